Context: an optimization exercise on an open-source flow, tuned for small area, a short achievable clock period and few clock cycles per item. The choices shown serve that exercise and are no tape-out recipe. RTL that was checked went through simulation tests only; none was proved equivalent to the original. The runs stand in the order in which they began. Some may have run side by side, so a run need not build on the results above it, and the first need not be the original design. The series may have gaps, and a smaller design here may also do less where the tests do not look. For run 3, only the layout was checked, not whether the RTL still works.

==> design.v <==
package mkc_pkg;
  localparam int unsigned KW        = 11;
  localparam int unsigned XW        = 16;
  localparam int unsigned SQ_OUT_W  = 34;
  localparam int unsigned FIX_OUT_W = 33;
  localparam int unsigned FRAC_BITS = 16;
  localparam logic [KW-1:0] K_RESET = 11'd2;
  localparam logic [KW-1:0] MIN_K   = 11'd2;
  typedef enum logic [4:0] {
    OP_NONE,
    OP_LOAD,
    OP_LOAD_LAST,
    OP_BAD,
    OP_PINIT,
    OP_RDNEW,
    OP_LATNEW,
    OP_RD,
    OP_DIFF,
    OP_SQ,
    OP_UPD,
    OP_ENDR,
    OP_SINIT,
    OP_CRD,
    OP_CLAT,
    OP_JRD,
    OP_JCMP,
    OP_CCHK,
    OP_SQRT,
    OP_OUT
  } mkc_op_e;
  typedef struct packed {
    mkc_op_e op;
  } cmd_t;
  typedef struct packed {
    logic bad_k;
    logic last_v;
    logic last_round;
    logic last_j;
    logic found;
    logic sqrt_done;
  } status_t;
  typedef struct packed {
    logic signed [XW-1:0] point_x;
    logic signed [XW-1:0] point_y;
    logic                 last_point;
  } in_t;
  typedef struct packed {
    logic [SQ_OUT_W-1:0]  squared_spacing;
    logic [FIX_OUT_W-1:0] spacing_fixed;
    logic                 bad_count;
  } out_t;
endpackage
module mkc_sqrt
#(
  parameter int unsigned VW = 36
) (
  input  logic                       clk_i,
  input  logic                       rst_ni,
  input  logic                       start_i,
  input  logic [VW-1:0]              value_i,
  output logic                       done_o,
  output logic [VW/2+mkc_pkg::FRAC_BITS-1:0]  root_o
);
  localparam int unsigned ITER = VW / 2 + mkc_pkg::FRAC_BITS;
  localparam int unsigned RMW  = ITER + 2;
  localparam int unsigned CW   = $clog2(ITER + 1);
  logic [CW-1:0]   cnt_q;
  logic            done_q;
  logic [VW-1:0]   vs_q;
  logic [RMW-1:0]  rem_q, rem_d, rs, trial;
  logic [ITER-1:0] root_q, root_d;
  always_comb begin
    rs    = {rem_q[RMW-3:0], vs_q[VW-1:VW-2]};
    trial = {root_q, 2'b01};
    if (rs >= trial) begin
      rem_d  = rs - trial;
      root_d = {root_q[ITER-2:0], 1'b1};
    end else begin
      rem_d  = rs;
      root_d = {root_q[ITER-2:0], 1'b0};
    end
  end
  always_ff @(posedge clk_i or negedge rst_ni) begin
    if (!rst_ni) begin
      cnt_q  <= '0;
      done_q <= 1'b0;
    end else begin
      done_q <= (cnt_q == CW'(1));
      if (start_i) begin
        cnt_q <= CW'(ITER);
      end else if (cnt_q != '0) begin
        cnt_q <= cnt_q - CW'(1);
      end
    end
  end
  always_ff @(posedge clk_i) begin
    if (start_i) begin
      vs_q   <= value_i;
      rem_q  <= '0;
      root_q <= '0;
    end else if (cnt_q != '0) begin
      vs_q   <= vs_q << 2;
      rem_q  <= rem_d;
      root_q <= root_d;
    end
  end
  assign done_o = done_q;
  assign root_o = root_q;
endmodule
module mkc_ctrl
(
  input  logic    clk_i,
  input  logic    rst_ni,
  input  logic    in_valid_i,
  input  logic    last_point_i,
  input  logic    out_free_i,
  input  mkc_pkg::status_t status_i,
  output logic    in_ready_o,
  output mkc_pkg::cmd_t    cmd_o
);
  typedef enum logic [4:0] {
    S_IDLE, S_CHK, S_PINIT, S_RDNEW, S_LATNEW, S_RD, S_DIFF, S_SQ, S_UPD,
    S_ENDR, S_SINIT, S_CRD, S_CLAT, S_JRD, S_JCMP, S_CCHK, S_SQRT,
    S_SWAIT, S_DONE
  } state_e;
  state_e state_q;
  logic   in_fire;
  assign in_ready_o = (state_q == S_IDLE);
  assign in_fire    = in_valid_i && in_ready_o;
  always_ff @(posedge clk_i or negedge rst_ni) begin
    if (!rst_ni) begin
      state_q <= S_IDLE;
    end else begin
      unique case (state_q)
        S_IDLE:   if (in_fire && last_point_i) state_q <= S_CHK;
        S_CHK:    state_q <= status_i.bad_k ? S_SQRT : S_PINIT;
        S_PINIT:  state_q <= S_RDNEW;
        S_RDNEW:  state_q <= S_LATNEW;
        S_LATNEW: state_q <= S_RD;
        S_RD:     state_q <= S_DIFF;
        S_DIFF:   state_q <= S_SQ;
        S_SQ:     state_q <= S_UPD;
        S_UPD:    state_q <= status_i.last_v ? S_ENDR : S_RD;
        S_ENDR:   state_q <= status_i.last_round ? S_SINIT : S_RDNEW;
        S_SINIT:  state_q <= S_CRD;
        S_CRD:    state_q <= S_CLAT;
        S_CLAT:   state_q <= S_JRD;
        S_JRD:    state_q <= S_JCMP;
        S_JCMP:   state_q <= status_i.last_j ? S_CCHK : S_JRD;
        S_CCHK:   state_q <= status_i.found ? S_SQRT : S_CRD;
        S_SQRT:   state_q <= S_SWAIT;
        S_SWAIT:  if (status_i.sqrt_done) state_q <= S_DONE;
        S_DONE:   if (out_free_i) state_q <= S_IDLE;
        default:  state_q <= S_IDLE;
      endcase
    end
  end
  always_comb begin
    cmd_o.op = mkc_pkg::OP_NONE;
    unique case (state_q)
      S_IDLE:   if (in_fire) cmd_o.op = last_point_i ? mkc_pkg::OP_LOAD_LAST : mkc_pkg::OP_LOAD;
      S_CHK:    cmd_o.op = status_i.bad_k ? mkc_pkg::OP_BAD : mkc_pkg::OP_NONE;
      S_PINIT:  cmd_o.op = mkc_pkg::OP_PINIT;
      S_RDNEW:  cmd_o.op = mkc_pkg::OP_RDNEW;
      S_LATNEW: cmd_o.op = mkc_pkg::OP_LATNEW;
      S_RD:     cmd_o.op = mkc_pkg::OP_RD;
      S_DIFF:   cmd_o.op = mkc_pkg::OP_DIFF;
      S_SQ:     cmd_o.op = mkc_pkg::OP_SQ;
      S_UPD:    cmd_o.op = mkc_pkg::OP_UPD;
      S_ENDR:   cmd_o.op = mkc_pkg::OP_ENDR;
      S_SINIT:  cmd_o.op = mkc_pkg::OP_SINIT;
      S_CRD:    cmd_o.op = mkc_pkg::OP_CRD;
      S_CLAT:   cmd_o.op = mkc_pkg::OP_CLAT;
      S_JRD:    cmd_o.op = mkc_pkg::OP_JRD;
      S_JCMP:   cmd_o.op = mkc_pkg::OP_JCMP;
      S_CCHK:   cmd_o.op = mkc_pkg::OP_CCHK;
      S_SQRT:   cmd_o.op = mkc_pkg::OP_SQRT;
      S_SWAIT:  cmd_o.op = mkc_pkg::OP_NONE;
      S_DONE:   if (out_free_i) cmd_o.op = mkc_pkg::OP_OUT;
      default:  cmd_o.op = mkc_pkg::OP_NONE;
    endcase
  end
endmodule
module mkc_dpath
#(
  parameter int unsigned MAX_POINTS = 32,
  parameter int unsigned COORD_BITS = 16
) (
  input  logic                          clk_i,
  input  logic                          rst_ni,
  input  mkc_pkg::cmd_t                          cmd_i,
  input  mkc_pkg::in_t                           in_data_i,
  input  logic                          cfg_we_i,
  input  logic [mkc_pkg::KW-1:0]                 cfg_data_i,
  output mkc_pkg::status_t                       status_o,
  output logic [2*COORD_BITS+2:0]       res_sq_o,
  output logic                          res_bad_o,
  output logic [COORD_BITS+mkc_pkg::FRAC_BITS+1:0] res_root_o
);
  localparam int unsigned IW   = $clog2(MAX_POINTS);
  localparam int unsigned CNTW = $clog2(MAX_POINTS + 1);
  localparam int unsigned CB   = COORD_BITS;
  localparam int unsigned DW   = CB + 1;
  localparam int unsigned SUMW = 2 * DW + 1;
  logic signed [CB-1:0] x_mem [MAX_POINTS];
  logic signed [CB-1:0] y_mem [MAX_POINTS];
  logic [SUMW-1:0]      dist_mem [MAX_POINTS];
  logic [SUMW-1:0]      w_mem [MAX_POINTS];
  logic [mkc_pkg::KW-1:0]   k_q;
  logic [CNTW-1:0] cnt_q, n_q, t_q, lt_q, le_q;
  logic            full;
  logic [CB+mkc_pkg::XW-1:0] px_ext, py_ext;
  logic signed [CB-1:0] x_rd_q, y_rd_q, nx_q, ny_q;
  logic [SUMW-1:0]      dist_rd_q, w_rd_q, min_q, cw_q, d, nd;
  logic signed [DW-1:0] dx_q, dy_q;
  logic [2*DW-1:0]      sqx_q, sqy_q;
  logic [MAX_POINTS-1:0] in_tree_q;
  logic [IW-1:0]        v_q, new_q, arg_q, round_q, cand_q, j_q, xy_addr, w_addr;
  logic                 first_q;
  logic [SUMW-1:0]      res_sq_q;
  logic                 res_bad_q;
  logic                 sqrt_done;
  assign full   = (cnt_q == CNTW'(MAX_POINTS));
  assign px_ext = {{CB{1'b0}}, in_data_i.point_x};
  assign py_ext = {{CB{1'b0}}, in_data_i.point_y};
  always_ff @(posedge clk_i or negedge rst_ni) begin
    if (!rst_ni) begin
      cnt_q <= '0;
      k_q   <= mkc_pkg::K_RESET;
    end else begin
      if (cfg_we_i) k_q <= cfg_data_i;
      if (cmd_i.op == mkc_pkg::OP_LOAD_LAST) begin
        cnt_q <= '0;
      end else if (cmd_i.op == mkc_pkg::OP_LOAD && !full) begin
        cnt_q <= cnt_q + CNTW'(1);
      end
    end
  end
  always_ff @(posedge clk_i) begin
    if ((cmd_i.op == mkc_pkg::OP_LOAD || cmd_i.op == mkc_pkg::OP_LOAD_LAST) && !full) begin
      x_mem[cnt_q[IW-1:0]] <= px_ext[CB-1:0];
      y_mem[cnt_q[IW-1:0]] <= py_ext[CB-1:0];
    end
    if (cmd_i.op == mkc_pkg::OP_LOAD_LAST) begin
      n_q <= full ? cnt_q : cnt_q + CNTW'(1);
    end
  end
  assign xy_addr = (cmd_i.op == mkc_pkg::OP_RDNEW) ? new_q : v_q;
  assign w_addr  = (cmd_i.op == mkc_pkg::OP_CRD) ? cand_q : j_q;
  always_ff @(posedge clk_i) begin
    if (cmd_i.op == mkc_pkg::OP_RD || cmd_i.op == mkc_pkg::OP_RDNEW) begin
      x_rd_q <= x_mem[xy_addr];
      y_rd_q <= y_mem[xy_addr];
    end
    if (cmd_i.op == mkc_pkg::OP_RD) dist_rd_q <= dist_mem[v_q];
    if (cmd_i.op == mkc_pkg::OP_CRD || cmd_i.op == mkc_pkg::OP_JRD) w_rd_q <= w_mem[w_addr];
    if (cmd_i.op == mkc_pkg::OP_UPD && !in_tree_q[v_q]) dist_mem[v_q] <= nd;
    if (cmd_i.op == mkc_pkg::OP_ENDR) w_mem[round_q] <= min_q;
  end
  assign d  = {1'b0, sqx_q} + {1'b0, sqy_q};
  assign nd = (first_q || d < dist_rd_q) ? d : dist_rd_q;
  always_ff @(posedge clk_i) begin
    unique case (cmd_i.op)
      mkc_pkg::OP_PINIT: begin
        new_q     <= '0;
        in_tree_q <= MAX_POINTS'(1);
        first_q   <= 1'b1;
        round_q   <= '0;
      end
      mkc_pkg::OP_LATNEW: begin
        nx_q  <= x_rd_q;
        ny_q  <= y_rd_q;
        v_q   <= '0;
        min_q <= '1;
      end
      mkc_pkg::OP_DIFF: begin
        dx_q <= $signed({x_rd_q[CB-1], x_rd_q}) - $signed({nx_q[CB-1], nx_q});
        dy_q <= $signed({y_rd_q[CB-1], y_rd_q}) - $signed({ny_q[CB-1], ny_q});
      end
      mkc_pkg::OP_SQ: begin
        sqx_q <= (2*DW)'(dx_q * dx_q);
        sqy_q <= (2*DW)'(dy_q * dy_q);
      end
      mkc_pkg::OP_UPD: begin
        if (!in_tree_q[v_q] && nd < min_q) begin
          min_q <= nd;
          arg_q <= v_q;
        end
        v_q <= v_q + IW'(1);
      end
      mkc_pkg::OP_ENDR: begin
        in_tree_q[arg_q] <= 1'b1;
        new_q            <= arg_q;
        round_q          <= round_q + IW'(1);
        first_q          <= 1'b0;
      end
      mkc_pkg::OP_SINIT: begin
        cand_q <= '0;
        t_q    <= n_q - CNTW'(k_q);
      end
      mkc_pkg::OP_CLAT: begin
        cw_q <= w_rd_q;
        j_q  <= '0;
        lt_q <= '0;
        le_q <= '0;
      end
      mkc_pkg::OP_JCMP: begin
        if (w_rd_q < cw_q)  lt_q <= lt_q + CNTW'(1);
        if (w_rd_q <= cw_q) le_q <= le_q + CNTW'(1);
        j_q <= j_q + IW'(1);
      end
      mkc_pkg::OP_CCHK: begin
        if (status_o.found) begin
          res_sq_q  <= cw_q;
          res_bad_q <= 1'b0;
        end else begin
          cand_q <= cand_q + IW'(1);
        end
      end
      mkc_pkg::OP_BAD: begin
        res_sq_q  <= '0;
        res_bad_q <= 1'b1;
      end
      default: ;
    endcase
  end
  always_comb begin
    status_o.bad_k      = (k_q < mkc_pkg::MIN_K) || (k_q > mkc_pkg::KW'(n_q));
    status_o.last_v     = (CNTW'(v_q) + CNTW'(1) == n_q);
    status_o.last_round = (CNTW'(round_q) + CNTW'(2) == n_q);
    status_o.last_j     = (CNTW'(j_q) + CNTW'(2) == n_q);
    status_o.found      = (lt_q <= t_q) && (t_q < le_q);
    status_o.sqrt_done  = sqrt_done;
  end
  mkc_sqrt #(
    .VW(SUMW + 1)
  ) u_sqrt (
    .clk_i   (clk_i),
    .rst_ni  (rst_ni),
    .start_i (cmd_i.op == mkc_pkg::OP_SQRT),
    .value_i ({1'b0, res_sq_q}),
    .done_o  (sqrt_done),
    .root_o  (res_root_o)
  );
  assign res_sq_o  = res_sq_q;
  assign res_bad_o = res_bad_q;
endmodule
module mst_k_clustering_distance
#(
  parameter int unsigned MAX_POINTS = 32,
  parameter int unsigned COORD_BITS = 16
) (
  input  logic                 clk_i,
  input  logic                 rst_ni,
  input  logic                 in_valid_i,
  output logic                 in_ready_o,
  input  logic [mkc_pkg::XW-1:0]        point_x_i,
  input  logic [mkc_pkg::XW-1:0]        point_y_i,
  input  logic                 last_point_i,
  output logic                 out_valid_o,
  input  logic                 out_ready_i,
  output logic [mkc_pkg::SQ_OUT_W-1:0]  squared_spacing_o,
  output logic [mkc_pkg::FIX_OUT_W-1:0] spacing_fixed_o,
  output logic                 bad_count_o,
  input  logic                 cfg_we_i,
  input  logic [mkc_pkg::KW-1:0]        cfg_data_i
);
  localparam int unsigned SUMW = 2 * COORD_BITS + 3;
  localparam int unsigned RW   = COORD_BITS + mkc_pkg::FRAC_BITS + 2;
  mkc_pkg::in_t             in_data_i;
  mkc_pkg::cmd_t            cmd;
  mkc_pkg::status_t         status;
  logic [SUMW-1:0] res_sq;
  logic [RW-1:0]   res_root;
  logic            res_bad;
  logic            out_free;
  logic            out_valid_q;
  mkc_pkg::out_t            out_q;
  logic [SUMW+mkc_pkg::SQ_OUT_W-1:0] sq_ext;
  logic [RW+mkc_pkg::FIX_OUT_W-1:0]  root_ext;
  assign in_data_i.point_x    = point_x_i;
  assign in_data_i.point_y    = point_y_i;
  assign in_data_i.last_point = last_point_i;
  assign out_free = !out_valid_q || out_ready_i;
  assign sq_ext   = {{mkc_pkg::SQ_OUT_W{1'b0}}, res_sq};
  assign root_ext = {{mkc_pkg::FIX_OUT_W{1'b0}}, res_root};
  mkc_ctrl u_ctrl (
    .clk_i        (clk_i),
    .rst_ni       (rst_ni),
    .in_valid_i   (in_valid_i),
    .last_point_i (in_data_i.last_point),
    .out_free_i   (out_free),
    .status_i     (status),
    .in_ready_o   (in_ready_o),
    .cmd_o        (cmd)
  );
  mkc_dpath #(
    .MAX_POINTS (MAX_POINTS),
    .COORD_BITS (COORD_BITS)
  ) u_dpath (
    .clk_i      (clk_i),
    .rst_ni     (rst_ni),
    .cmd_i      (cmd),
    .in_data_i  (in_data_i),
    .cfg_we_i   (cfg_we_i),
    .cfg_data_i (cfg_data_i),
    .status_o   (status),
    .res_sq_o   (res_sq),
    .res_bad_o  (res_bad),
    .res_root_o (res_root)
  );
  always_ff @(posedge clk_i or negedge rst_ni) begin
    if (!rst_ni) begin
      out_valid_q <= 1'b0;
    end else if (cmd.op == mkc_pkg::OP_OUT) begin
      out_valid_q <= 1'b1;
    end else if (out_ready_i) begin
      out_valid_q <= 1'b0;
    end
  end
  always_ff @(posedge clk_i) begin
    if (cmd.op == mkc_pkg::OP_OUT) begin
      out_q.squared_spacing <= sq_ext[mkc_pkg::SQ_OUT_W-1:0];
      out_q.spacing_fixed   <= root_ext[mkc_pkg::FIX_OUT_W-1:0];
      out_q.bad_count       <= res_bad;
    end
  end
  assign out_valid_o       = out_valid_q;
  assign squared_spacing_o = out_q.squared_spacing;
  assign spacing_fixed_o   = out_q.spacing_fixed;
  assign bad_count_o       = out_q.bad_count;
endmodule
==> run.sh <==
#!/bin/bash
# synth_recipe.tcl (not shown) runs the flow's synth.tcl, then flattens the netlist and writes it again
# the make line also repeats each setting of config.mk as NAME=value (left out here)
make -C /OpenROAD-flow-scripts/flow DESIGN_CONFIG=/design/flow/config.mk WORK_HOME=/design/flow/orfs CLKGATE_MAP_FILE= SYNTH_SCRIPT=/design/flow/synth_recipe.tcl finish
==> config.mk <==
export PLATFORM = sky130hd
export DESIGN_NAME = mst_k_clustering_distance
export DESIGN_NICKNAME = mst_k_clustering_distance
export VERILOG_FILES = /design/flow/design.v
export SDC_FILE = /design/flow/constraint.sdc
export NUM_CORES = 4
export LEC_CHECK = 0
export CAP_MARGIN = 20
export CORE_MARGIN = 2
export CORE_UTILIZATION = 40
export SLEW_MARGIN = 20
==> constraint.sdc <==
create_clock -name core_clock -period 8.0 [get_ports {clk_i}]
set_input_delay 1.6000 -clock core_clock [delete_from_list [all_inputs] [get_ports {clk_i}]]
set_output_delay 1.6000 -clock core_clock [all_outputs]
set_load 0.01 [all_outputs]
==> run summary, run 1 <==
Tcrit/Tclk final a little over nine tenths; via count of the first global-routing pass 101k; area leader, netlist edfxtp_1; Seq/Total Area, Yosys 65.4%; Crit Path Class flop to flop; Crit path required time between 8000 and 9000 ps; status timing/DRC/antenna clean; Cells after Synth 12.4k; worst-path maximum fanout 33; clock buffer depth 4; pre-CTS WS 222 ps; placed cell count between 15k and 20k; Syn Nets between 10k and 15k; Rows ~240; share of post-route cells with drive strength above 1 between 10% and 20%; CP max stage cell mux2_2; Pre-antenna DRT Iters 5; R2R Path Start u_dpath.sqy_q[3]; Starting Density about two fifths; CP delay by family, top compound AO/OA/AOI/OAI gates; Fin. Hold Viols 0; final std cells w/o fill 18.8k; H-tree lvl count 5; Data arrival, critical path around 8400 ps; synth top area cells edfxtp_1, fa_1, mux4_2; Setup TNS 0 ps; Die W about 670 um; slack of the critical path ~400 ps; syn_area_per_cell roughly 14 um2; initial antenna violation count 24; CP max stage delay approximately 600 ps; Final Core Density between 40% and 50%; Die ar. between 0.4 and 0.5 mm2; WL/cell about 25 um; CTS buffer count 398; Post-DRT Antenna Nets 0; f_max ~130 MHz; Hold Path End out_q[0]; hold path start u_dpath.res_bad_q; routed vias/inst about 5.5; post-synthesis cell type count 98; final setup vio count 0; Core ar. ~0.44 mm2; CP startpoint kind flop; Pins Over Slew Limit 0; clk root buf clkbuf_16; Iter 0 DRT Violations around 11k; DP Wirelength between 200000 and 300000 um; nets@finish approximately 14k; DRT Wirelength between 400000 and 500000 um; CTS sink count 3893; Max-slew headroom between 20 and 25%; worst hold-check path type flop to flop; async set-reset flop share out of synthesis less than 1%; hold_buf cts 0; hold depth 0; Via Count 103k; GRT Overall Usage between 20% and 30%; Area Growth Syn to Fin 12.3%; most used cell, CP ha_1; # Max-Cap Violations 0; CTS tree done; flops & latches, synth between 3k and 4k; area fraction of the dominant cell type after synthesis 64.2%; die height 670 um; drt drc 0; top_reg_cell synth edfxtp_1; global-route wire length before repair 676000 um; Final Wtd Congestion ~0.84; YS warnings 4; RSZ-0062 raised after global routing false; R2R cell count 28; EDFF count, synth 3794; Final min period about 7600 ps; Post-Syn Area roughly 0.18 mm2; crit end category flop; clock-pin transition on the worst setup and hold timing paths around 60 ps; Buf+Inv Stages, Crit Path 2; Tightest Pin Transition 1190 ps; flop2flop setup slack ~390 ps; GRT Residual Overflow 0; largest net degree at the start of global routing 183; Port-buffer cells ~120; Top Ports roughly 120; Worst-Skew Late Latency between 1000 and 1500 ps; worst reg2reg path endpoint u_dpath.min_q[8]; Clock Skew ~140 ps
-- metal layers --
metal  global-route usage, %  up-vias  share of wire [%]
met5                       0        -              0.023
met1                    27.8    52800                 43
met4                    5.61       16                2.9
li1                        -    46200                  -
met3                    2.58      717                6.2
met2                    33.3     3295                 48
-- cell type report --
type | count | area (um2)
Clock buffer | 512 | 10500
Timing Repair Buffer | 398 | 3740
Antenna cell | 18 | 45.0
Tap cell | 5904 | 7390
Clock inverter | 203 | 1750
Multi-Input combinational cell | 6967 | 56700
Fill cell | 38900 | 242000
Inverter | 855 | 3210
Sequential cell | 3893 | 116000
-- per-stage QoR --
| step | instance area, um2 | hold slack, ps |
|---|---|---|
| 2_1_floorplan | 178000 | 400 |
| 3_3_place_gp | 187000 | 414 |
| 3_5_place_dp | 187000 | 413 |
| 4_1_cts | 199000 | 426 |
| 5_1_grt | 199000 | 438 |
| 6_report | 199000 | 426 |
-- cells in the final DEF (no fill, tap or decap), types with 40 or more instances in the layout --
cell,count
o211ai_1,76
a211oi_1,678
nand4_1,71
inv_1,852
clkinv_2,56
xor2_1,56
clkinv_1,96
nor2_4,99
nor2_1,331
xnor2_1,147
a311o_1,65
o21ai_0,111
clkdlybuf4s50_1,110
fa_1,545
and2_1,575
nand2_1,1715
nand2b_1,72
a31oi_1,251
mux4_2,288
ha_1,424
nor2b_1,41
edfxtp_1,3794
a311oi_1,236
nand3_1,123
nor3_1,49
a21oi_1,325
a21o_1,159
buf_4,240
a22oi_1,146
clkbuf_1,104
and2_0,40
dfxtp_1,69
clkbuf_16,403
-- sequential cells by signal, summed over array words and instances (netlist names), 17 cells and up --
register               cells
out_q                     68
u_dpath.cw_q              35
u_dpath.dist_mem        1120
u_dpath.dist_rd_q         35
u_dpath.dx_q              17
u_dpath.dy_q              17
u_dpath.in_tree_q         32
u_dpath.min_q             35
u_dpath.res_sq_q          35
u_dpath.sqx_q             33
u_dpath.sqy_q             33
u_dpath.u_sqrt.rem_q      34
u_dpath.u_sqrt.root_q     34
u_dpath.u_sqrt.vs_q       36
u_dpath.w_mem           1120
u_dpath.w_rd_q            35
u_dpath.x_mem            512
u_dpath.y_mem            512
-- synth_stat cells (all sizes together) (5+ instances only) --
cell,n
inv,852
a221oi,8
nor3b,9
mux4,288
nand2,1716
a22oi,146
edfxtp,3794
a31oi,252
a211oi,681
buf,144
and3,19
o211ai,76
and2,617
a21o,159
mux2i,18
o22ai,11
a21boi,12
xor2,56
mux2,26
nand3b,13
o21a,29
a211o,11
o22a,5
clkbuf,539
a311oi,238
or3,17
xnor2,147
or2,20
nand3,124
fa,545
dfxtp,69
o21bai,10
o31ai,7
ha,424
nor2b,42
a311o,65
o21ai,138
a21oi,326
nand4,71
nor2,430
nand2b,74
dfrtp,29
a31o,6
nor3,60
nor4,9
-- worst max-delay path by stage --
stage,from,to,slack [ps],depth (start not counted)
floorplan,u_dpath.sqy_q[3],u_dpath.min_q[0],30,26
global placement,u_dpath.sqy_q[3],u_dpath.min_q[3],150,30
detailed placement,u_dpath.sqy_q[3],u_dpath.min_q[7],220,30
CTS,u_dpath.sqy_q[3],u_dpath.min_q[8],290,30
global route,u_dpath.sqy_q[3],u_dpath.min_q[7],40,32
finish,u_dpath.sqy_q[3],u_dpath.min_q[8],390,28
-- timing repair --
action                     CTS  global route
setup buffers                0             4
setup endpoints to repair    0            40
gates resized for setup      0             5
-- cells by family after synthesis --
family | after synthesis | share of synthesized area, %
DFF | 3893 | 65.4
adders and majority gates | 969 | 9.13
buffers and inverters | 1538 | 3.33
xor gates and xnor gates | 203 | 1.00
and+or+nand+nor | 3243 | 8.34
muxes | 332 | 3.93
AOI/OAI and AO/OA | 2220 | 8.90
-- worst register-to-register path, delay by kind of cell, from the launching register on --
family	cells	cell delay (ps)
AND/OR/NAND/NOR	8	2000
adder cells (fa/ha/maj)	3	1090
buffers and inverters	2	510
AO/OA/AOI/OAI	13	2630
multiplexers	1	620
XOR/XNOR	1	250
flip-flops	1	360
Testbench counts, summed over its fixed seeds: cycles 496,654, sets 192.
Power of run 1 is not shown: the default activity estimate is doubtful for this run.
==> run 2: changes to the inputs <==
==> design.v (replaced) <==
package mkc_pkg;
  localparam int unsigned KW        = 11;
  localparam int unsigned XW        = 16;
  localparam int unsigned SQ_OUT_W  = 34;
  localparam int unsigned FIX_OUT_W = 33;
  localparam int unsigned FRAC_BITS = 16;
  localparam logic [KW-1:0] K_RESET = 11'd2;
  localparam int unsigned NL   = 2;
  localparam int unsigned KEYW = 33;
  localparam int unsigned EW   = 2 * XW + KEYW;
endpackage
module mkc_sqrt (
  input  logic        clk_i,
  input  logic        rst_ni,
  input  logic        start_i,
  input  logic [35:0] value_i,
  input  logic        take_i,
  output logic        idle_o,
  output logic        full_o,
  output logic [33:0] root_o
);
  logic [4:0]  cnt_q;
  logic        full_q;
  logic [35:0] vs_q;
  logic [35:0] rem_q, rem_m, rem_d;
  logic [33:0] root_q, root_m, root_d;
  function automatic logic [69:0] step(input logic [35:0] rem, input logic [33:0] root,
                                       input logic [1:0] two);
    logic [35:0] rs, trial;
    rs    = {rem[33:0], two};
    trial = {root, 2'b01};
    if (rs >= trial) step = {rs - trial, root[32:0], 1'b1};
    else             step = {rs, root[32:0], 1'b0};
  endfunction
  assign {rem_m, root_m} = step(rem_q, root_q, vs_q[35:34]);
  assign {rem_d, root_d} = step(rem_m, root_m, vs_q[33:32]);
  always_ff @(posedge clk_i or negedge rst_ni) begin
    if (!rst_ni) begin
      cnt_q  <= '0;
      full_q <= 1'b0;
    end else begin
      if (start_i) begin
        cnt_q <= 5'd17;
      end else if (cnt_q != '0) begin
        cnt_q <= cnt_q - 5'd1;
      end
      if (cnt_q == 5'd1) begin
        full_q <= 1'b1;
      end else if (take_i) begin
        full_q <= 1'b0;
      end
    end
  end
  always_ff @(posedge clk_i) begin
    if (start_i) begin
      vs_q   <= value_i;
      rem_q  <= '0;
      root_q <= '0;
    end else if (cnt_q != '0) begin
      vs_q   <= vs_q << 4;
      rem_q  <= rem_d;
      root_q <= root_d;
    end
  end
  assign idle_o = (cnt_q == '0) && !full_q;
  assign full_o = full_q;
  assign root_o = root_q;
endmodule
module mkc_lane #(
  parameter int unsigned S = 16
) (
  input  logic                     clk_i,
  input  logic                     rst_ni,
  input  logic                     clear_i,      
  input  logic                     issue_i,      
  input  logic                     src_in_i,     
  input  logic [mkc_pkg::EW-1:0]   in_elem_i,
  input  logic [mkc_pkg::XW-1:0]   nx_i,
  input  logic [mkc_pkg::XW-1:0]   ny_i,
  input  logic                     flush_i,      
  input  logic                     ret_ld_i,     
  input  logic                     ret_w_i,      
  input  logic [mkc_pkg::EW-1:0]   ret_i,
  input  logic                     shift_all_i,
  input  logic                     set_occ_i,
  input  logic [S-1:0]             occ_therm_i,
  output logic                     d_valid_o,
  output logic [mkc_pkg::EW-1:0]   d_elem_o,
  output logic [mkc_pkg::KEYW-1:0] d_dist_o
);
  localparam int unsigned XW   = mkc_pkg::XW;
  localparam int unsigned KEYW = mkc_pkg::KEYW;
  localparam int unsigned EW   = mkc_pkg::EW;
  logic [S-1:0][EW-1:0] slot_q;
  logic [S-1:0]         therm_q;     
  logic [S-1:0]         wp_q;        
  logic                 ret_v_q, ret_w_q;
  logic [EW-1:0]        ret_q;
  logic                 shift, ins_p, ins_w;
  logic [S-1:0]         wr_sel, en;
  assign shift = issue_i && !src_in_i;
  assign ins_p = ret_v_q && !ret_w_q;
  assign ins_w = ret_v_q && ret_w_q;
  for (genvar i = 0; i < S; i++) begin : g_slot
    logic tail_ns, tail_s, above;
    assign above   = (i + 1 < S) ? therm_q[(i + 1) % S] : 1'b0;
    assign tail_ns = !therm_q[i] && ((i == 0) ? 1'b1 : therm_q[(i + S - 1) % S]);
    assign tail_s  = therm_q[i] && !above;
    assign wr_sel[i] = (ins_p && (shift ? tail_s : tail_ns)) || (ins_w && wp_q[i]);
    assign en[i]     = shift_all_i || (shift && therm_q[i]) || wr_sel[i];
    always_ff @(posedge clk_i) begin
      if (en[i]) begin
        if (wr_sel[i]) slot_q[i] <= ret_q;
        else if (i + 1 < S) slot_q[i] <= slot_q[(i + 1) % S];
        else slot_q[i] <= ret_q;
      end
    end
  end
  always_ff @(posedge clk_i or negedge rst_ni) begin
    if (!rst_ni) begin
      therm_q <= '0;
      wp_q    <= S'(1) << (S - 1);
      ret_v_q <= 1'b0;
      ret_w_q <= 1'b0;
    end else begin
      ret_v_q <= ret_ld_i;
      ret_w_q <= ret_w_i;
      if (clear_i) begin
        therm_q <= '0;
        wp_q    <= S'(1) << (S - 1);
      end else if (set_occ_i) begin
        therm_q <= occ_therm_i;
      end else begin
        if (shift && !ins_p) therm_q <= therm_q >> 1;
        else if (ins_p && !shift) therm_q <= {therm_q[S-2:0], 1'b1};
        if (ins_w) wp_q <= wp_q >> 1;
      end
    end
  end
  always_ff @(posedge clk_i) begin
    if (ret_ld_i) ret_q <= ret_i;
  end
  logic                 a_v_q;
  logic [EW-1:0]        a_elem_q;
  logic [XW-1:0]        a_dx_q, a_dy_q;
  logic [EW-1:0]        src;
  logic [XW:0]          dx1, dx2, dy1, dy2;
  assign src = src_in_i ? in_elem_i : slot_q[0];
  assign dx1 = {src[EW-1], src[EW-1 -: XW]} - {nx_i[XW-1], nx_i};
  assign dx2 = {nx_i[XW-1], nx_i} - {src[EW-1], src[EW-1 -: XW]};
  assign dy1 = {src[EW-XW-1], src[EW-XW-1 -: XW]} - {ny_i[XW-1], ny_i};
  assign dy2 = {ny_i[XW-1], ny_i} - {src[EW-XW-1], src[EW-XW-1 -: XW]};
  always_ff @(posedge clk_i or negedge rst_ni) begin
    if (!rst_ni) a_v_q <= 1'b0;
    else a_v_q <= issue_i && !flush_i;
  end
  always_ff @(posedge clk_i) begin
    if (issue_i) begin
      a_elem_q <= src;
      a_dx_q   <= dx1[XW] ? dx2[XW-1:0] : dx1[XW-1:0];
      a_dy_q   <= dy1[XW] ? dy2[XW-1:0] : dy1[XW-1:0];
    end
  end
  function automatic logic [KEYW-1:0] sqsum(input logic [XW-1:0] p, input logic [XW-1:0] q);
    logic [KEYW-1:0] acc;
    acc = '0;
    for (int i = 0; i < XW; i++) begin
      acc = acc + (KEYW'(p[i]) << (2 * i)) + (KEYW'(q[i]) << (2 * i));
      for (int j = i + 1; j < XW; j++) begin
        acc = acc + (KEYW'(p[i] & p[j]) << (i + j + 1)) + (KEYW'(q[i] & q[j]) << (i + j + 1));
      end
    end
    sqsum = acc;
  endfunction
  logic                 d_v_q;
  logic [EW-1:0]        d_elem_q;
  logic [KEYW-1:0]      d_dist_q;
  always_ff @(posedge clk_i or negedge rst_ni) begin
    if (!rst_ni) d_v_q <= 1'b0;
    else d_v_q <= a_v_q && !flush_i;
  end
  always_ff @(posedge clk_i) begin
    if (a_v_q) begin
      d_elem_q <= a_elem_q;
      d_dist_q <= sqsum(a_dx_q, a_dy_q);
    end
  end
  assign d_valid_o = d_v_q;
  assign d_elem_o  = d_elem_q;
  assign d_dist_o  = d_dist_q;
endmodule
module mst_k_clustering_distance
#(
  parameter int unsigned MAX_POINTS = 32,
  parameter int unsigned COORD_BITS = 16
) (
  input  logic                 clk_i,
  input  logic                 rst_ni,
  input  logic                 in_valid_i,
  output logic                 in_ready_o,
  input  logic [mkc_pkg::XW-1:0]        point_x_i,
  input  logic [mkc_pkg::XW-1:0]        point_y_i,
  input  logic                 last_point_i,
  output logic                 out_valid_o,
  input  logic                 out_ready_i,
  output logic [mkc_pkg::SQ_OUT_W-1:0]  squared_spacing_o,
  output logic [mkc_pkg::FIX_OUT_W-1:0] spacing_fixed_o,
  output logic                 bad_count_o,
  input  logic                 cfg_we_i,
  input  logic [mkc_pkg::KW-1:0]        cfg_data_i
);
  localparam int unsigned NL   = mkc_pkg::NL;
  localparam int unsigned XW   = mkc_pkg::XW;
  localparam int unsigned KEYW = mkc_pkg::KEYW;
  localparam int unsigned EW   = mkc_pkg::EW;
  localparam int unsigned KW   = mkc_pkg::KW;
  localparam int unsigned CW   = 6;                
  localparam int unsigned LW   = (NL > 1) ? $clog2(NL) : 1;
  localparam logic [KEYW-1:0] INF = '1;
  typedef enum logic [3:0] {
    ST_LOAD, ST_ISSUE, ST_W1, ST_W2, ST_WB1, ST_WB2, ST_SHIFT, ST_RES
  } state_e;
  state_e          state_q;
  logic [KW-1:0]   k_q;
  logic [CW-1:0]   cnt_q;           
  logic            root_q;          
  logic [LW-1:0]   lp_q;            
  logic            in_v_q, in_last_q;
  logic [XW-1:0]   in_x_q, in_y_q;
  logic [KW-1:0]   kset_q;
  logic            round0_q;        
  logic            selm_q;          
  logic            dirmax_q;        
  logic [CW-1:0]   left_q;          
  logic            first_q;         
  logic [XW-1:0]   nx_q, ny_q;
  logic            best_v_q;
  logic [EW-1:0]   best_q;
  logic            wpend_q;
  logic [KEYW-1:0] wreg_q;
  logic [LW-1:0]   wlane_q;
  logic [CW-1:0]   sc_q;
  logic            res_bad_q;
  logic [KEYW-1:0] res_sq_q;
  logic            out_valid_q;
  logic            out_bad_q;
  logic [KEYW-1:0] out_sq_q;
  logic [32:0]     out_root_q;
  logic [NL-1:0][CW-1:0] act_q, cl_q, rem_q, act_eff;
  logic [NL-1:0]         delay_q;
  logic            in_fire;
  logic            ld_issue;        
  logic            round_end;
  logic            going_on;        
  logic            to_res;
  logic [CW-1:0]   n_pts, c_pts;
  logic            bad_now;
  logic [CW-1:0]   max_act;
  logic [NL-1:0]           issue, src_in, ret_ld, ret_w, shift_all, set_occ;
  logic [NL-1:0][EW-1:0]   ret_d;
  logic [NL-1:0]           d_v;
  logic [NL-1:0][EW-1:0]   d_e;
  logic [NL-1:0][KEYW-1:0] d_dist;
  logic                    lanes_clear, flush;
  assign in_ready_o = (state_q == ST_LOAD) && !in_last_q;
  assign in_fire    = in_valid_i && in_ready_o;
  assign ld_issue   = (state_q == ST_LOAD) && in_v_q && root_q;
  always_ff @(posedge clk_i or negedge rst_ni) begin
    if (!rst_ni) begin
      k_q       <= mkc_pkg::K_RESET;
      in_v_q    <= 1'b0;
      in_last_q <= 1'b0;
    end else begin
      if (cfg_we_i) k_q <= cfg_data_i;
      in_v_q <= in_fire && (cnt_q != CW'(MAX_POINTS));
      if (in_fire) in_last_q <= last_point_i;
      else if (state_q != ST_LOAD) in_last_q <= 1'b0;
    end
  end
  always_ff @(posedge clk_i) begin
    if (in_fire) begin
      in_x_q <= point_x_i;
      in_y_q <= point_y_i;
    end
  end
  localparam int unsigned NC = NL + 1;
  logic [NC-1:0]           cv;
  logic [NC-1:0][KEYW-1:0] ck;
  logic [NC-1:0][EW-1:0]   ce;
  logic [NC-1:0]           win;
  logic                    anyv;
  logic [EW-1:0]           best_next;
  logic [NL-1:0]           donor_now;
  logic [NL-1:0][KEYW-1:0] nk;
  always_comb begin
    cv[0] = best_v_q;
    ck[0] = best_q[KEYW-1:0];
    ce[0] = best_q;
    for (int l = 0; l < NL; l++) begin
      nk[l] = (selm_q || !(d_dist[l] < d_e[l][KEYW-1:0])) ? d_e[l][KEYW-1:0] : d_dist[l];
      cv[l+1] = d_v[l];
      ck[l+1] = nk[l];
      ce[l+1] = {d_e[l][EW-1:KEYW], nk[l]};
    end
    for (int a = 0; a < NC; a++) begin
      win[a] = cv[a];
      for (int b = 0; b < NC; b++) begin
        if (b > a) win[a] = win[a] && (!cv[b] || !(ck[b] < ck[a]));
        if (b < a) win[a] = win[a] && (!cv[b] || (ck[a] < ck[b]));
      end
    end
    anyv = |cv;
    best_next = best_q;
    for (int a = 0; a < NC; a++) begin
      if (win[a]) best_next = ce[a];
    end
    for (int l = 0; l < NL; l++) begin
      donor_now[l] = d_v[l] && win[l+1] && !best_v_q;
      ret_d[l]  = win[l+1] ? best_q : ce[l+1];
      ret_ld[l] = d_v[l] && (!win[l+1] || best_v_q);
      ret_w[l]  = 1'b0;
      if (wpend_q && (wlane_q == LW'(l))) begin
        ret_ld[l] = 1'b1;
        ret_w[l]  = 1'b1;
        ret_d[l]  = {{(EW-KEYW){1'b0}}, wreg_q};
      end
    end
  end
  assign n_pts   = cnt_q;
  assign c_pts   = cnt_q - CW'(1);
  assign bad_now = (kset_q < KW'(2)) || (kset_q > KW'(n_pts));
  always_comb begin
    max_act = '0;
    for (int l = 0; l < NL; l++) begin
      act_eff[l] = act_q[l] - CW'(donor_now[l]);
      if (act_eff[l] > max_act) max_act = act_eff[l];
    end
  end
  assign round_end = (state_q == ST_W2);
  assign going_on  = round_end && !(round0_q && bad_now) &&
                     (round0_q ? (c_pts > CW'(1)) : (left_q != '0));
  logic all_done;
  always_comb begin
    all_done = 1'b1;
    for (int l = 0; l < NL; l++) begin
      issue[l]  = 1'b0;
      src_in[l] = 1'b0;
      if (state_q == ST_ISSUE && rem_q[l] != '0 && !(first_q && delay_q[l])) issue[l] = 1'b1;
      if (ld_issue && lp_q == LW'(l)) begin
        issue[l]  = 1'b1;
        src_in[l] = 1'b1;
      end
      if (rem_q[l] > CW'(issue[l])) all_done = 1'b0;
    end
  end
  logic [CW-1:0] pcount;    
  logic          dmax;
  assign dmax   = ({kset_q, 1'b0} <= KW'(n_pts) + KW'(2));
  assign pcount = dmax ? CW'(kset_q) - CW'(1) : n_pts - CW'(kset_q) + CW'(1);
  logic          shift_last;
  logic [NL-1:0] shift_more;
  assign shift_last = !(|shift_more);
  logic [LW-1:0] donor_q, donor_idx;
  always_comb begin
    donor_idx = donor_q;
    for (int l = 0; l < NL; l++) if (donor_now[l]) donor_idx = LW'(l);
  end
  always_ff @(posedge clk_i or negedge rst_ni) begin
    if (!rst_ni) begin
      state_q   <= ST_LOAD;
      cnt_q     <= '0;
      root_q    <= 1'b0;
      lp_q      <= '0;
      round0_q  <= 1'b1;
      selm_q    <= 1'b0;
      dirmax_q  <= 1'b0;
      left_q    <= '0;
      first_q   <= 1'b0;
      best_v_q  <= 1'b0;
      wpend_q   <= 1'b0;
      wlane_q   <= '0;
      donor_q   <= '0;
      sc_q      <= '0;
      act_q     <= '0;
      cl_q      <= '0;
      rem_q     <= '0;
      delay_q   <= '0;
      kset_q    <= '0;
    end else begin
      first_q <= 1'b0;
      wpend_q <= 1'b0;
      donor_q <= donor_idx;
      if (anyv) best_v_q <= 1'b1;
      for (int l = 0; l < NL; l++) begin
        act_q[l] <= act_eff[l] + CW'(ld_issue && lp_q == LW'(l));
        if (ld_issue && lp_q == LW'(l)) cl_q[l] <= cl_q[l] + CW'(1);
        if (issue[l] && !src_in[l]) rem_q[l] <= rem_q[l] - CW'(1);
      end
      unique case (state_q)
        ST_LOAD: begin
          if (in_fire && cnt_q != CW'(MAX_POINTS)) cnt_q <= cnt_q + CW'(1);
          if (in_v_q) root_q <= 1'b1;
          if (ld_issue) lp_q <= (lp_q == LW'(NL - 1)) ? '0 : lp_q + LW'(1);
          if (in_last_q) begin
            kset_q  <= k_q;
            state_q <= ST_W1;
          end
        end
        ST_ISSUE: if (all_done) state_q <= ST_W1;
        ST_W1:    state_q <= ST_W2;
        ST_W2: begin
          best_v_q <= 1'b0;
          round0_q <= 1'b0;
          if (round0_q) begin
            dirmax_q <= dmax;
          end
          if (!selm_q && !(round0_q && bad_now)) begin
            wpend_q <= 1'b1;
            wlane_q <= donor_idx;
          end
          if (round0_q) left_q <= c_pts - CW'(2);
          else if (left_q != '0) left_q <= left_q - CW'(1);
          if (going_on) begin
            state_q <= ST_ISSUE;
            first_q <= 1'b1;
            for (int l = 0; l < NL; l++) begin
              rem_q[l]   <= act_eff[l];
              delay_q[l] <= (act_eff[l] < max_act) || (max_act == CW'(1));
            end
          end else if (round0_q && bad_now) begin
            state_q <= ST_RES;
          end else if (!selm_q) begin
            state_q <= ST_WB1;
          end else begin
            state_q <= ST_RES;
          end
        end
        ST_WB1:   state_q <= ST_WB2;
        ST_WB2: begin
          state_q <= ST_SHIFT;
          sc_q    <= '0;
        end
        ST_SHIFT: begin
          sc_q <= sc_q + CW'(1);
          if (shift_last) begin
            state_q <= ST_ISSUE;
            first_q <= 1'b1;
            selm_q  <= 1'b1;
            left_q  <= pcount - CW'(1);
            for (int l = 0; l < NL; l++) begin
              act_q[l]   <= cl_q[l];
              rem_q[l]   <= cl_q[l];
              delay_q[l] <= 1'b0;
            end
          end
        end
        ST_RES: begin
          if (sqrt_idle) begin
            state_q  <= ST_LOAD;
            cnt_q    <= '0;
            root_q   <= 1'b0;
            lp_q     <= '0;
            round0_q <= 1'b1;
            selm_q   <= 1'b0;
            act_q    <= '0;
            cl_q     <= '0;
            rem_q    <= '0;
            best_v_q <= 1'b0;
          end
        end
        default: state_q <= ST_LOAD;
      endcase
    end
  end
  always_ff @(posedge clk_i) begin
    if (state_q == ST_LOAD && in_v_q && !root_q) begin
      nx_q <= in_x_q;
      ny_q <= in_y_q;
    end else if (round_end) begin
      nx_q <= best_next[EW-1 -: XW];
      ny_q <= best_next[EW-XW-1 -: XW];
    end
    if (anyv) best_q <= best_next;
    if (round_end) begin
      wreg_q <= (round0_q ? dmax : dirmax_q) ? ~best_next[KEYW-1:0] : best_next[KEYW-1:0];
    end
    if (round_end && selm_q) begin
      res_sq_q <= dirmax_q ? ~best_next[KEYW-1:0] : best_next[KEYW-1:0];
    end
    if (round_end && round0_q && bad_now) res_sq_q <= '0;
    if (round_end) res_bad_q <= round0_q && bad_now;
  end
  logic        sqrt_idle, sqrt_full, sqrt_take, out_free;
  logic [33:0] sqrt_root;
  assign lanes_clear = (state_q == ST_RES) && sqrt_idle;
  assign flush       = 1'b0;
  for (genvar l = 0; l < NL; l++) begin : g_lane
    localparam int unsigned SL = (MAX_POINTS - 1 - l + NL - 1) / NL;
    logic [SL-1:0] therm;
    for (genvar i = 0; i < SL; i++) begin : g_t
      assign therm[i] = (CW'(i) < cl_q[l]);
    end
    assign shift_more[l] = (sc_q + CW'(1) < CW'(SL) - cl_q[l]);
    mkc_lane #(.S(SL)) u_lane (
      .clk_i       (clk_i),
      .rst_ni      (rst_ni),
      .clear_i     (lanes_clear),
      .issue_i     (issue[l]),
      .src_in_i    (src_in[l]),
      .in_elem_i   ({in_x_q, in_y_q, INF}),
      .nx_i        (nx_q),
      .ny_i        (ny_q),
      .flush_i     (flush),
      .ret_ld_i    (ret_ld[l]),
      .ret_w_i     (ret_w[l]),
      .ret_i       (ret_d[l]),
      .shift_all_i (state_q == ST_SHIFT && sc_q < CW'(SL) - cl_q[l]),
      .set_occ_i   (state_q == ST_SHIFT && shift_last),
      .occ_therm_i (therm),
      .d_valid_o   (d_v[l]),
      .d_elem_o    (d_e[l]),
      .d_dist_o    (d_dist[l])
    );
  end
  assign out_free  = !out_valid_q || out_ready_i;
  assign sqrt_take = sqrt_full && out_free;
  mkc_sqrt u_sqrt (
    .clk_i   (clk_i),
    .rst_ni  (rst_ni),
    .start_i (lanes_clear),
    .value_i ({3'b000, res_sq_q}),
    .take_i  (sqrt_take),
    .idle_o  (sqrt_idle),
    .full_o  (sqrt_full),
    .root_o  (sqrt_root)
  );
  logic        hold_bad_q;
  logic [KEYW-1:0] hold_sq_q;
  always_ff @(posedge clk_i) begin
    if (lanes_clear) begin
      hold_bad_q <= res_bad_q;
      hold_sq_q  <= res_sq_q;
    end
    if (sqrt_take) begin
      out_bad_q  <= hold_bad_q;
      out_sq_q   <= hold_sq_q;
      out_root_q <= sqrt_root[32:0];
    end
  end
  always_ff @(posedge clk_i or negedge rst_ni) begin
    if (!rst_ni) out_valid_q <= 1'b0;
    else if (sqrt_take) out_valid_q <= 1'b1;
    else if (out_ready_i) out_valid_q <= 1'b0;
  end
  assign out_valid_o       = out_valid_q;
  assign squared_spacing_o = {1'b0, out_sq_q};
  assign spacing_fixed_o   = out_root_q;
  assign bad_count_o       = out_bad_q;
endmodule
==> run 2 against run 1 <==
  * Cell area decreased by 8.9%
  * Synthesized cell count fell by 3.7%
  * Count of clock-buffer cells in the layout decreased by 89
  * Area after synthesis down 9.4%
==> run summary, run 2 <==
nets@finish 13.4k (-1.2%); CP startpoint kind flop; CTS buffer count 340 (-15%); via count of the first global-routing pass 102k (+1.6%); routed vias/inst 5.58 (+1.5%); placed cell count 17.1k (-4.8%); most frequent cell after synthesis edfxtp_1; synth top area cells edfxtp_1, mux2_2, fa_1; Data arrival, critical path 8440 ps (+70 ps); Post-DP Area 0.170 mm2 (-8.8%); Syn Nets 13.1k (-2.5%); final setup vio count 0 (unchanged); post-route cell area 0.182 mm2 (-8.9%); Reg with most FFs g_lane.u_lane.slot_q; DRT Wirelength 477000 um (+3.1%); R2R Path Start g_lane[1].u_lane.d_elem_q[18]; Max-slew headroom 14.4% (-6.2 points); Starting Density 40.2% (about the same); Rows 232 (-4.9%); GRT Overall Usage 23.0% (+3.0 points); CTS tree done; Area Growth Syn to Fin 12.9%; Post-DRT Antenna Nets 0 (unchanged); syn_area_per_cell 13.5 um2 (-6.0%); share of post-route cells with drive strength above 1 25.4% (+15 points); die height 638 um (-4.8%); flop2flop setup slack 380 ps (about the same); async set-reset flop share out of synthesis 5.47% (+4.7 points); Via Count 99.2k (-3.7%); largest net degree at the start of global routing 129 (-30%); Crit Path Class flop to flop; most common cell after layout, fill and taps aside edfxtp_1; synth cell count leaders edfxtp_1, mux2_2, nand2_1; final std cells w/o fill 17.8k (-5.1%); flops & latches, synth 3106 (-20%); clk root buf clkbuf_16; Iter 0 DRT Violations 8345 (-22%); Final Wtd Congestion 0.942 (+13%); Pins Over Slew Limit 0 (unchanged); Crit path required time 8810 ps (+50 ps); Pre-antenna DRT Iters 6 (+1); most used cell, CP buf_4; max reg flops a little over 2k; crit end category flop; Die W 638 um (-4.8%); worst hold-check path type flop to flop; R2R cell count 39 (+39%); most frequent cells in the layout edfxtp_1, mux2_2, nand2_1; Worst-Skew Late Latency 960 ps (-70 ps); # Max-Cap Violations 0 (unchanged); H-tree lvl count 5 (unchanged); hold_buf cts 0 (unchanged); post-synthesis cell type count 85 (-13%); Seq/Total Area, Yosys 56.8% (-8.5 points); status timing/DRC/antenna clean; top_reg_cell synth edfxtp_1; YS warnings 4 (unchanged); clock buffer depth 4 (unchanged); hold path start g_lane[0].u_lane.a_elem_q[60]; Top Ports 119 (unchanged); initial antenna violation count 29 (+21%); slack of the critical path 379 ps (-9.42 ps); area fraction of the dominant cell type after synthesis 52.9% (-11 points); drt drc 0 (unchanged); Post-Syn Area 0.161 mm2 (-9.4%); Port-buffer cells 117 (-0.85%); hold depth 0 (unchanged); DP Wirelength 334000 um (+25%); EDFF count, synth 2832 (-25%); worst-path maximum fanout 7 (-79%); WL/cell 26.8 um (+8.6%); f_max 131 MHz (-0.12%); clock-pin transition on the worst setup and hold timing paths 60 ps (about the same); Cells after Synth 11.9k (-3.7%); Clock Skew 53.5 ps (-85.8 ps); worst reg2reg path endpoint delay_q[0]; Die ar. 0.407 mm2 (-9.4%); CP max stage delay 380 ps (-230 ps); pre-CTS WS -496 ps (-718 ps); Hold Path End g_lane[0].u_lane.d_elem_q[60]; CP max stage cell edfxtp_1; GRT Residual Overflow 0 (unchanged); Tcrit/Tclk final 95.3% (+0.12 points); Fin. Hold Viols 0 (unchanged); area leader, netlist edfxtp_1; CTS sink count 3106 (-20%); Tightest Pin Transition 1250 ps (+60.7 ps); global-route wire length before repair 701000 um (+3.6%); Core ar. 0.400 mm2 (-9.5%); Final min period 7620 ps (+9.42 ps)
-- run 2: worst max path at each step --
stage	start	endpoint	slack (ps)	cells after the start
2_1_floorplan	g_lane[0].u_lane.d_dist_q[20]	delay_q[1]	50	37
3_3_place_gp	g_lane[0].u_lane.d_elem_q[19]	delay_q[1]	-470	38
3_5_place_dp	g_lane[1].u_lane.d_dist_q[2]	delay_q[1]	-500	38
4_1_cts	g_lane[0].u_lane.d_dist_q[20]	delay_q[0]	10	41
5_1_grt	g_lane[1].u_lane.d_elem_q[18]	delay_q[0]	-40	40
6_report	g_lane[1].u_lane.d_elem_q[18]	delay_q[0]	380	39
-- run 2: cells by family after synthesis --
logic type,count (synthesis),synth area share (%)
XOR/XNOR,266,1.45
buffers and inverters,1515,3.67
AND/OR/NAND/NOR,2107,6.09
multiplexers,2138,14.8
AO/OA/AOI/OAI,1723,6.67
other,1,0.00233
flip-flops,3106,56.8
adder cells (fa/ha/maj),1086,10.5
-- run 2: critical path: cells and delay by family, from the launching register on --
family,cells,cell delay [ps]
flip-flops,1,380
AND/OR/NAND/NOR,10,1430
AO/OA/AOI/OAI,16,3180
adder cells (fa/ha/maj),6,1520
buffers and inverters,7,980
-- run 2: per-layer routing --
layer	global-route usage [%]	wire length, um	part of all wire, %	vias up
li1	-	-	-	43900
met1	30.7	206000	43	51400
met2	38.0	225000	47	3100
met3	3.22	25000	5.2	799
met4	9.04	21400	4.5	10
met5	0	74	0.015	-
-- run 2: what timing repair did --
item                       4_1_cts  5_1_grt
setup buffers                    2       12
gates resized for setup         12       46
pin swaps                        2       17
setup endpoints to repair        2        2
-- run 2: area by class of cell --
class / instances / area, um2
well taps: 5265 / 6590
multi-input cells: 7321 / 64400
flip-flops and latches: 3106 / 91400
fillers: 35300 / 218000
clock buffers: 423 / 8980
repair buffers: 636 / 5230
inverters: 825 / 3100
clock inverters: 197 / 1870
diodes: 17 / 42.5
-- run 2: per-stage QoR --
step / hold WS, ps / utilization, % / TNS [ps]
after floorplan: 400 / - / 0
after global placement: 401 / 42.6 / -911
after detailed placement: 405 / 42.6 / -940
after CTS: 414 / 45.3 / 0
after global routing: 415 / 45.4 / -41.1
final: 411 / 45.4 / 0
Testbench counts for the RTL of run 2, summed over its fixed seeds: cycles 45,676, sets 192.
Power of run 2 is left out: the tool's default activity adds up to more than one toggle a clock period on the data nets, which glitch-free logic cannot reach.
==> run 3: changes to the inputs <==
--- a/design.v
+++ b/design.v
@@ -20,9 +20,9 @@
   output logic [33:0] root_o
 );
-  logic [4:0]  cnt_q;
+  logic [5:0]  cnt_q;
   logic        full_q;
   logic [35:0] vs_q;
-  logic [35:0] rem_q, rem_m, rem_d;
-  logic [33:0] root_q, root_m, root_d;
+  logic [35:0] rem_q, rem_d;
+  logic [33:0] root_q, root_d;
   function automatic logic [69:0] step(input logic [35:0] rem, input logic [33:0] root,
                                        input logic [1:0] two);
@@ -33,6 +33,5 @@
     else             step = {rs, root[32:0], 1'b0};
   endfunction
-  assign {rem_m, root_m} = step(rem_q, root_q, vs_q[35:34]);
-  assign {rem_d, root_d} = step(rem_m, root_m, vs_q[33:32]);
+  assign {rem_d, root_d} = step(rem_q, root_q, vs_q[35:34]);
   always_ff @(posedge clk_i or negedge rst_ni) begin
     if (!rst_ni) begin
@@ -41,9 +40,9 @@
     end else begin
       if (start_i) begin
-        cnt_q <= 5'd17;
+        cnt_q <= 6'd34;
       end else if (cnt_q != '0) begin
-        cnt_q <= cnt_q - 5'd1;
+        cnt_q <= cnt_q - 6'd1;
       end
-      if (cnt_q == 5'd1) begin
+      if (cnt_q == 6'd1) begin
         full_q <= 1'b1;
       end else if (take_i) begin
@@ -58,5 +57,5 @@
       root_q <= '0;
     end else if (cnt_q != '0) begin
-      vs_q   <= vs_q << 4;
+      vs_q   <= vs_q << 2;
       rem_q  <= rem_d;
       root_q <= root_d;
@@ -67,4 +66,1271 @@
   assign root_o = root_q;
 endmodule
+module mkc_sqsum_b (
+  input  logic [15:0] a,
+  input  logic        s,
+  input  logic [15:0] b,
+  input  logic        t,
+  output logic [94:0] heap_o
+);
+  logic w0;
+  assign w0 = (a[0] & a[15]) ^ (a[1] & a[14]);
+  logic w1;
+  assign w1 = (a[0] & a[15]) & (a[1] & a[14]);
+  logic w2;
+  assign w2 = (a[0] & a[9]) ^ (a[1] & a[8]);
+  logic w3;
+  assign w3 = (a[0] & a[9]) & (a[1] & a[8]);
+  logic w4;
+  assign w4 = (a[0] & a[11]) ^ (a[1] & a[10]) ^ (a[2] & a[9]);
+  logic w5;
+  assign w5 = ((a[0] & a[11]) & (a[1] & a[10])) | ((a[2] & a[9]) & ((a[0] & a[11]) ^ (a[1] & a[10])));
+  logic w6;
+  assign w6 = (a[3] & a[8]) ^ (a[4] & a[7]);
+  logic w7;
+  assign w7 = (a[3] & a[8]) & (a[4] & a[7]);
+  logic w8;
+  assign w8 = (a[0] & a[12]) ^ (a[1] & a[11]) ^ (a[2] & a[10]);
+  logic w9;
+  assign w9 = ((a[0] & a[12]) & (a[1] & a[11])) | ((a[2] & a[10]) & ((a[0] & a[12]) ^ (a[1] & a[11])));
+  logic w10;
+  assign w10 = (a[3] & a[9]) ^ (a[4] & a[8]);
+  logic w11;
+  assign w11 = (a[3] & a[9]) & (a[4] & a[8]);
+  logic w12;
+  assign w12 = (a[0] & a[13]) ^ (a[1] & a[12]) ^ (a[2] & a[11]);
+  logic w13;
+  assign w13 = ((a[0] & a[13]) & (a[1] & a[12])) | ((a[2] & a[11]) & ((a[0] & a[13]) ^ (a[1] & a[12])));
+  logic w14;
+  assign w14 = (a[3] & a[10]) ^ (a[4] & a[9]) ^ (a[5] & a[8]);
+  logic w15;
+  assign w15 = ((a[3] & a[10]) & (a[4] & a[9])) | ((a[5] & a[8]) & ((a[3] & a[10]) ^ (a[4] & a[9])));
+  logic w16;
+  assign w16 = (a[6] & a[7]) ^ a[7] ^ (s & a[13]);
+  logic w17;
+  assign w17 = ((a[6] & a[7]) & a[7]) | ((s & a[13]) & ((a[6] & a[7]) ^ a[7]));
+  logic w18;
+  assign w18 = (b[0] & b[13]) ^ (b[1] & b[12]);
+  logic w19;
+  assign w19 = (b[0] & b[13]) & (b[1] & b[12]);
+  logic w20;
+  assign w20 = (a[0] & a[14]) ^ (a[1] & a[13]) ^ (a[2] & a[12]);
+  logic w21;
+  assign w21 = ((a[0] & a[14]) & (a[1] & a[13])) | ((a[2] & a[12]) & ((a[0] & a[14]) ^ (a[1] & a[13])));
+  logic w22;
+  assign w22 = (a[3] & a[11]) ^ (a[4] & a[10]) ^ (a[5] & a[9]);
+  logic w23;
+  assign w23 = ((a[3] & a[11]) & (a[4] & a[10])) | ((a[5] & a[9]) & ((a[3] & a[11]) ^ (a[4] & a[10])));
+  logic w24;
+  assign w24 = (a[6] & a[8]) ^ (s & a[14]) ^ (b[0] & b[14]);
+  logic w25;
+  assign w25 = ((a[6] & a[8]) & (s & a[14])) | ((b[0] & b[14]) & ((a[6] & a[8]) ^ (s & a[14])));
+  logic w26;
+  assign w26 = (b[1] & b[13]) ^ (b[2] & b[12]);
+  logic w27;
+  assign w27 = (b[1] & b[13]) & (b[2] & b[12]);
+  logic w28;
+  assign w28 = w0 ^ (a[2] & a[13]) ^ (a[3] & a[12]);
+  logic w29;
+  assign w29 = (w0 & (a[2] & a[13])) | ((a[3] & a[12]) & (w0 ^ (a[2] & a[13])));
+  logic w30;
+  assign w30 = (a[4] & a[11]) ^ (a[5] & a[10]) ^ (a[6] & a[9]);
+  logic w31;
+  assign w31 = ((a[4] & a[11]) & (a[5] & a[10])) | ((a[6] & a[9]) & ((a[4] & a[11]) ^ (a[5] & a[10])));
+  logic w32;
+  assign w32 = (a[7] & a[8]) ^ a[8] ^ (s & a[15]);
+  logic w33;
+  assign w33 = ((a[7] & a[8]) & a[8]) | ((s & a[15]) & ((a[7] & a[8]) ^ a[8]));
+  logic w34;
+  assign w34 = (b[0] & b[15]) ^ (b[1] & b[14]) ^ (b[2] & b[13]);
+  logic w35;
+  assign w35 = ((b[0] & b[15]) & (b[1] & b[14])) | ((b[2] & b[13]) & ((b[0] & b[15]) ^ (b[1] & b[14])));
+  logic w36;
+  assign w36 = (b[3] & b[12]) ^ (b[4] & b[11]) ^ (b[5] & b[10]);
+  logic w37;
+  assign w37 = ((b[3] & b[12]) & (b[4] & b[11])) | ((b[5] & b[10]) & ((b[3] & b[12]) ^ (b[4] & b[11])));
+  logic w38;
+  assign w38 = w1 ^ (a[1] & a[15]) ^ (a[2] & a[14]);
+  logic w39;
+  assign w39 = (w1 & (a[1] & a[15])) | ((a[2] & a[14]) & (w1 ^ (a[1] & a[15])));
+  logic w40;
+  assign w40 = (a[3] & a[13]) ^ (a[4] & a[12]) ^ (a[5] & a[11]);
+  logic w41;
+  assign w41 = ((a[3] & a[13]) & (a[4] & a[12])) | ((a[5] & a[11]) & ((a[3] & a[13]) ^ (a[4] & a[12])));
+  logic w42;
+  assign w42 = (a[6] & a[10]) ^ (a[7] & a[9]) ^ (b[1] & b[15]);
+  logic w43;
+  assign w43 = ((a[6] & a[10]) & (a[7] & a[9])) | ((b[1] & b[15]) & ((a[6] & a[10]) ^ (a[7] & a[9])));
+  logic w44;
+  assign w44 = (b[2] & b[14]) ^ (b[3] & b[13]);
+  logic w45;
+  assign w45 = (b[2] & b[14]) & (b[3] & b[13]);
+  logic w46;
+  assign w46 = (a[2] & a[15]) ^ (a[3] & a[14]) ^ (a[4] & a[13]);
+  logic w47;
+  assign w47 = ((a[2] & a[15]) & (a[3] & a[14])) | ((a[4] & a[13]) & ((a[2] & a[15]) ^ (a[3] & a[14])));
+  logic w48;
+  assign w48 = (a[5] & a[12]) ^ (a[6] & a[11]) ^ (a[7] & a[10]);
+  logic w49;
+  assign w49 = ((a[5] & a[12]) & (a[6] & a[11])) | ((a[7] & a[10]) & ((a[5] & a[12]) ^ (a[6] & a[11])));
+  logic w50;
+  assign w50 = (a[8] & a[9]) ^ a[9] ^ (b[2] & b[15]);
+  logic w51;
+  assign w51 = ((a[8] & a[9]) & a[9]) | ((b[2] & b[15]) & ((a[8] & a[9]) ^ a[9]));
+  logic w52;
+  assign w52 = (b[3] & b[14]) ^ (b[4] & b[13]);
+  logic w53;
+  assign w53 = (b[3] & b[14]) & (b[4] & b[13]);
+  logic w54;
+  assign w54 = (a[3] & a[15]) ^ (a[4] & a[14]) ^ (a[5] & a[13]);
+  logic w55;
+  assign w55 = ((a[3] & a[15]) & (a[4] & a[14])) | ((a[5] & a[13]) & ((a[3] & a[15]) ^ (a[4] & a[14])));
+  logic w56;
+  assign w56 = (a[6] & a[12]) ^ (a[7] & a[11]);
+  logic w57;
+  assign w57 = (a[6] & a[12]) & (a[7] & a[11]);
+  logic w58;
+  assign w58 = (a[4] & a[15]) ^ (a[5] & a[14]) ^ (a[6] & a[13]);
+  logic w59;
+  assign w59 = ((a[4] & a[15]) & (a[5] & a[14])) | ((a[6] & a[13]) & ((a[4] & a[15]) ^ (a[5] & a[14])));
+  logic w60;
+  assign w60 = (a[7] & a[12]) ^ (a[8] & a[11]);
+  logic w61;
+  assign w61 = (a[7] & a[12]) & (a[8] & a[11]);
+  logic w62;
+  assign w62 = (a[0] & a[5]) ^ (a[1] & a[4]);
+  logic w63;
+  assign w63 = (a[0] & a[5]) & (a[1] & a[4]);
+  logic w64;
+  assign w64 = (a[0] & a[7]) ^ (a[1] & a[6]) ^ (a[2] & a[5]);
+  logic w65;
+  assign w65 = ((a[0] & a[7]) & (a[1] & a[6])) | ((a[2] & a[5]) & ((a[0] & a[7]) ^ (a[1] & a[6])));
+  logic w66;
+  assign w66 = (a[3] & a[4]) ^ a[4];
+  logic w67;
+  assign w67 = (a[3] & a[4]) & a[4];
+  logic w68;
+  assign w68 = (a[0] & a[8]) ^ (a[1] & a[7]) ^ (a[2] & a[6]);
+  logic w69;
+  assign w69 = ((a[0] & a[8]) & (a[1] & a[7])) | ((a[2] & a[6]) & ((a[0] & a[8]) ^ (a[1] & a[7])));
+  logic w70;
+  assign w70 = (a[3] & a[5]) ^ (s & a[8]);
+  logic w71;
+  assign w71 = (a[3] & a[5]) & (s & a[8]);
+  logic w72;
+  assign w72 = w2 ^ (a[2] & a[7]) ^ (a[3] & a[6]);
+  logic w73;
+  assign w73 = (w2 & (a[2] & a[7])) | ((a[3] & a[6]) & (w2 ^ (a[2] & a[7])));
+  logic w74;
+  assign w74 = (a[4] & a[5]) ^ a[5] ^ (s & a[9]);
+  logic w75;
+  assign w75 = ((a[4] & a[5]) & a[5]) | ((s & a[9]) & ((a[4] & a[5]) ^ a[5]));
+  logic w76;
+  assign w76 = (b[0] & b[9]) ^ (b[1] & b[8]) ^ (b[2] & b[7]);
+  logic w77;
+  assign w77 = ((b[0] & b[9]) & (b[1] & b[8])) | ((b[2] & b[7]) & ((b[0] & b[9]) ^ (b[1] & b[8])));
+  logic w78;
+  assign w78 = w3 ^ (a[0] & a[10]) ^ (a[1] & a[9]);
+  logic w79;
+  assign w79 = (w3 & (a[0] & a[10])) | ((a[1] & a[9]) & (w3 ^ (a[0] & a[10])));
+  logic w80;
+  assign w80 = (a[2] & a[8]) ^ (a[3] & a[7]) ^ (a[4] & a[6]);
+  logic w81;
+  assign w81 = ((a[2] & a[8]) & (a[3] & a[7])) | ((a[4] & a[6]) & ((a[2] & a[8]) ^ (a[3] & a[7])));
+  logic w82;
+  assign w82 = (s & a[10]) ^ (b[0] & b[10]) ^ (b[1] & b[9]);
+  logic w83;
+  assign w83 = ((s & a[10]) & (b[0] & b[10])) | ((b[1] & b[9]) & ((s & a[10]) ^ (b[0] & b[10])));
+  logic w84;
+  assign w84 = (b[2] & b[8]) ^ (b[3] & b[7]);
+  logic w85;
+  assign w85 = (b[2] & b[8]) & (b[3] & b[7]);
+  logic w86;
+  assign w86 = w4 ^ w6 ^ (a[5] & a[6]);
+  logic w87;
+  assign w87 = (w4 & w6) | ((a[5] & a[6]) & (w4 ^ w6));
+  logic w88;
+  assign w88 = a[6] ^ (s & a[11]) ^ (b[0] & b[11]);
+  logic w89;
+  assign w89 = (a[6] & (s & a[11])) | ((b[0] & b[11]) & (a[6] ^ (s & a[11])));
+  logic w90;
+  assign w90 = (b[1] & b[10]) ^ (b[2] & b[9]) ^ (b[3] & b[8]);
+  logic w91;
+  assign w91 = ((b[1] & b[10]) & (b[2] & b[9])) | ((b[3] & b[8]) & ((b[1] & b[10]) ^ (b[2] & b[9])));
+  logic w92;
+  assign w92 = (b[4] & b[7]) ^ (b[5] & b[6]) ^ b[6];
+  logic w93;
+  assign w93 = ((b[4] & b[7]) & (b[5] & b[6])) | (b[6] & ((b[4] & b[7]) ^ (b[5] & b[6])));
+  logic w94;
+  assign w94 = w5 ^ w7 ^ w8;
+  logic w95;
+  assign w95 = (w5 & w7) | (w8 & (w5 ^ w7));
+  logic w96;
+  assign w96 = w10 ^ (a[5] & a[7]) ^ (s & a[12]);
+  logic w97;
+  assign w97 = (w10 & (a[5] & a[7])) | ((s & a[12]) & (w10 ^ (a[5] & a[7])));
+  logic w98;
+  assign w98 = (b[0] & b[12]) ^ (b[1] & b[11]) ^ (b[2] & b[10]);
+  logic w99;
+  assign w99 = ((b[0] & b[12]) & (b[1] & b[11])) | ((b[2] & b[10]) & ((b[0] & b[12]) ^ (b[1] & b[11])));
+  logic w100;
+  assign w100 = (b[3] & b[9]) ^ (b[4] & b[8]) ^ (b[5] & b[7]);
+  logic w101;
+  assign w101 = ((b[3] & b[9]) & (b[4] & b[8])) | ((b[5] & b[7]) & ((b[3] & b[9]) ^ (b[4] & b[8])));
+  logic w102;
+  assign w102 = w9 ^ w11 ^ w12;
+  logic w103;
+  assign w103 = (w9 & w11) | (w12 & (w9 ^ w11));
+  logic w104;
+  assign w104 = w14 ^ w16 ^ w18;
+  logic w105;
+  assign w105 = (w14 & w16) | (w18 & (w14 ^ w16));
+  logic w106;
+  assign w106 = (b[2] & b[11]) ^ (b[3] & b[10]) ^ (b[4] & b[9]);
+  logic w107;
+  assign w107 = ((b[2] & b[11]) & (b[3] & b[10])) | ((b[4] & b[9]) & ((b[2] & b[11]) ^ (b[3] & b[10])));
+  logic w108;
+  assign w108 = (b[5] & b[8]) ^ (b[6] & b[7]) ^ b[7];
+  logic w109;
+  assign w109 = ((b[5] & b[8]) & (b[6] & b[7])) | (b[7] & ((b[5] & b[8]) ^ (b[6] & b[7])));
+  logic w110;
+  assign w110 = w13 ^ w15 ^ w17;
+  logic w111;
+  assign w111 = (w13 & w15) | (w17 & (w13 ^ w15));
+  logic w112;
+  assign w112 = w19 ^ w20 ^ w22;
+  logic w113;
+  assign w113 = (w19 & w20) | (w22 & (w19 ^ w20));
+  logic w114;
+  assign w114 = w24 ^ w26 ^ (b[3] & b[11]);
+  logic w115;
+  assign w115 = (w24 & w26) | ((b[3] & b[11]) & (w24 ^ w26));
+  logic w116;
+  assign w116 = (b[4] & b[10]) ^ (b[5] & b[9]) ^ (b[6] & b[8]);
+  logic w117;
+  assign w117 = ((b[4] & b[10]) & (b[5] & b[9])) | ((b[6] & b[8]) & ((b[4] & b[10]) ^ (b[5] & b[9])));
+  logic w118;
+  assign w118 = w21 ^ w23 ^ w25;
+  logic w119;
+  assign w119 = (w21 & w23) | (w25 & (w21 ^ w23));
+  logic w120;
+  assign w120 = w27 ^ w28 ^ w30;
+  logic w121;
+  assign w121 = (w27 & w28) | (w30 & (w27 ^ w28));
+  logic w122;
+  assign w122 = w32 ^ w34 ^ w36;
+  logic w123;
+  assign w123 = (w32 & w34) | (w36 & (w32 ^ w34));
+  logic w124;
+  assign w124 = (b[6] & b[9]) ^ (b[7] & b[8]) ^ b[8];
+  logic w125;
+  assign w125 = ((b[6] & b[9]) & (b[7] & b[8])) | (b[8] & ((b[6] & b[9]) ^ (b[7] & b[8])));
+  logic w126;
+  assign w126 = w29 ^ w31 ^ w33;
+  logic w127;
+  assign w127 = (w29 & w31) | (w33 & (w29 ^ w31));
+  logic w128;
+  assign w128 = w35 ^ w37 ^ w38;
+  logic w129;
+  assign w129 = (w35 & w37) | (w38 & (w35 ^ w37));
+  logic w130;
+  assign w130 = w40 ^ w42 ^ w44;
+  logic w131;
+  assign w131 = (w40 & w42) | (w44 & (w40 ^ w42));
+  logic w132;
+  assign w132 = (b[4] & b[12]) ^ (b[5] & b[11]) ^ (b[6] & b[10]);
+  logic w133;
+  assign w133 = ((b[4] & b[12]) & (b[5] & b[11])) | ((b[6] & b[10]) & ((b[4] & b[12]) ^ (b[5] & b[11])));
+  logic w134;
+  assign w134 = w39 ^ w41 ^ w43;
+  logic w135;
+  assign w135 = (w39 & w41) | (w43 & (w39 ^ w41));
+  logic w136;
+  assign w136 = w45 ^ w46 ^ w48;
+  logic w137;
+  assign w137 = (w45 & w46) | (w48 & (w45 ^ w46));
+  logic w138;
+  assign w138 = w50 ^ w52 ^ (b[5] & b[12]);
+  logic w139;
+  assign w139 = (w50 & w52) | ((b[5] & b[12]) & (w50 ^ w52));
+  logic w140;
+  assign w140 = (b[6] & b[11]) ^ (b[7] & b[10]) ^ (b[8] & b[9]);
+  logic w141;
+  assign w141 = ((b[6] & b[11]) & (b[7] & b[10])) | ((b[8] & b[9]) & ((b[6] & b[11]) ^ (b[7] & b[10])));
+  logic w142;
+  assign w142 = w47 ^ w49 ^ w51;
+  logic w143;
+  assign w143 = (w47 & w49) | (w51 & (w47 ^ w49));
+  logic w144;
+  assign w144 = w53 ^ w54 ^ w56;
+  logic w145;
+  assign w145 = (w53 & w54) | (w56 & (w53 ^ w54));
+  logic w146;
+  assign w146 = (a[8] & a[10]) ^ (b[3] & b[15]) ^ (b[4] & b[14]);
+  logic w147;
+  assign w147 = ((a[8] & a[10]) & (b[3] & b[15])) | ((b[4] & b[14]) & ((a[8] & a[10]) ^ (b[3] & b[15])));
+  logic w148;
+  assign w148 = (b[5] & b[13]) ^ (b[6] & b[12]) ^ (b[7] & b[11]);
+  logic w149;
+  assign w149 = ((b[5] & b[13]) & (b[6] & b[12])) | ((b[7] & b[11]) & ((b[5] & b[13]) ^ (b[6] & b[12])));
+  logic w150;
+  assign w150 = w55 ^ w57 ^ w58;
+  logic w151;
+  assign w151 = (w55 & w57) | (w58 & (w55 ^ w57));
+  logic w152;
+  assign w152 = w60 ^ (a[9] & a[10]) ^ a[10];
+  logic w153;
+  assign w153 = (w60 & (a[9] & a[10])) | (a[10] & (w60 ^ (a[9] & a[10])));
+  logic w154;
+  assign w154 = (b[4] & b[15]) ^ (b[5] & b[14]) ^ (b[6] & b[13]);
+  logic w155;
+  assign w155 = ((b[4] & b[15]) & (b[5] & b[14])) | ((b[6] & b[13]) & ((b[4] & b[15]) ^ (b[5] & b[14])));
+  logic w156;
+  assign w156 = (b[7] & b[12]) ^ (b[8] & b[11]) ^ (b[9] & b[10]);
+  logic w157;
+  assign w157 = ((b[7] & b[12]) & (b[8] & b[11])) | ((b[9] & b[10]) & ((b[7] & b[12]) ^ (b[8] & b[11])));
+  logic w158;
+  assign w158 = w59 ^ w61 ^ (a[5] & a[15]);
+  logic w159;
+  assign w159 = (w59 & w61) | ((a[5] & a[15]) & (w59 ^ w61));
+  logic w160;
+  assign w160 = (a[6] & a[14]) ^ (a[7] & a[13]) ^ (a[8] & a[12]);
+  logic w161;
+  assign w161 = ((a[6] & a[14]) & (a[7] & a[13])) | ((a[8] & a[12]) & ((a[6] & a[14]) ^ (a[7] & a[13])));
+  logic w162;
+  assign w162 = (a[9] & a[11]) ^ (b[5] & b[15]) ^ (b[6] & b[14]);
+  logic w163;
+  assign w163 = ((a[9] & a[11]) & (b[5] & b[15])) | ((b[6] & b[14]) & ((a[9] & a[11]) ^ (b[5] & b[15])));
+  logic w164;
+  assign w164 = (b[7] & b[13]) ^ (b[8] & b[12]);
+  logic w165;
+  assign w165 = (b[7] & b[13]) & (b[8] & b[12]);
+  logic w166;
+  assign w166 = (a[6] & a[15]) ^ (a[7] & a[14]) ^ (a[8] & a[13]);
+  logic w167;
+  assign w167 = ((a[6] & a[15]) & (a[7] & a[14])) | ((a[8] & a[13]) & ((a[6] & a[15]) ^ (a[7] & a[14])));
+  logic w168;
+  assign w168 = (a[9] & a[12]) ^ (a[10] & a[11]) ^ a[11];
+  logic w169;
+  assign w169 = ((a[9] & a[12]) & (a[10] & a[11])) | (a[11] & ((a[9] & a[12]) ^ (a[10] & a[11])));
+  logic w170;
+  assign w170 = (b[6] & b[15]) ^ (b[7] & b[14]) ^ (b[8] & b[13]);
+  logic w171;
+  assign w171 = ((b[6] & b[15]) & (b[7] & b[14])) | ((b[8] & b[13]) & ((b[6] & b[15]) ^ (b[7] & b[14])));
+  logic w172;
+  assign w172 = (b[9] & b[12]) ^ (b[10] & b[11]);
+  logic w173;
+  assign w173 = (b[9] & b[12]) & (b[10] & b[11]);
+  logic w174;
+  assign w174 = (a[7] & a[15]) ^ (a[8] & a[14]) ^ (a[9] & a[13]);
+  logic w175;
+  assign w175 = ((a[7] & a[15]) & (a[8] & a[14])) | ((a[9] & a[13]) & ((a[7] & a[15]) ^ (a[8] & a[14])));
+  logic w176;
+  assign w176 = (a[10] & a[12]) ^ (b[7] & b[15]);
+  logic w177;
+  assign w177 = (a[10] & a[12]) & (b[7] & b[15]);
+  logic w178;
+  assign w178 = (a[8] & a[15]) ^ (a[9] & a[14]) ^ (a[10] & a[13]);
+  logic w179;
+  assign w179 = ((a[8] & a[15]) & (a[9] & a[14])) | ((a[10] & a[13]) & ((a[8] & a[15]) ^ (a[9] & a[14])));
+  logic w180;
+  assign w180 = (a[11] & a[12]) ^ a[12];
+  logic w181;
+  assign w181 = (a[11] & a[12]) & a[12];
+  logic w182;
+  assign w182 = (a[0] & a[3]) ^ (a[1] & a[2]) ^ a[2];
+  logic w183;
+  assign w183 = ((a[0] & a[3]) & (a[1] & a[2])) | (a[2] & ((a[0] & a[3]) ^ (a[1] & a[2])));
+  logic w184;
+  assign w184 = (a[0] & a[4]) ^ (a[1] & a[3]);
+  logic w185;
+  assign w185 = (a[0] & a[4]) & (a[1] & a[3]);
+  logic w186;
+  assign w186 = w62 ^ (a[2] & a[3]) ^ a[3];
+  logic w187;
+  assign w187 = (w62 & (a[2] & a[3])) | (a[3] & (w62 ^ (a[2] & a[3])));
+  logic w188;
+  assign w188 = (s & a[5]) ^ (b[0] & b[5]) ^ (b[1] & b[4]);
+  logic w189;
+  assign w189 = ((s & a[5]) & (b[0] & b[5])) | ((b[1] & b[4]) & ((s & a[5]) ^ (b[0] & b[5])));
+  logic w190;
+  assign w190 = w63 ^ (a[0] & a[6]) ^ (a[1] & a[5]);
+  logic w191;
+  assign w191 = (w63 & (a[0] & a[6])) | ((a[1] & a[5]) & (w63 ^ (a[0] & a[6])));
+  logic w192;
+  assign w192 = (a[2] & a[4]) ^ (s & a[6]) ^ (b[0] & b[6]);
+  logic w193;
+  assign w193 = ((a[2] & a[4]) & (s & a[6])) | ((b[0] & b[6]) & ((a[2] & a[4]) ^ (s & a[6])));
+  logic w194;
+  assign w194 = (b[1] & b[5]) ^ (b[2] & b[4]);
+  logic w195;
+  assign w195 = (b[1] & b[5]) & (b[2] & b[4]);
+  logic w196;
+  assign w196 = w64 ^ w66 ^ (s & a[7]);
+  logic w197;
+  assign w197 = (w64 & w66) | ((s & a[7]) & (w64 ^ w66));
+  logic w198;
+  assign w198 = (b[0] & b[7]) ^ (b[1] & b[6]) ^ (b[2] & b[5]);
+  logic w199;
+  assign w199 = ((b[0] & b[7]) & (b[1] & b[6])) | ((b[2] & b[5]) & ((b[0] & b[7]) ^ (b[1] & b[6])));
+  logic w200;
+  assign w200 = (b[3] & b[4]) ^ b[4] ^ (t & b[7]);
+  logic w201;
+  assign w201 = ((b[3] & b[4]) & b[4]) | ((t & b[7]) & ((b[3] & b[4]) ^ b[4]));
+  logic w202;
+  assign w202 = w65 ^ w67 ^ w68;
+  logic w203;
+  assign w203 = (w65 & w67) | (w68 & (w65 ^ w67));
+  logic w204;
+  assign w204 = w70 ^ (b[0] & b[8]) ^ (b[1] & b[7]);
+  logic w205;
+  assign w205 = (w70 & (b[0] & b[8])) | ((b[1] & b[7]) & (w70 ^ (b[0] & b[8])));
+  logic w206;
+  assign w206 = (b[2] & b[6]) ^ (b[3] & b[5]) ^ (t & b[8]);
+  logic w207;
+  assign w207 = ((b[2] & b[6]) & (b[3] & b[5])) | ((t & b[8]) & ((b[2] & b[6]) ^ (b[3] & b[5])));
+  logic w208;
+  assign w208 = w69 ^ w71 ^ w72;
+  logic w209;
+  assign w209 = (w69 & w71) | (w72 & (w69 ^ w71));
+  logic w210;
+  assign w210 = w74 ^ w76 ^ (b[3] & b[6]);
+  logic w211;
+  assign w211 = (w74 & w76) | ((b[3] & b[6]) & (w74 ^ w76));
+  logic w212;
+  assign w212 = (b[4] & b[5]) ^ b[5] ^ (t & b[9]);
+  logic w213;
+  assign w213 = ((b[4] & b[5]) & b[5]) | ((t & b[9]) & ((b[4] & b[5]) ^ b[5]));
+  logic w214;
+  assign w214 = w73 ^ w75 ^ w77;
+  logic w215;
+  assign w215 = (w73 & w75) | (w77 & (w73 ^ w75));
+  logic w216;
+  assign w216 = w78 ^ w80 ^ w82;
+  logic w217;
+  assign w217 = (w78 & w80) | (w82 & (w78 ^ w80));
+  logic w218;
+  assign w218 = w84 ^ (b[4] & b[6]) ^ (t & b[10]);
+  logic w219;
+  assign w219 = (w84 & (b[4] & b[6])) | ((t & b[10]) & (w84 ^ (b[4] & b[6])));
+  logic w220;
+  assign w220 = w79 ^ w81 ^ w83;
+  logic w221;
+  assign w221 = (w79 & w81) | (w83 & (w79 ^ w81));
+  logic w222;
+  assign w222 = w85 ^ w86 ^ w88;
+  logic w223;
+  assign w223 = (w85 & w86) | (w88 & (w85 ^ w86));
+  logic w224;
+  assign w224 = w90 ^ w92 ^ (t & b[11]);
+  logic w225;
+  assign w225 = (w90 & w92) | ((t & b[11]) & (w90 ^ w92));
+  logic w226;
+  assign w226 = w87 ^ w89 ^ w91;
+  logic w227;
+  assign w227 = (w87 & w89) | (w91 & (w87 ^ w89));
+  logic w228;
+  assign w228 = w93 ^ w94 ^ w96;
+  logic w229;
+  assign w229 = (w93 & w94) | (w96 & (w93 ^ w94));
+  logic w230;
+  assign w230 = w98 ^ w100 ^ (t & b[12]);
+  logic w231;
+  assign w231 = (w98 & w100) | ((t & b[12]) & (w98 ^ w100));
+  logic w232;
+  assign w232 = w95 ^ w97 ^ w99;
+  logic w233;
+  assign w233 = (w95 & w97) | (w99 & (w95 ^ w97));
+  logic w234;
+  assign w234 = w101 ^ w102 ^ w104;
+  logic w235;
+  assign w235 = (w101 & w102) | (w104 & (w101 ^ w102));
+  logic w236;
+  assign w236 = w106 ^ w108 ^ (t & b[13]);
+  logic w237;
+  assign w237 = (w106 & w108) | ((t & b[13]) & (w106 ^ w108));
+  logic w238;
+  assign w238 = w103 ^ w105 ^ w107;
+  logic w239;
+  assign w239 = (w103 & w105) | (w107 & (w103 ^ w105));
+  logic w240;
+  assign w240 = w109 ^ w110 ^ w112;
+  logic w241;
+  assign w241 = (w109 & w110) | (w112 & (w109 ^ w110));
+  logic w242;
+  assign w242 = w114 ^ w116 ^ (t & b[14]);
+  logic w243;
+  assign w243 = (w114 & w116) | ((t & b[14]) & (w114 ^ w116));
+  logic w244;
+  assign w244 = w111 ^ w113 ^ w115;
+  logic w245;
+  assign w245 = (w111 & w113) | (w115 & (w111 ^ w113));
+  logic w246;
+  assign w246 = w117 ^ w118 ^ w120;
+  logic w247;
+  assign w247 = (w117 & w118) | (w120 & (w117 ^ w118));
+  logic w248;
+  assign w248 = w122 ^ w124 ^ (t & b[15]);
+  logic w249;
+  assign w249 = (w122 & w124) | ((t & b[15]) & (w122 ^ w124));
+  logic w250;
+  assign w250 = w119 ^ w121 ^ w123;
+  logic w251;
+  assign w251 = (w119 & w121) | (w123 & (w119 ^ w121));
+  logic w252;
+  assign w252 = w125 ^ w126 ^ w128;
+  logic w253;
+  assign w253 = (w125 & w126) | (w128 & (w125 ^ w126));
+  logic w254;
+  assign w254 = w130 ^ w132 ^ (b[7] & b[9]);
+  logic w255;
+  assign w255 = (w130 & w132) | ((b[7] & b[9]) & (w130 ^ w132));
+  logic w256;
+  assign w256 = w127 ^ w129 ^ w131;
+  logic w257;
+  assign w257 = (w127 & w129) | (w131 & (w127 ^ w129));
+  logic w258;
+  assign w258 = w133 ^ w134 ^ w136;
+  logic w259;
+  assign w259 = (w133 & w134) | (w136 & (w133 ^ w134));
+  logic w260;
+  assign w260 = w138 ^ w140 ^ b[9];
+  logic w261;
+  assign w261 = (w138 & w140) | (b[9] & (w138 ^ w140));
+  logic w262;
+  assign w262 = w135 ^ w137 ^ w139;
+  logic w263;
+  assign w263 = (w135 & w137) | (w139 & (w135 ^ w137));
+  logic w264;
+  assign w264 = w141 ^ w142 ^ w144;
+  logic w265;
+  assign w265 = (w141 & w142) | (w144 & (w141 ^ w142));
+  logic w266;
+  assign w266 = w146 ^ w148 ^ (b[8] & b[10]);
+  logic w267;
+  assign w267 = (w146 & w148) | ((b[8] & b[10]) & (w146 ^ w148));
+  logic w268;
+  assign w268 = w143 ^ w145 ^ w147;
+  logic w269;
+  assign w269 = (w143 & w145) | (w147 & (w143 ^ w145));
+  logic w270;
+  assign w270 = w149 ^ w150 ^ w152;
+  logic w271;
+  assign w271 = (w149 & w150) | (w152 & (w149 ^ w150));
+  logic w272;
+  assign w272 = w154 ^ w156 ^ b[10];
+  logic w273;
+  assign w273 = (w154 & w156) | (b[10] & (w154 ^ w156));
+  logic w274;
+  assign w274 = w151 ^ w153 ^ w155;
+  logic w275;
+  assign w275 = (w151 & w153) | (w155 & (w151 ^ w153));
+  logic w276;
+  assign w276 = w157 ^ w158 ^ w160;
+  logic w277;
+  assign w277 = (w157 & w158) | (w160 & (w157 ^ w158));
+  logic w278;
+  assign w278 = w162 ^ w164 ^ (b[9] & b[11]);
+  logic w279;
+  assign w279 = (w162 & w164) | ((b[9] & b[11]) & (w162 ^ w164));
+  logic w280;
+  assign w280 = w159 ^ w161 ^ w163;
+  logic w281;
+  assign w281 = (w159 & w161) | (w163 & (w159 ^ w161));
+  logic w282;
+  assign w282 = w165 ^ w166 ^ w168;
+  logic w283;
+  assign w283 = (w165 & w166) | (w168 & (w165 ^ w166));
+  logic w284;
+  assign w284 = w170 ^ w172 ^ b[11];
+  logic w285;
+  assign w285 = (w170 & w172) | (b[11] & (w170 ^ w172));
+  logic w286;
+  assign w286 = w167 ^ w169 ^ w171;
+  logic w287;
+  assign w287 = (w167 & w169) | (w171 & (w167 ^ w169));
+  logic w288;
+  assign w288 = w173 ^ w174 ^ w176;
+  logic w289;
+  assign w289 = (w173 & w174) | (w176 & (w173 ^ w174));
+  logic w290;
+  assign w290 = (b[8] & b[14]) ^ (b[9] & b[13]) ^ (b[10] & b[12]);
+  logic w291;
+  assign w291 = ((b[8] & b[14]) & (b[9] & b[13])) | ((b[10] & b[12]) & ((b[8] & b[14]) ^ (b[9] & b[13])));
+  logic w292;
+  assign w292 = w175 ^ w177 ^ w178;
+  logic w293;
+  assign w293 = (w175 & w177) | (w178 & (w175 ^ w177));
+  logic w294;
+  assign w294 = w180 ^ (b[8] & b[15]) ^ (b[9] & b[14]);
+  logic w295;
+  assign w295 = (w180 & (b[8] & b[15])) | ((b[9] & b[14]) & (w180 ^ (b[8] & b[15])));
+  logic w296;
+  assign w296 = (b[10] & b[13]) ^ (b[11] & b[12]) ^ b[12];
+  logic w297;
+  assign w297 = ((b[10] & b[13]) & (b[11] & b[12])) | (b[12] & ((b[10] & b[13]) ^ (b[11] & b[12])));
+  logic w298;
+  assign w298 = w179 ^ w181 ^ (a[9] & a[15]);
+  logic w299;
+  assign w299 = (w179 & w181) | ((a[9] & a[15]) & (w179 ^ w181));
+  logic w300;
+  assign w300 = (a[10] & a[14]) ^ (a[11] & a[13]) ^ (b[9] & b[15]);
+  logic w301;
+  assign w301 = ((a[10] & a[14]) & (a[11] & a[13])) | ((b[9] & b[15]) & ((a[10] & a[14]) ^ (a[11] & a[13])));
+  logic w302;
+  assign w302 = (b[10] & b[14]) ^ (b[11] & b[13]);
+  logic w303;
+  assign w303 = (b[10] & b[14]) & (b[11] & b[13]);
+  logic w304;
+  assign w304 = (a[10] & a[15]) ^ (a[11] & a[14]) ^ (a[12] & a[13]);
+  logic w305;
+  assign w305 = ((a[10] & a[15]) & (a[11] & a[14])) | ((a[12] & a[13]) & ((a[10] & a[15]) ^ (a[11] & a[14])));
+  logic w306;
+  assign w306 = a[13] ^ (b[10] & b[15]) ^ (b[11] & b[14]);
+  logic w307;
+  assign w307 = (a[13] & (b[10] & b[15])) | ((b[11] & b[14]) & (a[13] ^ (b[10] & b[15])));
+  logic w308;
+  assign w308 = (b[12] & b[13]) ^ b[13];
+  logic w309;
+  assign w309 = (b[12] & b[13]) & b[13];
+  logic w310;
+  assign w310 = (a[11] & a[15]) ^ (a[12] & a[14]);
+  logic w311;
+  assign w311 = (a[11] & a[15]) & (a[12] & a[14]);
+  logic w312;
+  assign w312 = (a[12] & a[15]) ^ (a[13] & a[14]);
+  logic w313;
+  assign w313 = (a[12] & a[15]) & (a[13] & a[14]);
+  logic w314;
+  assign w314 = (a[0] & a[1]) ^ a[1] ^ (s & a[1]);
+  logic w315;
+  assign w315 = ((a[0] & a[1]) & a[1]) | ((s & a[1]) & ((a[0] & a[1]) ^ a[1]));
+  logic w316;
+  assign w316 = (a[0] & a[2]) ^ (s & a[2]);
+  logic w317;
+  assign w317 = (a[0] & a[2]) & (s & a[2]);
+  logic w318;
+  assign w318 = w182 ^ (s & a[3]) ^ (b[0] & b[3]);
+  logic w319;
+  assign w319 = (w182 & (s & a[3])) | ((b[0] & b[3]) & (w182 ^ (s & a[3])));
+  logic w320;
+  assign w320 = (b[1] & b[2]) ^ b[2];
+  logic w321;
+  assign w321 = (b[1] & b[2]) & b[2];
+  logic w322;
+  assign w322 = w183 ^ w184 ^ (s & a[4]);
+  logic w323;
+  assign w323 = (w183 & w184) | ((s & a[4]) & (w183 ^ w184));
+  logic w324;
+  assign w324 = (b[0] & b[4]) ^ (b[1] & b[3]) ^ (t & b[4]);
+  logic w325;
+  assign w325 = ((b[0] & b[4]) & (b[1] & b[3])) | ((t & b[4]) & ((b[0] & b[4]) ^ (b[1] & b[3])));
+  logic w326;
+  assign w326 = w185 ^ w186 ^ w188;
+  logic w327;
+  assign w327 = (w185 & w186) | (w188 & (w185 ^ w186));
+  logic w328;
+  assign w328 = (b[2] & b[3]) ^ b[3] ^ (t & b[5]);
+  logic w329;
+  assign w329 = ((b[2] & b[3]) & b[3]) | ((t & b[5]) & ((b[2] & b[3]) ^ b[3]));
+  logic w330;
+  assign w330 = w187 ^ w189 ^ w190;
+  logic w331;
+  assign w331 = (w187 & w189) | (w190 & (w187 ^ w189));
+  logic w332;
+  assign w332 = w192 ^ w194 ^ (t & b[6]);
+  logic w333;
+  assign w333 = (w192 & w194) | ((t & b[6]) & (w192 ^ w194));
+  logic w334;
+  assign w334 = w191 ^ w193 ^ w195;
+  logic w335;
+  assign w335 = (w191 & w193) | (w195 & (w191 ^ w193));
+  logic w336;
+  assign w336 = w196 ^ w198 ^ w200;
+  logic w337;
+  assign w337 = (w196 & w198) | (w200 & (w196 ^ w198));
+  logic w338;
+  assign w338 = w197 ^ w199 ^ w201;
+  logic w339;
+  assign w339 = (w197 & w199) | (w201 & (w197 ^ w199));
+  logic w340;
+  assign w340 = w202 ^ w204 ^ w206;
+  logic w341;
+  assign w341 = (w202 & w204) | (w206 & (w202 ^ w204));
+  logic w342;
+  assign w342 = w203 ^ w205 ^ w207;
+  logic w343;
+  assign w343 = (w203 & w205) | (w207 & (w203 ^ w205));
+  logic w344;
+  assign w344 = w208 ^ w210 ^ w212;
+  logic w345;
+  assign w345 = (w208 & w210) | (w212 & (w208 ^ w210));
+  logic w346;
+  assign w346 = w209 ^ w211 ^ w213;
+  logic w347;
+  assign w347 = (w209 & w211) | (w213 & (w209 ^ w211));
+  logic w348;
+  assign w348 = w214 ^ w216 ^ w218;
+  logic w349;
+  assign w349 = (w214 & w216) | (w218 & (w214 ^ w216));
+  logic w350;
+  assign w350 = w215 ^ w217 ^ w219;
+  logic w351;
+  assign w351 = (w215 & w217) | (w219 & (w215 ^ w217));
+  logic w352;
+  assign w352 = w220 ^ w222 ^ w224;
+  logic w353;
+  assign w353 = (w220 & w222) | (w224 & (w220 ^ w222));
+  logic w354;
+  assign w354 = w221 ^ w223 ^ w225;
+  logic w355;
+  assign w355 = (w221 & w223) | (w225 & (w221 ^ w223));
+  logic w356;
+  assign w356 = w226 ^ w228 ^ w230;
+  logic w357;
+  assign w357 = (w226 & w228) | (w230 & (w226 ^ w228));
+  logic w358;
+  assign w358 = w227 ^ w229 ^ w231;
+  logic w359;
+  assign w359 = (w227 & w229) | (w231 & (w227 ^ w229));
+  logic w360;
+  assign w360 = w232 ^ w234 ^ w236;
+  logic w361;
+  assign w361 = (w232 & w234) | (w236 & (w232 ^ w234));
+  logic w362;
+  assign w362 = w233 ^ w235 ^ w237;
+  logic w363;
+  assign w363 = (w233 & w235) | (w237 & (w233 ^ w235));
+  logic w364;
+  assign w364 = w238 ^ w240 ^ w242;
+  logic w365;
+  assign w365 = (w238 & w240) | (w242 & (w238 ^ w240));
+  logic w366;
+  assign w366 = w239 ^ w241 ^ w243;
+  logic w367;
+  assign w367 = (w239 & w241) | (w243 & (w239 ^ w241));
+  logic w368;
+  assign w368 = w244 ^ w246 ^ w248;
+  logic w369;
+  assign w369 = (w244 & w246) | (w248 & (w244 ^ w246));
+  logic w370;
+  assign w370 = w245 ^ w247 ^ w249;
+  logic w371;
+  assign w371 = (w245 & w247) | (w249 & (w245 ^ w247));
+  logic w372;
+  assign w372 = w250 ^ w252 ^ w254;
+  logic w373;
+  assign w373 = (w250 & w252) | (w254 & (w250 ^ w252));
+  logic w374;
+  assign w374 = w251 ^ w253 ^ w255;
+  logic w375;
+  assign w375 = (w251 & w253) | (w255 & (w251 ^ w253));
+  logic w376;
+  assign w376 = w256 ^ w258 ^ w260;
+  logic w377;
+  assign w377 = (w256 & w258) | (w260 & (w256 ^ w258));
+  logic w378;
+  assign w378 = w257 ^ w259 ^ w261;
+  logic w379;
+  assign w379 = (w257 & w259) | (w261 & (w257 ^ w259));
+  logic w380;
+  assign w380 = w262 ^ w264 ^ w266;
+  logic w381;
+  assign w381 = (w262 & w264) | (w266 & (w262 ^ w264));
+  logic w382;
+  assign w382 = w263 ^ w265 ^ w267;
+  logic w383;
+  assign w383 = (w263 & w265) | (w267 & (w263 ^ w265));
+  logic w384;
+  assign w384 = w268 ^ w270 ^ w272;
+  logic w385;
+  assign w385 = (w268 & w270) | (w272 & (w268 ^ w270));
+  logic w386;
+  assign w386 = w269 ^ w271 ^ w273;
+  logic w387;
+  assign w387 = (w269 & w271) | (w273 & (w269 ^ w271));
+  logic w388;
+  assign w388 = w274 ^ w276 ^ w278;
+  logic w389;
+  assign w389 = (w274 & w276) | (w278 & (w274 ^ w276));
+  logic w390;
+  assign w390 = w275 ^ w277 ^ w279;
+  logic w391;
+  assign w391 = (w275 & w277) | (w279 & (w275 ^ w277));
+  logic w392;
+  assign w392 = w280 ^ w282 ^ w284;
+  logic w393;
+  assign w393 = (w280 & w282) | (w284 & (w280 ^ w282));
+  logic w394;
+  assign w394 = w281 ^ w283 ^ w285;
+  logic w395;
+  assign w395 = (w281 & w283) | (w285 & (w281 ^ w283));
+  logic w396;
+  assign w396 = w286 ^ w288 ^ w290;
+  logic w397;
+  assign w397 = (w286 & w288) | (w290 & (w286 ^ w288));
+  logic w398;
+  assign w398 = w287 ^ w289 ^ w291;
+  logic w399;
+  assign w399 = (w287 & w289) | (w291 & (w287 ^ w289));
+  logic w400;
+  assign w400 = w292 ^ w294 ^ w296;
+  logic w401;
+  assign w401 = (w292 & w294) | (w296 & (w292 ^ w294));
+  logic w402;
+  assign w402 = w293 ^ w295 ^ w297;
+  logic w403;
+  assign w403 = (w293 & w295) | (w297 & (w293 ^ w295));
+  logic w404;
+  assign w404 = w298 ^ w300 ^ w302;
+  logic w405;
+  assign w405 = (w298 & w300) | (w302 & (w298 ^ w300));
+  logic w406;
+  assign w406 = w299 ^ w301 ^ w303;
+  logic w407;
+  assign w407 = (w299 & w301) | (w303 & (w299 ^ w301));
+  logic w408;
+  assign w408 = w304 ^ w306 ^ w308;
+  logic w409;
+  assign w409 = (w304 & w306) | (w308 & (w304 ^ w306));
+  logic w410;
+  assign w410 = w305 ^ w307 ^ w309;
+  logic w411;
+  assign w411 = (w305 & w307) | (w309 & (w305 ^ w307));
+  logic w412;
+  assign w412 = w310 ^ (b[11] & b[15]) ^ (b[12] & b[14]);
+  logic w413;
+  assign w413 = (w310 & (b[11] & b[15])) | ((b[12] & b[14]) & (w310 ^ (b[11] & b[15])));
+  logic w414;
+  assign w414 = w311 ^ w312 ^ a[14];
+  logic w415;
+  assign w415 = (w311 & w312) | (a[14] & (w311 ^ w312));
+  logic w416;
+  assign w416 = (b[12] & b[15]) ^ (b[13] & b[14]) ^ b[14];
+  logic w417;
+  assign w417 = ((b[12] & b[15]) & (b[13] & b[14])) | (b[14] & ((b[12] & b[15]) ^ (b[13] & b[14])));
+  logic w418;
+  assign w418 = w313 ^ (a[13] & a[15]);
+  logic w419;
+  assign w419 = w313 & (a[13] & a[15]);
+  logic w420;
+  assign w420 = (a[14] & a[15]) ^ a[15];
+  logic w421;
+  assign w421 = (a[14] & a[15]) & a[15];
+  logic w422;
+  assign w422 = a[0] ^ s;
+  logic w423;
+  assign w423 = a[0] & s;
+  logic w424;
+  assign w424 = w314 ^ (b[0] & b[1]);
+  logic w425;
+  assign w425 = w314 & (b[0] & b[1]);
+  logic w426;
+  assign w426 = w315 ^ w316 ^ (b[0] & b[2]);
+  logic w427;
+  assign w427 = (w315 & w316) | ((b[0] & b[2]) & (w315 ^ w316));
+  logic w428;
+  assign w428 = w317 ^ w318 ^ w320;
+  logic w429;
+  assign w429 = (w317 & w318) | (w320 & (w317 ^ w318));
+  logic w430;
+  assign w430 = w319 ^ w321 ^ w322;
+  logic w431;
+  assign w431 = (w319 & w321) | (w322 & (w319 ^ w321));
+  logic w432;
+  assign w432 = w323 ^ w325 ^ w326;
+  logic w433;
+  assign w433 = (w323 & w325) | (w326 & (w323 ^ w325));
+  logic w434;
+  assign w434 = w327 ^ w329 ^ w330;
+  logic w435;
+  assign w435 = (w327 & w329) | (w330 & (w327 ^ w329));
+  logic w436;
+  assign w436 = w331 ^ w333 ^ w334;
+  logic w437;
+  assign w437 = (w331 & w333) | (w334 & (w331 ^ w333));
+  logic w438;
+  assign w438 = w335 ^ w337 ^ w338;
+  logic w439;
+  assign w439 = (w335 & w337) | (w338 & (w335 ^ w337));
+  logic w440;
+  assign w440 = w339 ^ w341 ^ w342;
+  logic w441;
+  assign w441 = (w339 & w341) | (w342 & (w339 ^ w341));
+  logic w442;
+  assign w442 = w343 ^ w345 ^ w346;
+  logic w443;
+  assign w443 = (w343 & w345) | (w346 & (w343 ^ w345));
+  logic w444;
+  assign w444 = w347 ^ w349 ^ w350;
+  logic w445;
+  assign w445 = (w347 & w349) | (w350 & (w347 ^ w349));
+  logic w446;
+  assign w446 = w351 ^ w353 ^ w354;
+  logic w447;
+  assign w447 = (w351 & w353) | (w354 & (w351 ^ w353));
+  logic w448;
+  assign w448 = w355 ^ w357 ^ w358;
+  logic w449;
+  assign w449 = (w355 & w357) | (w358 & (w355 ^ w357));
+  logic w450;
+  assign w450 = w359 ^ w361 ^ w362;
+  logic w451;
+  assign w451 = (w359 & w361) | (w362 & (w359 ^ w361));
+  logic w452;
+  assign w452 = w363 ^ w365 ^ w366;
+  logic w453;
+  assign w453 = (w363 & w365) | (w366 & (w363 ^ w365));
+  logic w454;
+  assign w454 = w367 ^ w369 ^ w370;
+  logic w455;
+  assign w455 = (w367 & w369) | (w370 & (w367 ^ w369));
+  logic w456;
+  assign w456 = w371 ^ w373 ^ w374;
+  logic w457;
+  assign w457 = (w371 & w373) | (w374 & (w371 ^ w373));
+  logic w458;
+  assign w458 = w375 ^ w377 ^ w378;
+  logic w459;
+  assign w459 = (w375 & w377) | (w378 & (w375 ^ w377));
+  logic w460;
+  assign w460 = w379 ^ w381 ^ w382;
+  logic w461;
+  assign w461 = (w379 & w381) | (w382 & (w379 ^ w381));
+  logic w462;
+  assign w462 = w383 ^ w385 ^ w386;
+  logic w463;
+  assign w463 = (w383 & w385) | (w386 & (w383 ^ w385));
+  logic w464;
+  assign w464 = w387 ^ w389 ^ w390;
+  logic w465;
+  assign w465 = (w387 & w389) | (w390 & (w387 ^ w389));
+  logic w466;
+  assign w466 = w391 ^ w393 ^ w394;
+  logic w467;
+  assign w467 = (w391 & w393) | (w394 & (w391 ^ w393));
+  logic w468;
+  assign w468 = w395 ^ w397 ^ w398;
+  logic w469;
+  assign w469 = (w395 & w397) | (w398 & (w395 ^ w397));
+  logic w470;
+  assign w470 = w399 ^ w401 ^ w402;
+  logic w471;
+  assign w471 = (w399 & w401) | (w402 & (w399 ^ w401));
+  logic w472;
+  assign w472 = w403 ^ w405 ^ w406;
+  logic w473;
+  assign w473 = (w403 & w405) | (w406 & (w403 ^ w405));
+  logic w474;
+  assign w474 = w407 ^ w409 ^ w410;
+  logic w475;
+  assign w475 = (w407 & w409) | (w410 & (w407 ^ w409));
+  logic w476;
+  assign w476 = w411 ^ w413 ^ w414;
+  logic w477;
+  assign w477 = (w411 & w413) | (w414 & (w411 ^ w413));
+  logic w478;
+  assign w478 = w415 ^ w417 ^ w418;
+  logic w479;
+  assign w479 = (w415 & w417) | (w418 & (w415 ^ w417));
+  logic w480;
+  assign w480 = w419 ^ w420 ^ (b[14] & b[15]);
+  logic w481;
+  assign w481 = (w419 & w420) | ((b[14] & b[15]) & (w419 ^ w420));
+  assign heap_o[0] = w422;
+  assign heap_o[1] = b[0];
+  assign heap_o[2] = t;
+  assign heap_o[3] = w423;
+  assign heap_o[4] = (s & a[0]);
+  assign heap_o[5] = (t & b[0]);
+  assign heap_o[6] = w424;
+  assign heap_o[7] = b[1];
+  assign heap_o[8] = (t & b[1]);
+  assign heap_o[9] = w425;
+  assign heap_o[10] = w426;
+  assign heap_o[11] = (t & b[2]);
+  assign heap_o[12] = w427;
+  assign heap_o[13] = w428;
+  assign heap_o[14] = (t & b[3]);
+  assign heap_o[15] = w429;
+  assign heap_o[16] = w430;
+  assign heap_o[17] = w324;
+  assign heap_o[18] = w431;
+  assign heap_o[19] = w432;
+  assign heap_o[20] = w328;
+  assign heap_o[21] = w433;
+  assign heap_o[22] = w434;
+  assign heap_o[23] = w332;
+  assign heap_o[24] = w435;
+  assign heap_o[25] = w436;
+  assign heap_o[26] = w336;
+  assign heap_o[27] = w437;
+  assign heap_o[28] = w438;
+  assign heap_o[29] = w340;
+  assign heap_o[30] = w439;
+  assign heap_o[31] = w440;
+  assign heap_o[32] = w344;
+  assign heap_o[33] = w441;
+  assign heap_o[34] = w442;
+  assign heap_o[35] = w348;
+  assign heap_o[36] = w443;
+  assign heap_o[37] = w444;
+  assign heap_o[38] = w352;
+  assign heap_o[39] = w445;
+  assign heap_o[40] = w446;
+  assign heap_o[41] = w356;
+  assign heap_o[42] = w447;
+  assign heap_o[43] = w448;
+  assign heap_o[44] = w360;
+  assign heap_o[45] = w449;
+  assign heap_o[46] = w450;
+  assign heap_o[47] = w364;
+  assign heap_o[48] = w451;
+  assign heap_o[49] = w452;
+  assign heap_o[50] = w368;
+  assign heap_o[51] = w453;
+  assign heap_o[52] = w454;
+  assign heap_o[53] = w372;
+  assign heap_o[54] = w455;
+  assign heap_o[55] = w456;
+  assign heap_o[56] = w376;
+  assign heap_o[57] = w457;
+  assign heap_o[58] = w458;
+  assign heap_o[59] = w380;
+  assign heap_o[60] = w459;
+  assign heap_o[61] = w460;
+  assign heap_o[62] = w384;
+  assign heap_o[63] = w461;
+  assign heap_o[64] = w462;
+  assign heap_o[65] = w388;
+  assign heap_o[66] = w463;
+  assign heap_o[67] = w464;
+  assign heap_o[68] = w392;
+  assign heap_o[69] = w465;
+  assign heap_o[70] = w466;
+  assign heap_o[71] = w396;
+  assign heap_o[72] = w467;
+  assign heap_o[73] = w468;
+  assign heap_o[74] = w400;
+  assign heap_o[75] = w469;
+  assign heap_o[76] = w470;
+  assign heap_o[77] = w404;
+  assign heap_o[78] = w471;
+  assign heap_o[79] = w472;
+  assign heap_o[80] = w408;
+  assign heap_o[81] = w473;
+  assign heap_o[82] = w474;
+  assign heap_o[83] = w412;
+  assign heap_o[84] = w475;
+  assign heap_o[85] = w476;
+  assign heap_o[86] = w416;
+  assign heap_o[87] = w477;
+  assign heap_o[88] = w478;
+  assign heap_o[89] = (b[13] & b[15]);
+  assign heap_o[90] = w479;
+  assign heap_o[91] = w480;
+  assign heap_o[92] = b[15];
+  assign heap_o[93] = w481;
+  assign heap_o[94] = w421;
+endmodule
+module mkc_sqsum_c (
+  input  logic [94:0] heap_i,
+  output logic [32:0] r1_o,
+  output logic [32:0] r2_o
+);
+  logic w0;
+  assign w0 = heap_i[0] ^ heap_i[1];
+  logic w1;
+  assign w1 = heap_i[0] & heap_i[1];
+  logic w2;
+  assign w2 = heap_i[3] ^ heap_i[4] ^ heap_i[5];
+  logic w3;
+  assign w3 = (heap_i[3] & heap_i[4]) | (heap_i[5] & (heap_i[3] ^ heap_i[4]));
+  logic w4;
+  assign w4 = heap_i[6] ^ heap_i[7] ^ heap_i[8];
+  logic w5;
+  assign w5 = (heap_i[6] & heap_i[7]) | (heap_i[8] & (heap_i[6] ^ heap_i[7]));
+  logic w6;
+  assign w6 = heap_i[9] ^ heap_i[10] ^ heap_i[11];
+  logic w7;
+  assign w7 = (heap_i[9] & heap_i[10]) | (heap_i[11] & (heap_i[9] ^ heap_i[10]));
+  logic w8;
+  assign w8 = heap_i[12] ^ heap_i[13] ^ heap_i[14];
+  logic w9;
+  assign w9 = (heap_i[12] & heap_i[13]) | (heap_i[14] & (heap_i[12] ^ heap_i[13]));
+  logic w10;
+  assign w10 = heap_i[15] ^ heap_i[16] ^ heap_i[17];
+  logic w11;
+  assign w11 = (heap_i[15] & heap_i[16]) | (heap_i[17] & (heap_i[15] ^ heap_i[16]));
+  logic w12;
+  assign w12 = heap_i[18] ^ heap_i[19] ^ heap_i[20];
+  logic w13;
+  assign w13 = (heap_i[18] & heap_i[19]) | (heap_i[20] & (heap_i[18] ^ heap_i[19]));
+  logic w14;
+  assign w14 = heap_i[21] ^ heap_i[22] ^ heap_i[23];
+  logic w15;
+  assign w15 = (heap_i[21] & heap_i[22]) | (heap_i[23] & (heap_i[21] ^ heap_i[22]));
+  logic w16;
+  assign w16 = heap_i[24] ^ heap_i[25] ^ heap_i[26];
+  logic w17;
+  assign w17 = (heap_i[24] & heap_i[25]) | (heap_i[26] & (heap_i[24] ^ heap_i[25]));
+  logic w18;
+  assign w18 = heap_i[27] ^ heap_i[28] ^ heap_i[29];
+  logic w19;
+  assign w19 = (heap_i[27] & heap_i[28]) | (heap_i[29] & (heap_i[27] ^ heap_i[28]));
+  logic w20;
+  assign w20 = heap_i[30] ^ heap_i[31] ^ heap_i[32];
+  logic w21;
+  assign w21 = (heap_i[30] & heap_i[31]) | (heap_i[32] & (heap_i[30] ^ heap_i[31]));
+  logic w22;
+  assign w22 = heap_i[33] ^ heap_i[34] ^ heap_i[35];
+  logic w23;
+  assign w23 = (heap_i[33] & heap_i[34]) | (heap_i[35] & (heap_i[33] ^ heap_i[34]));
+  logic w24;
+  assign w24 = heap_i[36] ^ heap_i[37] ^ heap_i[38];
+  logic w25;
+  assign w25 = (heap_i[36] & heap_i[37]) | (heap_i[38] & (heap_i[36] ^ heap_i[37]));
+  logic w26;
+  assign w26 = heap_i[39] ^ heap_i[40] ^ heap_i[41];
+  logic w27;
+  assign w27 = (heap_i[39] & heap_i[40]) | (heap_i[41] & (heap_i[39] ^ heap_i[40]));
+  logic w28;
+  assign w28 = heap_i[42] ^ heap_i[43] ^ heap_i[44];
+  logic w29;
+  assign w29 = (heap_i[42] & heap_i[43]) | (heap_i[44] & (heap_i[42] ^ heap_i[43]));
+  logic w30;
+  assign w30 = heap_i[45] ^ heap_i[46] ^ heap_i[47];
+  logic w31;
+  assign w31 = (heap_i[45] & heap_i[46]) | (heap_i[47] & (heap_i[45] ^ heap_i[46]));
+  logic w32;
+  assign w32 = heap_i[48] ^ heap_i[49] ^ heap_i[50];
+  logic w33;
+  assign w33 = (heap_i[48] & heap_i[49]) | (heap_i[50] & (heap_i[48] ^ heap_i[49]));
+  logic w34;
+  assign w34 = heap_i[51] ^ heap_i[52] ^ heap_i[53];
+  logic w35;
+  assign w35 = (heap_i[51] & heap_i[52]) | (heap_i[53] & (heap_i[51] ^ heap_i[52]));
+  logic w36;
+  assign w36 = heap_i[54] ^ heap_i[55] ^ heap_i[56];
+  logic w37;
+  assign w37 = (heap_i[54] & heap_i[55]) | (heap_i[56] & (heap_i[54] ^ heap_i[55]));
+  logic w38;
+  assign w38 = heap_i[57] ^ heap_i[58] ^ heap_i[59];
+  logic w39;
+  assign w39 = (heap_i[57] & heap_i[58]) | (heap_i[59] & (heap_i[57] ^ heap_i[58]));
+  logic w40;
+  assign w40 = heap_i[60] ^ heap_i[61] ^ heap_i[62];
+  logic w41;
+  assign w41 = (heap_i[60] & heap_i[61]) | (heap_i[62] & (heap_i[60] ^ heap_i[61]));
+  logic w42;
+  assign w42 = heap_i[63] ^ heap_i[64] ^ heap_i[65];
+  logic w43;
+  assign w43 = (heap_i[63] & heap_i[64]) | (heap_i[65] & (heap_i[63] ^ heap_i[64]));
+  logic w44;
+  assign w44 = heap_i[66] ^ heap_i[67] ^ heap_i[68];
+  logic w45;
+  assign w45 = (heap_i[66] & heap_i[67]) | (heap_i[68] & (heap_i[66] ^ heap_i[67]));
+  logic w46;
+  assign w46 = heap_i[69] ^ heap_i[70] ^ heap_i[71];
+  logic w47;
+  assign w47 = (heap_i[69] & heap_i[70]) | (heap_i[71] & (heap_i[69] ^ heap_i[70]));
+  logic w48;
+  assign w48 = heap_i[72] ^ heap_i[73] ^ heap_i[74];
+  logic w49;
+  assign w49 = (heap_i[72] & heap_i[73]) | (heap_i[74] & (heap_i[72] ^ heap_i[73]));
+  logic w50;
+  assign w50 = heap_i[75] ^ heap_i[76] ^ heap_i[77];
+  logic w51;
+  assign w51 = (heap_i[75] & heap_i[76]) | (heap_i[77] & (heap_i[75] ^ heap_i[76]));
+  logic w52;
+  assign w52 = heap_i[78] ^ heap_i[79] ^ heap_i[80];
+  logic w53;
+  assign w53 = (heap_i[78] & heap_i[79]) | (heap_i[80] & (heap_i[78] ^ heap_i[79]));
+  logic w54;
+  assign w54 = heap_i[81] ^ heap_i[82] ^ heap_i[83];
+  logic w55;
+  assign w55 = (heap_i[81] & heap_i[82]) | (heap_i[83] & (heap_i[81] ^ heap_i[82]));
+  logic w56;
+  assign w56 = heap_i[84] ^ heap_i[85] ^ heap_i[86];
+  logic w57;
+  assign w57 = (heap_i[84] & heap_i[85]) | (heap_i[86] & (heap_i[84] ^ heap_i[85]));
+  logic w58;
+  assign w58 = heap_i[87] ^ heap_i[88] ^ heap_i[89];
+  logic w59;
+  assign w59 = (heap_i[87] & heap_i[88]) | (heap_i[89] & (heap_i[87] ^ heap_i[88]));
+  logic w60;
+  assign w60 = heap_i[90] ^ heap_i[91] ^ heap_i[92];
+  logic w61;
+  assign w61 = (heap_i[90] & heap_i[91]) | (heap_i[92] & (heap_i[90] ^ heap_i[91]));
+  logic w62;
+  assign w62 = heap_i[93] ^ heap_i[94];
+  logic w63;
+  assign w63 = heap_i[93] & heap_i[94];
+  assign r1_o[0] = w0;
+  assign r2_o[0] = heap_i[2];
+  assign r1_o[1] = w1;
+  assign r2_o[1] = w2;
+  assign r1_o[2] = w3;
+  assign r2_o[2] = w4;
+  assign r1_o[3] = w5;
+  assign r2_o[3] = w6;
+  assign r1_o[4] = w7;
+  assign r2_o[4] = w8;
+  assign r1_o[5] = w9;
+  assign r2_o[5] = w10;
+  assign r1_o[6] = w11;
+  assign r2_o[6] = w12;
+  assign r1_o[7] = w13;
+  assign r2_o[7] = w14;
+  assign r1_o[8] = w15;
+  assign r2_o[8] = w16;
+  assign r1_o[9] = w17;
+  assign r2_o[9] = w18;
+  assign r1_o[10] = w19;
+  assign r2_o[10] = w20;
+  assign r1_o[11] = w21;
+  assign r2_o[11] = w22;
+  assign r1_o[12] = w23;
+  assign r2_o[12] = w24;
+  assign r1_o[13] = w25;
+  assign r2_o[13] = w26;
+  assign r1_o[14] = w27;
+  assign r2_o[14] = w28;
+  assign r1_o[15] = w29;
+  assign r2_o[15] = w30;
+  assign r1_o[16] = w31;
+  assign r2_o[16] = w32;
+  assign r1_o[17] = w33;
+  assign r2_o[17] = w34;
+  assign r1_o[18] = w35;
+  assign r2_o[18] = w36;
+  assign r1_o[19] = w37;
+  assign r2_o[19] = w38;
+  assign r1_o[20] = w39;
+  assign r2_o[20] = w40;
+  assign r1_o[21] = w41;
+  assign r2_o[21] = w42;
+  assign r1_o[22] = w43;
+  assign r2_o[22] = w44;
+  assign r1_o[23] = w45;
+  assign r2_o[23] = w46;
+  assign r1_o[24] = w47;
+  assign r2_o[24] = w48;
+  assign r1_o[25] = w49;
+  assign r2_o[25] = w50;
+  assign r1_o[26] = w51;
+  assign r2_o[26] = w52;
+  assign r1_o[27] = w53;
+  assign r2_o[27] = w54;
+  assign r1_o[28] = w55;
+  assign r2_o[28] = w56;
+  assign r1_o[29] = w57;
+  assign r2_o[29] = w58;
+  assign r1_o[30] = w59;
+  assign r2_o[30] = w60;
+  assign r1_o[31] = w61;
+  assign r2_o[31] = w62;
+  assign r1_o[32] = w63;
+  assign r2_o[32] = 1'b0;
+endmodule
 module mkc_lane #(
   parameter int unsigned S = 16
@@ -78,5 +1344,5 @@
   input  logic [mkc_pkg::XW-1:0]   nx_i,
   input  logic [mkc_pkg::XW-1:0]   ny_i,
-  input  logic                     flush_i,      
+  input  logic                     keep_key_i,   
   input  logic                     ret_ld_i,     
   input  logic                     ret_w_i,      
@@ -86,6 +1352,5 @@
   input  logic [S-1:0]             occ_therm_i,
   output logic                     d_valid_o,
-  output logic [mkc_pkg::EW-1:0]   d_elem_o,
-  output logic [mkc_pkg::KEYW-1:0] d_dist_o
+  output logic [mkc_pkg::EW-1:0]   d_elem_o    
 );
   localparam int unsigned XW   = mkc_pkg::XW;
@@ -139,54 +1404,58 @@
   end
   always_ff @(posedge clk_i) begin
-    if (ret_ld_i) ret_q <= ret_i;
+    ret_q <= ret_i;
   end
   logic                 a_v_q;
   logic [EW-1:0]        a_elem_q;
-  logic [XW-1:0]        a_dx_q, a_dy_q;
+  logic [XW-1:0]        a_mx_q, a_my_q;
+  logic                 a_sx_q, a_sy_q;
   logic [EW-1:0]        src;
-  logic [XW:0]          dx1, dx2, dy1, dy2;
+  logic [XW:0]          dx, dy;
   assign src = src_in_i ? in_elem_i : slot_q[0];
-  assign dx1 = {src[EW-1], src[EW-1 -: XW]} - {nx_i[XW-1], nx_i};
-  assign dx2 = {nx_i[XW-1], nx_i} - {src[EW-1], src[EW-1 -: XW]};
-  assign dy1 = {src[EW-XW-1], src[EW-XW-1 -: XW]} - {ny_i[XW-1], ny_i};
-  assign dy2 = {ny_i[XW-1], ny_i} - {src[EW-XW-1], src[EW-XW-1 -: XW]};
+  assign dx  = {src[EW-1], src[EW-1 -: XW]} - {nx_i[XW-1], nx_i};
+  assign dy  = {src[EW-XW-1], src[EW-XW-1 -: XW]} - {ny_i[XW-1], ny_i};
   always_ff @(posedge clk_i or negedge rst_ni) begin
     if (!rst_ni) a_v_q <= 1'b0;
-    else a_v_q <= issue_i && !flush_i;
+    else a_v_q <= issue_i;
   end
   always_ff @(posedge clk_i) begin
-    if (issue_i) begin
-      a_elem_q <= src;
-      a_dx_q   <= dx1[XW] ? dx2[XW-1:0] : dx1[XW-1:0];
-      a_dy_q   <= dy1[XW] ? dy2[XW-1:0] : dy1[XW-1:0];
-    end
+    a_elem_q <= src;
+    a_sx_q   <= dx[XW];
+    a_sy_q   <= dy[XW];
+    a_mx_q   <= dx[XW-1:0] ^ {XW{dx[XW]}};
+    a_my_q   <= dy[XW-1:0] ^ {XW{dy[XW]}};
   end
-  function automatic logic [KEYW-1:0] sqsum(input logic [XW-1:0] p, input logic [XW-1:0] q);
-    logic [KEYW-1:0] acc;
-    acc = '0;
-    for (int i = 0; i < XW; i++) begin
-      acc = acc + (KEYW'(p[i]) << (2 * i)) + (KEYW'(q[i]) << (2 * i));
-      for (int j = i + 1; j < XW; j++) begin
-        acc = acc + (KEYW'(p[i] & p[j]) << (i + j + 1)) + (KEYW'(q[i] & q[j]) << (i + j + 1));
-      end
-    end
-    sqsum = acc;
-  endfunction
-  logic                 d_v_q;
-  logic [EW-1:0]        d_elem_q;
-  logic [KEYW-1:0]      d_dist_q;
+  localparam int unsigned HW = 95;
+  logic                 b_v_q;
+  logic [EW-1:0]        b_elem_q;
+  logic [HW-1:0]        heap, b_heap_q;
+  mkc_sqsum_b u_sqb (.a(a_mx_q), .s(a_sx_q), .b(a_my_q), .t(a_sy_q), .heap_o(heap));
   always_ff @(posedge clk_i or negedge rst_ni) begin
-    if (!rst_ni) d_v_q <= 1'b0;
-    else d_v_q <= a_v_q && !flush_i;
+    if (!rst_ni) b_v_q <= 1'b0;
+    else b_v_q <= a_v_q;
   end
   always_ff @(posedge clk_i) begin
-    if (a_v_q) begin
-      d_elem_q <= a_elem_q;
-      d_dist_q <= sqsum(a_dx_q, a_dy_q);
-    end
+    b_elem_q <= a_elem_q;
+    b_heap_q <= heap;
   end
-  assign d_valid_o = d_v_q;
-  assign d_elem_o  = d_elem_q;
-  assign d_dist_o  = d_dist_q;
+  logic                 c_v_q;
+  logic [EW-1:0]        c_elem_q;
+  logic [KEYW-1:0]      r1, r2, dsum, key;
+  logic [KEYW:0]        kcmp;
+  logic                 lt;
+  mkc_sqsum_c u_sqc (.heap_i(b_heap_q), .r1_o(r1), .r2_o(r2));
+  assign key  = b_elem_q[KEYW-1:0];
+  assign dsum = r1 + r2;
+  assign kcmp = {1'b0, r1} + {1'b0, r2} + {1'b0, ~key} + {{KEYW{1'b0}}, 1'b1};
+  assign lt   = !kcmp[KEYW];
+  always_ff @(posedge clk_i or negedge rst_ni) begin
+    if (!rst_ni) c_v_q <= 1'b0;
+    else c_v_q <= b_v_q;
+  end
+  always_ff @(posedge clk_i) begin
+    c_elem_q <= {b_elem_q[EW-1:KEYW], (lt && !keep_key_i) ? dsum : key};
+  end
+  assign d_valid_o = c_v_q;
+  assign d_elem_o  = c_elem_q;
 endmodule
 module mst_k_clustering_distance
@@ -219,5 +1488,5 @@
   localparam logic [KEYW-1:0] INF = '1;
   typedef enum logic [3:0] {
-    ST_LOAD, ST_ISSUE, ST_W1, ST_W2, ST_WB1, ST_WB2, ST_SHIFT, ST_RES
+    ST_LOAD, ST_ISSUE, ST_W0, ST_W1, ST_W2, ST_WB1, ST_WB2, ST_SHIFT, ST_RES
   } state_e;
   state_e          state_q;
@@ -233,5 +1502,4 @@
   logic            dirmax_q;        
   logic [CW-1:0]   left_q;          
-  logic            first_q;         
   logic [XW-1:0]   nx_q, ny_q;
   logic            best_v_q;
@@ -248,5 +1516,8 @@
   logic [32:0]     out_root_q;
   logic [NL-1:0][CW-1:0] act_q, cl_q, rem_q, act_eff;
-  logic [NL-1:0]         delay_q;
+  logic [NL-1:0]         iss_q;           
+  logic [NL-1:0]         in_lane_q;       
+  logic [NL-1:0]         donor_d1_q;      
+  logic                  fix_q;           
   logic            in_fire;
   logic            ld_issue;        
@@ -261,9 +1532,8 @@
   logic [NL-1:0]           d_v;
   logic [NL-1:0][EW-1:0]   d_e;
-  logic [NL-1:0][KEYW-1:0] d_dist;
-  logic                    lanes_clear, flush;
+  logic                    lanes_clear;
   assign in_ready_o = (state_q == ST_LOAD) && !in_last_q;
   assign in_fire    = in_valid_i && in_ready_o;
-  assign ld_issue   = (state_q == ST_LOAD) && in_v_q && root_q;
+  assign ld_issue   = |in_lane_q;
   always_ff @(posedge clk_i or negedge rst_ni) begin
     if (!rst_ni) begin
@@ -279,8 +1549,6 @@
   end
   always_ff @(posedge clk_i) begin
-    if (in_fire) begin
-      in_x_q <= point_x_i;
-      in_y_q <= point_y_i;
-    end
+    in_x_q <= point_x_i;
+    in_y_q <= point_y_i;
   end
   localparam int unsigned NC = NL + 1;
@@ -298,5 +1566,5 @@
     ce[0] = best_q;
     for (int l = 0; l < NL; l++) begin
-      nk[l] = (selm_q || !(d_dist[l] < d_e[l][KEYW-1:0])) ? d_e[l][KEYW-1:0] : d_dist[l];
+      nk[l] = d_e[l][KEYW-1:0];
       cv[l+1] = d_v[l];
       ck[l+1] = nk[l];
@@ -334,5 +1602,5 @@
     for (int l = 0; l < NL; l++) begin
       act_eff[l] = act_q[l] - CW'(donor_now[l]);
-      if (act_eff[l] > max_act) max_act = act_eff[l];
+      if (act_q[l] > max_act) max_act = act_q[l];
     end
   end
@@ -342,14 +1610,9 @@
   logic all_done;
   always_comb begin
-    all_done = 1'b1;
+    all_done = (state_q == ST_ISSUE);
     for (int l = 0; l < NL; l++) begin
-      issue[l]  = 1'b0;
-      src_in[l] = 1'b0;
-      if (state_q == ST_ISSUE && rem_q[l] != '0 && !(first_q && delay_q[l])) issue[l] = 1'b1;
-      if (ld_issue && lp_q == LW'(l)) begin
-        issue[l]  = 1'b1;
-        src_in[l] = 1'b1;
-      end
-      if (rem_q[l] > CW'(issue[l])) all_done = 1'b0;
+      issue[l]  = iss_q[l] || in_lane_q[l];
+      src_in[l] = in_lane_q[l];
+      if (rem_q[l] != '0) all_done = 1'b0;
     end
   end
@@ -376,5 +1639,4 @@
       dirmax_q  <= 1'b0;
       left_q    <= '0;
-      first_q   <= 1'b0;
       best_v_q  <= 1'b0;
       wpend_q   <= 1'b0;
@@ -385,27 +1647,43 @@
       cl_q      <= '0;
       rem_q     <= '0;
-      delay_q   <= '0;
+      iss_q     <= '0;
+      in_lane_q <= '0;
+      donor_d1_q <= '0;
+      fix_q     <= 1'b0;
       kset_q    <= '0;
     end else begin
-      first_q <= 1'b0;
       wpend_q <= 1'b0;
       donor_q <= donor_idx;
       if (anyv) best_v_q <= 1'b1;
+      donor_d1_q <= donor_now;
+      fix_q      <= 1'b0;
+      in_lane_q  <= '0;
       for (int l = 0; l < NL; l++) begin
-        act_q[l] <= act_eff[l] + CW'(ld_issue && lp_q == LW'(l));
-        if (ld_issue && lp_q == LW'(l)) cl_q[l] <= cl_q[l] + CW'(1);
-        if (issue[l] && !src_in[l]) rem_q[l] <= rem_q[l] - CW'(1);
+        act_q[l] <= act_eff[l] + CW'(in_lane_q[l]);
+        if (in_lane_q[l]) cl_q[l] <= cl_q[l] + CW'(1);
+        iss_q[l] <= (rem_q[l] != '0);
+        if (rem_q[l] != '0) rem_q[l] <= rem_q[l] - CW'(1);
+        if (fix_q) begin
+          iss_q[l] <= (rem_q[l] != CW'(donor_d1_q[l]));
+          rem_q[l] <= rem_q[l] - CW'(donor_d1_q[l]) - CW'(rem_q[l] != CW'(donor_d1_q[l]));
+        end
       end
       unique case (state_q)
         ST_LOAD: begin
-          if (in_fire && cnt_q != CW'(MAX_POINTS)) cnt_q <= cnt_q + CW'(1);
+          if (in_fire && cnt_q != CW'(MAX_POINTS)) begin
+            cnt_q <= cnt_q + CW'(1);
+            if (cnt_q != '0) begin
+              for (int l = 0; l < NL; l++) in_lane_q[l] <= (lp_q == LW'(l));
+              lp_q <= (lp_q == LW'(NL - 1)) ? '0 : lp_q + LW'(1);
+            end
+          end
           if (in_v_q) root_q <= 1'b1;
-          if (ld_issue) lp_q <= (lp_q == LW'(NL - 1)) ? '0 : lp_q + LW'(1);
           if (in_last_q) begin
             kset_q  <= k_q;
-            state_q <= ST_W1;
+            state_q <= ST_W0;
           end
         end
-        ST_ISSUE: if (all_done) state_q <= ST_W1;
+        ST_ISSUE: if (all_done) state_q <= ST_W0;
+        ST_W0:    state_q <= ST_W1;
         ST_W1:    state_q <= ST_W2;
         ST_W2: begin
@@ -423,8 +1701,13 @@
           if (going_on) begin
             state_q <= ST_ISSUE;
-            first_q <= 1'b1;
+            fix_q   <= (max_act == CW'(1));
             for (int l = 0; l < NL; l++) begin
-              rem_q[l]   <= act_eff[l];
-              delay_q[l] <= (act_eff[l] < max_act) || (max_act == CW'(1));
+              if (act_q[l] < max_act || max_act == CW'(1)) begin
+                iss_q[l] <= 1'b0;
+                rem_q[l] <= act_q[l];
+              end else begin
+                iss_q[l] <= 1'b1;
+                rem_q[l] <= act_q[l] - CW'(1);
+              end
             end
           end else if (round0_q && bad_now) begin
@@ -445,11 +1728,10 @@
           if (shift_last) begin
             state_q <= ST_ISSUE;
-            first_q <= 1'b1;
             selm_q  <= 1'b1;
             left_q  <= pcount - CW'(1);
             for (int l = 0; l < NL; l++) begin
-              act_q[l]   <= cl_q[l];
-              rem_q[l]   <= cl_q[l];
-              delay_q[l] <= 1'b0;
+              act_q[l] <= cl_q[l];
+              rem_q[l] <= cl_q[l] - CW'(cl_q[l] != '0);
+              iss_q[l] <= (cl_q[l] != '0);
             end
           end
@@ -494,5 +1776,4 @@
   logic [33:0] sqrt_root;
   assign lanes_clear = (state_q == ST_RES) && sqrt_idle;
-  assign flush       = 1'b0;
   for (genvar l = 0; l < NL; l++) begin : g_lane
     localparam int unsigned SL = (MAX_POINTS - 1 - l + NL - 1) / NL;
@@ -511,5 +1792,5 @@
       .nx_i        (nx_q),
       .ny_i        (ny_q),
-      .flush_i     (flush),
+      .keep_key_i  (selm_q),
       .ret_ld_i    (ret_ld[l]),
       .ret_w_i     (ret_w[l]),
@@ -519,6 +1800,5 @@
       .occ_therm_i (therm),
       .d_valid_o   (d_v[l]),
-      .d_elem_o    (d_e[l]),
-      .d_dist_o    (d_dist[l])
+      .d_elem_o    (d_e[l])
     );
   end
--- a/config.mk
+++ b/config.mk
@@ -6,6 +6,8 @@
 export NUM_CORES = 4
 export LEC_CHECK = 0
+export ABC_CLOCK_PERIOD_IN_PS = 4000
 export CAP_MARGIN = 20
 export CORE_MARGIN = 2
 export CORE_UTILIZATION = 40
+export SETUP_SLACK_MARGIN = 3.5
 export SLEW_MARGIN = 20
==> run 3 against run 2 <==
  * Still clean on timing, DRC and antenna
  * Utilization decreased by 0.41 points
  * Via count is 5.2% lower
  * Cell area down 1.1%
  * Area after synthesis down 0.44%
  * Synthesized cell count fell by 0.49%
  * Fmax rose by 72%
==> run summary, run 3 <==
async set-reset flop share out of synthesis 5.28% (-0.19 points); via count of the first global-routing pass 98.9k (-3.2%); most frequent cells in the layout edfxtp_1, mux2_2, dfxtp_1; Cells after Synth 11.9k (-0.49%); Top Ports 119 (unchanged); crit-path cells inv_1, ha_1, a21o_1, a21o_1, a21o_1, a2111oi_2, o221ai_2, a211o_4, buf_16, nor2_1, a31oi_1, mux2_2; most frequent cell after synthesis edfxtp_1; hold_buf cts 0 (unchanged); drt drc 0 (unchanged); global-route wire length before repair 616000 um (-12%); area leader, netlist edfxtp_1; Tcrit/Tclk final 55.3% (-40 points); Port-buffer cells 117 (unchanged); Crit Path Class flop to flop; YS warnings 4 (unchanged); WL/cell 23.4 um (-13%); flops & latches, synth 3370 (+8.5%); Iter 0 DRT Violations 6459 (-23%); clk root buf clkbuf_16; Pre-antenna DRT Iters 10 (+4); worst-path maximum fanout 124 (+117); Die W 637 um (-0.22%); Final Wtd Congestion 0.918 (-2.6%); CTS sink count 3370 (+8.5%); Data arrival, critical path 5110 ps (-3330 ps); Rows 232 (unchanged); share of post-route cells with drive strength above 1 24.5% (-0.92 points); nets@finish 12.9k (-3.2%); largest net degree at the start of global routing 125 (-3.1%); routed vias/inst 5.40 (-3.2%); Core ar. 0.399 mm2 (-0.22%); R2R Path Start best_q[18]; syn_area_per_cell 13.5 um2 (about the same); hold path start g_lane[1].u_lane.a_elem_q[64]; top_reg_cell synth edfxtp_1; CP max stage cell a2111oi_2; status timing/DRC/antenna clean; slack of the critical path 3570 ps (+3190 ps); Final min period 4430 ps (-3190 ps); f_max 226 MHz (+72%); initial antenna violation count 18 (-38%); GRT Residual Overflow 0 (unchanged); post-synthesis cell type count 94 (+11%); biggest regs g_lane.u_lane.slot_q x2015, g_lane.u_lane.b_heap_q x188; Seq/Total Area, Yosys 56.9% (+0.12 points); CTS tree done; area fraction of the dominant cell type after synthesis 42.8% (-10 points); Post-DRT Antenna Nets 0 (unchanged); crit end category flop; # Max-Cap Violations 0 (unchanged); Syn Nets 13.0k (-0.70%); GRT Overall Usage 19.6% (-3.5 points); H-tree lvl count 5 (unchanged); Crit. Startpoint best_q[18]; Fin. Hold Viols 0 (unchanged); Starting Density 40.1% (-0.088 points); DRT Wirelength 407000 um (-15%); Worst-Skew Late Latency 960 ps (about the same); pre-CTS WS 3020 ps (+3520 ps); Via Count 94.0k (-5.2%); RSZ-0062 raised after global routing false; final setup vio count 0 (unchanged); Post-Syn Area 0.160 mm2 (-0.44%); Die ar. 0.405 mm2 (-0.44%); DP Wirelength 283000 um (-15%); synth top area cells edfxtp_1, mux2_2, dfxtp_1; Setup TNS 0 ps (unchanged); clock-pin transition on the worst setup and hold timing paths 70 ps (about the same); Pins Over Slew Limit 0 (unchanged); Clock Skew 39.0 ps (-14.6 ps); CP startpoint kind flop; synth cell count leaders edfxtp_1, mux2_2, dfxtp_1; EDFF count, synth 2280 (-19%); Max-slew headroom 20.5% (+6.1 points); Final Core Density 45.0% (-0.41 points); most common cell after layout, fill and taps aside edfxtp_1; Area Growth Syn to Fin 12.1%; die height 637 um (-0.22%); Tightest Pin Transition 1180 ps (-68.0 ps); Reg with most FFs g_lane.u_lane.slot_q; Crit path required time 8680 ps (-130 ps); CTS buffer count 361 (+6.2%); max reg flops 2015 (unchanged); most used cell, CP a21o_1; clock buffer depth 4 (unchanged); CP max stage delay 650 ps (+270 ps); worst hold-check path type flop to flop
==> run 3: cell count changes after synthesis, moves of 116 or more <==
cell,before,now
edfxtp_1,2832,2280
and2_1,224,450
dfxtp_1,104,912
ha_1,655,515
nand2_1,964,755
mux2i_1,163,47
==> run 3: layer usage <==
metal  vias to the layer above  GRT usage [%]  routed length (um)
met3                       694           2.39               19000
li1                      42400              -                   -
met1                     48600           26.3              179000
met5                         -              0                 315
met4                         4           7.01               14800
met2                      2357           32.6              194000
==> run 3: stage by stage <==
step	hold WS (ps)	instances	area, um2
3_3_place_gp	310	16700	167000
2_1_floorplan	310	11900	160000
6_report	306	17400	180000
5_1_grt	317	17400	180000
3_5_place_dp	312	16700	167000
4_1_cts	318	17400	179000
==> run 3: cell type report <==
| type | count | area, um2 |
|---|---|---|
| timing repair buffer | 260 | 2500 |
| inverter | 737 | 2770 |
| tap | 5265 | 6590 |
| multi-input combinational | 7110 | 64400 |
| fill | 35400 | 219000 |
| sequential | 3370 | 91200 |
| antenna | 6 | 15.0 |
| clock buffer | 475 | 10000 |
| clock inverter | 196 | 2040 |
==> run 3: repair_timing <==
| item | 4_1_cts | 5_1_grt |
|---|---|---|
| cloned | 2 | 4 |
| pin swaps | 2 | 4 |
| endpoints found under the setup margin | 513 | 495 |
| gates resized for setup | 25 | 34 |
| setup buffers | 1 | 3 |
==> run 3: cell families after synthesis <==
family	Yosys count	share of synthesized area, %
xor+xnor	320	1.76
mux	2063	14.5
simple gates	2171	6.66
fa+ha+maj	1053	10.7
buf+inv	1408	3.36
flops	3370	56.9
other cells	1	0.00234
compound gates	1498	6.06
==> run 3: final timing paths <==
kind	endpoint	slack, ps	depth (start not counted)
max in group asynchronous	sc_q[1]	5990	2
hold reg to reg	g_lane[1].u_lane.b_elem_q[64]	310	0
hold / removal	g_lane[1].u_lane.b_elem_q[64]	310	0
setup reg to reg	ny_q[8]	3570	12
setup / recovery	ny_q[8]	3570	12
min in group asynchronous	k_q[4]	680	1
==> run 3: critical path: cells and delay by family (launching register included) <==
kind            cells  cell delay, ps
simple gates        1             360
compound gates      7            2120
flops               1             390
buf+inv             2             460
fa+ha+maj           1             270
mux                 1             310
Power of run 3 is left out for the same reason.
==> run 4: changes to the inputs <==
--- a/design.v
+++ b/design.v
@@ -1344,4 +1344,7 @@
   input  logic [mkc_pkg::XW-1:0]   nx_i,
   input  logic [mkc_pkg::XW-1:0]   ny_i,
+  input  logic                     fwd_i,
+  input  logic [mkc_pkg::NL:0]     csel_i,
+  input  logic [mkc_pkg::NL:0][mkc_pkg::EW-1:0] cand_i,
   input  logic                     keep_key_i,   
   input  logic                     ret_ld_i,     
@@ -1351,6 +1354,9 @@
   input  logic                     set_occ_i,
   input  logic [S-1:0]             occ_therm_i,
+  output logic                     occ_nz_o,     
   output logic                     d_valid_o,
-  output logic [mkc_pkg::EW-1:0]   d_elem_o    
+  output logic [mkc_pkg::EW-1:0]   d_elem_o,   
+  output logic [mkc_pkg::KEYW-1:0] d_dist_o,   
+  output logic                     d_lt_o      
 );
   localparam int unsigned XW   = mkc_pkg::XW;
@@ -1410,9 +1416,35 @@
   logic [XW-1:0]        a_mx_q, a_my_q;
   logic                 a_sx_q, a_sy_q;
+  localparam int unsigned NC = mkc_pkg::NL + 1;
   logic [EW-1:0]        src;
   logic [XW:0]          dx, dy;
+  logic [XW-1:0]        mx, my;
+  logic                 sx, sy;
   assign src = src_in_i ? in_elem_i : slot_q[0];
-  assign dx  = {src[EW-1], src[EW-1 -: XW]} - {nx_i[XW-1], nx_i};
-  assign dy  = {src[EW-XW-1], src[EW-XW-1 -: XW]} - {ny_i[XW-1], ny_i};
+  always_comb begin
+    logic [XW:0] ex, ey;
+    ex = {in_elem_i[EW-1], in_elem_i[EW-1 -: XW]} - {nx_i[XW-1], nx_i};
+    ey = {in_elem_i[EW-XW-1], in_elem_i[EW-XW-1 -: XW]} - {ny_i[XW-1], ny_i};
+    dx = src_in_i ? ex : '0;
+    dy = src_in_i ? ey : '0;
+    ex = {slot_q[0][EW-1], slot_q[0][EW-1 -: XW]} - {nx_i[XW-1], nx_i};
+    ey = {slot_q[0][EW-XW-1], slot_q[0][EW-XW-1 -: XW]} - {ny_i[XW-1], ny_i};
+    if (!src_in_i && !fwd_i) begin
+      dx = dx | ex;
+      dy = dy | ey;
+    end
+    for (int c = 0; c < NC; c++) begin
+      ex = {slot_q[0][EW-1], slot_q[0][EW-1 -: XW]} - {cand_i[c][EW-1], cand_i[c][EW-1 -: XW]};
+      ey = {slot_q[0][EW-XW-1], slot_q[0][EW-XW-1 -: XW]} - {cand_i[c][EW-XW-1], cand_i[c][EW-XW-1 -: XW]};
+      if (!src_in_i && fwd_i && csel_i[c]) begin
+        dx = dx | ex;
+        dy = dy | ey;
+      end
+    end
+    sx = dx[XW];
+    sy = dy[XW];
+    mx = dx[XW-1:0] ^ {XW{dx[XW]}};
+    my = dy[XW-1:0] ^ {XW{dy[XW]}};
+  end
   always_ff @(posedge clk_i or negedge rst_ni) begin
     if (!rst_ni) a_v_q <= 1'b0;
@@ -1421,8 +1453,8 @@
   always_ff @(posedge clk_i) begin
     a_elem_q <= src;
-    a_sx_q   <= dx[XW];
-    a_sy_q   <= dy[XW];
-    a_mx_q   <= dx[XW-1:0] ^ {XW{dx[XW]}};
-    a_my_q   <= dy[XW-1:0] ^ {XW{dy[XW]}};
+    a_sx_q   <= sx;
+    a_sy_q   <= sy;
+    a_mx_q   <= mx;
+    a_my_q   <= my;
   end
   localparam int unsigned HW = 95;
@@ -1441,4 +1473,6 @@
   logic                 c_v_q;
   logic [EW-1:0]        c_elem_q;
+  logic [KEYW-1:0]      c_dist_q;
+  logic                 c_lt_q;
   logic [KEYW-1:0]      r1, r2, dsum, key;
   logic [KEYW:0]        kcmp;
@@ -1454,8 +1488,13 @@
   end
   always_ff @(posedge clk_i) begin
-    c_elem_q <= {b_elem_q[EW-1:KEYW], (lt && !keep_key_i) ? dsum : key};
+    c_elem_q <= b_elem_q;
+    c_dist_q <= dsum;
+    c_lt_q   <= lt && !keep_key_i;
   end
   assign d_valid_o = c_v_q;
+  assign occ_nz_o  = therm_q[0];
   assign d_elem_o  = c_elem_q;
+  assign d_dist_o  = c_dist_q;
+  assign d_lt_o    = c_lt_q;
 endmodule
 module mst_k_clustering_distance
@@ -1488,6 +1527,8 @@
   localparam logic [KEYW-1:0] INF = '1;
   typedef enum logic [3:0] {
-    ST_LOAD, ST_ISSUE, ST_W0, ST_W1, ST_W2, ST_WB1, ST_WB2, ST_SHIFT, ST_RES
+    ST_LOAD, ST_ISSUE, ST_W0, ST_W1, ST_W2, ST_WB1, ST_WB2, ST_SHIFT, ST_RES,
+    ST_FIN1, ST_FIN2
   } state_e;
+  localparam int unsigned TK = 7;
   state_e          state_q;
   logic [KW-1:0]   k_q;
@@ -1506,4 +1547,5 @@
   logic [EW-1:0]   best_q;
   logic            wpend_q;
+  logic            pk1_q, pk2_q, spend_q;    
   logic [KEYW-1:0] wreg_q;
   logic [LW-1:0]   wlane_q;
@@ -1515,4 +1557,10 @@
   logic [KEYW-1:0] out_sq_q;
   logic [32:0]     out_root_q;
+  logic [TK-1:0][KEYW-1:0] tk_q;
+  logic [TK-1:0]           tkv_q;
+  logic [TK-1:0]           tk_gt;
+  logic                    tk_ins_q;
+  logic [KEYW-1:0]         tk_w_q;
+  logic                    use_tk;
   logic [NL-1:0][CW-1:0] act_q, cl_q, rem_q, act_eff;
   logic [NL-1:0]         iss_q;           
@@ -1520,4 +1568,7 @@
   logic [NL-1:0]         donor_d1_q;      
   logic                  fix_q;           
+  logic [1:0]            cat_q;           
+  logic                  fwd_q;           
+  logic                  more_w1, fast_ok;
   logic            in_fire;
   logic            ld_issue;        
@@ -1532,4 +1583,6 @@
   logic [NL-1:0]           d_v;
   logic [NL-1:0][EW-1:0]   d_e;
+  logic [NL-1:0][KEYW-1:0] d_dist;
+  logic [NL-1:0]           d_lt;
   logic                    lanes_clear;
   assign in_ready_o = (state_q == ST_LOAD) && !in_last_q;
@@ -1561,4 +1614,5 @@
   logic [NL-1:0]           donor_now;
   logic [NL-1:0][KEYW-1:0] nk;
+  logic [NC-1:0][NC-1:0]   blt;
   always_comb begin
     cv[0] = best_v_q;
@@ -1566,5 +1620,5 @@
     ce[0] = best_q;
     for (int l = 0; l < NL; l++) begin
-      nk[l] = d_e[l][KEYW-1:0];
+      nk[l] = d_lt[l] ? d_dist[l] : d_e[l][KEYW-1:0];
       cv[l+1] = d_v[l];
       ck[l+1] = nk[l];
@@ -1572,8 +1626,25 @@
     end
     for (int a = 0; a < NC; a++) begin
+      for (int b = 0; b < NC; b++) begin
+        logic k_k, k_d, d_k, d_d;
+        blt[b][a] = 1'b0;
+        if (b > a && a == 0) begin
+          k_k = d_e[b-1][KEYW-1:0] < ck[0];
+          d_k = d_dist[b-1] < ck[0];
+          blt[b][a] = d_lt[b-1] ? d_k : k_k;
+        end else if (b > a) begin
+          k_k = d_e[b-1][KEYW-1:0] < d_e[a-1][KEYW-1:0];
+          k_d = d_e[b-1][KEYW-1:0] < d_dist[a-1];
+          d_k = d_dist[b-1] < d_e[a-1][KEYW-1:0];
+          d_d = d_dist[b-1] < d_dist[a-1];
+          blt[b][a] = d_lt[b-1] ? (d_lt[a-1] ? d_d : d_k) : (d_lt[a-1] ? k_d : k_k);
+        end
+      end
+    end
+    for (int a = 0; a < NC; a++) begin
       win[a] = cv[a];
       for (int b = 0; b < NC; b++) begin
-        if (b > a) win[a] = win[a] && (!cv[b] || !(ck[b] < ck[a]));
-        if (b < a) win[a] = win[a] && (!cv[b] || (ck[a] < ck[b]));
+        if (b > a) win[a] = win[a] && (!cv[b] || !blt[b][a]);
+        if (b < a) win[a] = win[a] && (!cv[b] || blt[a][b]);
       end
     end
@@ -1588,5 +1659,5 @@
       ret_ld[l] = d_v[l] && (!win[l+1] || best_v_q);
       ret_w[l]  = 1'b0;
-      if (wpend_q && (wlane_q == LW'(l))) begin
+      if (wpend_q && (donor_idx == LW'(l))) begin
         ret_ld[l] = 1'b1;
         ret_w[l]  = 1'b1;
@@ -1597,20 +1668,94 @@
   assign n_pts   = cnt_q;
   assign c_pts   = cnt_q - CW'(1);
-  assign bad_now = (kset_q < KW'(2)) || (kset_q > KW'(n_pts));
+  logic          bad_q, usetk_q, dmax_q, c2_q, c3_q;
+  logic [CW-1:0] pcount_q;
+  logic [TK-1:0] tksel_q;
+  always_ff @(posedge clk_i) begin
+    if (state_q == ST_W0 && round0_q) begin
+      bad_q    <= (kset_q < KW'(2)) || (kset_q > KW'(n_pts));
+      usetk_q  <= (kset_q <= KW'(TK + 1));
+      dmax_q   <= dmax;
+      pcount_q <= pcount;
+      c2_q     <= (c_pts > CW'(1));
+      c3_q     <= (c_pts >= CW'(3));
+      for (int i = 0; i < TK; i++) tksel_q[i] <= (kset_q == KW'(i + 2));
+    end
+  end
+  assign bad_now = bad_q;
+  assign use_tk  = usetk_q;
+  logic [CW-1:0] max_cl, max_fix;
+  logic [NL-1:0][CW-1:0] act_fix;
+  logic [NL-1:0][CW-1:0] am1_q, act_d;    
+  logic res_go, early_go, sqrt_start;
+  always_comb begin
+    for (int l = 0; l < NL; l++) begin
+      act_d[l] = (donor_d1_q[l] ? am1_q[l] : act_q[l]) + CW'(in_lane_q[l]);
+      if (early_go || res_go) act_d[l] = '0;
+      if (state_q == ST_SHIFT && shift_last) act_d[l] = cl_q[l];
+    end
+  end
   always_comb begin
     max_act = '0;
+    max_cl  = '0;
+    max_fix = '0;
+    for (int l = 0; l < NL; l++) if (cl_q[l] > max_cl) max_cl = cl_q[l];
     for (int l = 0; l < NL; l++) begin
-      act_eff[l] = act_q[l] - CW'(donor_now[l]);
+      act_eff[l] = donor_d1_q[l] ? am1_q[l] : act_q[l];
+      act_fix[l] = act_eff[l];
       if (act_q[l] > max_act) max_act = act_q[l];
+      if (act_fix[l] > max_fix) max_fix = act_fix[l];
+    end
+  end
+  logic [NL-1:0] dly_fix, dly_act, dly_cl;
+  logic          fix_ge3, fix_ge4, act_ge3, act_ge4, act_le1, cl_ge3, cl_ge4;
+  always_comb begin
+    dly_fix = '0;
+    dly_act = '0;
+    dly_cl  = '0;
+    fix_ge3 = 1'b0;
+    fix_ge4 = 1'b0;
+    act_ge3 = 1'b0;
+    act_ge4 = 1'b0;
+    act_le1 = 1'b1;
+    cl_ge3  = 1'b0;
+    cl_ge4  = 1'b0;
+    for (int l = 0; l < NL; l++) begin
+      for (int o = 0; o < NL; o++) begin
+        if (act_fix[o] > act_fix[l]) dly_fix[l] = 1'b1;
+        if (act_q[o] > act_q[l]) dly_act[l] = 1'b1;
+        if (cl_q[o] > cl_q[l]) dly_cl[l] = 1'b1;
+      end
+      if (act_fix[l] >= CW'(3)) fix_ge3 = 1'b1;
+      if (act_fix[l] >= CW'(4)) fix_ge4 = 1'b1;
+      if (act_q[l] >= CW'(3)) act_ge3 = 1'b1;
+      if (act_q[l] >= CW'(4)) act_ge4 = 1'b1;
+      if (act_q[l] > CW'(1)) act_le1 = 1'b0;
+      if (cl_q[l] >= CW'(3)) cl_ge3 = 1'b1;
+      if (cl_q[l] >= CW'(4)) cl_ge4 = 1'b1;
     end
   end
   assign round_end = (state_q == ST_W2);
+  assign more_w1   = (state_q == ST_W1) && !(round0_q && bad_now) &&
+                     (round0_q ? c2_q : (left_q != '0));
+  logic all_rem0;
+  always_comb begin
+    fast_ok  = fix_ge3;
+    all_rem0 = 1'b1;
+    for (int l = 0; l < NL; l++) begin
+      if (act_fix[l] == CW'(1)) fast_ok = 1'b0;
+      if (rem_q[l] != '0) all_rem0 = 1'b0;
+    end
+  end
   assign going_on  = round_end && !(round0_q && bad_now) &&
-                     (round0_q ? (c_pts > CW'(1)) : (left_q != '0));
-  logic all_done;
+                     (round0_q ? c2_q : (left_q != '0));
+  logic          all_done, fix_done;
+  logic [NL-1:0] fix_iss, occ_nz;
   always_comb begin
-    all_done = (state_q == ST_ISSUE);
+    all_done = (state_q == ST_ISSUE) && !fix_q;
+    fix_done = 1'b1;
     for (int l = 0; l < NL; l++) begin
-      issue[l]  = iss_q[l] || in_lane_q[l];
+      fix_iss[l] = fix_q && (act_fix[l] != '0) && occ_nz[l];
+      if (act_fix[l] != CW'(fix_iss[l])) fix_done = 1'b0;
+      issue[l]  = iss_q[l] || in_lane_q[l] || fix_iss[l];
       src_in[l] = in_lane_q[l];
       if (rem_q[l] != '0) all_done = 1'b0;
@@ -1627,5 +1772,5 @@
   always_comb begin
     donor_idx = donor_q;
-    for (int l = 0; l < NL; l++) if (donor_now[l]) donor_idx = LW'(l);
+    for (int l = 0; l < NL; l++) if (donor_d1_q[l]) donor_idx = LW'(l);
   end
   always_ff @(posedge clk_i or negedge rst_ni) begin
@@ -1641,8 +1786,12 @@
       best_v_q  <= 1'b0;
       wpend_q   <= 1'b0;
+      pk1_q     <= 1'b0;
+      pk2_q     <= 1'b0;
+      spend_q   <= 1'b0;
       wlane_q   <= '0;
       donor_q   <= '0;
       sc_q      <= '0;
       act_q     <= '0;
+      am1_q     <= '1;
       cl_q      <= '0;
       rem_q     <= '0;
@@ -1651,7 +1800,12 @@
       donor_d1_q <= '0;
       fix_q     <= 1'b0;
+      cat_q     <= 2'd0;
+      fwd_q     <= 1'b0;
       kset_q    <= '0;
     end else begin
       wpend_q <= 1'b0;
+      pk1_q   <= 1'b0;
+      pk2_q   <= pk1_q;
+      spend_q <= pk2_q;
       donor_q <= donor_idx;
       if (anyv) best_v_q <= 1'b1;
@@ -1660,11 +1814,12 @@
       in_lane_q  <= '0;
       for (int l = 0; l < NL; l++) begin
-        act_q[l] <= act_eff[l] + CW'(in_lane_q[l]);
+        act_q[l] <= act_d[l];
+        am1_q[l] <= act_d[l] - CW'(1);
         if (in_lane_q[l]) cl_q[l] <= cl_q[l] + CW'(1);
         iss_q[l] <= (rem_q[l] != '0);
         if (rem_q[l] != '0) rem_q[l] <= rem_q[l] - CW'(1);
         if (fix_q) begin
-          iss_q[l] <= (rem_q[l] != CW'(donor_d1_q[l]));
-          rem_q[l] <= rem_q[l] - CW'(donor_d1_q[l]) - CW'(rem_q[l] != CW'(donor_d1_q[l]));
+          iss_q[l] <= (act_fix[l] != CW'(fix_iss[l]));
+          rem_q[l] <= act_fix[l] - CW'(fix_iss[l]) - CW'(act_fix[l] != CW'(fix_iss[l]));
         end
       end
@@ -1684,24 +1839,50 @@
           end
         end
-        ST_ISSUE: if (all_done) state_q <= ST_W0;
+        ST_ISSUE: if (all_done || (fix_q && fix_done)) state_q <= ST_W0;
         ST_W0:    state_q <= ST_W1;
-        ST_W1:    state_q <= ST_W2;
+        ST_W1: begin
+          state_q <= ST_W2;
+          if (more_w1 && (round0_q ? c3_q : (cat_q != 2'd0)) && fast_ok) begin
+            fwd_q  <= 1'b1;
+            cat_q  <= fix_ge4 ? 2'd2 : 2'd1;
+            for (int l = 0; l < NL; l++) begin
+              if (dly_fix[l]) begin
+                iss_q[l] <= 1'b0;
+                rem_q[l] <= act_fix[l];
+              end else begin
+                iss_q[l] <= 1'b1;
+                rem_q[l] <= act_fix[l] - CW'(1);
+              end
+            end
+          end
+        end
         ST_W2: begin
           best_v_q <= 1'b0;
           round0_q <= 1'b0;
           if (round0_q) begin
-            dirmax_q <= dmax;
+            dirmax_q <= dmax_q;
           end
           if (!selm_q && !(round0_q && bad_now)) begin
             wpend_q <= 1'b1;
-            wlane_q <= donor_idx;
           end
           if (round0_q) left_q <= c_pts - CW'(2);
           else if (left_q != '0) left_q <= left_q - CW'(1);
-          if (going_on) begin
+          if (going_on && fwd_q) begin
+            fwd_q   <= 1'b0;
+            state_q <= all_rem0 ? ST_W0 : ST_ISSUE;
+          end else if (going_on && ((round0_q ? !c3_q : (cat_q == 2'd0)) ||
+                                    act_le1)) begin
             state_q <= ST_ISSUE;
-            fix_q   <= (max_act == CW'(1));
+            fix_q   <= 1'b1;
+            cat_q   <= 2'd0;
             for (int l = 0; l < NL; l++) begin
-              if (act_q[l] < max_act || max_act == CW'(1)) begin
+              iss_q[l] <= 1'b0;
+              rem_q[l] <= '0;
+            end
+          end else if (going_on) begin
+            state_q <= ST_ISSUE;
+            cat_q   <= act_ge4 ? 2'd2 : act_ge3 ? 2'd1 : 2'd0;
+            for (int l = 0; l < NL; l++) begin
+              if (dly_act[l]) begin
                 iss_q[l] <= 1'b0;
                 rem_q[l] <= act_q[l];
@@ -1713,4 +1894,17 @@
           end else if (round0_q && bad_now) begin
             state_q <= ST_RES;
+          end else if (!selm_q && use_tk && sqrt_idle) begin
+            state_q  <= ST_LOAD;
+            pk1_q    <= 1'b1;
+            wpend_q  <= 1'b0;
+            donor_d1_q <= '0;
+            cnt_q    <= '0;
+            root_q   <= 1'b0;
+            lp_q     <= '0;
+            round0_q <= 1'b1;
+            cl_q     <= '0;
+            rem_q    <= '0;
+          end else if (!selm_q && use_tk) begin
+            state_q <= ST_FIN1;
           end else if (!selm_q) begin
             state_q <= ST_WB1;
@@ -1719,4 +1913,6 @@
           end
         end
+        ST_FIN1:  state_q <= ST_FIN2;
+        ST_FIN2:  state_q <= ST_RES;
         ST_WB1:   state_q <= ST_WB2;
         ST_WB2: begin
@@ -1729,9 +1925,14 @@
             state_q <= ST_ISSUE;
             selm_q  <= 1'b1;
-            left_q  <= pcount - CW'(1);
+            left_q  <= pcount_q - CW'(1);
+            cat_q   <= cl_ge4 ? 2'd2 : cl_ge3 ? 2'd1 : 2'd0;
             for (int l = 0; l < NL; l++) begin
-              act_q[l] <= cl_q[l];
-              rem_q[l] <= cl_q[l] - CW'(cl_q[l] != '0);
-              iss_q[l] <= (cl_q[l] != '0);
+              if (dly_cl[l]) begin
+                rem_q[l] <= cl_q[l];
+                iss_q[l] <= 1'b0;
+              end else begin
+                rem_q[l] <= cl_q[l] - CW'(1);
+                iss_q[l] <= 1'b1;
+              end
             end
           end
@@ -1745,5 +1946,4 @@
             round0_q <= 1'b1;
             selm_q   <= 1'b0;
-            act_q    <= '0;
             cl_q     <= '0;
             rem_q    <= '0;
@@ -1765,9 +1965,10 @@
     if (anyv) best_q <= best_next;
     if (round_end) begin
-      wreg_q <= (round0_q ? dmax : dirmax_q) ? ~best_next[KEYW-1:0] : best_next[KEYW-1:0];
+      wreg_q <= (round0_q ? dmax_q : dirmax_q) ? ~best_next[KEYW-1:0] : best_next[KEYW-1:0];
     end
     if (round_end && selm_q) begin
       res_sq_q <= dirmax_q ? ~best_next[KEYW-1:0] : best_next[KEYW-1:0];
     end
+    if (state_q == ST_FIN2 || pk2_q) res_sq_q <= tk_pick;
     if (round_end && round0_q && bad_now) res_sq_q <= '0;
     if (round_end) res_bad_q <= round0_q && bad_now;
@@ -1775,5 +1976,35 @@
   logic        sqrt_idle, sqrt_full, sqrt_take, out_free;
   logic [33:0] sqrt_root;
-  assign lanes_clear = (state_q == ST_RES) && sqrt_idle;
+  assign res_go      = (state_q == ST_RES) && sqrt_idle;
+  assign early_go    = round_end && !going_on && !(round0_q && bad_now) && !selm_q &&
+                       use_tk && sqrt_idle;
+  assign lanes_clear = res_go || early_go;
+  assign sqrt_start  = res_go || spend_q;
+  logic [KEYW-1:0] tk_pick;    
+  always_comb begin
+    tk_pick = '0;
+    for (int i = 0; i < TK; i++) begin
+      tk_gt[i] = tkv_q[i] && (tk_q[i] > tk_w_q);
+      if (tksel_q[i]) tk_pick = tk_q[i];
+    end
+  end
+  always_ff @(posedge clk_i or negedge rst_ni) begin
+    if (!rst_ni) begin
+      tk_ins_q <= 1'b0;
+      tkv_q    <= '0;
+    end else begin
+      tk_ins_q <= round_end && !selm_q;
+      if (res_go || pk2_q) tkv_q <= '0;
+      else if (tk_ins_q) tkv_q <= {tkv_q[TK-2:0], 1'b1};
+    end
+  end
+  always_ff @(posedge clk_i) begin
+    tk_w_q <= best_next[KEYW-1:0];
+    if (tk_ins_q) begin
+      for (int i = 0; i < TK; i++) begin
+        if (!tk_gt[i]) tk_q[i] <= (i == 0 || tk_gt[(i + TK - 1) % TK]) ? tk_w_q : tk_q[(i + TK - 1) % TK];
+      end
+    end
+  end
   for (genvar l = 0; l < NL; l++) begin : g_lane
     localparam int unsigned SL = (MAX_POINTS - 1 - l + NL - 1) / NL;
@@ -1792,4 +2023,7 @@
       .nx_i        (nx_q),
       .ny_i        (ny_q),
+      .fwd_i       (fwd_q && state_q == ST_W2),
+      .csel_i      (win),
+      .cand_i      (ce),
       .keep_key_i  (selm_q),
       .ret_ld_i    (ret_ld[l]),
@@ -1799,6 +2033,9 @@
       .set_occ_i   (state_q == ST_SHIFT && shift_last),
       .occ_therm_i (therm),
+      .occ_nz_o    (occ_nz[l]),
       .d_valid_o   (d_v[l]),
-      .d_elem_o    (d_e[l])
+      .d_elem_o    (d_e[l]),
+      .d_dist_o    (d_dist[l]),
+      .d_lt_o      (d_lt[l])
     );
   end
@@ -1808,5 +2045,5 @@
     .clk_i   (clk_i),
     .rst_ni  (rst_ni),
-    .start_i (lanes_clear),
+    .start_i (sqrt_start),
     .value_i ({3'b000, res_sq_q}),
     .take_i  (sqrt_take),
@@ -1818,5 +2055,5 @@
   logic [KEYW-1:0] hold_sq_q;
   always_ff @(posedge clk_i) begin
-    if (lanes_clear) begin
+    if (sqrt_start) begin
       hold_bad_q <= res_bad_q;
       hold_sq_q  <= res_sq_q;
--- a/config.mk
+++ b/config.mk
@@ -6,8 +6,8 @@
 export NUM_CORES = 4
 export LEC_CHECK = 0
-export ABC_CLOCK_PERIOD_IN_PS = 4000
+export ABC_CLOCK_PERIOD_IN_PS = 3800
 export CAP_MARGIN = 20
 export CORE_MARGIN = 2
 export CORE_UTILIZATION = 40
-export SETUP_SLACK_MARGIN = 3.5
+export SETUP_SLACK_MARGIN = 4.0
 export SLEW_MARGIN = 20
==> run 4 against run 3 <==
  * Critical path depth is 7 higher
  * Sequential share of layout area decreased by 5.5 points
  * Cell area rose by 25%
  * Clock skew up 55 ps
==> run summary, run 4 <==
status timing/DRC/antenna clean; most frequent cell after synthesis edfxtp_1; Crit path required time 8900 ps (+220 ps); RSZ-0062 raised after global routing true; Clock Skew 93.7 ps (+54.8 ps); worst reg2reg path endpoint g_lane[1].u_lane.a_mx_q[14]; Data arrival, critical path 4940 ps (-170 ps); Top Ports 119 (unchanged); Iter 0 DRT Violations 11.6k (+79%); flops & latches, synth 3745 (+11%); drt drc 0 (unchanged); Via Count 127k (+35%); GRT Overall Usage 22.8% (+3.3 points); R2R cell count 19 (+7); top_reg_cell synth edfxtp_1; worst-path maximum fanout 13 (-90%); max reg flops 2015 (unchanged); clock buffer depth 4 (unchanged); DP Wirelength 394000 um (+39%); Core ar. 0.489 mm2 (+23%); final setup vio count 0 (unchanged); synth top area cells edfxtp_1, mux2_2, dfxtp_1; post-synthesis cell type count 114 (+21%); most used cell, CP buf_6; EDFF count, synth 2529 (+11%); CP max stage cell dfxtp_1; Tcrit/Tclk final 50.4% (-4.9 points); Post-Syn Area 0.196 mm2 (+22%); Starting Density 40.1% (-0.052 points); Crit Path Class flop to flop; largest net degree at the start of global routing 135 (+8.0%); f_max 248 MHz (+9.8%); Final min period 4030 ps (-395 ps); Tightest Pin Transition 1240 ps (+56.8 ps); Area Growth Syn to Fin 14.2%; crit end category flop; GRT Residual Overflow 0 (unchanged); Buf+Inv Stages, Crit Path 7 (+5); Pre-antenna DRT Iters 6 (-4); pre-CTS WS 2640 ps (-378 ps); Die W 704 um (+11%); CP max stage delay 400 ps (-250 ps); number of fill cells in the layout 43.8k (+24%); initial antenna violation count 56 (+38); area fraction of the dominant cell type after synthesis 38.7% (-4.0 points); async set-reset flop share out of synthesis 5.42% (+0.14 points); flop2flop setup slack 3970 ps (+390 ps); hold path start g_lane[1].u_lane.b_elem_q[43]; most frequent cells in the layout edfxtp_1, mux2_2, inv_1; slack of the critical path 3970 ps (+395 ps); biggest regs g_lane.u_lane.slot_q x2015, tk_q x231, g_lane.u_lane.b_heap_q x188; die height 704 um (+11%); # Max-Cap Violations 0 (unchanged); CTS tree done; Max-slew headroom 17.4% (-3.1 points); Post-DRT Antenna Nets 0 (unchanged); final hold slack 305 ps (-0.497 ps); Reg with most FFs g_lane.u_lane.slot_q; Pins Over Slew Limit 0 (unchanged); Syn Nets 17.5k (+35%); Final Wtd Congestion 0.964 (+5.1%); via count of the first global-routing pass 126k (+27%); worst hold-check path type flop to flop; Seq/Total Area, Yosys 51.7% (-5.3 points); hold_buf cts 0 (unchanged); Port-buffer cells 117 (unchanged); R2R Path Start g_lane[0].u_lane.c_elem_q[31]; H-tree lvl count 5 (unchanged); CP startpoint kind flop; DRT Wirelength 588000 um (+44%); Cells after Synth 15.8k (+33%); CP delay by family, top compound AO/OA/AOI/OAI gates; Die ar. 0.496 mm2 (+22%); Worst-Skew Late Latency 1020 ps (+60 ps); crit-path cells inv_1, ha_1, a21o_1, a211o_1, nor2_1, o2111ai_1, a21oi_2, o22ai_4, buf_6, a21oi_4, buf_12, buf_4, buf_16, nand4b_1, a41oi_2, nor4_4, buf_6, clkbuf_16, xnor2_2; WL/cell 25.7 um (+9.8%); Rows 257 (+11%); Final Core Density 45.8% (+0.78 points); clock-pin transition on the worst setup and hold timing paths 60 ps (about the same); routed vias/inst 5.54 (+2.6%); CTS buffer count 404 (+12%); Fin. Hold Viols 0 (unchanged); share of post-route cells with drive strength above 1 23.6% (-0.89 points); most common cell after layout, fill and taps aside edfxtp_1; hold depth 0 (unchanged); global-route wire length before repair 855000 um (+39%); CTS sink count 3745 (+11%); nets@finish 17.8k (+37%); YS warnings 4 (unchanged); clk root buf clkbuf_16; Hold Path End g_lane[1].u_lane.c_elem_q[43]; area leader, netlist edfxtp_1; Setup TNS 0 ps (unchanged); syn_area_per_cell 12.4 um2 (-7.9%); synth cell count leaders edfxtp_1, mux2_2, inv_1
run 4: changes by cell type after synthesis, moves of 216 or more:
cell	change
ha_1	+610
inv_1	+437
a21oi_1	+385
nor2_1	+311
edfxtp_1	+249
nand2_1	+216
run 4: worst reg2reg max path: stages (launching register included):
cell and delay [ps]:
dfxtp_1 400, inv_1 100, ha_1 340, a21o_1 170, a211o_1 340, nor2_1 250
o2111ai_1 180, a21oi_2 220, o22ai_4 130, buf_6 150, a21oi_4 210, buf_12 170
buf_4 140, buf_16 170, nand4b_1 180, a41oi_2 260, nor4_4 60, buf_6 160
clkbuf_16 170, xnor2_2 130
run 4: what timing repair did:
| action | 4_1_cts | 5_1_grt |
|---|---|---|
| setup buffers | 83 | 121 |
| gates cloned | 72 | 20 |
| pin swaps | 60 | 93 |
| gates resized for setup | 392 | 235 |
| setup endpoints to repair | 4477 | 3416 |
run 4: how the worst max path moves through the flow:
| stage | end | slack, ps | start | cells after the start |
|---|---|---|---|---|
| 6_report | g_lane[1].u_lane.a_mx_q[14] | 3970 | g_lane[0].u_lane.c_elem_q[31] | 19 |
| 5_1_grt | tk_q[189] | 3860 | tk_w_q[9] | 14 |
| 4_1_cts | g_lane[0].u_lane.slot_q[376] | 3710 | donor_d1_q[0] | 12 |
| 3_5_place_dp | g_lane[1].u_lane.slot_q[641] | 2640 | donor_d1_q[1] | 12 |
| 3_3_place_gp | g_lane[1].u_lane.slot_q[632] | 2770 | donor_d1_q[1] | 12 |
| 2_1_floorplan | g_lane[0].u_lane.slot_q[130] | 4070 | cl_q[1] | 15 |
run 4: layer usage:
layer / up-vias / track usage [%] / part of all wire [%]
met3: 981 / 3.22 / 6.6
met5: - / 0 / 0.015
met2: 4123 / 36.6 / 45
li1: 57500 / - / -
met1: 64000 / 31.3 / 43
met4: 12 / 8.94 / 4.6
run 4: cell type report:
type	instances	area (um2)	share of cell area, %
clock buffers	546	11600	5.18
diodes	18	45.0	0.0201
repair buffers	508	5730	2.56
clock inverters	209	2220	0.992
well taps	6475	8100	3.62
multi-input cells	10200	90500	40.4
inverters	1174	4410	1.97
flip-flops and latches	3745	101000	45.3
run 4: cell families after synthesis:
family | after synthesis | share of synthesized area (%)
AO/OA/AOI/OAI | 2408 | 7.76
flip-flops | 3745 | 51.7
multiplexers | 2397 | 13.7
adder cells (fa/ha/maj) | 1675 | 12.8
buffers and inverters | 1922 | 4.03
AND/OR/NAND/NOR | 3147 | 7.77
other | 1 | 0.00191
XOR/XNOR | 503 | 2.25
run 4: through the flow:
step           cells  area [um2]
2_1_floorplan  15800      196000
3_3_place_gp   21800      204000
3_5_place_dp   21800      204000
4_1_cts        22700      222000
5_1_grt        22900      224000
6_report       22900      224000
Testbench counts for the RTL of run 4, summed over its fixed seeds: cycles 37,022, sets 192.
Power of run 4 is left out for the same reason.
==> run 5: changes to the inputs <==
--- a/config.mk
+++ b/config.mk
@@ -10,4 +10,5 @@
 export CORE_MARGIN = 2
 export CORE_UTILIZATION = 40
-export SETUP_SLACK_MARGIN = 4.0
+export CTS_BUF_LIST = sky130_fd_sc_hd__clkbuf_4 sky130_fd_sc_hd__clkbuf_8
+export SETUP_SLACK_MARGIN = 4.3
 export SLEW_MARGIN = 20
==> run 5 against run 4 <==
  * Routed wire length grew 5.2%
  * Die area unchanged
  * Register-to-register slack got worse by 70 ps
  * Non-clock buffer count up 299
  * Cell area grew 3.5%
  * Synthesized cell count unchanged
  * Critical path type unchanged
  * Global-route usage increased by 0.74 points
  * Hold slack worse by 21 ps
  * Critical path depth fell by 1
==> run summary, run 5 <==
CTS tree done; DP Wirelength 399000 um (+1.2%); f_max 243 MHz (-1.8%); area fraction of the dominant cell type after synthesis 38.7% (unchanged); Rows 257 (unchanged); clock buffer depth 4 (unchanged); Max-slew headroom 20.4% (+3.0 points); GRT Residual Overflow 0 (unchanged); WL/cell 26.2 um (+1.9%); Data arrival, critical path 5280 ps (+340 ps); Fin. Hold Viols 0 (unchanged); Core ar. 0.489 mm2 (unchanged); Setup TNS 0 ps (unchanged); most frequent cells in the layout edfxtp_1, mux2_2, inv_1; synth top area cells edfxtp_1, mux2_2, dfxtp_1; most common cell after layout, fill and taps aside edfxtp_1; Final Core Density 47.4% (+1.6 points); Tcrit/Tclk final 51.3% (+0.93 points); worst reg2reg path endpoint res_sq_q[3]; routed vias/inst 5.58 (+0.72%); flop2flop setup slack 3890 ps (-70 ps); die height 704 um (unchanged); clk root buf clkbuf_8; number of fill cells in the layout 43.3k (-1.1%); Port-buffer cells 117 (unchanged); Pre-antenna DRT Iters 6 (unchanged); Crit Path Class flop to flop; CP startpoint kind flop; syn_area_per_cell 12.4 um2 (unchanged); synth cell count leaders edfxtp_1, mux2_2, inv_1; Starting Density 40.1% (unchanged); largest net degree at the start of global routing 132 (-2.2%); CTS sink count 3745 (unchanged); R2R Path Start best_q[19]; via count of the first global-routing pass 130k (+3.3%); max reg flops 2015 (unchanged); EDFF count, synth 2529 (unchanged); Tightest Pin Transition 1190 ps (-43.4 ps); Crit path required time 9170 ps (+270 ps); area leader, netlist edfxtp_1; biggest regs g_lane.u_lane.slot_q x2015, tk_q x231, g_lane.u_lane.b_heap_q x188; worst hold-check path type input port to async pin; clock-pin transition on the worst setup and hold timing paths 60 ps (about the same); crit end category flop; multi-input logic area 0.0939 mm2 (+3.9%); Iter 0 DRT Violations 12.8k (+11%); post-synthesis cell type count 114 (unchanged); flops & latches, synth 3745 (unchanged); Top Ports 119 (unchanged); share of post-route cells with drive strength above 1 29.9% (+6.3 points); Post-Syn Area 0.196 mm2 (unchanged); drt drc 0 (unchanged); Via Count 132k (+4.0%); Register Area 0.101 mm2 (about the same); placed cell count 21.8k (+0.0046%); Reg with most FFs g_lane.u_lane.slot_q; CTS buffer count 647 (+60%); Clock Skew 97.2 ps (+3.47 ps); worst-path maximum fanout 6 (-7); final std cells w/o fill 23.6k (+3.3%); global-route wire length before repair 879000 um (+2.8%); initial antenna violation count 46 (-18%); Syn Nets 17.5k (unchanged); # Max-Cap Violations 0 (unchanged); Final min period 4110 ps (+74.6 ps); nets@finish 18.3k (+3.2%); Seq/Total Area, Yosys 51.7% (unchanged); R2R cell count 18 (-1); YS warnings 4 (unchanged); GRT Overall Usage 23.6% (+0.74 points); hold_buf cts 0 (unchanged); final setup vio count 0 (unchanged); Post-DRT Antenna Nets 0 (unchanged); status timing/DRC/antenna clean; Die W 704 um (unchanged); top_reg_cell synth edfxtp_1; async set-reset flop share out of synthesis 5.42% (unchanged); H-tree lvl count 6 (+1); Final Wtd Congestion 0.959 (-0.57%); Cells after Synth 15.8k (unchanged); Die ar. 0.496 mm2 (unchanged); Pins Over Slew Limit 0 (unchanged); DRT Wirelength 618000 um (+5.2%); most frequent cell after synthesis edfxtp_1; Worst-Skew Late Latency 1310 ps (+290 ps); RSZ-0062 raised after global routing true; Area Growth Syn to Fin 18.2%
[run 5: cell counts after synthesis]
No cell type changed its count.
[run 5: area by class of cell]
cell class                      count  share of cell area [%]
Multi-Input combinational cell  10200                    40.5
Tap cell                         6475                    3.49
Clock inverter                    223                   0.815
Inverter                         1174                    1.93
Antenna cell                       20                  0.0216
Timing Repair Buffer              807                    4.35
Sequential cell                  3745                    43.8
Timing Repair inverter              1                 0.00378
Clock buffer                      962                    5.11
[run 5: kinds of logic after synthesis]
logic type | share of synthesized area, %
other | 0.00191
multiplexers | 13.7
adder cells (fa/ha/maj) | 12.8
XOR/XNOR | 2.25
buffers and inverters | 4.03
flip-flops | 51.7
AO/OA/AOI/OAI | 7.76
AND/OR/NAND/NOR | 7.77
[run 5: worst max-delay path by stage]
| stage | slack [ps] | cells after the start | start | endpoint |
|---|---|---|---|---|
| final | 3890 | 18 | best_q[19] | res_sq_q[3] |
| after global routing | 3860 | 19 | best_q[19] | g_lane[1].u_lane.a_my_q[13] |
| after detailed placement | 2550 | 12 | donor_d1_q[1] | g_lane[1].u_lane.slot_q[565] |
| after global placement | 2640 | 12 | donor_d1_q[1] | g_lane[1].u_lane.slot_q[500] |
| after CTS | 3990 | 4 | state_q[2] | in_ready_o |
| after floorplan | 4320 | 13 | cl_q[1] | g_lane[0].u_lane.slot_q[1000] |
[run 5: critical path, stage by stage, from the launching register on]
cell,delay [ps]
edfxtp_1,410
inv_2,120
ha_4,210
and3_4,170
a221o_1,330
a221oi_2,340
o211ai_1,160
a221o_1,420
nand2_2,110
o211ai_4,100
buf_12,210
buf_12,150
buf_16,150
buf_6,130
mux2i_4,180
mux2i_4,230
buf_12,170
mux2i_4,300
nor2_1,80
[run 5: repair_timing]
item | CTS | global route
setup buffers | 279 | 170
gates cloned | 117 | 45
setup endpoints to repair | 5033 | 3534
pin swaps | 243 | 246
gates resized for setup | 1071 | 661
[run 5: metrics by stage]
stage,hold slack [ps],setup slack [ps],area [um2]
6_report,285,3890,232000
5_1_grt,231,3860,232000
4_1_cts,186,3990,227000
3_5_place_dp,312,2550,204000
3_3_place_gp,309,2640,204000
2_1_floorplan,310,4320,196000
[run 5: per-layer routing]
layer  up-vias  track usage, %  share of wire (%)
met1     66500            32.4                 43
met5         -               0              0.012
li1      58800               -                  -
met4        10            8.42                4.3
met2      5182            37.5                 45
met3      1226            4.07                8.0
Power of run 5 is left out for the same reason.
==> run 6: changes to the inputs <==
--- a/design.v
+++ b/design.v
@@ -1528,5 +1528,5 @@
   typedef enum logic [3:0] {
     ST_LOAD, ST_ISSUE, ST_W0, ST_W1, ST_W2, ST_WB1, ST_WB2, ST_SHIFT, ST_RES,
-    ST_FIN1, ST_FIN2
+    ST_FIN1, ST_FIN2, ST_SELR
   } state_e;
   localparam int unsigned TK = 7;
@@ -1544,9 +1544,9 @@
   logic [CW-1:0]   left_q;          
   logic [XW-1:0]   nx_q, ny_q;
+  logic            np_ld_q;         
   logic            best_v_q;
   logic [EW-1:0]   best_q;
   logic            wpend_q;
   logic            pk1_q, pk2_q, spend_q;    
-  logic [KEYW-1:0] wreg_q;
   logic [LW-1:0]   wlane_q;
   logic [CW-1:0]   sc_q;
@@ -1561,5 +1561,4 @@
   logic [TK-1:0]           tk_gt;
   logic                    tk_ins_q;
-  logic [KEYW-1:0]         tk_w_q;
   logic                    use_tk;
   logic [NL-1:0][CW-1:0] act_q, cl_q, rem_q, act_eff;
@@ -1586,5 +1585,6 @@
   logic [NL-1:0]           d_lt;
   logic                    lanes_clear;
-  assign in_ready_o = (state_q == ST_LOAD) && !in_last_q;
+  logic in_ready_q;
+  assign in_ready_o = in_ready_q;
   assign in_fire    = in_valid_i && in_ready_o;
   assign ld_issue   = |in_lane_q;
@@ -1594,5 +1594,8 @@
       in_v_q    <= 1'b0;
       in_last_q <= 1'b0;
+      in_ready_q <= 1'b1;
     end else begin
+      if (lanes_clear) in_ready_q <= 1'b1;
+      else if (in_fire && last_point_i) in_ready_q <= 1'b0;
       if (cfg_we_i) k_q <= cfg_data_i;
       in_v_q <= in_fire && (cnt_q != CW'(MAX_POINTS));
@@ -1662,5 +1665,5 @@
         ret_ld[l] = 1'b1;
         ret_w[l]  = 1'b1;
-        ret_d[l]  = {{(EW-KEYW){1'b0}}, wreg_q};
+        ret_d[l]  = {{(EW-KEYW){1'b0}}, dirmax_q ? ~best_q[KEYW-1:0] : best_q[KEYW-1:0]};
       end
     end
@@ -1786,4 +1789,5 @@
       best_v_q  <= 1'b0;
       wpend_q   <= 1'b0;
+      np_ld_q   <= 1'b0;
       pk1_q     <= 1'b0;
       pk2_q     <= 1'b0;
@@ -1805,4 +1809,5 @@
     end else begin
       wpend_q <= 1'b0;
+      np_ld_q <= going_on;
       pk1_q   <= 1'b0;
       pk2_q   <= pk1_q;
@@ -1910,7 +1915,8 @@
             state_q <= ST_WB1;
           end else begin
-            state_q <= ST_RES;
+            state_q <= ST_SELR;
           end
         end
+        ST_SELR:  state_q <= ST_RES;
         ST_FIN1:  state_q <= ST_FIN2;
         ST_FIN2:  state_q <= ST_RES;
@@ -1959,15 +1965,10 @@
       nx_q <= in_x_q;
       ny_q <= in_y_q;
-    end else if (round_end) begin
-      nx_q <= best_next[EW-1 -: XW];
-      ny_q <= best_next[EW-XW-1 -: XW];
+    end else if (np_ld_q) begin
+      nx_q <= best_q[EW-1 -: XW];
+      ny_q <= best_q[EW-XW-1 -: XW];
     end
     if (anyv) best_q <= best_next;
-    if (round_end) begin
-      wreg_q <= (round0_q ? dmax_q : dirmax_q) ? ~best_next[KEYW-1:0] : best_next[KEYW-1:0];
-    end
-    if (round_end && selm_q) begin
-      res_sq_q <= dirmax_q ? ~best_next[KEYW-1:0] : best_next[KEYW-1:0];
-    end
+    if (state_q == ST_SELR) res_sq_q <= dirmax_q ? ~best_q[KEYW-1:0] : best_q[KEYW-1:0];
     if (state_q == ST_FIN2 || pk2_q) res_sq_q <= tk_pick;
     if (round_end && round0_q && bad_now) res_sq_q <= '0;
@@ -1985,5 +1986,5 @@
     tk_pick = '0;
     for (int i = 0; i < TK; i++) begin
-      tk_gt[i] = tkv_q[i] && (tk_q[i] > tk_w_q);
+      tk_gt[i] = tkv_q[i] && (tk_q[i] > best_q[KEYW-1:0]);
       if (tksel_q[i]) tk_pick = tk_q[i];
     end
@@ -2000,8 +2001,7 @@
   end
   always_ff @(posedge clk_i) begin
-    tk_w_q <= best_next[KEYW-1:0];
     if (tk_ins_q) begin
       for (int i = 0; i < TK; i++) begin
-        if (!tk_gt[i]) tk_q[i] <= (i == 0 || tk_gt[(i + TK - 1) % TK]) ? tk_w_q : tk_q[(i + TK - 1) % TK];
+        if (!tk_gt[i]) tk_q[i] <= (i == 0 || tk_gt[(i + TK - 1) % TK]) ? best_q[KEYW-1:0] : tk_q[(i + TK - 1) % TK];
       end
     end
@@ -2021,6 +2021,6 @@
       .src_in_i    (src_in[l]),
       .in_elem_i   ({in_x_q, in_y_q, INF}),
-      .nx_i        (nx_q),
-      .ny_i        (ny_q),
+      .nx_i        (np_ld_q ? best_q[EW-1 -: XW] : nx_q),
+      .ny_i        (np_ld_q ? best_q[EW-XW-1 -: XW] : ny_q),
       .fwd_i       (fwd_q && state_q == ST_W2),
       .csel_i      (win),
--- a/config.mk
+++ b/config.mk
@@ -10,5 +10,4 @@
 export CORE_MARGIN = 2
 export CORE_UTILIZATION = 40
-export CTS_BUF_LIST = sky130_fd_sc_hd__clkbuf_4 sky130_fd_sc_hd__clkbuf_8
-export SETUP_SLACK_MARGIN = 4.3
+export SETUP_SLACK_MARGIN = 4.0
 export SLEW_MARGIN = 20
==> run 6 against run 5 <==
  * Routed wire length fell by 8.6%
  * Largest cell class unchanged
  * Synthesized cell count decreased by 1.5%
  * Register-to-register slack got worse by 240 ps
  * Via count down 5.4%
  * Utilization decreased by 1.3 points
  * Still clean on timing, DRC and antenna
  * First-iteration DRC count is 16% lower
  * Critical path depth unchanged
  * Global-route usage is 1.3 points lower
==> run summary, run 6 <==
status timing/DRC/antenna clean; Register Area 0.0995 mm2 (-2.0%); Final min period 4350 ps (+240 ps); Post-DP Area 0.201 mm2 (-1.4%); CTS sink count 3681 (-1.7%); biggest regs g_lane.u_lane.slot_q x2015, tk_q x231, g_lane.u_lane.b_heap_q x188; GRT Overall Usage 22.3% (-1.3 points); die height 699 um (-0.70%); Reg with most FFs g_lane.u_lane.slot_q; global-route wire length before repair 826000 um (-6.1%); Tightest Pin Transition 1380 ps (+185 ps); Via Count 125k (-5.4%); CTS tree done; Pins Over Slew Limit 0 (unchanged); crit end category flop; most frequent cell after synthesis edfxtp_1; Crit path required time 8840 ps (-330 ps); via count of the first global-routing pass 124k (-4.5%); syn_area_per_cell 12.4 um2 (+0.12%); hold_buf cts 0 (unchanged); Port-buffer cells 117 (unchanged); worst hold-check path type flop to flop; synth top area cells edfxtp_1, mux2_2, dfxtp_1; EDFF count, synth 2464 (-2.6%); clk root buf clkbuf_16; R2R cell count 18 (unchanged); most common cell after layout, fill and taps aside edfxtp_1; Pre-antenna DRT Iters 7 (+1); Iter 0 DRT Violations 10.7k (-16%); Top Ports 119 (unchanged); Die ar. 0.489 mm2 (-1.4%); Rows 255 (-0.78%); Crit Path Class flop to flop; post-synthesis cell type count 110 (-3.5%); Area Growth Syn to Fin 14.9%; clock buffer depth 4 (unchanged); clock-pin transition on the worst setup and hold timing paths 60 ps (about the same); initial antenna violation count 21 (-54%); Starting Density 40.1% (about the same); drt drc 0 (unchanged); post-route cell area 0.222 mm2 (-4.2%); nets@finish 17.6k (-3.9%); YS warnings 4 (unchanged); Crit. Startpoint np_ld_q; synth cell count leaders edfxtp_1, mux2_2, ha_1; Post-Syn Area 0.193 mm2 (-1.4%); final hold slack 290 ps (+5.54 ps); Die W 699 um (-0.70%); CP max stage delay 540 ps (+120 ps); crit-path cells buf_12, mux2_4, ha_4, inv_2, fa_2, a21o_1, a21oi_2, nor2b_1, o31a_1, o21a_1, o21a_1, or3_4, a311oi_2, mux2_4, a222oi_1, o211ai_4, clkbuf_16, xor2_1; worst reg2reg path endpoint g_lane[0].u_lane.a_my_q[14]; R2R Path Start np_ld_q; number of fill cells in the layout 43.4k (+0.092%); CP endpoint g_lane[0].u_lane.a_my_q[14]; multi-input logic area 0.0894 mm2 (-4.9%); H-tree lvl count 5 (-1); worst-path maximum fanout 5 (-1); Core ar. 0.482 mm2 (-1.5%); f_max 230 MHz (-5.5%); most frequent cells in the layout edfxtp_1, mux2_2, ha_1; Tcrit/Tclk final 54.3% (+3.0 points); routed vias/inst 5.50 (-1.4%); RSZ-0062 raised after global routing true; final setup vio count 0 (unchanged); Clock Skew 90.1 ps (-7.13 ps); Post-DRT Antenna Nets 0 (unchanged); area fraction of the dominant cell type after synthesis 38.3% (-0.46 points); Cells after Synth 15.6k (-1.5%); Max-slew headroom 8.06% (-12 points); max reg flops 2015 (unchanged); CP startpoint kind flop; # Max-Cap Violations 0 (unchanged); CP delay by family, top compound AO/OA/AOI/OAI gates; area leader, netlist edfxtp_1; DP Wirelength 385000 um (-3.4%); Seq/Total Area, Yosys 51.4% (-0.26 points); CP max stage cell dfrtp_4; top_reg_cell synth edfxtp_1; Final Wtd Congestion 0.945 (-1.4%); share of post-route cells with drive strength above 1 24.8% (-5.1 points); async set-reset flop share out of synthesis 5.57% (+0.15 points); GRT Residual Overflow 0 (unchanged); Fin. Hold Viols 0 (unchanged); DRT Wirelength 565000 um (-8.6%); Buf+Inv Stages, Crit Path 3 (-3); Setup TNS 0 ps (unchanged); flop2flop setup slack 3650 ps (-240 ps); largest net degree at the start of global routing 88 (-33%); flops & latches, synth 3681 (-1.7%); WL/cell 24.9 um (-4.7%); Worst-Skew Late Latency 1020 ps (-290 ps); Worst path depth 18 (unchanged); Final Core Density 46.1% (-1.3 points); Syn Nets 17.3k (-1.4%); CTS buffer count 403 (-38%); Data arrival, critical path 5190 ps (-90 ps)
run 6: cell count changes after synthesis, sizes merged, moves of 47 or more:
| cell | previous run | this run |
|---|---|---|
| a21oi | 820 | 759 |
| edfxtp | 2529 | 2464 |
| inv | 1173 | 1092 |
| mux2 | 2242 | 2171 |
| mux2i | 155 | 224 |
| nand2 | 972 | 903 |
| nor3 | 212 | 165 |
| o221ai | 63 | 3 |
run 6: cell families (layout without fill, tap and decap cells):
logic type | after synthesis | in the layout | synth area share [%]
compound gates | 2356 | 2356 | 7.75
xor+xnor | 496 | 496 | 2.25
fa+ha+maj | 1675 | 1675 | 13.0
buf+inv | 1873 | 2507 | 4.01
flops | 3681 | 3681 | 51.4
mux | 2395 | 2395 | 13.8
other cells | 1 | 9 | 0.00194
simple gates | 3082 | 3116 | 7.81
run 6: how the worst min path moves through the flow:
stage                                       start                       endpoint  cells after the start
floorplan            g_lane[0].u_lane.a_elem_q[0]   g_lane[0].u_lane.b_elem_q[0]                      0
global placement    g_lane[1].u_lane.a_elem_q[45]  g_lane[1].u_lane.b_elem_q[45]                      0
detailed placement  g_lane[0].u_lane.a_elem_q[24]  g_lane[0].u_lane.b_elem_q[24]                      0
CTS                 g_lane[1].u_lane.b_elem_q[50]  g_lane[1].u_lane.c_elem_q[50]                      0
global route        g_lane[0].u_lane.a_elem_q[47]  g_lane[0].u_lane.b_elem_q[47]                      0
finish              g_lane[0].u_lane.a_elem_q[15]  g_lane[0].u_lane.b_elem_q[15]                      0
run 6: final cells by class:
type	instances	area share [%]
Clock inverter	206	0.981
Inverter	1097	1.91
Sequential cell	3681	44.8
Antenna cell	8	0.00901
Multi-Input combinational cell	10000	40.2
Clock buffer	547	5.18
Tap cell	6425	3.62
Timing Repair Buffer	657	3.28
run 6: layer usage:
metal / up-vias / track usage (%) / share of wire (%)
met5: - / 0 / 0.0067
met4: 8 / 11.1 / 5.8
met3: 1088 / 2.64 / 5.6
met2: 3942 / 35.8 / 45
met1: 62800 / 29.8 / 43
li1: 56800 / - / -
run 6: metrics by stage:
stage | worst slack (ps) | std cells
global route | 3560 | 22700
floorplan | 4000 | 15600
detailed placement | 2310 | 21500
finish | 3650 | 22700
global placement | 2360 | 21500
CTS | 3690 | 22500
run 6: worst register-to-register path, cell delays in order (launching register included):
cell       delay [ps]
dfrtp_4           540
buf_12            190
mux2_4            350
ha_4              180
inv_2              60
fa_2              200
a21o_1            130
a21oi_2            60
nor2b_1           190
o31a_1            190
o21a_1            140
o21a_1            200
or3_4             180
a311oi_2           90
mux2_4            290
a222oi_1          520
o211ai_4          250
clkbuf_16         250
xor2_1            160
run 6: timing repair:
action / in CTS / in global routing
setup endpoints to repair: 4756 / 3400
cloned: 43 / 31
pin swaps: 86 / 138
setup buffers: 214 / 110
resized for setup: 457 / 332
Testbench counts for the RTL of run 6, summed over its fixed seeds: cycles 37,022, sets 192.
Power of run 6 is left out for the same reason.
==> run 7: changes to the inputs <==
--- a/config.mk
+++ b/config.mk
@@ -10,4 +10,4 @@
 export CORE_MARGIN = 2
 export CORE_UTILIZATION = 40
-export SETUP_SLACK_MARGIN = 4.0
+export SETUP_SLACK_MARGIN = 4.2
 export SLEW_MARGIN = 20
==> run 7 against run 6 <==
  * Still clean
  * First-iteration DRC count is 12% higher
  * Register-to-register slack worse by 60 ps
  * Global-route usage is 1.5 points higher
  * Via count is 2.1% higher
  * Critical endpoint is now g_lane[0].u_lane.a_my_q[15]
==> run summary, run 7 <==
status timing/DRC/antenna clean; Final min period 4410 ps (+58.7 ps); Tcrit/Tclk final 55.1% (+0.73 points); post-synthesis cell type count 110 (unchanged); GRT Overall Usage 23.8% (+1.5 points); Tightest Pin Transition 1160 ps (-218 ps); CTS tree done; largest net degree at the start of global routing 150 (+70%); CTS buffer count 400 (-0.74%); crit end category flop; drt drc 0 (unchanged); Data arrival, critical path 5280 ps (+90 ps); final hold slack 313 ps (+22.8 ps); Fin. Hold Viols 0 (unchanged); initial antenna violation count 42 (+100%); area leader, netlist edfxtp_1; Final Wtd Congestion 0.987 (+4.5%); via count of the first global-routing pass 126k (+1.3%); Setup TNS 0 ps (unchanged); CP startpoint kind flop; nets@finish 17.8k (+1.1%); Core ar. 0.482 mm2 (unchanged); most frequent cell after synthesis edfxtp_1; share of post-route cells with drive strength above 1 26.8% (+2.0 points); Crit path required time 8880 ps (+40 ps); Max-slew headroom 22.6% (+15 points); Die W 699 um (unchanged); EDFF count, synth 2464 (unchanged); Clock Skew 71.1 ps (-19.0 ps); area fraction of the dominant cell type after synthesis 38.3% (unchanged); Post-DP Area 0.201 mm2 (about the same); Syn Nets 17.3k (unchanged); routed vias/inst 5.57 (+1.2%); hold_buf cts 0 (unchanged); Via Count 127k (+2.1%); clock-pin transition on the worst setup and hold timing paths 60 ps (about the same); biggest regs g_lane.u_lane.slot_q x2015, tk_q x231, g_lane.u_lane.b_heap_q x188; Final Core Density 47.2% (+1.1 points); Worst-Skew Late Latency 1020 ps (about the same); async set-reset flop share out of synthesis 5.57% (unchanged); WL/cell 26.6 um (+6.4%); global-route wire length before repair 870000 um (+5.3%); clk root buf clkbuf_16; Die ar. 0.489 mm2 (unchanged); Top Ports 119 (unchanged); Port-buffer cells 117 (unchanged); clock buffer depth 4 (unchanged); worst hold-check path type flop to flop; # Max-Cap Violations 0 (unchanged); synth top area cells edfxtp_1, mux2_2, dfxtp_1; Starting Density 40.1% (unchanged); syn_area_per_cell 12.4 um2 (unchanged); Iter 0 DRT Violations 12.1k (+12%); Area Growth Syn to Fin 17.6%; Reg with most FFs g_lane.u_lane.slot_q; Cells after Synth 15.6k (unchanged); DRT Wirelength 607000 um (+7.4%); post-route cell area 0.227 mm2 (+2.3%); CTS sink count 3681 (unchanged); top_reg_cell synth edfxtp_1; Rows 255 (unchanged); max reg flops 2015 (unchanged); Post-Syn Area 0.193 mm2 (unchanged); synth cell count leaders edfxtp_1, mux2_2, ha_1; most common cell after layout, fill and taps aside edfxtp_1; Crit Path Class flop to flop; most frequent cells in the layout edfxtp_1, mux2_2, ha_1; worst-path maximum fanout 8 (+3); die height 699 um (unchanged); f_max 227 MHz (-1.3%); DP Wirelength 400000 um (+3.8%); Pre-antenna DRT Iters 6 (-1); final setup vio count 0 (unchanged); flops & latches, synth 3681 (unchanged); Seq/Total Area, Yosys 51.4% (unchanged); multi-input logic area 0.0919 mm2 (+2.9%); YS warnings 4 (unchanged); Pins Over Slew Limit 0 (unchanged); Register Area 0.0996 mm2 (+0.10%); H-tree lvl count 5 (unchanged); Post-DRT Antenna Nets 0 (unchanged); RSZ-0062 raised after global routing true; GRT Residual Overflow 0 (unchanged); number of fill cells in the layout 43.0k (-0.91%)
[run 7: cell counts after synthesis]
No cell type changed its count.
[run 7: final timing paths]
| path | from | end | slack [ps] | cells past startpoint |
|---|---|---|---|---|
| min in group asynchronous | rst_ni | out_valid_q | 580 | 1 |
| max in group asynchronous | rst_ni | in_lane_q[0] | 6030 | 2 |
| hold / removal | g_lane[1].u_lane.a_elem_q[27] | g_lane[1].u_lane.b_elem_q[27] | 310 | 0 |
| hold reg to reg | g_lane[1].u_lane.a_elem_q[27] | g_lane[1].u_lane.b_elem_q[27] | 310 | 0 |
| setup reg to reg | g_lane[0].u_lane.slot_q[33] | g_lane[0].u_lane.a_my_q[15] | 3590 | 17 |
| setup / recovery | g_lane[0].u_lane.slot_q[33] | g_lane[0].u_lane.a_my_q[15] | 3590 | 17 |
[run 7: layout make-up]
| cell class | instances | area share [%] |
|---|---|---|
| sequential | 3681 | 43.8 |
| multi-input combinational | 10100 | 40.4 |
| clock buffer | 529 | 4.82 |
| timing repair buffer | 814 | 4.53 |
| tap | 6425 | 3.54 |
| inverter | 1097 | 1.86 |
| clock inverter | 222 | 0.997 |
| antenna | 20 | 0.0220 |
[run 7: critical path, stage by stage (launching register included)]
cell      delay, ps
edfxtp_1        580
inv_2           110
ha_1            250
fa_2            390
nor2b_1         140
o21a_1          140
o21ai_1         130
a211o_1         420
a31oi_4         240
a21o_1          160
a21o_1          150
a211oi_1         70
mux2_2          270
a222oi_1        480
o211ai_4        260
buf_12          200
buf_16          140
xor2_1          160
[run 7: metrics by stage]
stage	cells	worst slack (ps)
3_5_place_dp	21500	2170
2_1_floorplan	15600	4210
3_3_place_gp	21500	2300
5_1_grt	22900	3470
4_1_cts	22600	3590
6_report	22900	3590
[run 7: repair_timing]
item	CTS	global route
pin swaps	213	199
endpoints found under the setup margin	4880	3885
setup buffers	257	163
cloned	110	46
resized for setup	841	586
[run 7: routing by layer]
| layer | share of wire [%] | vias up | global-route usage, % | wire [um] |
|---|---|---|---|---|
| li1 | - | 57200 | - | - |
| met3 | 6.2 | 1209 | 2.93 | 37600 |
| met5 | 0.0081 | - | 0 | 49 |
| met1 | 43 | 64500 | 32.4 | 261000 |
| met2 | 45 | 4389 | 38.1 | 274000 |
| met4 | 5.6 | 8 | 10.6 | 34300 |
[run 7: cell families after synthesis]
logic type                 after synthesis  synth area share, %
AOI/OAI and AO/OA                     2356                 7.75
xor gates and xnor gates               496                 2.25
adders and majority gates             1675                 13.0
buffers and inverters                 1873                 4.01
DFF                                   3681                 51.4
muxes                                 2395                 13.8
other                                    1              0.00194
and+or+nand+nor                       3082                 7.81
Power of run 7 is left out for the same reason.

-- separate check: timing with driven ports --
The flow's constraints put no driver on any port. The routed layouts listed below were extracted and timed again, unchanged, in two steps.
Step 1: set_driving_cell puts a clkbuf_16 on clk_i and a buf_2 on each other input, an assumption about the parent block.
Step 2 times the ports against the registers' clock, not the clock port: input delays grow and output delays shrink by t, the midpoint of the rising clock arrivals with the driver on.
a / b / c = ideal / step 1 / step 2; a / b = the first two.
run	t (ns)	slack for setup (ns)	worst setup path at the end	clock arrival spread, ns
run 1	1.055	0.388 / 0.388 / 0.388	register to register	0.159 / 0.159
run 2	1.034	0.379 / 0.379 / 0.379	register to register	0.069 / 0.069
run 3	1.034	3.572 / 3.510 / 3.572	register to register	0.041 / 0.041
run 4	1.103	3.967 / 3.967 / 3.967	register to register	0.097 / 0.097
run 5	1.381	3.893 / 3.893 / 3.893	register to register	0.102 / 0.102
run 6	1.105	3.652 / 3.652 / 3.652	register to register	0.106 / 0.106
run 7	1.105	3.593 / 3.593 / 3.593	register to register	0.082 / 0.082
After both steps every run listed still meets setup and hold.
